Source: an optimization exercise on an open RTL-to-GDS flow (aim: small area, a short achievable clock period and few clock cycles). Production flows keep margins and buffers that such runs may drop.
RTL that was checked went through simulation tests only; none was proved equivalent to the original.
The runs stand in the order in which they began. Some may have run side by side, so a run need not build on the results above it, and the first need not be the original design.
Not every run is shown, and edits may drop behaviour that the tests do not exercise.
Only the layout flow was run in runs 5 and 6; the RTL was not checked for function there.
No activity file was given, so power comes from the tool's default toggle rates.

==> design/flow/design.v <==
package instr_executor_pkg;
  localparam int PTR_W       = 5;
  localparam int OP_W        = 32;
  localparam int RES_W       = 64;
  localparam int DIV_LATENCY = 33;
  typedef enum logic [3:0] {
    ZERO  = 4'd0,
    PASSA = 4'd1,
    PASSB = 4'd2,
    ADD   = 4'd3,
    SUB   = 4'd4,
    MULT  = 4'd5,
    DIV   = 4'd6,
    MOD   = 4'd7
  } opcode_t;
  typedef logic signed [OP_W-1:0]  operand_t;
  typedef logic signed [RES_W-1:0] result_t;
  typedef struct packed {
    opcode_t  opc;
    operand_t op_a;
    operand_t op_b;
  } instruction_t;
  typedef enum logic [2:0] {
    IDLE     = 3'd0,
    FETCH    = 3'd1,
    EXEC     = 3'd2,
    DIV_WAIT = 3'd3,
    RESULT   = 3'd4
  } exec_state_t;
  function automatic logic signed [RES_W-1:0] sext(input logic signed [OP_W-1:0] v);
    sext = v;
  endfunction
endpackage
import instr_executor_pkg::*;
module instr_divider (
  input  logic                   clk,
  input  logic                   reset,
  input  logic                   div_start,
  input  instr_executor_pkg::operand_t               dividend,
  input  instr_executor_pkg::operand_t               divisor,
  output logic signed [OP_W:0]   quotient,
  output logic signed [OP_W:0]   remainder,
  output logic                   div_done
);
  logic [OP_W-1:0] dvd_q;
  logic [OP_W-1:0] dsr_q;
  logic [OP_W-1:0] rem_q;
  logic            neg_quo;
  logic            neg_rem;
  logic            running;
  logic            fixup;
  logic [5:0]      count;
  logic [OP_W:0]   rem_sh;
  logic [OP_W:0]   diff;
  logic [OP_W:0]   quo_mag;
  logic [OP_W:0]   rem_mag;
  function automatic logic [OP_W-1:0] mag(input instr_executor_pkg::operand_t v);
    mag = v[OP_W-1] ? OP_W'(-v) : OP_W'(v);
  endfunction
  always_comb begin
    rem_sh = {rem_q, dvd_q[OP_W-1]};
    diff   = rem_sh - {1'b0, dsr_q};
  end
  always_ff @(posedge clk) begin
    if (reset) begin
      dvd_q   <= '0;
      dsr_q   <= '0;
      rem_q   <= '0;
      neg_quo <= 1'b0;
      neg_rem <= 1'b0;
      running <= 1'b0;
      fixup   <= 1'b0;
      count   <= '0;
    end else if (div_start) begin
      dvd_q   <= mag(dividend);
      dsr_q   <= mag(divisor);
      rem_q   <= '0;
      neg_quo <= dividend[OP_W-1] ^ divisor[OP_W-1];
      neg_rem <= dividend[OP_W-1];
      running <= 1'b1;
      fixup   <= 1'b0;
      count   <= '0;
    end else if (running) begin
      if (!diff[OP_W]) begin
        rem_q <= diff[OP_W-1:0];
        dvd_q <= {dvd_q[OP_W-2:0], 1'b1};
      end else begin
        rem_q <= rem_sh[OP_W-1:0];
        dvd_q <= {dvd_q[OP_W-2:0], 1'b0};
      end
      count <= count + 1'b1;
      if (count == 6'(DIV_LATENCY - 2)) begin
        running <= 1'b0;
        fixup   <= 1'b1;
      end
    end else begin
      fixup <= 1'b0;
    end
  end
  always_comb begin
    quo_mag   = {1'b0, dvd_q};
    rem_mag   = {1'b0, rem_q};
    quotient  = neg_quo ? -quo_mag : quo_mag;
    remainder = neg_rem ? -rem_mag : rem_mag;
  end
  assign div_done = fixup;
endmodule
import instr_executor_pkg::*;
module instr_executor (
  input  logic               clk,
  input  logic               reset,
  input  logic               start,
  input  logic [PTR_W-1:0]   first_ptr,
  input  logic [PTR_W-1:0]   last_ptr,
  output logic [PTR_W-1:0]   read_pointer,
  input  instr_executor_pkg::instruction_t       instruction_word,
  output logic               res_valid,
  input  logic               res_ready,
  output logic [PTR_W-1:0]   res_pointer,
  output instr_executor_pkg::opcode_t            res_opcode,
  output instr_executor_pkg::result_t            result,
  output logic               div_by_zero,
  output logic               busy,
  output logic               done
);
  instr_executor_pkg::exec_state_t      state_q;
  instr_executor_pkg::exec_state_t      state_d;
  instr_executor_pkg::instruction_t     instr_q;
  logic [PTR_W-1:0] last_q;
  logic [PTR_W-1:0] rd_ptr_q;
  logic [PTR_W-1:0] res_ptr_q;
  instr_executor_pkg::opcode_t          res_opc_q;
  instr_executor_pkg::result_t          res_q;
  logic             dbz_q;
  logic             done_q;
  logic                  div_start;
  logic                  div_done;
  logic signed [OP_W:0]  quotient;
  logic signed [OP_W:0]  remainder;
  logic    is_div;
  logic    zero_div;
  logic    handshake;
  logic    last_hit;
  logic    load_res;
  logic    dbz_d;
  instr_executor_pkg::result_t a64;
  instr_executor_pkg::result_t b64;
  instr_executor_pkg::result_t exec_val;
  instr_executor_pkg::result_t res_d;
  instr_divider u_div (
    .clk       (clk),
    .reset     (reset),
    .div_start (div_start),
    .dividend  (instr_q.op_a),
    .divisor   (instr_q.op_b),
    .quotient  (quotient),
    .remainder (remainder),
    .div_done  (div_done)
  );
  always_comb begin
    a64      = {{OP_W{instr_q.op_a[OP_W-1]}}, instr_q.op_a};
    b64      = {{OP_W{instr_q.op_b[OP_W-1]}}, instr_q.op_b};
    is_div   = (instr_q.opc == DIV) || (instr_q.opc == MOD);
    zero_div = (instr_q.op_b == '0);
    case (instr_q.opc)
      PASSA:   exec_val = a64;
      PASSB:   exec_val = b64;
      ADD:     exec_val = a64 + b64;
      SUB:     exec_val = a64 - b64;
      MULT:    exec_val = a64 * b64;
      default: exec_val = '0;
    endcase
  end
  always_comb begin
    state_d   = state_q;
    div_start = 1'b0;
    load_res  = 1'b0;
    res_d     = '0;
    dbz_d     = 1'b0;
    handshake = (state_q == RESULT) && res_ready;
    last_hit  = (rd_ptr_q == last_q);
    case (state_q)
      IDLE:     if (start) state_d = FETCH;
      FETCH:    state_d = EXEC;
      EXEC: begin
        if (is_div && !zero_div) begin
          div_start = 1'b1;
          state_d   = DIV_WAIT;
        end else begin
          state_d  = RESULT;
          load_res = 1'b1;
          res_d    = exec_val;
          dbz_d    = is_div;
        end
      end
      DIV_WAIT: begin
        if (div_done) begin
          state_d  = RESULT;
          load_res = 1'b1;
          res_d    = (instr_q.opc == DIV) ? RES_W'(quotient) : RES_W'(remainder);
        end
      end
      RESULT:   if (handshake) state_d = last_hit ? IDLE : FETCH;
      default:  state_d = IDLE;
    endcase
  end
  always_ff @(posedge clk) begin
    if (reset) begin
      state_q   <= IDLE;
      instr_q   <= '0;
      last_q    <= '0;
      rd_ptr_q  <= '0;
      res_ptr_q <= '0;
      res_opc_q <= ZERO;
      res_q     <= '0;
      dbz_q     <= 1'b0;
      done_q    <= 1'b0;
    end else begin
      state_q <= state_d;
      done_q  <= 1'b0;
      if (state_q == IDLE && start) begin
        last_q   <= last_ptr;
        rd_ptr_q <= first_ptr;
      end
      if (state_q == FETCH) instr_q <= instruction_word;
      if (load_res) begin
        res_q     <= res_d;
        res_ptr_q <= rd_ptr_q;
        res_opc_q <= instr_q.opc;
        dbz_q     <= dbz_d;
      end
      if (handshake) begin
        if (last_hit) done_q   <= 1'b1;
        else          rd_ptr_q <= rd_ptr_q + 1'b1;
      end
    end
  end
  assign read_pointer = rd_ptr_q;
  assign res_valid    = (state_q == RESULT);
  assign res_pointer  = res_ptr_q;
  assign res_opcode   = res_opc_q;
  assign result       = res_q;
  assign div_by_zero  = dbz_q;
  assign busy         = (state_q != IDLE);
  assign done         = done_q;
endmodule
==> design/flow/run.sh <==
#!/bin/bash
# synth_recipe.tcl (not shown) runs the flow's synth.tcl, then flattens the netlist and writes it again
# the make line also repeats each setting of config.mk as NAME=value (left out here)
make -C /OpenROAD-flow-scripts/flow DESIGN_CONFIG=/design/flow/config.mk WORK_HOME=/design/flow/orfs CLKGATE_MAP_FILE= SYNTH_SCRIPT=/design/flow/synth_recipe.tcl finish
==> design/flow/config.mk <==
export PLATFORM = sky130hd
export DESIGN_NAME = instr_executor
export DESIGN_NICKNAME = instr_executor
export VERILOG_FILES = /design/flow/design.v
export SDC_FILE = /design/flow/constraint.sdc
export NUM_CORES = 4
export LEC_CHECK = 0
export CAP_MARGIN = 20
export CORE_MARGIN = 2
export CORE_UTILIZATION = 40
export SLEW_MARGIN = 20
==> design/flow/constraint.sdc <==
create_clock -name core_clock -period 10.0 [get_ports {clk}]
set_input_delay 2.0000 -clock core_clock [delete_from_list [all_inputs] [get_ports {clk}]]
set_output_delay 2.0000 -clock core_clock [all_outputs]
set_load 0.01 [all_outputs]
==> flow_metrics.tcl, run 1 <==
set metrics [dict create \
    clock_skew_ps 60.3 \
    overflow 0 \
    ctsHoldBuffers 0 \
    detail-route-antenna-nets 0 \
    async_flop_share_pct 0 \
    vias_per_cell 5.54 \
    grt_max_degree 68 \
    synth-edff-count 0 \
    cts_buffers 37 \
    hold_class "reg -> reg" \
    syn_inst 6436 \
    hold_viol_final 0 \
    rr_endpoint "res_q[62]" \
    drv_slew 0 \
    clock-sinks 262 \
    worstSetupStartpointType "register" \
    grt_pass1_wl_um 298000 \
    tns_ps 0 \
    required_ps 10480 \
    grt_pass1_vias 47373 \
    synth.distinct_cells 92 \
    outcome "no timing/DRC/antenna violations" \
    hp-start "res_ptr_q[4]" \
    vias 45356 \
    slowest_delay_ps 950 \
    end_kind "register" \
    hold_depth 2 \
    layout-area-overhead-vs-synth_pct 8.64 \
    maxCapViolCount 0 \
    drcViolationCount 0 \
    drtIter0Drc 3875 \
    p_sw_mw 3.43 \
    ctsResizeCount 0 \
    sw_frac_of_total_pct 50.8 \
    finalCriticalPeriod_ps 9250 \
    drt_pass1_iterations 6 \
    period_share_pct 92.5 \
    grt_util_all_layers_pct 27.7 \
    clk_latency_ps 640 \
    power_leakage_nw 28.0 \
    fp.dieH_um 375 \
    crit_buf_inv 7 \
    clk_path_buf_depth 3 \
    reg2reg_depth 26 \
    slew_headroom_pct 24.0 \
    avgSynthCellArea_um2 8.56 \
    die_area_um2 141000 \
    fmax_mhz 108 \
    io_pins 164 \
    finalInstanceArea_um2 59800 \
    holdPathEnd "res_ptr_q[4]" \
    nNetsFinal 7812 \
    drt-total-wl_um 192000 \
    htreeDepth 2 \
    synthFlopType "dfxtp_1" \
    rows 136 \
    wire_per_inst_um 23.4 \
    critPathMaxFanout 20 \
    syn_area_um2 55100 \
    syn_nets 7890 \
    ys_seq_area_share_pct 9.52 \
    drive_above_1_share_pct 4.48 \
    regToRegStartpoint "instr_q[5]" \
    critical_path_class "reg -> reg" \
    dp_hpwl_um 151000 \
    setup_viol 0 \
    path_common_cell "fa_1" \
    p_int_mw 3.32 \
    cpMaxStageDelayCell "dfxtp_1" \
    fp.dieW_um 375 \
    tightest_slew_ps 1110 \
    comb_power_share_pct 59.4 \
    root_buffer "clkbuf_16" \
    clockPowerShare_pct 21.2 \
    antenna_found_initial 11 \
    fp.coreArea_um2 137000 \
    yosys_warnings 2 \
    seqPwrFrac_pct 19.3 \
    arrival_ps 9730 \
    vdd.ir_drop.worst_mv 0.113 \
    rsz0062_at_grt "false" \
    postCtsSetupBuffers 0 \
    timing.critical_path.max_delay_family "adder cells" \
    cts_tree "built" \
    power_density_nw_per_um2 113 \
    port_buffers 163 \
    path_clk_slew_ps 70 \
    start_util_pct 40.2 \
    r2r_slack_ps 750 \
    ys_ff_latch 262 \
    place_area_um2 58500 \
    gp_congestion 0.954 \
]
[cells in the mapped netlist (10+ instances only)]
cell type	count	area [um2]
nand4_1	22	138
xnor2_1	150	1310
nand3_1	46	230
and2_1	459	2870
a221oi_1	25	219
nor2_1	307	1150
or3_1	25	156
o21ai_0	233	1170
nor2b_1	24	150
a211oi_1	102	766
nor4_1	12	75.1
a221o_1	14	140
ha_1	287	3590
mux2i_1	60	601
nand2_1	826	3100
xor2_1	69	604
o22ai_1	19	119
o41ai_1	23	201
a31oi_1	17	106
inv_1	1078	4050
nand2b_1	40	250
nor3_1	54	270
a21oi_1	343	1720
buf_2	10	50.1
and3_1	23	144
dfxtp_1	262	5250
o221ai_1	11	96.3
fa_1	1085	21700
o21a_1	20	150
buf_1	40	150
clkbuf_1	363	1360
o211ai_1	13	97.6
a22oi_1	26	195
a222oi_1	18	180
o31ai_1	62	465
or4_1	23	173
or2_2	14	87.6
a21o_1	48	360
o21bai_1	24	180
[worst reg2reg max path, cell delays in order, from the launching register on]
cell	delay (ps)
dfxtp_1	950
nand2_1	320
inv_1	150
fa_1	410
inv_1	230
fa_1	460
inv_1	220
fa_1	500
fa_1	880
inv_1	420
fa_1	590
inv_1	60
fa_1	540
inv_1	50
fa_1	480
inv_1	50
fa_1	460
ha_1	410
a21oi_1	230
o21ai_0	150
a21oi_1	210
o211ai_1	150
o31ai_1	200
o21ai_0	240
o41ai_1	430
mux2i_1	220
o21ai_1	80
[through the flow]
step	total power [mW]	cells	hold slack (ps)	worst slack (ps)	util, %
floorplan	3.79	6436	440	1680	-
global placement	5.27	8112	443	765	42.7
detailed placement	5.24	8113	450	727	42.7
CTS	6.75	8180	457	645	43.6
global route	7.20	8181	483	282	43.6
finish	6.75	8184	459	749	43.6
[cell families after synthesis]
group	count (synthesis)	synth area share [%]
adders and majority gates	1372	46.0
DFF	262	9.52
AOI/OAI and AO/OA	1109	13.1
buffers and inverters	1505	10.4
and+or+nand+nor	1908	16.5
muxes	61	1.11
xor gates and xnor gates	219	3.48
[area by class of cell]
type	instances	area, um2
multi-input combinational	4669	44200
fill	13680	77300
clock buffer	46	1030
antenna	4	10.0
inverter	1081	4060
clock inverter	21	249
tap	1794	2240
timing repair buffer	307	2770
sequential	262	5260
[worst max path at each step]
stage | to | start | cells after the start
2_1_floorplan | res_q[62] | instr_q[63] | 30
3_3_place_gp | res_q[62] | instr_q[5] | 26
3_5_place_dp | res_q[62] | instr_q[5] | 26
4_1_cts | res_q[62] | instr_q[5] | 26
5_1_grt | res_q[62] | instr_q[5] | 26
6_report | res_q[62] | instr_q[5] | 26
[power by group through the flow]
stage | logic (mW) | clock network (mW) | registers [mW]
after floorplan | 2.61 | 0 | 1.18
after global placement | 3.95 | 0 | 1.32
after detailed placement | 3.92 | 0 | 1.32
after CTS | 3.99 | 1.46 | 1.30
after global routing | 4.40 | 1.49 | 1.31
final | 4.02 | 1.43 | 1.31
[metal layers]
| metal | vias up | GRT usage, % | wire length [um] |
|---|---|---|---|
| met5 | - | 0 | 34 |
| met4 | 6 | 9.87 | 7940 |
| met3 | 360 | 5.18 | 15600 |
| met2 | 1783 | 44.5 | 88200 |
| met1 | 23086 | 37.3 | 79800 |
| li1 | 20121 | - | - |
[layout by cell type, fill, tap and decap left out, drive strengths merged, types with 25 or more instances in the layout]
master         instances
clkdlybuf4s50        162
nand2                826
or3                   26
o41ai                 25
o21ai                239
ha                   287
a21oi                351
clkbuf                46
mux2i                 60
a221oi                27
a21o                  48
buf                  145
or4                   28
and2                 459
o31ai                 63
a22oi                 26
fa                  1085
a211oi               103
nand3                 46
xor2                  69
dfxtp                262
nor3                  54
nor2                 308
inv                 1078
nand2b                40
xnor2                150
[state kept, by name, indices dropped and copies added, names as in the netlist]
| signal | flops |
|---|---|
| u_div.neg_quo | 1 |
| state_q | 3 |
| last_q | 5 |
| rd_ptr_q | 5 |
| u_div.fixup | 1 |
| res_q | 64 |
| res_ptr_q | 5 |
| u_div.count | 6 |
| dbz_q | 1 |
| res_opc_q | 4 |
| instr_q | 68 |
| u_div.dsr_q | 32 |
| done_q | 1 |
| u_div.running | 1 |
| u_div.neg_rem | 1 |
| u_div.dvd_q | 32 |
| u_div.rem_q | 32 |
Testbench counts, summed over its fixed seeds: cycles 217,307.
==> inputs of run 2 (changes only) <==
==> design/flow/design.v (replaced) <==
package instr_executor_pkg;
  localparam int PTR_W = 5;
  localparam int OP_W  = 32;
  localparam int RES_W = 64;
  typedef enum logic [3:0] {
    ZERO  = 4'd0,
    PASSA = 4'd1,
    PASSB = 4'd2,
    ADD   = 4'd3,
    SUB   = 4'd4,
    MULT  = 4'd5,
    DIV   = 4'd6,
    MOD   = 4'd7
  } opcode_t;
  typedef logic signed [OP_W-1:0]  operand_t;
  typedef logic signed [RES_W-1:0] result_t;
  typedef struct packed {
    opcode_t  opc;
    operand_t op_a;
    operand_t op_b;
  } instruction_t;
  typedef enum logic [1:0] {
    E0  = 2'd0,    
    E1  = 2'd1,    
    IT  = 2'd2,    
    NEG = 2'd3     
  } exec_step_t;
endpackage
import instr_executor_pkg::*;
module instr_div_lz (
  input  logic [31:0] v,
  output logic [5:0]  lz
);
  always_comb begin
    lz = 6'd32;
    for (int i = 0; i < 32; i++)
      if (v[i]) lz = 6'(31 - i);
  end
endmodule
module instr_div_step (
  input  logic [31:0] rem,       
  input  logic [32:0] dsr,       
  output logic        q_hi,
  output logic        q_lo,
  output logic [31:0] rem_next
);
  logic [33:0] t1;
  logic [32:0] t2;
  logic [31:0] r1;
  logic [31:0] d2;
  always_comb begin
    t1       = {2'b00, rem} - {1'b0, dsr};
    q_hi     = ~t1[33];
    r1       = q_hi ? t1[31:0] : rem;
    d2       = dsr[32:1];
    t2       = {1'b0, r1} - {1'b0, d2};
    q_lo     = ~t2[32];
    rem_next = q_lo ? t2[31:0] : r1;
  end
endmodule
import instr_executor_pkg::*;
module instr_executor (
  input  logic               clk,
  input  logic               reset,
  input  logic               start,
  input  logic [PTR_W-1:0]   first_ptr,
  input  logic [PTR_W-1:0]   last_ptr,
  output logic [PTR_W-1:0]   read_pointer,
  input  instr_executor_pkg::instruction_t       instruction_word,
  output logic               res_valid,
  input  logic               res_ready,
  output logic [PTR_W-1:0]   res_pointer,
  output instr_executor_pkg::opcode_t            res_opcode,
  output instr_executor_pkg::result_t            result,
  output logic               div_by_zero,
  output logic               busy,
  output logic               done
);
  logic             busy_q;
  logic             done_q;
  logic             fetch_q;           
  logic [PTR_W-1:0] rd_ptr_q;
  logic [PTR_W-1:0] last_q;
  logic             e_val_q;           
  instr_executor_pkg::exec_step_t es_q;
  logic [3:0]       e_opc_q;
  logic [PTR_W-1:0] e_ptr_q;
  logic             e_last_q;
  logic             swap_q;            
  logic             a_sgn1_q;          
  logic             b_sgn1_q;          
  logic             b_zero_q;          
  logic             neg_q;             
  logic [3:0]       cnt_q;             
  logic             qm1_q;             
  logic [63:0]      a_q;               
  logic [32:0]      b_q;               
  logic             r_val_q;
  logic             r_last_q;
  logic [63:0]      res_q;             
  logic [PTR_W-1:0] r_ptr_q;
  logic [3:0]       r_opc_q;
  logic             r_dbz_q;
  logic is_mul, is_dm, is_div;
  logic st_e0, st_e1, st_it, st_neg;
  always_comb begin
    is_mul = (e_opc_q == MULT);
    is_div = (e_opc_q == DIV);
    is_dm  = (e_opc_q == DIV) || (e_opc_q == MOD);
    st_e0  = (es_q == E0);
    st_e1  = (es_q == E1);
    st_it  = (es_q == IT);
    st_neg = (es_q == NEG);
  end
  logic [31:0] q_cur;
  logic        qm1_cur;
  logic        b_one, b_two, b_neg;
  logic        mul_last;
  always_comb begin
    q_cur   = (st_e0 && swap_q) ? a_q[31:0] : b_q[31:0];
    qm1_cur = st_e0 ? 1'b0 : qm1_q;
    b_one   = q_cur[0] ^ qm1_cur;
    b_two   = (q_cur[1] & ~q_cur[0] & ~qm1_cur) | (~q_cur[1] & q_cur[0] & qm1_cur);
    b_neg   = q_cur[1] & ~(q_cur[0] & qm1_cur);
    if (st_e0) mul_last = swap_q ? a_sgn1_q : b_sgn1_q;
    else       mul_last = (b_q[31:1] == '0) || (b_q[31:1] == '1);
  end
  logic [63:0] bsx;
  logic [63:0] x_op, y_src, y_op, sum;
  logic        inv;
  logic        op_add, op_sub, op_pa, op_pb;
  logic        mul_e0, mul_it, dm_e0;
  logic        sel_xa, sel_xr;
  logic        sel_a, sel_a2, sel_b, sel_b2, sel_r;
  always_comb begin
    bsx    = {{32{b_q[31]}}, b_q[31:0]};
    op_add = st_e0 && (e_opc_q == ADD);
    op_sub = st_e0 && (e_opc_q == SUB);
    op_pa  = st_e0 && (e_opc_q == PASSA);
    op_pb  = st_e0 && (e_opc_q == PASSB);
    mul_e0 = st_e0 && is_mul;
    mul_it = st_it && is_mul;
    dm_e0  = st_e0 && is_dm && !b_zero_q;
    sel_xa = op_add || op_sub || op_pa;
    sel_xr = mul_it;
    sel_a  = dm_e0 || (mul_e0 && !swap_q && b_one) || (mul_it && b_one);
    sel_a2 = (mul_e0 && !swap_q && b_two) || (mul_it && b_two);
    sel_b  = op_add || op_sub || op_pb || (mul_e0 && swap_q && b_one);
    sel_b2 = mul_e0 && swap_q && b_two;
    sel_r  = st_neg;
    inv    = op_sub || (dm_e0 && a_q[63]) || ((mul_e0 || mul_it) && b_neg) || st_neg;
    x_op  = ({64{sel_xa}} & a_q) | ({64{sel_xr}} & res_q);
    y_src = ({64{sel_a}}  & a_q)
          | ({64{sel_a2}} & {a_q[62:0], 1'b0})
          | ({64{sel_b}}  & bsx)
          | ({64{sel_b2}} & {bsx[62:0], 1'b0})
          | ({64{sel_r}}  & res_q);
    y_op  = y_src ^ {64{inv}};
    sum   = x_op + y_op + {63'd0, inv};
  end
  logic [5:0]  lz_a, lz_b;
  logic [5:0]  sh_d;
  logic        q_zero;
  logic [4:0]  sh;
  logic [32:0] dsr_norm;
  logic [31:0] b_mag;
  logic        q_hi, q_lo;
  logic [31:0] rem_next;
  logic [31:0] quo_next;
  instr_div_lz u_lz_a (.v(res_q[31:0]), .lz(lz_a));
  instr_div_lz u_lz_b (.v(b_q[31:0]),   .lz(lz_b));
  instr_div_step u_step (
    .rem      (res_q[31:0]),
    .dsr      (b_q),
    .q_hi     (q_hi),
    .q_lo     (q_lo),
    .rem_next (rem_next)
  );
  always_comb begin
    b_mag    = b_q[31] ? 32'(-b_q[31:0]) : b_q[31:0];
    sh_d     = lz_b - lz_a;
    q_zero   = (lz_a > lz_b);                
    sh       = sh_d[4:0] | 5'd1;             
    dsr_norm = {1'b0, b_q[31:0]} << sh;
    quo_next = {res_q[61:32], q_hi, q_lo};
  end
  logic        res_free;
  logic        step;
  logic        fin;           
  logic        fetch_en;
  logic        xfer;
  logic [63:0] res_d;
  logic [31:0] dm_val;
  logic        div_last;
  always_comb begin
    res_free = !r_val_q || res_ready;
    step     = e_val_q && res_free;
    div_last = (cnt_q == 4'd0);
    dm_val   = is_div ? quo_next : rem_next;
    case (es_q)
      E0:      fin = !(is_mul && !mul_last) && !dm_e0;
      E1:      fin = q_zero;
      IT:      fin = is_mul ? mul_last : (div_last && !neg_q);
      default: fin = 1'b1;
    endcase
    res_d = sum;
    if (st_e1)
      res_d = q_zero ? (is_div ? 64'd0 : a_q) : {32'd0, res_q[31:0]};
    else if (st_it && !is_mul)
      res_d = div_last ? {32'd0, dm_val} : {quo_next, rem_next};
    xfer     = r_val_q && res_ready;
    fetch_en = fetch_q && (!e_val_q || (step && fin));
  end
  always_ff @(posedge clk) begin
    if (reset) begin
      busy_q   <= 1'b0;
      done_q   <= 1'b0;
      fetch_q  <= 1'b0;
      e_val_q  <= 1'b0;
      es_q     <= E0;
      r_val_q  <= 1'b0;
    end else begin
      done_q <= 1'b0;
      if (!busy_q && start) begin
        busy_q  <= 1'b1;
        fetch_q <= 1'b1;
      end
      if (xfer && r_last_q) begin
        busy_q <= 1'b0;
        done_q <= 1'b1;
      end
      if (fetch_en && (rd_ptr_q == last_q)) fetch_q <= 1'b0;
      if (fetch_en)          e_val_q <= 1'b1;
      else if (step && fin)  e_val_q <= 1'b0;
      if (fetch_en || (step && fin)) es_q <= E0;
      else if (step) begin
        case (es_q)
          E0:      es_q <= is_mul ? IT : E1;
          E1:      es_q <= IT;
          IT:      if (!is_mul && div_last) es_q <= NEG;
          default: es_q <= E0;
        endcase
      end
      if (step && fin) r_val_q <= 1'b1;
      else if (xfer)   r_val_q <= 1'b0;
    end
  end
  always_ff @(posedge clk) begin
    if (!busy_q && start) begin
      rd_ptr_q <= first_ptr;
      last_q   <= last_ptr;
    end else if (fetch_en) begin
      rd_ptr_q <= rd_ptr_q + 1'b1;
    end
    if (fetch_en) begin
      e_opc_q  <= instruction_word.opc;
      e_ptr_q  <= rd_ptr_q;
      e_last_q <= (rd_ptr_q == last_q);
      a_q      <= {{32{instruction_word.op_a[31]}}, instruction_word.op_a};
      b_q      <= {instruction_word.op_b[31], instruction_word.op_b};
      a_sgn1_q <= (instruction_word.op_a[31:1] == '0) || (instruction_word.op_a[31:1] == '1);
      b_sgn1_q <= (instruction_word.op_b[31:1] == '0) || (instruction_word.op_b[31:1] == '1);
      b_zero_q <= (instruction_word.op_b == '0);
      swap_q   <= ((instruction_word.op_a[31:15] == '0) || (instruction_word.op_a[31:15] == '1))
               && !((instruction_word.op_b[31:15] == '0) || (instruction_word.op_b[31:15] == '1));
    end else if (step) begin
      if (is_mul) begin
        a_q   <= (st_e0 && swap_q) ? {bsx[61:0], 2'b00} : {a_q[61:0], 2'b00};
        b_q   <= {q_cur[31], q_cur[31], q_cur[31], q_cur[31:2]};
        qm1_q <= q_cur[1];
      end else if (st_e0) begin
        b_q   <= {1'b0, b_mag};
        neg_q <= is_div ? (a_q[63] ^ b_q[31]) : a_q[63];
      end else if (st_e1) begin
        b_q   <= dsr_norm;
        cnt_q <= sh_d[4:1];
      end else if (st_it) begin
        b_q   <= {2'b00, b_q[32:2]};
        cnt_q <= cnt_q - 1'b1;
      end
    end
    if (step) res_q <= res_d;
    if (step && fin) begin
      r_ptr_q  <= e_ptr_q;
      r_opc_q  <= e_opc_q;
      r_dbz_q  <= st_e0 && is_dm && b_zero_q;
      r_last_q <= e_last_q;
    end
  end
  assign read_pointer = rd_ptr_q;
  assign res_valid    = r_val_q;
  assign res_pointer  = r_ptr_q;
  assign res_opcode   = instr_executor_pkg::opcode_t'(r_opc_q);
  assign result       = res_q;
  assign div_by_zero  = r_dbz_q;
  assign busy         = busy_q;
  assign done         = done_q;
endmodule
==> run 2 against run 1 <==
Effect of this change: still clean on timing, DRC and antenna; register-to-register slack better by 1400 ps; power down 24%; critical path depth is 4 lower; cell count down 53%; routed wire length shrank 40%; maximum frequency grew 18%; combinational power decreased by 33%; final area fell by 54%; non-clock buffer count fell by 82; worst hold slack got worse by 32 ps; sequential cell count shrank 53.
==> flow_metrics.tcl, run 2 <==
set metrics [dict create \
    outcome "no timing/DRC/antenna violations" \
    setup_viol 0 \
    detail-route-antenna-nets 0 \
    timing.critical_path.max_delay_family "compound AO/OA/AOI/OAI gates" \
    regToRegStartpoint "b_q[9]" \
    cpMaxStageDelayCell "edfxtp_1" \
    required_ps 10350 \
    rows 90 \
    ctsHoldBuffers 0 \
    avgSynthCellArea_um2 8.06 \
    reg2reg_depth 22 \
    ctsResizeCount 0 \
    fin_ws_ps 2130 \
    fmax_mhz 127 \
    final_common_cell "nand2_1" \
    synth_top_area_share_pct 25.0 \
    start_util_pct 40.3 \
    pre_cts_slack_ps 2370 \
    drive_above_1_share_pct 6.55 \
    gp_congestion 1.05 \
    arrival_ps 8220 \
    post_synth_main_area_contributors "edfxtp_1 25%, ha_1 7.6%, a21oi_1 6.5%, xnor2_1 5.8%, nand2_1 5.5%" \
    met1_usage_pct 48.4 \
    layout-area-overhead-vs-synth_pct 13.4 \
    clock-sinks 209 \
    gr-usage-met3_pct 8.02 \
    async_flop_share_pct 0 \
    mostFrequentLayoutCells "355 x nand2_1, 312 x a21oi_1, 218 x o21ai_0, 202 x edfxtp_1, 166 x nor2_1" \
    wire_per_inst_um 30.1 \
    slowest_delay_ps 690 \
    syn_inst 3009 \
    drtIter0Drc 3208 \
    drv_slew 0 \
    dp_hpwl_um 88000 \
    hold_depth 0 \
    htreeDepth 1 \
    antenna_found_initial 4 \
    fp.dieW_um 250 \
    synth-edff-count 202 \
    yosys_warnings 3 \
    cts_buffers 28 \
    rsz0062_at_grt "false" \
    tightest_slew_ps 1160 \
    fp.dieH_um 250 \
    drt_pass1_iterations 13 \
    synth.distinct_cells 106 \
    hp-start "e_ptr_q[2]" \
    grt_util_all_layers_pct 35.6 \
    yosysMostFrequentCell "nand2_1" \
    fp.coreArea_um2 60100 \
    hold_viol_final 0 \
    critical_path_class "reg -> reg" \
    root_buffer "clkbuf_16" \
    path_clk_slew_ps 70 \
    period_share_pct 78.7 \
    place_inst 3784 \
    vias_per_cell 6.72 \
    clk_path_buf_depth 3 \
    drt-total-wl_um 115000 \
    io_pins 164 \
    crit_buf_inv 2 \
    rr_endpoint "res_q[0]" \
    syn_area_um2 24300 \
    fillers 6036 \
    critPathMaxFanout 45 \
    port_buffers 163 \
    finalCriticalPeriod_ps 7870 \
    grt_max_degree 66 \
    slew_headroom_pct 21.9 \
    worstSetupStartpointType "register" \
    vdd.ir_drop.worst_mv 0.124 \
    clk_latency_ps 600 \
    syn_nets 3243 \
    grt-busiest-layer "met2" \
    holdPathEnd "r_ptr_q[2]" \
    die_area_um2 62600 \
    clock_skew_ps 27.1 \
    overflow 0 \
    stdcell_count 3836 \
    crit_path_start "b_q[9]" \
    ys_seq_area_share_pct 25.6 \
    r2r_slack_ps 2130 \
    yosys-top-cells-count "357 x nand2_1, 315 x a21oi_1, 218 x o21ai_0" \
    cp_cell_sequence "inv_1, ha_1, and4_1, a21o_1, or3_4, o31ai_4, o31ai_4, a211oi_4, or2_1, mux2_2, fa_1, a211oi_1, o21ai_0, a32oi_1, a21oi_1, a211oi_1, o21ai_1, a21boi_4, buf_12, a21oi_1, a311o_1, a22o_1" \
    tns_ps 0 \
    cts_tree "built" \
    grt_pass1_wl_um 168000 \
    synth_top_area_cell "edfxtp_1" \
    power_leakage_nw 10.4 \
    top_regs "a_q: 64 flops, res_q: 64 flops, b_q: 33 flops" \
    postCtsSetupBuffers 0 \
    vias 25778 \
    drcViolationCount 0 \
    hold_class "reg -> reg" \
    grt_pass1_vias 24374 \
    synthFlopType "edfxtp_1" \
    end_kind "register" \
    nNetsFinal 3266 \
    use_met2_pct 55.2 \
    maxCapViolCount 0 \
    power_density_nw_per_um2 187 \
    ys_ff_latch 209 \
]
run 2: cell types whose count changed after synthesis, sizes merged, moves of 137 or more:
cell / before / now
and2: 459 / 13
clkbuf: 363 / 166
dfxtp: 262 / 7
edfxtp: 0 / 202
fa: 1085 / 4
ha: 287 / 148
inv: 1078 / 104
nand2: 826 / 357
nor2: 308 / 171
run 2: layout make-up:
class                           instances  area, um2  area share (%)
Multi-Input combinational cell       2463      16800            61.2
Timing Repair Buffer                  225       2110            7.67
Clock inverter                         18        224           0.815
Tap cell                              782        978            3.56
Clock buffer                           33        741            2.69
Inverter                              105        394            1.43
Antenna cell                            1       2.50         0.00910
Sequential cell                       209       6210            22.6
run 2: worst max path at each step:
stage	slack, ps	cells past startpoint	endpoint
2_1_floorplan	2920	23	a_q[0]
3_3_place_gp	2550	22	res_q[0]
3_5_place_dp	2370	22	res_q[0]
4_1_cts	2310	22	res_q[0]
5_1_grt	1960	22	res_q[0]
6_report	2130	22	res_q[0]
run 2: report_power, final:
group          total [mW]  leakage [nW]  internal (mW)  switching (mW)
clock                1.10         0.459          0.637           0.459
sequential           1.36          1.97           1.12           0.241
combinational        2.69          7.95           1.01            1.68
total                5.15          10.4           2.77            2.38
run 2: per-layer routing:
metal	share of wire, %	vias up	wire (um)
met2	43	1506	50100
met5	0.0095	-	11
met3	11	217	12100
met1	42	12520	48400
met4	4.1	2	4730
li1	-	11533	-
run 2: kinds of logic (layout without fill, tap and decap cells):
group | Yosys count | in the layout | share of synthesized area, %
compound gates | 1138 | 1138 | 31.6
fa+ha+maj | 152 | 152 | 7.96
flops | 209 | 209 | 25.6
xor+xnor | 206 | 206 | 7.44
simple gates | 855 | 855 | 16.9
buf+inv | 337 | 381 | 5.57
other cells | 0 | 1 | 0
mux | 112 | 112 | 4.96
run 2: through the flow:
step / utilization (%) / hold slack, ps / power, mW / cell area [um2]
after global routing: 45.7 / 442 / 5.39 / 27500
after floorplan: - / 400 / 3.04 / 24300
after global placement: 44.1 / 406 / 3.97 / 26500
after CTS: 45.7 / 427 / 5.07 / 27500
final: 45.7 / 427 / 5.15 / 27500
after detailed placement: 44.1 / 412 / 3.97 / 26500
Testbench counts for the RTL of run 2, summed over its fixed seeds: cycles 61,376.
==> inputs of run 3 (changes only) <==
--- a/design/flow/config.mk
+++ b/design/flow/config.mk
@@ -6,6 +6,8 @@
 export NUM_CORES = 4
 export LEC_CHECK = 0
+export ABC_CLOCK_PERIOD_IN_PS = 2000
 export CAP_MARGIN = 20
 export CORE_MARGIN = 2
 export CORE_UTILIZATION = 40
+export SETUP_SLACK_MARGIN = 5
 export SLEW_MARGIN = 20
==> run 3 against run 2 <==
Effect of this change: maximum frequency grew 32%; clock-buffer cell count up 8; still clean on timing, DRC and antenna; critical endpoint unchanged; critical path type unchanged; final area increased by 28%; worst setup slack improved by 1900 ps; critical path depth up 4; sequential cell count stayed put; first-iteration DRC count grew 21%; highest routed layer unchanged; sequential share of layout area is 4.9 points lower; register-to-register slack gained 1900 ps; clock power about the same; worst hold slack lost 4.3 ps; synthesized cell count unchanged.
==> flow_metrics.tcl, run 3 <==
set metrics [dict create \
    hold_viol_final 0 \
    vdd.ir_drop.worst_mv 0.126 \
    syn_inst 3009 \
    finalCriticalPeriod_ps 5950 \
    ys_seq_area_share_pct 25.6 \
    hold_class "reg -> reg" \
    fmax_mhz 168 \
    slew_headroom_pct 21.9 \
    regToRegStartpoint "res_q[11]" \
    hold-worst-slack_ps 422 \
    synth_top_area_share_pct 25.0 \
    r2r_slack_ps 4050 \
    drt_pass1_iterations 9 \
    root_buffer "clkbuf_16" \
    drcViolationCount 0 \
    power_density_nw_per_um2 187 \
    yosys_warnings 3 \
    grt_pass1_vias 27764 \
    avgSynthCellArea_um2 8.06 \
    required_ps 10350 \
    yosys-top-cells-count "357 x nand2_1, 315 x a21oi_1, 218 x o21ai_0" \
    end_kind "register" \
    synth_compound_area_share_pct 31.6 \
    rsz0062_at_grt "true" \
    die_area_um2 62600 \
    power_leakage_nw 13.3 \
    worstSetupStartpointType "register" \
    clk_latency_ps 600 \
    path_clk_slew_ps 60 \
    io_pins 164 \
    overflow 0 \
    period_share_pct 59.5 \
    outcome "no timing/DRC/antenna violations" \
    post_synth_main_area_contributors "edfxtp_1 25%, ha_1 7.6%, a21oi_1 6.5%, xnor2_1 5.8%, nand2_1 5.5%" \
    antenna_found_initial 7 \
    setup_viol 0 \
    hp-start "e_last_q" \
    rows 90 \
    holdPathEnd "r_last_q" \
    grt_pass1_wl_um 192000 \
    yosysMostFrequentCell "nand2_1" \
    ys_ff_latch 209 \
    start_util_pct 40.3 \
    nNetsFinal 3664 \
    async_flop_share_pct 0 \
    synth_xor_area_share_pct 7.44 \
    grt_max_degree 66 \
    gp_congestion 1.04 \
    htreeDepth 1 \
    top_regs "a_q: 64 flops, res_q: 64 flops, b_q: 33 flops" \
    synth.distinct_cells 106 \
    mostFrequentLayoutCells "322 x nand2_1, 289 x buf_4, 204 x a21oi_1, 202 x edfxtp_1, 163 x clkdlybuf4s50_1" \
    arrival_ps 6310 \
    rr_endpoint "res_q[0]" \
    fp.coreArea_um2 60100 \
    drv_slew 0 \
    fin_total_pwr_mw 6.59 \
    syn_area_um2 24300 \
    grt_util_all_layers_pct 41.2 \
    clock-sinks 209 \
    clk_path_buf_depth 3 \
    dp_hpwl_um 86800 \
    vias 29077 \
    layout-area-overhead-vs-synth_pct 44.9 \
    maxCapViolCount 0 \
    port_buffers 163 \
    synth-edff-count 202 \
    cts_buffers 29 \
    tns_ps 0 \
    synth_top_area_cell "edfxtp_1" \
    vias_per_cell 6.86 \
    wire_per_inst_um 32.0 \
    critical_path_class "reg -> reg" \
    synth_mux_area_share_pct 4.96 \
    drive_above_1_share_pct 30.5 \
    synthFlopType "edfxtp_1" \
    clock_skew_ps 14.8 \
    tightest_slew_ps 1170 \
    hold_depth 0 \
    drtIter0Drc 3881 \
    critPathMaxFanout 7 \
    syn_nets 3243 \
    synthAdderAreaFrac_pct 7.96 \
    reg2reg_depth 26 \
    drt-total-wl_um 136000 \
    synth_comb_area_leader "compound AO/OA/AOI/OAI gates" \
    final_common_cell "nand2_1" \
    detail-route-antenna-nets 0 \
    post_synth_and_or_nand_nor_area_fraction_pct 16.9 \
    fp.dieW_um 250 \
    ctsHoldBuffers 0 \
    fp.dieH_um 250 \
    cts_tree "built" \
]
## run 3: kinds of logic after synthesis
logic type	after synthesis
simple gates	855
mux	112
compound gates	1138
fa+ha+maj	152
xor+xnor	206
flops	209
buf+inv	337
## run 3: worst max-delay path by stage
stage | start | to | slack [ps]
6_report | res_q[11] | res_q[0] | 4050
5_1_grt | res_q[11] | res_q[0] | 3910
4_1_cts | res_q[11] | res_q[0] | 4240
3_5_place_dp | b_q[9] | res_q[0] | 2370
3_3_place_gp | b_q[9] | res_q[0] | 2440
2_1_floorplan | b_q[8] | res_q[31] | 4590
## run 3: cell type report
cell class / count / area, um2
clock buffers: 41 / 791
clock inverters: 13 / 146
flip-flops and latches: 209 / 6210
repair buffers: 614 / 6640
multi-input cells: 2471 / 19900
well taps: 782 / 978
fillers: 5284 / 25000
diodes: 2 / 5.00
inverters: 105 / 442
## run 3: worst max-delay path, cell delays in order, from the launching register on
cell       delay [ps]
edfxtp_1          520
ha_4              320
and4_4            170
a21o_1            190
or3_4             340
o31ai_4           260
buf_12            160
o31ai_4            90
a211oi_4          270
buf_6             190
nor2_4             60
buf_12            190
clkbuf_16         160
mux2_2            320
ha_4              260
a21oi_1           190
o211ai_1          160
a221o_1           390
a211oi_2          200
buf_4             160
o21ai_4            60
a21boi_4          190
buf_12            150
buf_12            150
a21oi_1            50
a311o_1           280
a22o_1            180
## run 3: repair_timing
item                                    CTS  global route
setup buffers                           295            67
pin swaps                               228           117
cloned                                   43             4
endpoints found under the setup margin  332           331
resized for setup                       626           242
endpoints found under the hold margin     0             0
## run 3: metal layers
layer	up-vias	GRT usage (%)	wire length (um)
li1	12370	-	-
met1	14059	51.2	50800
met2	2069	60.9	56800
met3	569	13.1	17000
met4	10	27.7	11000
met5	-	0	66
## run 3: power breakdown
part	leakage (nW)	switching, mW	internal (mW)
clock	0.445	0.457	0.624
sequential	1.97	0.191	1.12
combinational	10.9	2.33	1.87
## run 3: through the flow
stage          utilization, %  setup slack, ps  instances  instance area, um2
6_report                 58.4             4050       4237               35100
4_1_cts                  55.6             4240       4164               33400
3_3_place_gp             44.2             2440       3772               26600
2_1_floorplan               -             4590       3009               24500
3_5_place_dp             44.2             2370       3772               26600
5_1_grt                  58.4             3910       4235               35100
==> inputs of run 4 (changes only) <==
--- a/design/flow/config.mk
+++ b/design/flow/config.mk
@@ -6,5 +6,5 @@
 export NUM_CORES = 4
 export LEC_CHECK = 0
-export ABC_CLOCK_PERIOD_IN_PS = 2000
+export ABC_CLOCK_PERIOD_IN_PS = 4000
 export CAP_MARGIN = 20
 export CORE_MARGIN = 2
==> run 4 against run 3 <==
Effect of this change: still clean on timing, DRC and antenna; first-iteration DRC count did not move; maximum frequency did not move; synthesized area did not move; via count did not move; cell count did not move; die area did not move; worst setup slack did not move; core utilization did not move; non-clock buffer count did not move.
==> flow_metrics.tcl, run 4 <==
set metrics [dict create \
    clock_skew_ps 14.8 \
    ctsHoldBuffers 0 \
    yosys-top-cells-count "357 x nand2_1, 315 x a21oi_1, 218 x o21ai_0" \
    seqPwrFrac_pct 19.8 \
    fmax_mhz 168 \
    met1_length_um 50800 \
    worstSetupStartpointType "register" \
    clock-sinks 209 \
    arrival_ps 6310 \
    grt_pass1_vias 27764 \
    synthFlopType "edfxtp_1" \
    hold_viol_final 0 \
    wl_met3_um 17000 \
    path_clk_slew_ps 60 \
    rsz0062_at_grt "true" \
    mostFrequentLayoutCells "322 x nand2_1, 289 x buf_4, 204 x a21oi_1, 202 x edfxtp_1, 163 x clkdlybuf4s50_1" \
    clockPowerShare_pct 16.4 \
    vias 29077 \
    rows 90 \
    critical_path_class "reg -> reg" \
    ys_ff_latch 209 \
    drt_pass1_iterations 9 \
    gp_congestion 1.04 \
    top_regs "a_q: 64 flops, res_q: 64 flops, b_q: 33 flops" \
    drive_above_1_share_pct 30.5 \
    grt_pass1_wl_um 192000 \
    reg2reg_depth 26 \
    nNetsFinal 3664 \
    r2r_slack_ps 4050 \
    period_share_pct 59.5 \
    syn_nets 3243 \
    synth_top_area_cell "edfxtp_1" \
    post_synth_main_area_contributors "edfxtp_1 25%, ha_1 7.6%, a21oi_1 6.5%, xnor2_1 5.8%, nand2_1 5.5%" \
    antenna_found_initial 7 \
    crit_path_start "res_q[11]" \
    syn_area_um2 24300 \
    clk_path_buf_depth 3 \
    power_density_nw_per_um2 187 \
    drv_slew 0 \
    hp-start "e_last_q" \
    port_buffers 163 \
    final_common_cell "nand2_1" \
    htreeDepth 1 \
    drcViolationCount 0 \
    start_util_pct 40.3 \
    place_inst 3772 \
    layout-area-overhead-vs-synth_pct 44.9 \
    fp.coreArea_um2 60100 \
    tns_ps 0 \
    critPathMaxFanout 7 \
    syn_inst 3009 \
    slew_headroom_pct 21.9 \
    clk_latency_ps 600 \
    grt_max_degree 66 \
    maxCapViolCount 0 \
    hold_depth 0 \
    die_area_um2 62600 \
    tightest_slew_ps 1170 \
    sw_frac_of_total_pct 45.2 \
    yosys_warnings 3 \
    dp_hpwl_um 86800 \
    drt-total-wl_um 136000 \
    yosysMostFrequentCell "nand2_1" \
    finalCriticalPeriod_ps 5950 \
    power_leakage_nw 13.3 \
    p_sw_mw 2.98 \
    wl_met2_um 56800 \
    dr.max_layer_used "met5" \
    synth_top_area_share_pct 25.0 \
    grt_util_all_layers_pct 41.2 \
    fp.dieH_um 250 \
    setup_viol 0 \
    hold_class "reg -> reg" \
    required_ps 10350 \
    avgSynthCellArea_um2 8.06 \
    async_flop_share_pct 0 \
    end_kind "register" \
    p_int_mw 3.61 \
    io_pins 164 \
    fin_ws_ps 4050 \
    regToRegStartpoint "res_q[11]" \
    wire_per_inst_um 32.0 \
    ys_seq_area_share_pct 25.6 \
    comb_power_share_pct 63.8 \
    cts_buffers 29 \
    overflow 0 \
    detail-route-antenna-nets 0 \
    stdcell_count 4237 \
    vdd.ir_drop.worst_mv 0.126 \
    root_buffer "clkbuf_16" \
    pre_cts_slack_ps 2370 \
    fp.dieW_um 250 \
    synth.distinct_cells 106 \
    outcome "no timing/DRC/antenna violations" \
    cts_tree "built" \
    synth-edff-count 202 \
    drtIter0Drc 3881 \
    vias_per_cell 6.86 \
]
==> run 4: cell counts after synthesis <==
No cell type changed its count.
==> run 4: critical path, cell delays in order (launching register included) <==
cell       delay, ps
edfxtp_1         520
ha_4             320
and4_4           170
a21o_1           190
or3_4            340
o31ai_4          260
buf_12           160
o31ai_4           90
a211oi_4         270
buf_6            190
nor2_4            60
buf_12           190
clkbuf_16        160
mux2_2           320
ha_4             260
a21oi_1          190
o211ai_1         160
a221o_1          390
a211oi_2         200
buf_4            160
o21ai_4           60
a21boi_4         190
buf_12           150
buf_12           150
a21oi_1           50
a311o_1          280
a22o_1           180
==> run 4: timing repair <==
action / CTS / global route
pin swaps: 228 / 117
setup endpoints to repair: 332 / 331
setup buffers: 295 / 67
gates cloned: 43 / 4
hold endpoints to repair: 0 / 0
resized for setup: 626 / 242
==> run 4: final cells by class <==
cell class / instances / area, um2
clock inverter: 13 / 146
tap: 782 / 978
inverter: 105 / 442
sequential: 209 / 6210
clock buffer: 41 / 791
multi-input combinational: 2471 / 19900
fill: 5284 / 25000
timing repair buffer: 614 / 6640
antenna: 2 / 5.00
==> run 4: worst paths after layout <==
check	endpoint
max	res_q[0]
min	r_last_q
max reg2reg	res_q[0]
min reg2reg	r_last_q
==> run 4: cell families after synthesis <==
group,Yosys count,synth area share (%)
adders and majority gates,152,7.96
xor gates and xnor gates,206,7.44
and+or+nand+nor,855,16.9
AOI/OAI and AO/OA,1138,31.6
DFF,209,25.6
muxes,112,4.96
buffers and inverters,337,5.57
==> run 4: routing by layer <==
| layer | up-vias | global-route usage, % |
|---|---|---|
| li1 | 12370 | - |
| met1 | 14059 | 51.2 |
| met2 | 2069 | 60.9 |
| met3 | 569 | 13.1 |
| met4 | 10 | 27.7 |
| met5 | - | 0 |
==> run 4: per-stage QoR <==
step / instance area [um2] / total power [mW] / util [%] / hold slack [ps]
floorplan: 24500 / 3.11 / - / 400
finish: 35100 / 6.59 / 58.4 / 422
CTS: 33400 / 6.07 / 55.6 / 425
global placement: 26600 / 3.98 / 44.2 / 415
detailed placement: 26600 / 3.97 / 44.2 / 408
global route: 35100 / 6.79 / 58.4 / 432
==> run 4: power groups by stage <==
| stage | clock [mW] | combinational, mW | sequential (mW) |
|---|---|---|---|
| 5_1_grt | 1.11 | 4.37 | 1.31 |
| 4_1_cts | 1.09 | 3.69 | 1.30 |
| 2_1_floorplan | 0 | 1.88 | 1.23 |
| 3_3_place_gp | 0 | 2.62 | 1.36 |
| 3_5_place_dp | 0 | 2.61 | 1.36 |
| 6_report | 1.08 | 4.20 | 1.31 |
==> inputs of run 5 (changes only) <==
==> design/flow/design.v (replaced) <==
package instr_executor_pkg;
  localparam int PTR_W = 5;
  localparam int OP_W  = 32;
  localparam int RES_W = 64;
  typedef enum logic [3:0] {
    ZERO  = 4'd0,
    PASSA = 4'd1,
    PASSB = 4'd2,
    ADD   = 4'd3,
    SUB   = 4'd4,
    MULT  = 4'd5,
    DIV   = 4'd6,
    MOD   = 4'd7
  } opcode_t;
  typedef logic signed [OP_W-1:0]  operand_t;
  typedef logic signed [RES_W-1:0] result_t;
  typedef struct packed {
    opcode_t  opc;
    operand_t op_a;
    operand_t op_b;
  } instruction_t;
  typedef enum logic [2:0] {
    E0  = 3'd0,    
    E1  = 3'd1,    
    E2  = 3'd2,    
    IT  = 3'd3,    
    NG  = 3'd4     
  } exec_step_t;
endpackage
import instr_executor_pkg::*;
module instr_div_lsc (
  input  logic [31:0] v,
  output logic [5:0]  n
);
  logic [31:0] y;
  always_comb begin
    y = v ^ {32{v[31]}};
    n = 6'd32;
    for (int i = 0; i < 32; i++)
      if (y[i]) n = 6'(31 - i);
  end
endmodule
module instr_div_step (
  input  logic [31:0] rem,
  input  logic [33:0] dsr1,      
  input  logic [35:0] dsr3,      
  output logic [1:0]  digit,
  output logic [31:0] rem_next
);
  logic [36:0] t1, t2, t3;
  logic        ge1, ge2, ge3;
  always_comb begin
    t1  = {5'd0, rem} - {3'd0, dsr1};
    t2  = {5'd0, rem} - {2'd0, dsr1, 1'b0};
    t3  = {5'd0, rem} - {1'd0, dsr3};
    ge1 = ~t1[36];
    ge2 = ~t2[36];
    ge3 = ~t3[36];
    if (ge3)      begin digit = 2'd3; rem_next = t3[31:0]; end
    else if (ge2) begin digit = 2'd2; rem_next = t2[31:0]; end
    else if (ge1) begin digit = 2'd1; rem_next = t1[31:0]; end
    else          begin digit = 2'd0; rem_next = rem;      end
  end
endmodule
import instr_executor_pkg::*;
module instr_executor (
  input  logic               clk,
  input  logic               reset,
  input  logic               start,
  input  logic [PTR_W-1:0]   first_ptr,
  input  logic [PTR_W-1:0]   last_ptr,
  output logic [PTR_W-1:0]   read_pointer,
  input  instr_executor_pkg::instruction_t       instruction_word,
  output logic               res_valid,
  input  logic               res_ready,
  output logic [PTR_W-1:0]   res_pointer,
  output instr_executor_pkg::opcode_t            res_opcode,
  output instr_executor_pkg::result_t            result,
  output logic               div_by_zero,
  output logic               busy,
  output logic               done
);
  typedef struct packed {
    logic xa;     
    logic xr;     
    logic xb;     
    logic ya;     
    logic ya2;    
    logic yb;     
    logic yb2;    
    logic yr;     
    logic yd2;    
    logic inv;    
    logic wr;     
    logic rdiv;   
    logic dlast;  
    logic fin;    
  } ctrl_t;
  logic             busy_q;
  logic             done_q;
  logic             fetch_q;           
  logic [PTR_W-1:0] rd_ptr_q;
  logic [PTR_W-1:0] last_q;
  logic             e_val_q;           
  instr_executor_pkg::exec_step_t es_q;
  ctrl_t            c_q;
  logic [3:0]       e_opc_q;
  logic [PTR_W-1:0] e_ptr_q;
  logic             e_last_q;
  logic             swap_q;            
  logic             neg_q;             
  logic [4:0]       cnt_q;             
  logic [63:0]      a_q;               
  logic [33:0]      b_q;               
  logic             r_val_q;
  logic             r_last_q;
  logic [63:0]      res_q;             
  logic [PTR_W-1:0] r_ptr_q;
  logic [3:0]       r_opc_q;
  logic             r_dbz_q;
  logic is_mul, is_dm, is_div;
  always_comb begin
    is_mul = (e_opc_q == MULT);
    is_div = (e_opc_q == DIV);
    is_dm  = (e_opc_q == DIV) || (e_opc_q == MOD);
  end
  logic [63:0] bsx;
  logic [63:0] x_op, y_src, y_op, sum;
  always_comb begin
    bsx   = {{32{b_q[31]}}, b_q[31:0]};
    x_op  = ({64{c_q.xa}}  & a_q)
          | ({64{c_q.xr}}  & res_q)
          | ({64{c_q.xb}}  & {30'd0, b_q});
    y_src = ({64{c_q.ya}}  & a_q)
          | ({64{c_q.ya2}} & {a_q[62:0], 1'b0})
          | ({64{c_q.yb}}  & bsx)
          | ({64{c_q.yb2}} & {bsx[62:0], 1'b0})
          | ({64{c_q.yr}}  & res_q)
          | ({64{c_q.yd2}} & {29'd0, b_q, 1'b0});
    y_op  = y_src ^ {64{c_q.inv}};
    sum   = x_op + y_op + {63'd0, c_q.inv};
  end
  logic [5:0]  lsc_a, lsc_b;
  logic [6:0]  s_est;
  logic        q0_now;
  logic [31:0] b_mag;
  logic [1:0]  digit;
  logic [31:0] rem_next;
  logic [31:0] quo_next;
  logic [33:0] dsr_norm;
  instr_div_lsc u_lsc_a (.v(a_q[31:0]), .n(lsc_a));
  instr_div_lsc u_lsc_b (.v(b_q[31:0]), .n(lsc_b));
  instr_div_step u_step (
    .rem      (res_q[31:0]),
    .dsr1     (b_q),
    .dsr3     (a_q[35:0]),
    .digit    (digit),
    .rem_next (rem_next)
  );
  always_comb begin
    b_mag    = b_q[31] ? 32'(-b_q[31:0]) : b_q[31:0];
    s_est    = {1'b0, lsc_b} - {1'b0, lsc_a} + {6'd0, a_q[31]};
    q0_now   = s_est[6];                       
    dsr_norm = b_q << {cnt_q, 1'b0};
    quo_next = {res_q[61:32], digit};
  end
  function automatic ctrl_t booth_ctrl(input logic [2:0] d, input logic use_b, input logic acc);
    ctrl_t c;
    logic  one, two;
    c     = '0;
    one   = d[1] ^ d[0];
    two   = (d[2] & ~d[1] & ~d[0]) | (~d[2] & d[1] & d[0]);
    c.xr  = acc;
    c.ya  = one & ~use_b;
    c.ya2 = two & ~use_b;
    c.yb  = one & use_b;
    c.yb2 = two & use_b;
    c.inv = d[2] & ~(d[1] & d[0]);
    c.wr  = 1'b1;
    booth_ctrl = c;
  endfunction
  logic [31:0] q_cur;
  always_comb begin
    q_cur = (es_q == E0 && swap_q) ? a_q[31:0] : b_q[31:0];
  end
  logic        res_free;
  logic        step;
  logic        fetch_en;
  logic        xfer;
  ctrl_t       c_next;           
  ctrl_t       c_fetch;          
  instr_executor_pkg::exec_step_t es_next;
  logic [63:0] res_d;
  logic [3:0]  f_opc;
  logic [31:0] f_a, f_b;
  logic        f_swap, f_bz, f_last1;
  logic [31:0] f_q;
  always_comb begin
    f_opc   = instruction_word.opc;
    f_a     = instruction_word.op_a;
    f_b     = instruction_word.op_b;
    f_swap  = ((f_a[31:15] == '0) || (f_a[31:15] == '1))
           && !((f_b[31:15] == '0) || (f_b[31:15] == '1));
    f_q     = f_swap ? f_a : f_b;
    f_last1 = (f_q[31:1] == '0) || (f_q[31:1] == '1);
    f_bz    = (f_b == '0);
    c_fetch = '0;
    c_fetch.wr = 1'b1;
    c_fetch.fin = 1'b1;
    case (f_opc)
      PASSA: c_fetch.xa = 1'b1;
      PASSB: c_fetch.yb = 1'b1;
      ADD:   begin c_fetch.xa = 1'b1; c_fetch.yb = 1'b1; end
      SUB:   begin c_fetch.xa = 1'b1; c_fetch.yb = 1'b1; c_fetch.inv = 1'b1; end
      MULT:  begin
        c_fetch     = booth_ctrl({f_q[1:0], 1'b0}, f_swap, 1'b0);
        c_fetch.fin = f_last1;
      end
      DIV, MOD: if (!f_bz) begin
        c_fetch.ya  = 1'b1;                  
        c_fetch.inv = f_a[31];
        c_fetch.fin = 1'b0;
      end
      default: ;
    endcase
  end
  always_comb begin
    c_next  = '0;
    es_next = es_q;
    case (es_q)
      E0: if (is_mul) begin
        es_next    = IT;
        c_next     = booth_ctrl(q_cur[3:1], 1'b0, 1'b1);
        c_next.fin = (q_cur[31:3] == '0) || (q_cur[31:3] == '1);
      end else begin
        es_next    = E1;
        c_next.fin = q0_now;
        c_next.wr  = q0_now;
        c_next.xa  = q0_now && !is_div;      
      end
      E1: begin
        es_next    = E2;
        c_next.xb  = 1'b1;                   
        c_next.yd2 = 1'b1;
      end
      E2: begin
        es_next     = IT;
        c_next.wr   = 1'b1;
        c_next.rdiv = 1'b1;
        c_next.dlast = (cnt_q == 5'd0);
        c_next.fin  = (cnt_q == 5'd0) && !neg_q;
      end
      IT: if (is_mul) begin
        c_next     = booth_ctrl(b_q[3:1], 1'b0, 1'b1);
        c_next.fin = (b_q[31:3] == '0) || (b_q[31:3] == '1);
      end else if (cnt_q == 5'd0) begin
        es_next    = NG;
        c_next.yr  = 1'b1;
        c_next.inv = 1'b1;
        c_next.wr  = 1'b1;
        c_next.fin = 1'b1;
      end else begin
        c_next.wr   = 1'b1;
        c_next.rdiv = 1'b1;
        c_next.dlast = (cnt_q == 5'd1);
        c_next.fin  = (cnt_q == 5'd1) && !neg_q;
      end
      default: ;
    endcase
  end
  always_comb begin
    res_free = !r_val_q || res_ready;
    step     = e_val_q && res_free;
    xfer     = r_val_q && res_ready;
    fetch_en = fetch_q && (!e_val_q || (step && c_q.fin));
    if (c_q.rdiv)
      res_d = c_q.dlast ? {32'd0, is_div ? quo_next : rem_next} : {quo_next, rem_next};
    else
      res_d = sum;
  end
  always_ff @(posedge clk) begin
    if (reset) begin
      busy_q  <= 1'b0;
      done_q  <= 1'b0;
      fetch_q <= 1'b0;
      e_val_q <= 1'b0;
      r_val_q <= 1'b0;
    end else begin
      done_q <= 1'b0;
      if (!busy_q && start) begin
        busy_q  <= 1'b1;
        fetch_q <= 1'b1;
      end
      if (xfer && r_last_q) begin
        busy_q <= 1'b0;
        done_q <= 1'b1;
      end
      if (fetch_en && (rd_ptr_q == last_q)) fetch_q <= 1'b0;
      if (fetch_en)              e_val_q <= 1'b1;
      else if (step && c_q.fin)  e_val_q <= 1'b0;
      if (step && c_q.fin) r_val_q <= 1'b1;
      else if (xfer)       r_val_q <= 1'b0;
    end
  end
  always_ff @(posedge clk) begin
    if (!busy_q && start) begin
      rd_ptr_q <= first_ptr;
      last_q   <= last_ptr;
    end else if (fetch_en) begin
      rd_ptr_q <= rd_ptr_q + 1'b1;
    end
    if (fetch_en) begin
      es_q     <= E0;
      c_q      <= c_fetch;
      e_opc_q  <= f_opc;
      e_ptr_q  <= rd_ptr_q;
      e_last_q <= (rd_ptr_q == last_q);
      swap_q   <= f_swap;
      a_q      <= {{32{f_a[31]}}, f_a};
      b_q      <= {{2{f_b[31]}}, f_b};
    end else if (step) begin
      es_q <= es_next;
      c_q  <= c_next;
      case (es_q)
        E0: if (is_mul) begin
          a_q <= swap_q ? {bsx[61:0], 2'b00} : {a_q[61:0], 2'b00};
          b_q <= {{4{q_cur[31]}}, q_cur[31:2]};
        end else begin
          b_q   <= {2'b00, b_mag};
          cnt_q <= s_est[5:1];
          neg_q <= is_div ? (a_q[31] ^ b_q[31]) : a_q[31];
        end
        E1: b_q <= dsr_norm;
        E2: a_q <= sum;
        IT: if (is_mul) begin
          a_q <= {a_q[61:0], 2'b00};
          b_q <= {{2{b_q[33]}}, b_q[33:2]};
        end else begin
          a_q   <= {2'b00, a_q[63:2]};
          b_q   <= {2'b00, b_q[33:2]};
          cnt_q <= cnt_q - 1'b1;
        end
        default: ;
      endcase
    end
    if (step && c_q.wr) res_q <= res_d;
    if (step && c_q.fin) begin
      r_ptr_q  <= e_ptr_q;
      r_opc_q  <= e_opc_q;
      r_dbz_q  <= (es_q == E0) && is_dm;
      r_last_q <= e_last_q;
    end
  end
  assign read_pointer = rd_ptr_q;
  assign res_valid    = r_val_q;
  assign res_pointer  = r_ptr_q;
  assign res_opcode   = instr_executor_pkg::opcode_t'(r_opc_q);
  assign result       = res_q;
  assign div_by_zero  = r_dbz_q;
  assign busy         = busy_q;
  assign done         = done_q;
endmodule
--- a/design/flow/config.mk
+++ b/design/flow/config.mk
@@ -6,5 +6,4 @@
 export NUM_CORES = 4
 export LEC_CHECK = 0
-export ABC_CLOCK_PERIOD_IN_PS = 4000
 export CAP_MARGIN = 20
 export CORE_MARGIN = 2
==> run 5 against run 4 <==
Effect of this change: still clean on timing, DRC and antenna; synthesized area is 13% higher; sequential share of layout area is 3.3 points higher; synthesized cell count is 19% higher; first-iteration DRC count is 36% higher; register-to-register slack better by 1000 ps; final area is 11% lower; worst hold slack worse by 1.3 ps; sequential cell count is 13 higher; die area is 13% higher; critical path depth is 14 lower; cell count is 5.8% higher; sequential power is 31% higher.
==> flow_metrics.tcl, run 5 <==
set metrics [dict create \
    outcome "no timing/DRC/antenna violations" \
    synth.distinct_cells 87 \
    yosys_warnings 3 \
    hold_class "reg -> reg" \
    die_area_um2 70600 \
    grt_pass1_vias 27582 \
    arrival_ps 5400 \
    cp_cell_sequence "clkdlybuf4s50_1, nor4_1, nand4_1, nor4_1, a41oi_1, nor3_1, a32o_1, a21o_1, nand2_1, o211ai_1, nand3_1, o41ai_2" \
    slew_headroom_pct 23.5 \
    top_regs "a_q: 64 flops, res_q: 64 flops, b_q: 34 flops" \
    path_common_cell "nor4_1" \
    rows 95 \
    avgSynthCellArea_um2 7.68 \
    hold_depth 0 \
    finalCriticalPeriod_ps 4970 \
    fin_total_pwr_mw 8.30 \
    holdPathEnd "r_ptr_q[0]" \
    drive_above_1_share_pct 6.74 \
    drt-total-wl_um 129000 \
    ctsHoldBuffers 0 \
    grt_pass1_wl_um 186000 \
    power_leakage_nw 12.0 \
    clock_skew_ps 34.5 \
    post_synth_main_area_contributors "edfxtp_1 23%, ha_1 8.0%, xnor2_1 5.8%, a21oi_1 5.7%, nand2_1 4.8%" \
    hp-start "e_ptr_q[0]" \
    yosys-top-cells-count "351 x nand2_1, 311 x a21oi_1, 297 x nor2_1" \
    nNetsFinal 3842 \
    clock-sinks 222 \
    fp.coreArea_um2 67500 \
    worstSetupStartpointType "input port" \
    clk_latency_ps 650 \
    grt_max_degree 70 \
    maxCapViolCount 0 \
    final_common_cell "nand2_1" \
    async_flop_share_pct 0 \
    vias 30645 \
    drv_slew 0 \
    fmax_mhz 201 \
    critPathMaxFanout 8 \
    path_clk_slew_ps 60 \
    antenna_found_initial 6 \
    synth-edff-count 209 \
    fp.dieH_um 266 \
    setup_viol 0 \
    crit_path_start "instruction_word[48]" \
    end_kind "register" \
    drtIter0Drc 5264 \
    synth_top_area_cell "edfxtp_1" \
    clk_path_buf_depth 3 \
    io_pins 164 \
    root_buffer "clkbuf_16" \
    rr_endpoint "c_q[0]" \
    htreeDepth 1 \
    required_ps 10430 \
    cts_tree "built" \
    reg2reg_depth 22 \
    ys_ff_latch 222 \
    vias_per_cell 6.84 \
    fillers 6802 \
    power_density_nw_per_um2 266 \
    mostFrequentLayoutCells "347 x nand2_1, 302 x a21oi_1, 294 x nor2_1, 219 x o21ai_0, 209 x edfxtp_1" \
    synth_top_area_share_pct 22.9 \
    slowest_delay_ps 860 \
    overflow 0 \
    regToRegStartpoint "b_q[1]" \
    multiInputGateArea_um2 19400 \
    ys_seq_area_share_pct 23.8 \
    rsz0062_at_grt "true" \
    syn_nets 3831 \
    r2r_slack_ps 5050 \
    synthFlopType "edfxtp_1" \
    critical_path_class "in -> reg" \
    gp_congestion 1.01 \
    yosysMostFrequentCell "nand2_1" \
    pre_cts_slack_ps 4230 \
    fp.dieW_um 266 \
    detail-route-antenna-nets 0 \
    hold_viol_final 0 \
    dp_hpwl_um 93100 \
    cts_buffers 31 \
    vdd.ir_drop.worst_mv 0.148 \
    start_util_pct 40.6 \
    tns_ps 0 \
    tightest_slew_ps 1140 \
    cpMaxStageDelayCell "nor3_1" \
    grt_util_all_layers_pct 34.7 \
    period_share_pct 49.7 \
    port_buffers 163 \
    layout-area-overhead-vs-synth_pct 13.8 \
    drcViolationCount 0 \
    fin_ws_ps 5030 \
    drt_pass1_iterations 14 \
    syn_inst 3569 \
    wire_per_inst_um 28.7 \
    syn_area_um2 27400 \
    ff_latch_area_um2 6540 \
]
## run 5: cell count changes after synthesis, moves of 38 or more
cell      before  now
nor2_1       169  297
a222oi_1      56   94
a31oi_1       13   73
inv_1        102  153
clkbuf_1     165  270
nor3_1        52   95
a22oi_1       39   94
a221oi_1      15   60
## run 5: per-stage QoR
step	instances	area, um2	utilization, %	hold WS (ps)
floorplan	3569	27400	-	400
global placement	4380	29700	43.9	400
detailed placement	4380	29700	43.9	408
CTS	4453	30800	45.6	422
global route	4478	31200	46.2	430
finish	4481	31200	46.2	421
## run 5: area by class of cell
type | instances | share of cell area, %
antenna | 3 | 0.0241
clock buffer | 38 | 2.57
clock inverter | 20 | 0.554
inverter | 157 | 1.97
multi-input combinational | 2888 | 62.1
sequential | 222 | 21.0
tap | 873 | 3.50
timing repair buffer | 278 | 8.30
timing repair inverter | 2 | 0.0321
## run 5: power by group
| part | switching, mW | leakage (nW) | internal (mW) |
|---|---|---|---|
| sequential | 0.371 | 2.07 | 1.33 |
| combinational | 3.47 | 9.42 | 2.01 |
| clock | 0.491 | 0.472 | 0.622 |
## run 5: critical path, delay by kind of cell
family | cells | cell delay, ps
AND/OR/NAND/NOR | 6 | 2070
AO/OA/AOI/OAI | 5 | 850
buffers and inverters | 1 | 480
## run 5: cell families after synthesis
logic type / Yosys count / share of synthesized area [%]
muxes: 60 / 2.48
and+or+nand+nor: 1088 / 18.4
buffers and inverters: 459 / 6.33
DFF: 222 / 23.8
AOI/OAI and AO/OA: 1313 / 32.7
xor gates and xnor gates: 247 / 7.89
adders and majority gates: 180 / 8.35
## run 5: worst max-delay path by stage
stage                     endpoint  slack (ps)  cells past startpoint
final                       c_q[0]        5030                     12
after global routing        c_q[0]        4860                     22
after CTS                   c_q[0]        4880                     23
after detailed placement   a_q[61]        4230                     14
after global placement     a_q[61]        4310                     14
after floorplan            a_q[62]        5030                     22
## run 5: routing by layer
layer | wire length [um] | track usage (%) | share of wire, % | vias to the layer above
met3 | 16800 | 8.02 | 13 | 458
met4 | 8490 | 17.9 | 6.6 | 8
met2 | 53200 | 51.1 | 41 | 2230
met5 | 54 | 0 | 0.042 | -
met1 | 50100 | 47.1 | 39 | 14353
li1 | - | - | - | 13596
## run 5: repair_timing
item                       CTS  global route
gates resized for setup     15            47
setup buffers               14            23
setup endpoints to repair   64           128
gates cloned                 1             2
pin swaps                    1             2
==> inputs of run 6 (changes only) <==
--- a/design/flow/config.mk
+++ b/design/flow/config.mk
@@ -9,4 +9,3 @@
 export CORE_MARGIN = 2
 export CORE_UTILIZATION = 40
-export SETUP_SLACK_MARGIN = 5
 export SLEW_MARGIN = 20
==> run 6 against run 5 <==
Effect of this change: worst hold slack about the same; via count shrank 0.70%; cell count decreased by 1.0%; sequential power increased by 2%; final area fell by 1.8%; non-clock buffer count is 39 lower; routed wire length is 0.71% lower; global-route usage about the same; critical path depth is 10 higher; largest cell class unchanged; clock skew fell by 13 ps.
==> flow_metrics.tcl, run 6 <==
set metrics [dict create \
    cts_buffers 28 \
    syn_inst 3569 \
    ys_seq_area_share_pct 23.8 \
    fp.dieH_um 266 \
    clk_latency_ps 620 \
    holdPathEnd "r_ptr_q[4]" \
    die_area_um2 70600 \
    ctsHoldBuffers 0 \
    rows 95 \
    tns_ps 0 \
    final_common_cell "nand2_1" \
    ctsResizeCount 0 \
    hp-start "e_ptr_q[4]" \
    ys_ff_latch 222 \
    detail-route-antenna-nets 0 \
    grt_util_all_layers_pct 34.7 \
    p_sw_mw 4.30 \
    fin_ws_ps 4100 \
    top_regs "a_q: 64 flops, res_q: 64 flops, b_q: 34 flops" \
    drt_pass1_iterations 14 \
    drt-total-wl_um 128000 \
    critical_path_class "reg -> reg" \
    sw_frac_of_total_pct 52.5 \
    port_buffers 163 \
    hold_class "reg -> reg" \
    synth.distinct_cells 87 \
    r2r_slack_ps 4100 \
    pre_cts_slack_ps 4200 \
    clock_skew_ps 21.9 \
    overflow 0 \
    start_util_pct 40.6 \
    post_synth_main_area_contributors "edfxtp_1 23%, ha_1 8.0%, xnor2_1 5.8%, a21oi_1 5.7%, nand2_1 4.8%" \
    tightest_slew_ps 1150 \
    vdd.ir_drop.worst_mv 0.142 \
    critPathMaxFanout 17 \
    io_pins 164 \
    drv_slew 0 \
    grt_max_degree 87 \
    setup_viol 0 \
    grt_pass1_wl_um 186000 \
    path_clk_slew_ps 70 \
    drcViolationCount 0 \
    vias 30432 \
    async_flop_share_pct 0 \
    fin_total_pwr_mw 8.18 \
    place_inst 4379 \
    hold_viol_final 0 \
    finalCriticalPeriod_ps 5900 \
    maxCapViolCount 0 \
    drive_above_1_share_pct 4.89 \
    grt_pass1_vias 27624 \
    dp_hpwl_um 93000 \
    syn_nets 3831 \
    yosys-top-cells-count "351 x nand2_1, 311 x a21oi_1, 297 x nor2_1" \
    mostFrequentLayoutCells "348 x nand2_1, 310 x a21oi_1, 296 x nor2_1, 223 x o21ai_0, 209 x edfxtp_1" \
    required_ps 10410 \
    htreeDepth 1 \
    nNetsFinal 3798 \
    regToRegStartpoint "b_q[1]" \
    reg2reg_depth 22 \
    rsz0062_at_grt "false" \
    postCtsSetupBuffers 0 \
    period_share_pct 59.0 \
    outcome "no timing/DRC/antenna violations" \
    root_buffer "clkbuf_16" \
    end_kind "register" \
    utilization_pct 45.4 \
    fp.coreArea_um2 67500 \
    synthFlopType "edfxtp_1" \
    finalInstanceArea_um2 30600 \
    syn_area_um2 27400 \
    hold-worst-slack_ps 421 \
    synth_top_area_share_pct 22.9 \
    wire_per_inst_um 28.8 \
    clock-sinks 222 \
    clk_path_buf_depth 3 \
    synth-edff-count 209 \
    hold_depth 0 \
    place_area_um2 29600 \
    layout-area-overhead-vs-synth_pct 11.7 \
    slew_headroom_pct 23.0 \
    avgSynthCellArea_um2 7.68 \
    p_int_mw 3.88 \
    synth_top_area_cell "edfxtp_1" \
    stdcell_count 4434 \
    power_leakage_nw 11.7 \
    drtIter0Drc 4977 \
    yosys_warnings 3 \
    fp.dieW_um 266 \
    worstSetupStartpointType "register" \
    power_density_nw_per_um2 267 \
    yosysMostFrequentCell "nand2_1" \
    vias_per_cell 6.86 \
    clockPowerShare_pct 13.3 \
    fmax_mhz 169 \
    antenna_found_initial 11 \
    gp_congestion 1.03 \
    cts_tree "built" \
    seqPwrFrac_pct 21.4 \
    arrival_ps 6310 \
    rr_endpoint "c_q[0]" \
    comb_power_share_pct 65.2 \
]
## run 6: area by class of cell
class,instances,area (um2)
fill,6827,36900
multi-input combinational,2888,19200
sequential,222,6540
timing repair buffer,239,2200
tap,873,1090
clock buffer,36,803
inverter,157,589
clock inverter,16,166
antenna,3,7.51
## run 6: per-layer routing
layer  vias up  GRT usage [%]  part of all wire (%)
met4        14           19.6                   6.7
met1     14253           46.1                    39
met5         -              0                 0.074
li1      13500              -                     -
met2      2219           50.4                    41
met3       446           9.75                    13
## run 6: worst max-delay path by stage
stage	from	end	cells past startpoint
2_1_floorplan	res_ready	b_q[10]	5
3_3_place_gp	res_ready	b_q[26]	12
3_5_place_dp	res_ready	b_q[26]	12
4_1_cts	b_q[1]	c_q[0]	22
5_1_grt	b_q[1]	c_q[0]	22
6_report	b_q[1]	c_q[0]	22
## run 6: worst max-delay path, stage by stage (launching register included)
cell,delay (ps)
edfxtp_1,990
inv_1,410
o2111ai_1,310
a32oi_1,130
a21oi_1,130
a21oi_1,60
a21oi_1,200
o31ai_1,90
a2111oi_0,430
o32ai_1,160
a211oi_1,270
o22ai_1,160
ha_1,350
fa_1,410
a21oi_1,160
nor2_1,50
nor2_1,160
o21bai_1,80
a21oi_1,170
xnor2_1,190
a21oi_1,290
a221oi_1,120
o41ai_1,350
## run 6: logic make-up after synthesis
group	count (synthesis)	synth area share (%)
adders and majority gates	180	8.35
buffers and inverters	459	6.33
xor gates and xnor gates	247	7.89
DFF	222	23.8
AOI/OAI and AO/OA	1313	32.7
and+or+nand+nor	1088	18.4
muxes	60	2.48
## run 6: power by group through the flow
stage          sequential (mW)  clock [mW]  combinational (mW)
3_3_place_gp              1.74           0                5.11
4_1_cts                   1.72        1.09                5.13
2_1_floorplan             1.52           0                3.58
3_5_place_dp              1.74           0                5.10
5_1_grt                   1.75        1.12                5.70
6_report                  1.75        1.09                5.34
==> inputs of run 7 (changes only) <==
==> design/flow/design.v (replaced) <==
package instr_executor_pkg;
  localparam int PTR_W = 5;
  localparam int OP_W  = 32;
  localparam int RES_W = 64;
  typedef enum logic [3:0] {
    ZERO  = 4'd0,
    PASSA = 4'd1,
    PASSB = 4'd2,
    ADD   = 4'd3,
    SUB   = 4'd4,
    MULT  = 4'd5,
    DIV   = 4'd6,
    MOD   = 4'd7
  } opcode_t;
  typedef logic signed [OP_W-1:0]  operand_t;
  typedef logic signed [RES_W-1:0] result_t;
  typedef struct packed {
    opcode_t  opc;
    operand_t op_a;
    operand_t op_b;
  } instruction_t;
  typedef enum logic [2:0] {
    E0  = 3'd0,    
    E1  = 3'd1,    
    E2  = 3'd2,    
    IT  = 3'd3,    
    NG  = 3'd4     
  } exec_step_t;
endpackage
import instr_executor_pkg::*;
module instr_div_lsc (
  input  logic [31:0] v,
  output logic [5:0]  n
);
  logic [31:0] y;
  always_comb begin
    y = v ^ {32{v[31]}};
    n = 6'd32;
    for (int i = 0; i < 32; i++)
      if (y[i]) n = 6'(31 - i);
  end
endmodule
module instr_div_q0 (
  input  logic [31:0] a,
  input  logic [31:0] b,
  output logic        q0
);
  logic [31:0] ya, yb;
  logic [32:0] ta, tb;         
  always_comb begin
    ya = a ^ {32{a[31]}};
    yb = b ^ {32{b[31]}};
    ta[32] = 1'b0;
    tb[32] = 1'b0;
    for (int i = 31; i >= 0; i--) begin
      ta[i] = ta[i+1] | ya[i];
      tb[i] = tb[i+1] | yb[i];
    end
    q0 = 1'b0;
    for (int i = 0; i < 32; i++)
      q0 = q0 | (tb[i] & ~(a[31] ? (i == 0 ? 1'b1 : ta[i-1]) : ta[i]));
  end
endmodule
module instr_div_step (
  input  logic [31:0] rem,
  input  logic [33:0] dsr1,      
  input  logic [31:0] t3,        
  input  logic        ge3,       
  output logic [1:0]  digit,
  output logic [31:0] rem_next
);
  logic [35:0] t1, t2;
  logic        ge1, ge2;
  always_comb begin
    t1  = {4'd0, rem} - {2'd0, dsr1};
    t2  = {4'd0, rem} - {1'd0, dsr1, 1'b0};
    ge1 = ~t1[35];
    ge2 = ~t2[35];
    if (ge3)      begin digit = 2'd3; rem_next = t3[31:0]; end
    else if (ge2) begin digit = 2'd2; rem_next = t2[31:0]; end
    else if (ge1) begin digit = 2'd1; rem_next = t1[31:0]; end
    else          begin digit = 2'd0; rem_next = rem;      end
  end
endmodule
import instr_executor_pkg::*;
module instr_executor (
  input  logic               clk,
  input  logic               reset,
  input  logic               start,
  input  logic [PTR_W-1:0]   first_ptr,
  input  logic [PTR_W-1:0]   last_ptr,
  output logic [PTR_W-1:0]   read_pointer,
  input  instr_executor_pkg::instruction_t       instruction_word,
  output logic               res_valid,
  input  logic               res_ready,
  output logic [PTR_W-1:0]   res_pointer,
  output instr_executor_pkg::opcode_t            res_opcode,
  output instr_executor_pkg::result_t            result,
  output logic               div_by_zero,
  output logic               busy,
  output logic               done
);
  typedef struct packed {
    logic xa;     
    logic xrh;    
    logic xrl;    
    logic ya;     
    logic ya2;    
    logic yb;     
    logic inv;    
    logic wr;     
    logic rdiv;   
    logic dlast;  
    logic fin;    
  } ctrl_t;
  logic             busy_q;
  logic             done_q;
  logic             fetch_q;           
  logic [PTR_W-1:0] rd_ptr_q;
  logic [PTR_W-1:0] last_q;
  logic             e_val_q;           
  instr_executor_pkg::exec_step_t es_q;
  ctrl_t            c_q;
  logic [3:0]       e_opc_q;
  logic [PTR_W-1:0] e_ptr_q;
  logic             e_last_q;
  logic             neg_q;             
  logic [4:0]       cnt_q;             
  logic [63:0]      a_q;               
  logic [33:0]      b_q;               
  logic             r_val_q;
  logic             r_last_q;
  logic [63:0]      res_q;             
  logic [PTR_W-1:0] r_ptr_q;
  logic [3:0]       r_opc_q;
  logic             r_dbz_q;
  logic is_mul, is_dm, is_div;
  always_comb begin
    is_mul = (e_opc_q == MULT);
    is_div = (e_opc_q == DIV);
    is_dm  = (e_opc_q == DIV) || (e_opc_q == MOD);
  end
  logic [63:0] x_op, y_src, y_op, sum;
  always_comb begin
    x_op  = ({64{c_q.xa}} & a_q)
          | ({{32{c_q.xrh}}, {32{c_q.xrl}}} & res_q);
    y_src = ({64{c_q.ya}}  & a_q)
          | ({64{c_q.ya2}} & {a_q[62:0], 1'b0})
          | ({64{c_q.yb}}  & {{32{b_q[31]}}, b_q[31:0]});
    y_op  = y_src ^ {64{c_q.inv}};
    sum   = x_op + y_op + {63'd0, c_q.inv};
  end
  logic [5:0]  lsc_a, lsc_b;
  logic [6:0]  s_est;
  logic        q0_now;
  logic [31:0] b_mag;
  logic [1:0]  digit;
  logic [31:0] rem_next;
  logic [31:0] quo_next;
  logic [31:0] dm_val;
  logic [33:0] dsr_norm;
  instr_div_lsc u_lsc_a (.v(a_q[31:0]), .n(lsc_a));
  instr_div_lsc u_lsc_b (.v(b_q[31:0]), .n(lsc_b));
  instr_div_q0  u_q0    (.a(a_q[31:0]), .b(b_q[31:0]), .q0(q0_now));
  instr_div_step u_step (
    .rem      (res_q[31:0]),
    .dsr1     (b_q),
    .t3       (sum[31:0]),
    .ge3      (~sum[36]),                 
    .digit    (digit),
    .rem_next (rem_next)
  );
  always_comb begin
    b_mag    = b_q[31] ? 32'(-b_q[31:0]) : b_q[31:0];
    s_est    = {1'b0, lsc_b} - {1'b0, lsc_a} + {6'd0, a_q[31]};
    dsr_norm = b_q << {cnt_q, 1'b0};
    quo_next = {res_q[61:32], digit};
    dm_val   = is_div ? quo_next : rem_next;
  end
  function automatic ctrl_t booth_ctrl(input logic [2:0] d, input logic acc);
    ctrl_t c;
    c     = '0;
    c.xrh = acc;
    c.xrl = acc;
    c.ya  = d[1] ^ d[0];
    c.ya2 = (d[2] & ~d[1] & ~d[0]) | (~d[2] & d[1] & d[0]);
    c.inv = d[2] & ~(d[1] & d[0]);
    c.wr  = 1'b1;
    booth_ctrl = c;
  endfunction
  function automatic logic all_same(input logic [28:0] v);
    all_same = (v == '0) || (v == '1);
  endfunction
  ctrl_t       c_fetch;          
  logic [3:0]  f_opc;
  logic [31:0] f_a, f_b, f_m, f_q;
  logic        f_swap;
  always_comb begin
    f_opc   = instruction_word.opc;
    f_a     = instruction_word.op_a;
    f_b     = instruction_word.op_b;
    f_swap  = (f_opc == MULT)
           && ((f_a[31:15] == '0) || (f_a[31:15] == '1))
           && !((f_b[31:15] == '0) || (f_b[31:15] == '1));
    f_m     = f_swap ? f_b : f_a;
    f_q     = f_swap ? f_a : f_b;
    c_fetch = '0;
    c_fetch.wr  = 1'b1;
    c_fetch.fin = 1'b1;
    case (f_opc)
      PASSA: c_fetch.xa = 1'b1;
      PASSB: c_fetch.yb = 1'b1;
      ADD:   begin c_fetch.xa = 1'b1; c_fetch.yb = 1'b1; end
      SUB:   begin c_fetch.xa = 1'b1; c_fetch.yb = 1'b1; c_fetch.inv = 1'b1; end
      MULT:  begin
        c_fetch     = booth_ctrl({f_q[1:0], 1'b0}, 1'b0);
        c_fetch.fin = (f_q[31:1] == '0) || (f_q[31:1] == '1);
      end
      DIV, MOD: if (f_b != '0) begin
        c_fetch.ya  = 1'b1;                  
        c_fetch.inv = f_a[31];
        c_fetch.fin = 1'b0;
      end
      default: ;
    endcase
  end
  ctrl_t       c_next;           
  instr_executor_pkg::exec_step_t es_next;
  logic [63:0] a_next;
  logic [33:0] b_next;
  always_comb begin
    c_next  = '0;
    es_next = es_q;
    a_next  = a_q;
    b_next  = b_q;
    case (es_q)
      E0: if (is_mul) begin
        es_next    = IT;
        c_next     = booth_ctrl(b_q[3:1], 1'b1);
        c_next.fin = all_same(b_q[31:3]);
        a_next     = {a_q[61:0], 2'b00};
        b_next     = {{2{b_q[33]}}, b_q[33:2]};
      end else begin
        es_next    = E1;
        c_next.fin = q0_now;
        c_next.wr  = q0_now;
        c_next.xa  = q0_now && !is_div;      
        b_next     = {2'b00, b_mag};
      end
      E1: begin                              
        es_next    = E2;
        c_next.xa  = 1'b1;                   
        c_next.ya2 = 1'b1;
        a_next     = {30'd0, dsr_norm};
        b_next     = dsr_norm;
      end
      E2: begin
        es_next      = IT;
        c_next.xrl   = 1'b1;                 
        c_next.ya    = 1'b1;
        c_next.inv   = 1'b1;
        c_next.wr    = 1'b1;
        c_next.rdiv  = 1'b1;
        c_next.dlast = (cnt_q == 5'd0);
        c_next.fin   = (cnt_q == 5'd0) && !neg_q;
        a_next       = {28'd0, sum[35:0]};
      end
      IT: if (is_mul) begin
        c_next     = booth_ctrl(b_q[3:1], 1'b1);
        c_next.fin = all_same(b_q[31:3]);
        a_next     = {a_q[61:0], 2'b00};
        b_next     = {{2{b_q[33]}}, b_q[33:2]};
      end else if (c_q.dlast) begin          
        es_next    = NG;
        c_next.ya  = 1'b1;
        c_next.inv = 1'b1;
        c_next.wr  = 1'b1;
        c_next.fin = 1'b1;
        a_next     = {32'd0, dm_val};
      end else begin
        c_next.xrl   = 1'b1;
        c_next.ya    = 1'b1;
        c_next.inv   = 1'b1;
        c_next.wr    = 1'b1;
        c_next.rdiv  = 1'b1;
        c_next.dlast = (cnt_q == 5'd1);
        c_next.fin   = (cnt_q == 5'd1) && !neg_q;
        a_next       = {2'b00, a_q[63:2]};
        b_next       = {2'b00, b_q[33:2]};
      end
      default: ;
    endcase
  end
  logic        adv;              
  logic        step;
  logic        fetch_sel;        
  logic        fetch_en;
  logic        e_en;             
  logic        xfer;
  logic [63:0] res_d;
  always_comb begin
    adv       = !r_val_q || res_ready;
    step      = e_val_q && adv;
    fetch_sel = fetch_q && (!e_val_q || c_q.fin);
    fetch_en  = fetch_sel && (!e_val_q || adv);
    e_en      = e_val_q ? adv : fetch_q;
    xfer      = r_val_q && res_ready;
    if (c_q.rdiv)
      res_d = c_q.dlast ? {32'd0, dm_val} : {quo_next, rem_next};
    else
      res_d = sum;
  end
  always_ff @(posedge clk) begin
    if (reset) begin
      busy_q  <= 1'b0;
      done_q  <= 1'b0;
      fetch_q <= 1'b0;
      e_val_q <= 1'b0;
      r_val_q <= 1'b0;
    end else begin
      done_q <= 1'b0;
      if (!busy_q && start) begin
        busy_q  <= 1'b1;
        fetch_q <= 1'b1;
      end
      if (xfer && r_last_q) begin
        busy_q <= 1'b0;
        done_q <= 1'b1;
      end
      if (fetch_en && (rd_ptr_q == last_q)) fetch_q <= 1'b0;
      if (fetch_en)              e_val_q <= 1'b1;
      else if (step && c_q.fin)  e_val_q <= 1'b0;
      if (step && c_q.fin) r_val_q <= 1'b1;
      else if (xfer)       r_val_q <= 1'b0;
    end
  end
  always_ff @(posedge clk) begin
    if (!busy_q && start) begin
      rd_ptr_q <= first_ptr;
      last_q   <= last_ptr;
    end else if (fetch_en) begin
      rd_ptr_q <= rd_ptr_q + 1'b1;
    end
    if (e_en) begin
      if (fetch_sel) begin
        es_q     <= E0;
        c_q      <= c_fetch;
        e_opc_q  <= f_opc;
        e_ptr_q  <= rd_ptr_q;
        e_last_q <= (rd_ptr_q == last_q);
        a_q      <= {{32{f_m[31]}}, f_m};
        b_q      <= {{2{f_q[31]}}, f_q};
      end else begin
        es_q     <= es_next;
        c_q      <= c_next;
        a_q      <= a_next;
        b_q      <= b_next;
      end
    end
    if (step && es_q == E0 && is_dm) begin
      cnt_q <= s_est[5:1];
      neg_q <= is_div ? (a_q[31] ^ b_q[31]) : a_q[31];
    end else if (step && es_q == IT) begin
      cnt_q <= cnt_q - 1'b1;
    end
    if (step && c_q.wr) res_q <= res_d;
    if (step && c_q.fin) begin
      r_ptr_q  <= e_ptr_q;
      r_opc_q  <= e_opc_q;
      r_dbz_q  <= (es_q == E0) && is_dm;
      r_last_q <= e_last_q;
    end
  end
  assign read_pointer = rd_ptr_q;
  assign res_valid    = r_val_q;
  assign res_pointer  = r_ptr_q;
  assign res_opcode   = instr_executor_pkg::opcode_t'(r_opc_q);
  assign result       = res_q;
  assign div_by_zero  = r_dbz_q;
  assign busy         = busy_q;
  assign done         = done_q;
endmodule
==> run 7 against run 6 <==
Effect of this change: still clean on timing, DRC and antenna; sequential power decreased by 16%; via count down 6.2%; clock skew is 6.0 ps lower; final area down 5.3%; cell count fell by 5.5%; non-clock buffer count down 24; sequential share of layout area grew 1.0 points; routed wire length is essentially flat; die area decreased by 5.3%; clock power down 6%; critical endpoint is now a_q[13].
==> flow_metrics.tcl, run 7 <==
set metrics [dict create \
    tightest_slew_ps 1200 \
    place_inst 4138 \
    power_leakage_nw 10.6 \
    synth_top_area_cell "edfxtp_1" \
    power_density_nw_per_um2 203 \
    die_area_um2 66900 \
    required_ps 10340 \
    period_share_pct 60.4 \
    pre_cts_slack_ps 4030 \
    vdd.ir_drop.worst_mv 0.152 \
    crit_buf_inv 1 \
    nNetsFinal 3539 \
    setup_viol 0 \
    gp_congestion 1.02 \
    layout-area-overhead-vs-synth_pct 11.8 \
    yosys-top-cells-count "334 x nand2_1, 292 x a21oi_1, 267 x o21ai_0" \
    vias 28558 \
    slowest_delay_ps 690 \
    grt_util_all_layers_pct 37.2 \
    final_common_cell "nand2_1" \
    worstSetupStartpointType "register" \
    grt_pass1_wl_um 186000 \
    timing.critical_path.max_delay_family "compound AO/OA/AOI/OAI gates" \
    hold-worst-slack_ps 414 \
    fp.dieH_um 259 \
    drive_above_1_share_pct 5.40 \
    yosysMostFrequentCell "nand2_1" \
    clk_latency_ps 590 \
    grt_pass1_vias 26445 \
    drcViolationCount 0 \
    top_regs "a_q: 64 flops, res_q: 64 flops, b_q: 34 flops" \
    io_pins 164 \
    drv_slew 0 \
    ys_ff_latch 218 \
    clk_path_buf_depth 3 \
    cts_buffers 28 \
    grt_max_degree 68 \
    root_buffer "clkbuf_16" \
    syn_inst 3335 \
    async_flop_share_pct 0 \
    place_area_um2 28100 \
    mostFrequentLayoutCells "334 x nand2_1, 291 x a21oi_1, 265 x o21ai_0, 258 x nor2_1, 213 x edfxtp_1" \
    ctsHoldBuffers 0 \
    fp.coreArea_um2 64200 \
    rows 93 \
    synth.distinct_cells 90 \
    rsz0062_at_grt "false" \
    stdcell_count 4192 \
    ys_seq_area_share_pct 25.1 \
    fin_total_pwr_mw 5.88 \
    synth_top_area_share_pct 24.7 \
    utilization_pct 45.1 \
    vias_per_cell 6.81 \
    clock-sinks 218 \
    drt_pass1_iterations 10 \
    cts_tree "built" \
    post_synth_main_area_contributors "edfxtp_1 25%, ha_1 6.8%, xnor2_1 6.0%, a21oi_1 5.6%, o21ai_0 5.2%" \
    hold_class "reg -> reg" \
    wire_per_inst_um 30.5 \
    htreeDepth 1 \
    yosys_warnings 4 \
    path_clk_slew_ps 70 \
    arrival_ps 6380 \
    maxCapViolCount 0 \
    finalInstanceArea_um2 29000 \
    cp_cell_sequence "a222oi_1, xnor2_1, ha_1, a2111oi_0, a22oi_1, a32oi_1, a2111oi_2, a211o_1, a31oi_1, xnor2_2, buf_4, o21ai_2, nor2b_1, a2111oi_0, o21ai_0, o221a_2" \
    drt-total-wl_um 128000 \
    port_buffers 163 \
    fillers 6567 \
    syn_area_um2 25900 \
    critPathMaxFanout 31 \
    dp_hpwl_um 98000 \
    ctsResizeCount 0 \
    tns_ps 0 \
    detail-route-antenna-nets 0 \
    outcome "no timing/DRC/antenna violations" \
    postCtsSetupBuffers 0 \
    synthFlopType "edfxtp_1" \
    drtIter0Drc 4498 \
    cpMaxStageDelayCell "edfxtp_1" \
    antenna_found_initial 3 \
    critical_path_class "reg -> reg" \
    overflow 0 \
    syn_nets 3561 \
    fp.dieW_um 259 \
    path_common_cell "a2111oi_0" \
    hold_viol_final 0 \
    synth-edff-count 213 \
    slew_headroom_pct 19.4 \
    fin_ws_ps 3960 \
    start_util_pct 40.4 \
    fmax_mhz 166 \
    finalCriticalPeriod_ps 6040 \
    end_kind "register" \
    avgSynthCellArea_um2 7.77 \
    clock_skew_ps 15.9 \
]
-- run 7: cell types whose count changed in the layout (fill, tap and decap cells not counted), moves of 35 or more --
cell and delta:
a22oi_1 -44, a22o_1 +38, ha_1 -35, a222oi_1 -62, nor2_1 -38, o21ai_0 +42
inv_1 -52
-- run 7: cells by family after synthesis --
family / after synthesis / share of synthesized area, %
flip-flops: 218 / 25.1
adder cells (fa/ha/maj): 144 / 7.07
AO/OA/AOI/OAI: 1263 / 32.9
buffers and inverters: 374 / 5.52
multiplexers: 75 / 3.16
AND/OR/NAND/NOR: 1028 / 18.4
XOR/XNOR: 233 / 7.87
-- run 7: report_power, final --
part	switching, mW	internal (mW)	leakage, nW
Clock	0.441	0.594	0.443
Combinational	2.14	1.24	8.09
Sequential	0.262	1.20	2.04
-- run 7: final cells by class --
cell class              count  area, um2  area share [%]
inverters                 107        402            1.39
flip-flops and latches    218       6500            22.4
clock buffers              35        768            2.65
clock inverters            17        145           0.501
well taps                 855       1070            3.69
repair buffers            215       2020            6.97
multi-input cells        2743      18100            62.4
diodes                      2       5.00          0.0173
-- run 7: final timing paths --
path / from / to / slack [ps] / cells after the start
min: e_ptr_q[1] / r_ptr_q[1] / 410 / 0
min reg2reg: e_ptr_q[1] / r_ptr_q[1] / 410 / 0
max: c_q[7] / a_q[13] / 3960 / 16
max reg2reg: c_q[7] / a_q[13] / 3960 / 16
-- run 7: metal layers --
metal	track usage [%]	vias to the layer above	share of wire, %
met5	0	-	0.032
li1	-	12703	-
met1	50.2	13576	40
met3	7.76	400	11
met4	22.9	6	7.5
met2	54.3	1873	41
Testbench counts for the RTL of run 7, summed over its fixed seeds: cycles 65,080.
==> inputs of run 8 (changes only) <==
--- a/design/flow/design.v
+++ b/design/flow/design.v
@@ -41,25 +41,4 @@
   end
 endmodule
-module instr_div_q0 (
-  input  logic [31:0] a,
-  input  logic [31:0] b,
-  output logic        q0
-);
-  logic [31:0] ya, yb;
-  logic [32:0] ta, tb;         
-  always_comb begin
-    ya = a ^ {32{a[31]}};
-    yb = b ^ {32{b[31]}};
-    ta[32] = 1'b0;
-    tb[32] = 1'b0;
-    for (int i = 31; i >= 0; i--) begin
-      ta[i] = ta[i+1] | ya[i];
-      tb[i] = tb[i+1] | yb[i];
-    end
-    q0 = 1'b0;
-    for (int i = 0; i < 32; i++)
-      q0 = q0 | (tb[i] & ~(a[31] ? (i == 0 ? 1'b1 : ta[i-1]) : ta[i]));
-  end
-endmodule
 module instr_div_step (
   input  logic [31:0] rem,
@@ -70,11 +49,11 @@
   output logic [31:0] rem_next
 );
-  logic [35:0] t1, t2;
+  logic [32:0] t1, t2;
   logic        ge1, ge2;
   always_comb begin
-    t1  = {4'd0, rem} - {2'd0, dsr1};
-    t2  = {4'd0, rem} - {1'd0, dsr1, 1'b0};
-    ge1 = ~t1[35];
-    ge2 = ~t2[35];
+    t1  = {1'b0, rem} - {1'b0, dsr1[31:0]};
+    t2  = {1'b0, rem} - {1'b0, dsr1[30:0], 1'b0};
+    ge1 = ~t1[32] & (dsr1[33:32] == 2'b00);
+    ge2 = ~t2[32] & (dsr1[33:31] == 3'b000);
     if (ge3)      begin digit = 2'd3; rem_next = t3[31:0]; end
     else if (ge2) begin digit = 2'd2; rem_next = t2[31:0]; end
@@ -162,5 +141,4 @@
   instr_div_lsc u_lsc_a (.v(a_q[31:0]), .n(lsc_a));
   instr_div_lsc u_lsc_b (.v(b_q[31:0]), .n(lsc_b));
-  instr_div_q0  u_q0    (.a(a_q[31:0]), .b(b_q[31:0]), .q0(q0_now));
   instr_div_step u_step (
     .rem      (res_q[31:0]),
@@ -174,4 +152,5 @@
     b_mag    = b_q[31] ? 32'(-b_q[31:0]) : b_q[31:0];
     s_est    = {1'b0, lsc_b} - {1'b0, lsc_a} + {6'd0, a_q[31]};
+    q0_now   = ({1'b0, lsc_b} + {6'd0, a_q[31]}) < {1'b0, lsc_a};    
     dsr_norm = b_q << {cnt_q, 1'b0};
     quo_next = {res_q[61:32], digit};
--- a/design/flow/config.mk
+++ b/design/flow/config.mk
@@ -9,3 +9,4 @@
 export CORE_MARGIN = 2
 export CORE_UTILIZATION = 40
+export SETUP_SLACK_MARGIN = 5
 export SLEW_MARGIN = 20
==> run 8 against run 7 <==
Effect of this change: core utilization up 1.8 points; critical path depth down 1; cell count up 0.95%; first-iteration DRC count up 2.8%; clock skew up 0.90 ps; die area down 0.14%; routed wire length up 13%; critical path type unchanged.
==> flow_metrics.tcl, run 8 <==
set metrics [dict create \
    htreeDepth 1 \
    finalCriticalPeriod_ps 5040 \
    antenna_found_initial 2 \
    comb_power_share_pct 60.3 \
    mostFrequentLayoutCells "325 x nand2_1, 246 x nor2_1, 234 x a21oi_1, 219 x o21ai_0, 213 x edfxtp_1" \
    p_sw_mw 3.17 \
    tns_ps 0 \
    dp_hpwl_um 108000 \
    avgSynthCellArea_um2 7.89 \
    period_share_pct 50.4 \
    slowest_delay_ps 860 \
    drcViolationCount 0 \
    wire_per_inst_um 34.2 \
    end_kind "register" \
    post_synth_main_area_contributors "edfxtp_1 25%, ha_1 7.1%, xnor2_1 5.6%, nand2_1 4.7%, a21oi_1 4.7%" \
    timing.critical_path.max_delay_family "compound AO/OA/AOI/OAI gates" \
    ys_seq_area_share_pct 25.1 \
    detail-route-antenna-nets 0 \
    reg2reg_depth 15 \
    async_flop_share_pct 0 \
    slew_headroom_pct 16.4 \
    synth.distinct_cells 94 \
    place_inst 4113 \
    fin_total_pwr_mw 6.54 \
    synth_top_area_cell "edfxtp_1" \
    clock_skew_ps 16.8 \
    crit_buf_inv 3 \
    synth-edff-count 213 \
    arrival_ps 5350 \
    clock-sinks 218 \
    critPathMaxFanout 7 \
    die_area_um2 66800 \
    syn_nets 3513 \
    hold-worst-slack_ps 417 \
    synth_top_area_share_pct 24.7 \
    layout-area-overhead-vs-synth_pct 16.5 \
    grt_util_all_layers_pct 41.5 \
    cp_cell_sequence "clkinvlp_4, buf_4, buf_4, fa_1, a21o_1, a21oi_1, o211a_1, or4_1, a31oi_2, o21ai_1, o21ai_0, a31oi_1, xnor2_1, o21ai_0, a21oi_1" \
    hold_class "reg -> reg" \
    drtIter0Drc 4622 \
    ff_latch_area_um2 6500 \
    required_ps 10310 \
    syn_inst 3280 \
    vias 29676 \
    drt_pass1_iterations 12 \
    ys_ff_latch 218 \
    port_buffers 163 \
    rows 93 \
    fp.coreArea_um2 64200 \
    path_clk_slew_ps 70 \
    drv_slew 0 \
    grt_max_degree 65 \
    tightest_slew_ps 1240 \
    fp.dieW_um 258 \
    p_int_mw 3.36 \
    power_density_nw_per_um2 217 \
    fmax_mhz 199 \
    crit_path_start "b_q[1]" \
    worstSetupStartpointType "register" \
    utilization_pct 47.0 \
    cts_buffers 30 \
    yosys-top-cells-count "325 x nand2_1, 250 x nor2_1, 243 x a21oi_1" \
    clockPowerShare_pct 17.6 \
    cts_tree "built" \
    stdcell_count 4232 \
    sw_frac_of_total_pct 48.6 \
    path_depth 15 \
    ctsHoldBuffers 0 \
    syn_area_um2 25900 \
    final_common_cell "nand2_1" \
    root_buffer "clkbuf_16" \
    rsz0062_at_grt "true" \
    synthFlopType "edfxtp_1" \
    yosys_warnings 3 \
    drt-total-wl_um 145000 \
    start_util_pct 40.3 \
    r2r_slack_ps 4960 \
    overflow 0 \
    nNetsFinal 3586 \
    hp-start "e_ptr_q[1]" \
    setup_viol 0 \
    hold_viol_final 0 \
    io_pins 164 \
    fillers 6386 \
    fp.dieH_um 258 \
    worstSetupEndpoint "res_q[31]" \
    grt_pass1_wl_um 202000 \
    maxCapViolCount 0 \
    rr_endpoint "res_q[31]" \
    outcome "no timing/DRC/antenna violations" \
    gp_congestion 1.06 \
    cpMaxStageDelayCell "o21ai_0" \
    clk_path_buf_depth 3 \
    vias_per_cell 7.01 \
    regToRegStartpoint "b_q[1]" \
    top_regs "a_q: 64 flops, res_q: 64 flops, b_q: 34 flops" \
    vdd.ir_drop.worst_mv 0.166 \
    power_leakage_nw 11.2 \
    clk_latency_ps 630 \
    critical_path_class "reg -> reg" \
    yosysMostFrequentCell "nand2_1" \
    drive_above_1_share_pct 9.42 \
    seqPwrFrac_pct 22.1 \
    grt_pass1_vias 27354 \
    multiInputGateArea_um2 18300 \
]
run 8: cell types whose count changed after synthesis, sizes merged, moves of 14 or more:
cell	change
a211oi	+16
xor2	-16
a22oi	-32
a21oi	-48
o21ai	-40
a221o	+32
nand4	-18
nor4	+14
o21a	+15
nand2b	+14
nand3	+24
run 8: cell type report:
class,count,share of cell area [%]
antenna,1,0.00829
clock buffer,35,2.55
clock inverter,20,0.763
inverter,96,1.30
multi-input combinational,2698,60.8
sequential,218,21.5
tap,855,3.55
timing repair buffer,308,9.52
timing repair inverter,1,0.0166
run 8: how the worst min path moves through the flow:
| stage | cells past startpoint | slack [ps] | end |
|---|---|---|---|
| final | 0 | 420 | r_ptr_q[1] |
| after global routing | 0 | 430 | r_ptr_q[4] |
| after CTS | 0 | 420 | r_ptr_q[1] |
| after detailed placement | 0 | 400 | r_ptr_q[1] |
| after global placement | 0 | 400 | r_ptr_q[3] |
| after floorplan | 0 | 400 | r_last_q |
run 8: logic make-up (layout without fill, tap and decap cells):
kind of cell / count (synthesis) / after routing / share of synthesized area [%]
AO/OA/AOI/OAI: 1191 / 1191 / 32.1
AND/OR/NAND/NOR: 1074 / 1074 / 19.7
buffers and inverters: 364 / 460 / 5.44
flip-flops: 218 / 218 / 25.1
XOR/XNOR: 204 / 204 / 6.93
adder cells (fa/ha/maj): 151 / 151 / 7.41
multiplexers: 78 / 78 / 3.28
other: 0 / 1 / 0
run 8: metal layers:
metal  share of wire (%)  up-vias  wire length [um]  track usage, %
met5                   0        -                 0               0
met4                 8.8        0             12800            28.9
met3                  12      491             17400            11.7
met2                  42     2122             60300            61.9
met1                  38    14338             54400            51.8
li1                    -    12725                 -               -
run 8: per-stage QoR:
stage	area (um2)	worst slack, ps
2_1_floorplan	25900	5330
3_3_place_gp	28300	4010
3_5_place_dp	28300	3950
4_1_cts	29500	5000
5_1_grt	30200	4980
6_report	30200	4960
run 8: what timing repair did:
action                                  4_1_cts  5_1_grt
endpoints found under the setup margin       87       61
pin swaps                                     4       19
setup buffers                                15       43
resized for setup                            34       63
cloned                                        0        4
run 8: power groups by stage:
stage / Combinational, mW / Clock (mW) / Sequential, mW
floorplan: 2.51 / 0 / 1.31
global placement: 3.56 / 0 / 1.46
detailed placement: 3.58 / 0 / 1.46
CTS: 3.69 / 1.15 / 1.44
global route: 4.18 / 1.18 / 1.44
finish: 3.95 / 1.15 / 1.44
Testbench counts for the RTL of run 8, summed over its fixed seeds: cycles 65,080.
==> inputs of run 9 (changes only) <==
--- a/design/flow/design.v
+++ b/design/flow/design.v
@@ -20,10 +20,9 @@
     operand_t op_b;
   } instruction_t;
-  typedef enum logic [2:0] {
-    E0  = 3'd0,    
-    E1  = 3'd1,    
-    E2  = 3'd2,    
-    IT  = 3'd3,    
-    NG  = 3'd4     
+  typedef enum logic [1:0] {
+    E0  = 2'd0,    
+    E1  = 2'd1,    
+    IT  = 2'd2,    
+    NG  = 2'd3     
   } exec_step_t;
 endpackage
@@ -91,4 +90,6 @@
     logic rdiv;   
     logic dlast;  
+    logic dq0;    
+    logic dbz;    
     logic fin;    
   } ctrl_t;
@@ -106,4 +107,6 @@
   logic             neg_q;             
   logic [4:0]       cnt_q;             
+  logic [5:0]       lz_a_q;            
+  logic [5:0]       lz_b_q;            
   logic [63:0]      a_q;               
   logic [33:0]      b_q;               
@@ -139,6 +142,4 @@
   logic [31:0] dm_val;
   logic [33:0] dsr_norm;
-  instr_div_lsc u_lsc_a (.v(a_q[31:0]), .n(lsc_a));
-  instr_div_lsc u_lsc_b (.v(b_q[31:0]), .n(lsc_b));
   instr_div_step u_step (
     .rem      (res_q[31:0]),
@@ -151,7 +152,7 @@
   always_comb begin
     b_mag    = b_q[31] ? 32'(-b_q[31:0]) : b_q[31:0];
-    s_est    = {1'b0, lsc_b} - {1'b0, lsc_a} + {6'd0, a_q[31]};
-    q0_now   = ({1'b0, lsc_b} + {6'd0, a_q[31]}) < {1'b0, lsc_a};    
-    dsr_norm = b_q << {cnt_q, 1'b0};
+    s_est    = {1'b0, lz_b_q} - {1'b0, lz_a_q};
+    q0_now   = lz_b_q < lz_a_q;
+    dsr_norm = {2'b00, b_mag} << {s_est[5:1], 1'b0};
     quo_next = {res_q[61:32], digit};
     dm_val   = is_div ? quo_next : rem_next;
@@ -171,8 +172,15 @@
     all_same = (v == '0) || (v == '1);
   endfunction
+  function automatic logic neg_pow2(input logic [31:0] v);
+    neg_pow2 = v[31];
+    for (int i = 1; i < 32; i++)
+      neg_pow2 = neg_pow2 & ~(~v[i] & v[i-1]);
+  endfunction
   ctrl_t       c_fetch;          
   logic [3:0]  f_opc;
   logic [31:0] f_a, f_b, f_m, f_q;
   logic        f_swap;
+  instr_div_lsc u_lsc_a (.v(instruction_word.op_a), .n(lsc_a));
+  instr_div_lsc u_lsc_b (.v(instruction_word.op_b), .n(lsc_b));
   always_comb begin
     f_opc   = instruction_word.opc;
@@ -199,5 +207,8 @@
         c_fetch.ya  = 1'b1;                  
         c_fetch.inv = f_a[31];
+        c_fetch.dq0 = 1'b1;
         c_fetch.fin = 1'b0;
+      end else begin
+        c_fetch.dbz = 1'b1;
       end
       default: ;
@@ -220,13 +231,6 @@
         a_next     = {a_q[61:0], 2'b00};
         b_next     = {{2{b_q[33]}}, b_q[33:2]};
-      end else begin
+      end else begin                         
         es_next    = E1;
-        c_next.fin = q0_now;
-        c_next.wr  = q0_now;
-        c_next.xa  = q0_now && !is_div;      
-        b_next     = {2'b00, b_mag};
-      end
-      E1: begin                              
-        es_next    = E2;
         c_next.xa  = 1'b1;                   
         c_next.ya2 = 1'b1;
@@ -234,5 +238,5 @@
         b_next     = dsr_norm;
       end
-      E2: begin
+      E1: begin
         es_next      = IT;
         c_next.xrl   = 1'b1;                 
@@ -273,4 +277,5 @@
   logic        adv;              
   logic        step;
+  logic        fin;              
   logic        fetch_sel;        
   logic        fetch_en;
@@ -278,12 +283,23 @@
   logic        xfer;
   logic [63:0] res_d;
+  logic             fetch_any;       
+  logic [PTR_W-1:0] ptr_cur;         
+  logic             ptr_last;        
+  always_comb begin
+    ptr_cur   = busy_q ? rd_ptr_q : first_ptr;
+    ptr_last  = busy_q ? (rd_ptr_q == last_q) : (first_ptr == last_ptr);
+    fetch_any = busy_q ? fetch_q : start;
+  end
   always_comb begin
     adv       = !r_val_q || res_ready;
     step      = e_val_q && adv;
-    fetch_sel = fetch_q && (!e_val_q || c_q.fin);
+    fin       = c_q.fin || (c_q.dq0 && q0_now);
+    fetch_sel = fetch_any && (!e_val_q || fin);
     fetch_en  = fetch_sel && (!e_val_q || adv);
-    e_en      = e_val_q ? adv : fetch_q;
+    e_en      = e_val_q ? adv : fetch_any;
     xfer      = r_val_q && res_ready;
-    if (c_q.rdiv)
+    if (c_q.dq0 && q0_now)
+      res_d = is_div ? 64'd0 : a_q;          
+    else if (c_q.rdiv)
       res_d = c_q.dlast ? {32'd0, dm_val} : {quo_next, rem_next};
     else
@@ -299,26 +315,19 @@
     end else begin
       done_q <= 1'b0;
-      if (!busy_q && start) begin
-        busy_q  <= 1'b1;
-        fetch_q <= 1'b1;
-      end
+      if (!busy_q && start) busy_q <= 1'b1;
       if (xfer && r_last_q) begin
         busy_q <= 1'b0;
         done_q <= 1'b1;
       end
-      if (fetch_en && (rd_ptr_q == last_q)) fetch_q <= 1'b0;
+      if (fetch_en) fetch_q <= !ptr_last;
       if (fetch_en)              e_val_q <= 1'b1;
-      else if (step && c_q.fin)  e_val_q <= 1'b0;
-      if (step && c_q.fin) r_val_q <= 1'b1;
+      else if (step && fin)  e_val_q <= 1'b0;
+      if (step && fin) r_val_q <= 1'b1;
       else if (xfer)       r_val_q <= 1'b0;
     end
   end
   always_ff @(posedge clk) begin
-    if (!busy_q && start) begin
-      rd_ptr_q <= first_ptr;
-      last_q   <= last_ptr;
-    end else if (fetch_en) begin
-      rd_ptr_q <= rd_ptr_q + 1'b1;
-    end
+    if (!busy_q && start) last_q <= last_ptr;
+    if (fetch_en) rd_ptr_q <= ptr_cur + 1'b1;
     if (e_en) begin
       if (fetch_sel) begin
@@ -326,6 +335,6 @@
         c_q      <= c_fetch;
         e_opc_q  <= f_opc;
-        e_ptr_q  <= rd_ptr_q;
-        e_last_q <= (rd_ptr_q == last_q);
+        e_ptr_q  <= ptr_cur;
+        e_last_q <= ptr_last;
         a_q      <= {{32{f_m[31]}}, f_m};
         b_q      <= {{2{f_q[31]}}, f_q};
@@ -337,4 +346,8 @@
       end
     end
+    if (fetch_en) begin
+      lz_a_q  <= lsc_a - {5'd0, neg_pow2(f_a)};
+      lz_b_q  <= lsc_b - {5'd0, neg_pow2(f_b)};
+    end
     if (step && es_q == E0 && is_dm) begin
       cnt_q <= s_est[5:1];
@@ -344,12 +357,12 @@
     end
     if (step && c_q.wr) res_q <= res_d;
-    if (step && c_q.fin) begin
+    if (step && fin) begin
       r_ptr_q  <= e_ptr_q;
       r_opc_q  <= e_opc_q;
-      r_dbz_q  <= (es_q == E0) && is_dm;
+      r_dbz_q  <= c_q.dbz;
       r_last_q <= e_last_q;
     end
   end
-  assign read_pointer = rd_ptr_q;
+  assign read_pointer = ptr_cur;
   assign res_valid    = r_val_q;
   assign res_pointer  = r_ptr_q;
--- a/design/flow/config.mk
+++ b/design/flow/config.mk
@@ -8,5 +8,5 @@
 export CAP_MARGIN = 20
 export CORE_MARGIN = 2
-export CORE_UTILIZATION = 40
+export CORE_UTILIZATION = 55
 export SETUP_SLACK_MARGIN = 5
 export SLEW_MARGIN = 20
==> run 9 against run 8 <==
Effect of this change: still clean on timing, DRC and antenna; final area up 4.2%; clock-buffer cell count down 1; via count up 6.9%; global-route usage up 5.1 points; die area down 23%; sequential share of layout area up 0.38 points; routed wire length down 13%; maximum frequency up 0.69%; non-clock buffer count down 24; core utilization up 17 points; critical path depth down 4; first-iteration DRC count up 42%; critical endpoint is now lz_b_q[4].
==> flow_metrics.tcl, run 9 <==
set metrics [dict create \
    yosysMostFrequentCell "nand2_1" \
    ys_ff_latch 231 \
    die_area_um2 51600 \
    end_kind "register" \
    nNetsFinal 3772 \
    slowest_delay_ps 660 \
    drt_pass1_iterations 14 \
    yosys-top-cells-count "364 x nand2_1, 312 x a21oi_1, 291 x nor2_1" \
    rsz0062_at_grt "true" \
    crit_buf_inv 1 \
    grt_util_all_layers_pct 46.6 \
    tns_ps 0 \
    finalCriticalPeriod_ps 5000 \
    synth_comb_area_leader "compound AO/OA/AOI/OAI gates" \
    synth_compound_area_share_pct 33.6 \
    slew_headroom_pct 25.9 \
    synth_xor_area_share_pct 7.17 \
    critical_path_class "in -> reg" \
    drcViolationCount 0 \
    grt_max_degree 81 \
    clk_latency_ps 580 \
    r2r_slack_ps 5090 \
    top_regs "a_q: 64 flops, res_q: 64 flops, b_q: 34 flops" \
    rows 81 \
    post_synth_main_area_contributors "edfxtp_1 25%, ha_1 6.7%, a21oi_1 5.7%, xnor2_1 5.6%, nand2_1 5.0%" \
    clk_path_buf_depth 3 \
    mostFrequentLayoutCells "361 x nand2_1, 297 x a21oi_1, 284 x nor2_1, 226 x edfxtp_1, 213 x o21ai_0" \
    yosys_warnings 3 \
    hold_depth 0 \
    grt_pass1_wl_um 181000 \
    worstSetupStartpointType "input port" \
    rr_endpoint "a_q[26]" \
    htreeDepth 1 \
    holdPathEnd "r_ptr_q[0]" \
    clock_skew_ps 36.8 \
    wire_per_inst_um 29.8 \
    drive_above_1_share_pct 9.44 \
    clock-sinks 231 \
    setup_viol 0 \
    synthAdderAreaFrac_pct 7.01 \
    hold-worst-slack_ps 418 \
    syn_area_um2 27400 \
    vias_per_cell 7.51 \
    arrival_ps 5320 \
    synth.distinct_cells 84 \
    fmax_mhz 200 \
    synthFlopType "edfxtp_1" \
    required_ps 10320 \
    regToRegStartpoint "c_q[9]" \
    start_util_pct 55.8 \
    maxCapViolCount 0 \
    drv_slew 0 \
    cp_cell_sequence "clkdlybuf4s50_1, nor2_1, a21oi_1, or4_1, or4_1, nor4_4, ha_1, ha_1, nand3_1, a21oi_1, nor2_1" \
    antenna_found_initial 2 \
    final_common_cell "nand2_1" \
    ys_seq_area_share_pct 25.2 \
    reg2reg_depth 20 \
    gp_congestion 1.10 \
    hold_viol_final 0 \
    fillers 4415 \
    layout-area-overhead-vs-synth_pct 14.9 \
    avgSynthCellArea_um2 7.79 \
    cts_tree "built" \
    async_flop_share_pct 0 \
    synth_top_area_cell "edfxtp_1" \
    synth_mux_area_share_pct 3.42 \
    fp.dieH_um 227 \
    port_buffers 163 \
    hold_class "reg -> reg" \
    overflow 0 \
    drt-total-wl_um 126000 \
    path_clk_slew_ps 70 \
    syn_nets 3747 \
    hp-start "e_ptr_q[0]" \
    critPathMaxFanout 8 \
    post_synth_and_or_nand_nor_area_fraction_pct 17.9 \
    timing.critical_path.max_delay_family "simple AND/OR/NAND/NOR gates" \
    synth-edff-count 226 \
    io_pins 164 \
    syn_inst 3514 \
    grt_pass1_vias 28788 \
    cts_buffers 27 \
    tightest_slew_ps 1110 \
    dp_hpwl_um 88800 \
    root_buffer "clkbuf_16" \
    outcome "no timing/DRC/antenna violations" \
    fp.dieW_um 227 \
    synth_top_area_share_pct 24.8 \
    period_share_pct 50.0 \
    cpMaxStageDelayCell "clkdlybuf4s50_1" \
    vias 31712 \
    drtIter0Drc 6547 \
    detail-route-antenna-nets 0 \
    fp.coreArea_um2 49100 \
]
[run 9: final cells by class]
class,instances,area [um2],area share (%)
antenna,1,2.50,0.00796
inverter,123,465,1.48
timing repair buffer,284,2780,8.85
multi-input combinational,2871,19600,62.5
tap,664,831,2.64
clock inverter,15,108,0.342
clock buffer,34,712,2.26
sequential,231,6890,21.9
timing repair inverter,1,5.00,0.0159
[run 9: through the flow]
stage	setup slack, ps	cell area, um2	instances	util (%)
2_1_floorplan	5010	27400	3514	-
4_1_cts	4940	30600	4169	62.3
6_report	5000	31400	4224	64.1
5_1_grt	4920	31400	4223	64.1
3_5_place_dp	3490	29200	4102	59.6
3_3_place_gp	3570	29200	4102	59.6
[run 9: how the worst max path moves through the flow]
stage / end / slack (ps) / startpoint / cells past startpoint
finish: lz_b_q[4] / 5000 / instruction_word[28] / 11
global route: a_q[2] / 4920 / c_q[9] / 21
CTS: c_q[0] / 4940 / instruction_word[63] / 16
detailed placement: c_q[0] / 3490 / instruction_word[20] / 15
global placement: c_q[0] / 3570 / instruction_word[20] / 15
floorplan: lz_a_q[5] / 5010 / instruction_word[63] / 16
[run 9: worst register-to-register path, delay by kind of cell (launching register included)]
family / cells / cell delay [ps]
compound gates: 12 / 2400
flops: 1 / 430
mux: 1 / 310
xor+xnor: 1 / 170
fa+ha+maj: 1 / 370
simple gates: 1 / 170
buf+inv: 4 / 760
[run 9: kinds of logic (layout without fill, tap and decap cells)]
kind of cell,after synthesis,in the layout
compound gates,1340,1342
simple gates,1063,1064
buf+inv,415,457
flops,231,231
xor+xnor,224,224
fa+ha+maj,151,151
mux,90,90
other cells,0,1
[run 9: layer usage]
metal,track usage [%],routed length (um)
met5,0,0
met3,14.7,19400
met1,59.7,44300
met4,29.2,11100
met2,68.3,51000
[run 9: repair_timing]
action / CTS / global route
setup buffers: 13 / 46
gates resized for setup: 115 / 150
cloned: 5 / 7
pin swaps: 9 / 36
hold buffers: 0 / 0
setup endpoints to repair: 229 / 153
Testbench counts for the RTL of run 9, summed over its fixed seeds: cycles 58,034.
Power of run 9 is not shown: the default activity estimate is doubtful for this run.
==> inputs of run 10 (changes only) <==
--- a/design/flow/design.v
+++ b/design/flow/design.v
@@ -45,4 +45,5 @@
   input  logic [31:0] t3,        
   input  logic        ge3,       
+  input  logic        one_bit,   
   output logic [1:0]  digit,
   output logic [31:0] rem_next
@@ -54,6 +55,6 @@
     t2  = {1'b0, rem} - {1'b0, dsr1[30:0], 1'b0};
     ge1 = ~t1[32] & (dsr1[33:32] == 2'b00);
-    ge2 = ~t2[32] & (dsr1[33:31] == 3'b000);
-    if (ge3)      begin digit = 2'd3; rem_next = t3[31:0]; end
+    ge2 = ~t2[32] & (dsr1[33:31] == 3'b000) & ~one_bit;
+    if (ge3 && !one_bit) begin digit = 2'd3; rem_next = t3[31:0]; end
     else if (ge2) begin digit = 2'd2; rem_next = t2[31:0]; end
     else if (ge1) begin digit = 2'd1; rem_next = t1[31:0]; end
@@ -90,4 +91,5 @@
     logic rdiv;   
     logic dlast;  
+    logic d1;     
     logic dq0;    
     logic dbz;    
@@ -135,4 +137,5 @@
   logic [5:0]  lsc_a, lsc_b;
   logic [6:0]  s_est;
+  logic        neg_now;
   logic        q0_now;
   logic [31:0] b_mag;
@@ -147,4 +150,5 @@
     .t3       (sum[31:0]),
     .ge3      (~sum[36]),                 
+    .one_bit  (c_q.d1),
     .digit    (digit),
     .rem_next (rem_next)
@@ -153,4 +157,5 @@
     b_mag    = b_q[31] ? 32'(-b_q[31:0]) : b_q[31:0];
     s_est    = {1'b0, lz_b_q} - {1'b0, lz_a_q};
+    neg_now  = is_div ? (a_q[31] ^ b_q[31]) : a_q[31];
     q0_now   = lz_b_q < lz_a_q;
     dsr_norm = {2'b00, b_mag} << {s_est[5:1], 1'b0};
@@ -232,11 +237,34 @@
         b_next     = {{2{b_q[33]}}, b_q[33:2]};
       end else begin                         
-        es_next    = E1;
-        c_next.xa  = 1'b1;                   
-        c_next.ya2 = 1'b1;
-        a_next     = {30'd0, dsr_norm};
-        b_next     = dsr_norm;
+        es_next      = E1;
+        c_next.xa    = 1'b1;                 
+        c_next.ya2   = 1'b1;
+        c_next.d1    = !s_est[0];
+        c_next.wr    = !s_est[0];
+        c_next.rdiv  = !s_est[0];
+        c_next.dlast = !s_est[0] && (s_est[5:1] == 5'd0);
+        c_next.fin   = !s_est[0] && (s_est[5:1] == 5'd0) && !neg_now;
+        a_next       = {30'd0, dsr_norm};
+        b_next       = dsr_norm;
       end
-      E1: begin
+      E1: if (c_q.dlast) begin               
+        es_next    = NG;
+        c_next.ya  = 1'b1;
+        c_next.inv = 1'b1;
+        c_next.wr  = 1'b1;
+        c_next.fin = 1'b1;
+        a_next     = {32'd0, dm_val};
+      end else if (c_q.d1) begin
+        es_next      = IT;
+        c_next.xrl   = 1'b1;                 
+        c_next.ya    = 1'b1;
+        c_next.inv   = 1'b1;
+        c_next.wr    = 1'b1;
+        c_next.rdiv  = 1'b1;
+        c_next.dlast = (cnt_q == 5'd1);
+        c_next.fin   = (cnt_q == 5'd1) && !neg_q;
+        a_next       = {30'd0, sum[35:2]};
+        b_next       = {2'b00, b_q[33:2]};
+      end else begin
         es_next      = IT;
         c_next.xrl   = 1'b1;                 
@@ -352,6 +380,6 @@
     if (step && es_q == E0 && is_dm) begin
       cnt_q <= s_est[5:1];
-      neg_q <= is_div ? (a_q[31] ^ b_q[31]) : a_q[31];
-    end else if (step && es_q == IT) begin
+      neg_q <= neg_now;
+    end else if (step && (es_q == IT || (es_q == E1 && c_q.d1))) begin
       cnt_q <= cnt_q - 1'b1;
     end
--- a/design/flow/config.mk
+++ b/design/flow/config.mk
@@ -8,5 +8,5 @@
 export CAP_MARGIN = 20
 export CORE_MARGIN = 2
-export CORE_UTILIZATION = 55
+export CORE_UTILIZATION = 40
 export SETUP_SLACK_MARGIN = 5
 export SLEW_MARGIN = 20
==> run 10 against run 9 <==
Effect of this change: register-to-register slack lost 180 ps; final area up 5.7%; worst hold slack lost 1.3 ps; critical path type is now reg -> reg.
==> flow_metrics.tcl, run 10 <==
set metrics [dict create \
    wl_met3_um 18400 \
    detail-route-antenna-nets 0 \
    layout-area-overhead-vs-synth_pct 17.8 \
    tightest_slew_ps 1290 \
    fmax_mhz 197 \
    fp.dieH_um 270 \
    drtIter0Drc 5609 \
    post_synth_main_area_contributors "edfxtp_1 24%, ha_1 6.6%, a21oi_1 6.5%, nand2_1 5.8%, xnor2_1 5.2%" \
    wl_met2_um 55600 \
    grt_util_all_layers_pct 35.1 \
    fp.dieW_um 270 \
    wire_per_inst_um 29.2 \
    yosys_warnings 3 \
    async_flop_share_pct 0 \
    fin_ws_ps 4910 \
    synthFlopType "edfxtp_1" \
    hold_class "reg -> reg" \
    synth-edff-count 227 \
    yosysMostFrequentCell "nand2_1" \
    cts_tree "built" \
    syn_nets 3930 \
    rows 97 \
    nNetsFinal 3960 \
    grt_pass1_wl_um 195000 \
    synth.distinct_cells 85 \
    path_common_cell "buf_4" \
    cts_buffers 28 \
    mostFrequentLayoutCells "431 x nand2_1, 354 x a21oi_1, 264 x nor2_1, 231 x o21ai_0, 227 x edfxtp_1" \
    drive_above_1_share_pct 11.6 \
    gp_congestion 1.07 \
    fp.coreArea_um2 69900 \
    clk_path_buf_depth 3 \
    grt_pass1_vias 29095 \
    drt-total-wl_um 137000 \
    dp_hpwl_um 97700 \
    path_clk_slew_ps 70 \
    pre_cts_slack_ps 3470 \
    required_ps 10340 \
    syn_inst 3696 \
    finalCriticalPeriod_ps 5090 \
    final_common_cell "nand2_1" \
    root_buffer "clkbuf_16" \
    io_pins 164 \
    cpMaxStageDelayCell "edfxtp_1" \
    setup_viol 0 \
    start_util_pct 40.3 \
    arrival_ps 5430 \
    yosys-top-cells-count "435 x nand2_1, 365 x a21oi_1, 273 x nor2_1" \
    drt_pass1_iterations 11 \
    grt_max_degree 65 \
    die_area_um2 72600 \
    slowest_delay_ps 480 \
    ys_seq_area_share_pct 24.5 \
    drcViolationCount 0 \
    synth_top_area_cell "edfxtp_1" \
    worstSetupStartpointType "register" \
    clock-sinks 232 \
    end_kind "register" \
    utilization_pct 47.5 \
    htreeDepth 1 \
    critPathMaxFanout 16 \
    vias_per_cell 6.88 \
    slew_headroom_pct 13.2 \
    syn_area_um2 28200 \
    outcome "no timing/DRC/antenna violations" \
    top_regs "a_q: 64 flops, res_q: 64 flops, b_q: 34 flops" \
    clock_skew_ps 20.1 \
    hold-worst-slack_ps 417 \
    cp_cell_sequence "buf_6, buf_4, clkbuf_16, a222oi_1, xnor2_1, ha_1, a21oi_2, o21a_1, o21ai_2, a21oi_2, buf_4, or3_4, nand3_4, a21oi_4, mux2_4, or2_4, buf_12, a211o_1, o21ai_2, buf_4, a211o_1, a21oi_1" \
    synth_top_area_share_pct 24.2 \
    vias 32269 \
    met1_length_um 52700 \
    ys_ff_latch 232 \
    clk_latency_ps 590 \
    antenna_found_initial 6 \
    avgSynthCellArea_um2 7.63 \
    fillers 7066 \
    dr.max_layer_used "met5" \
    rsz0062_at_grt "true" \
    period_share_pct 50.9 \
    drv_slew 0 \
    port_buffers 163 \
    tns_ps 0 \
    critical_path_class "reg -> reg" \
    hold_viol_final 0 \
    overflow 0 \
    maxCapViolCount 0 \
]
## run 10: cell types whose count changed in the layout (fill, tap and decap cells not counted), moves of 21 or more
cell      delta
a211oi_1    -23
a21oi_1     +57
nand2_1     +70
buf_4       +25
nand3_1     +37
o31ai_1     -21
## run 10: timing repair
action	CTS	global route
resized for setup	139	196
pin swaps	12	54
setup endpoints to repair	223	158
cloned	6	7
setup buffers	32	45
hold buffers	0	0
## run 10: kinds of logic (layout without fill, tap and decap cells)
kind of cell	Yosys count	count (layout)	share of synthesized area [%]
AOI/OAI and AO/OA	1413	1413	33.7
adders and majority gates	152	152	6.85
buffers and inverters	435	486	5.88
xor gates and xnor gates	227	227	7.05
other	0	4	0
and+or+nand+nor	1149	1149	18.7
DFF	232	232	24.5
muxes	88	88	3.30
## run 10: critical path: cells and delay by family (launching register included)
family,cells,cell delay (ps)
adders and majority gates,1,350
DFF,1,480
and+or+nand+nor,3,800
xor gates and xnor gates,1,130
buffers and inverters,6,990
AOI/OAI and AO/OA,10,1730
muxes,1,340
## run 10: per-stage QoR
step / cell area, um2 / cells
after floorplan: 28300 / 3696
after global placement: 30400 / 4545
after detailed placement: 30400 / 4545
after CTS: 32200 / 4634
after global routing: 33200 / 4689
final: 33200 / 4691
## run 10: final cells by class
class | instances | area, um2 | area share (%)
repair buffers | 318 | 3170 | 9.55
inverters | 117 | 454 | 1.37
well taps | 940 | 1180 | 3.54
flip-flops and latches | 232 | 6920 | 20.8
multi-input cells | 3029 | 20500 | 61.8
clock inverters | 20 | 259 | 0.780
diodes | 4 | 10.0 | 0.0301
clock buffers | 31 | 712 | 2.14
## run 10: path summary, 6_finish.rpt
kind	startpoint	end	slack [ps]	cells past startpoint
setup reg to reg	c_q[10]	a_q[5]	4910	22
hold reg to reg	e_last_q	r_last_q	420	0
hold / removal	e_last_q	r_last_q	420	0
setup / recovery	c_q[10]	a_q[5]	4910	22
## run 10: routing by layer
layer,up-vias,GRT usage (%)
met1,15237,47.0
met3,525,8.69
met5,-,0
li1,14054,-
met2,2447,51.3
met4,6,20.2
Testbench counts for the RTL of run 10, summed over its fixed seeds: cycles 56,570.
Power of run 10 is not shown: default switching activity piles up to over one toggle a cycle in this logic, so the estimate is an artifact.
==> inputs of run 11 (changes only) <==
--- a/design/flow/design.v
+++ b/design/flow/design.v
@@ -42,8 +42,7 @@
 module instr_div_step (
   input  logic [31:0] rem,
-  input  logic [33:0] dsr1,      
+  input  logic [31:0] dsr1,      
   input  logic [31:0] t3,        
   input  logic        ge3,       
-  input  logic        one_bit,   
   output logic [1:0]  digit,
   output logic [31:0] rem_next
@@ -52,9 +51,9 @@
   logic        ge1, ge2;
   always_comb begin
-    t1  = {1'b0, rem} - {1'b0, dsr1[31:0]};
+    t1  = {1'b0, rem} - {1'b0, dsr1};
     t2  = {1'b0, rem} - {1'b0, dsr1[30:0], 1'b0};
-    ge1 = ~t1[32] & (dsr1[33:32] == 2'b00);
-    ge2 = ~t2[32] & (dsr1[33:31] == 3'b000) & ~one_bit;
-    if (ge3 && !one_bit) begin digit = 2'd3; rem_next = t3[31:0]; end
+    ge1 = ~t1[32];
+    ge2 = ~t2[32] & ~dsr1[31];
+    if (ge3)      begin digit = 2'd3; rem_next = t3[31:0]; end
     else if (ge2) begin digit = 2'd2; rem_next = t2[31:0]; end
     else if (ge1) begin digit = 2'd1; rem_next = t1[31:0]; end
@@ -91,5 +90,4 @@
     logic rdiv;   
     logic dlast;  
-    logic d1;     
     logic dq0;    
     logic dbz;    
@@ -108,9 +106,9 @@
   logic             e_last_q;
   logic             neg_q;             
-  logic [4:0]       cnt_q;             
+  logic [3:0]       cnt_q;             
   logic [5:0]       lz_a_q;            
   logic [5:0]       lz_b_q;            
   logic [63:0]      a_q;               
-  logic [33:0]      b_q;               
+  logic [31:0]      b_q;               
   logic             r_val_q;
   logic             r_last_q;
@@ -137,5 +135,4 @@
   logic [5:0]  lsc_a, lsc_b;
   logic [6:0]  s_est;
-  logic        neg_now;
   logic        q0_now;
   logic [31:0] b_mag;
@@ -144,11 +141,10 @@
   logic [31:0] quo_next;
   logic [31:0] dm_val;
-  logic [33:0] dsr_norm;
+  logic [31:0] dsr_norm;
   instr_div_step u_step (
     .rem      (res_q[31:0]),
     .dsr1     (b_q),
     .t3       (sum[31:0]),
-    .ge3      (~sum[36]),                 
-    .one_bit  (c_q.d1),
+    .ge3      (~sum[34]),                 
     .digit    (digit),
     .rem_next (rem_next)
@@ -157,7 +153,6 @@
     b_mag    = b_q[31] ? 32'(-b_q[31:0]) : b_q[31:0];
     s_est    = {1'b0, lz_b_q} - {1'b0, lz_a_q};
-    neg_now  = is_div ? (a_q[31] ^ b_q[31]) : a_q[31];
     q0_now   = lz_b_q < lz_a_q;
-    dsr_norm = {2'b00, b_mag} << {s_est[5:1], 1'b0};
+    dsr_norm = b_mag << {s_est[4:1], 1'b0};
     quo_next = {res_q[61:32], digit};
     dm_val   = is_div ? quo_next : rem_next;
@@ -235,36 +230,13 @@
         c_next.fin = all_same(b_q[31:3]);
         a_next     = {a_q[61:0], 2'b00};
-        b_next     = {{2{b_q[33]}}, b_q[33:2]};
+        b_next     = {{2{b_q[31]}}, b_q[31:2]};
       end else begin                         
-        es_next      = E1;
-        c_next.xa    = 1'b1;                 
-        c_next.ya2   = 1'b1;
-        c_next.d1    = !s_est[0];
-        c_next.wr    = !s_est[0];
-        c_next.rdiv  = !s_est[0];
-        c_next.dlast = !s_est[0] && (s_est[5:1] == 5'd0);
-        c_next.fin   = !s_est[0] && (s_est[5:1] == 5'd0) && !neg_now;
-        a_next       = {30'd0, dsr_norm};
-        b_next       = dsr_norm;
+        es_next    = E1;
+        c_next.xa  = 1'b1;                   
+        c_next.ya2 = 1'b1;
+        a_next     = {32'd0, dsr_norm};
+        b_next     = dsr_norm;
       end
-      E1: if (c_q.dlast) begin               
-        es_next    = NG;
-        c_next.ya  = 1'b1;
-        c_next.inv = 1'b1;
-        c_next.wr  = 1'b1;
-        c_next.fin = 1'b1;
-        a_next     = {32'd0, dm_val};
-      end else if (c_q.d1) begin
-        es_next      = IT;
-        c_next.xrl   = 1'b1;                 
-        c_next.ya    = 1'b1;
-        c_next.inv   = 1'b1;
-        c_next.wr    = 1'b1;
-        c_next.rdiv  = 1'b1;
-        c_next.dlast = (cnt_q == 5'd1);
-        c_next.fin   = (cnt_q == 5'd1) && !neg_q;
-        a_next       = {30'd0, sum[35:2]};
-        b_next       = {2'b00, b_q[33:2]};
-      end else begin
+      E1: begin
         es_next      = IT;
         c_next.xrl   = 1'b1;                 
@@ -273,7 +245,7 @@
         c_next.wr    = 1'b1;
         c_next.rdiv  = 1'b1;
-        c_next.dlast = (cnt_q == 5'd0);
-        c_next.fin   = (cnt_q == 5'd0) && !neg_q;
-        a_next       = {28'd0, sum[35:0]};
+        c_next.dlast = (cnt_q == 4'd0);
+        c_next.fin   = (cnt_q == 4'd0) && !neg_q;
+        a_next       = {30'd0, sum[33:0]};
       end
       IT: if (is_mul) begin
@@ -281,5 +253,5 @@
         c_next.fin = all_same(b_q[31:3]);
         a_next     = {a_q[61:0], 2'b00};
-        b_next     = {{2{b_q[33]}}, b_q[33:2]};
+        b_next     = {{2{b_q[31]}}, b_q[31:2]};
       end else if (c_q.dlast) begin          
         es_next    = NG;
@@ -295,8 +267,8 @@
         c_next.wr    = 1'b1;
         c_next.rdiv  = 1'b1;
-        c_next.dlast = (cnt_q == 5'd1);
-        c_next.fin   = (cnt_q == 5'd1) && !neg_q;
+        c_next.dlast = (cnt_q == 4'd1);
+        c_next.fin   = (cnt_q == 4'd1) && !neg_q;
         a_next       = {2'b00, a_q[63:2]};
-        b_next       = {2'b00, b_q[33:2]};
+        b_next       = {2'b00, b_q[31:2]};
       end
       default: ;
@@ -366,5 +338,5 @@
         e_last_q <= ptr_last;
         a_q      <= {{32{f_m[31]}}, f_m};
-        b_q      <= {{2{f_q[31]}}, f_q};
+        b_q      <= f_q;
       end else begin
         es_q     <= es_next;
@@ -379,7 +351,7 @@
     end
     if (step && es_q == E0 && is_dm) begin
-      cnt_q <= s_est[5:1];
-      neg_q <= neg_now;
-    end else if (step && (es_q == IT || (es_q == E1 && c_q.d1))) begin
+      cnt_q <= s_est[4:1];
+      neg_q <= is_div ? (a_q[31] ^ b_q[31]) : a_q[31];
+    end else if (step && es_q == IT) begin
       cnt_q <= cnt_q - 1'b1;
     end
--- a/design/flow/config.mk
+++ b/design/flow/config.mk
@@ -8,5 +8,5 @@
 export CAP_MARGIN = 20
 export CORE_MARGIN = 2
-export CORE_UTILIZATION = 40
+export CORE_UTILIZATION = 55
 export SETUP_SLACK_MARGIN = 5
 export SLEW_MARGIN = 20
==> run 11 against run 10 <==
Effect of this change: clock skew shrank 5.9 ps; via count grew 1.2%; sequential share of layout area grew 0.33 points; sequential cell count shrank 4; synthesized cell count shrank 5.3%; largest cell class unchanged; maximum frequency shrank 1.1%; critical path depth shrank 10; still clean on timing, DRC and antenna; clock-buffer cell count grew 1; highest routed layer unchanged.
==> flow_metrics.tcl, run 11 <==
set metrics [dict create \
    maxCapViolCount 0 \
    clock_skew_ps 14.3 \
    finalInstanceArea_um2 32100 \
    vias_per_cell 7.70 \
    slowest_delay_ps 960 \
    drt-total-wl_um 133000 \
    start_util_pct 55.7 \
    detail-route-antenna-nets 0 \
    grt-busiest-layer "met2" \
    yosysMostFrequentCell "nand2_1" \
    gr-usage-met3_pct 19.2 \
    layout-area-overhead-vs-synth_pct 17.8 \
    synth_top_area_share_pct 24.5 \
    gp_congestion 1.07 \
    finalCriticalPeriod_ps 5140 \
    synthFlopType "edfxtp_1" \
    post_synth_main_area_contributors "edfxtp_1 25%, ha_1 6.8%, a21oi_1 5.8%, xnor2_1 5.5%, nand2_1 4.8%" \
    htreeDepth 1 \
    critPathMaxFanout 18 \
    vias 32662 \
    cpMaxStageDelayCell "edfxtp_1" \
    fp.dieH_um 227 \
    clk_latency_ps 570 \
    fmax_mhz 194 \
    nNetsFinal 3791 \
    slew_headroom_pct 14.9 \
    root_buffer "clkbuf_16" \
    overflow 0 \
    final_common_cell "nand2_1" \
    tightest_slew_ps 1260 \
    grt_max_degree 71 \
    grt_pass1_vias 29122 \
    required_ps 10380 \
    place_inst 4100 \
    crit_path_start "b_q[24]" \
    stdcell_count 4243 \
    synth_top_area_cell "edfxtp_1" \
    hold_viol_final 0 \
    fillers 4151 \
    avgSynthCellArea_um2 7.79 \
    syn_inst 3501 \
    cts_tree "built" \
    top_regs "a_q: 64 flops, res_q: 64 flops, b_q: 32 flops" \
    synth-edff-count 223 \
    ys_seq_area_share_pct 24.9 \
    multiInputGateArea_um2 20000 \
    timing.critical_path.max_delay_family "compound AO/OA/AOI/OAI gates" \
    yosys-top-cells-count "347 x nand2_1, 315 x a21oi_1, 260 x nor2_1" \
    tns_ps 0 \
    yosys_warnings 3 \
    drcViolationCount 0 \
    clk_path_buf_depth 3 \
    antenna_found_initial 2 \
    async_flop_share_pct 0 \
    grt_util_all_layers_pct 48.3 \
    die_area_um2 51400 \
    drv_slew 0 \
    rsz0062_at_grt "true" \
    drt_pass1_iterations 22 \
    use_met2_pct 68.7 \
    fp.coreArea_um2 49000 \
    rows 81 \
    period_share_pct 51.4 \
    end_kind "register" \
    mostFrequentLayoutCells "343 x nand2_1, 286 x a21oi_1, 248 x nor2_1, 237 x o21ai_0, 223 x edfxtp_1" \
    ff_latch_area_um2 6800 \
    outcome "no timing/DRC/antenna violations" \
    fp.dieW_um 227 \
    hp-start "e_ptr_q[3]" \
    clock-sinks 228 \
    arrival_ps 5520 \
    port_buffers 163 \
    utilization_pct 65.6 \
    critical_path_class "reg -> reg" \
    dp_hpwl_um 93300 \
    cts_buffers 26 \
    synth.distinct_cells 89 \
    drtIter0Drc 6382 \
    grt_pass1_wl_um 186000 \
    path_clk_slew_ps 70 \
    io_pins 164 \
    met1_usage_pct 60.6 \
    cp_cell_sequence "inv_1, ha_1, a21o_1, a21o_1, a21oi_1, o21ai_0, a21oi_1, nor2_1, or2_2, o41ai_2, mux2i_1, o21ai_0" \
    wire_per_inst_um 31.2 \
    syn_area_um2 27300 \
    regToRegStartpoint "b_q[24]" \
    worstSetupStartpointType "register" \
    place_area_um2 29200 \
    syn_nets 3735 \
    setup_viol 0 \
    drive_above_1_share_pct 11.4 \
    hold_class "reg -> reg" \
    crit_buf_inv 1 \
    ys_ff_latch 228 \
]
## run 11: through the flow
step / hold WS (ps) / setup slack [ps]
3_5_place_dp: 408 / 3230
2_1_floorplan: 400 / 4950
6_report: 431 / 4860
4_1_cts: 432 / 4870
3_3_place_gp: 403 / 3270
5_1_grt: 437 / 4780
## run 11: path summary, 6_finish.rpt
kind	cells past startpoint	to	slack, ps
worst max-delay path	12	res_q[17]	4860
worst min-delay path	0	r_ptr_q[3]	430
worst max register to register	12	res_q[17]	4860
worst min register to register	0	r_ptr_q[3]	430
## run 11: timing repair
action	in CTS	in global routing
hold buffers	0	0
gates cloned	3	9
endpoints found under the setup margin	200	93
pin swaps	11	65
resized for setup	155	219
endpoints found under the hold margin	0	0
setup buffers	21	59
## run 11: final cells by class
cell class,count,share of cell area [%]
Antenna cell,2,0.0156
Clock buffer,32,2.09
Clock inverter,16,0.958
Inverter,129,1.57
Multi-Input combinational cell,2866,62.3
Sequential cell,228,21.2
Tap cell,664,2.59
Timing Repair Buffer,306,9.29
## run 11: cells by family (layout without fill, tap and decap cells)
logic type               Yosys count  after routing  synth area share (%)
AND/OR/NAND/NOR                 1031           1032                  17.7
other                              0              2                     0
multiplexers                      89             89                  3.47
flip-flops                       228            228                  24.9
XOR/XNOR                         214            214                  6.87
AO/OA/AOI/OAI                   1378           1379                  34.2
adder cells (fa/ha/maj)          152            152                  7.08
buffers and inverters            409            483                  5.75
## run 11: layer usage
metal / vias to the layer above / wire (um)
met5: - / 13
met3: 753 / 22000
li1: 13559 / -
met4: 2 / 12100
met2: 3207 / 52300
met1: 15141 / 46200
Testbench counts for the RTL of run 11, summed over its fixed seeds: cycles 58,034.
Power of run 11 is left out for the same reason.
==> inputs of run 12 (changes only) <==
--- a/design/flow/design.v
+++ b/design/flow/design.v
@@ -42,5 +42,5 @@
 module instr_div_step (
   input  logic [31:0] rem,
-  input  logic [31:0] dsr1,      
+  input  logic [33:0] dsr1,      
   input  logic [31:0] t3,        
   input  logic        ge3,       
@@ -51,8 +51,8 @@
   logic        ge1, ge2;
   always_comb begin
-    t1  = {1'b0, rem} - {1'b0, dsr1};
+    t1  = {1'b0, rem} - {1'b0, dsr1[31:0]};
     t2  = {1'b0, rem} - {1'b0, dsr1[30:0], 1'b0};
-    ge1 = ~t1[32];
-    ge2 = ~t2[32] & ~dsr1[31];
+    ge1 = ~t1[32] & (dsr1[33:32] == 2'b00);
+    ge2 = ~t2[32] & (dsr1[33:31] == 3'b000);
     if (ge3)      begin digit = 2'd3; rem_next = t3[31:0]; end
     else if (ge2) begin digit = 2'd2; rem_next = t2[31:0]; end
@@ -80,10 +80,9 @@
 );
   typedef struct packed {
-    logic xa;     
+    logic xb;     
     logic xrh;    
     logic xrl;    
     logic ya;     
     logic ya2;    
-    logic yb;     
     logic inv;    
     logic wr;     
@@ -106,9 +105,9 @@
   logic             e_last_q;
   logic             neg_q;             
-  logic [3:0]       cnt_q;             
+  logic [4:0]       cnt_q;             
   logic [5:0]       lz_a_q;            
   logic [5:0]       lz_b_q;            
   logic [63:0]      a_q;               
-  logic [31:0]      b_q;               
+  logic [33:0]      b_q;               
   logic             r_val_q;
   logic             r_last_q;
@@ -125,9 +124,8 @@
   logic [63:0] x_op, y_src, y_op, sum;
   always_comb begin
-    x_op  = ({64{c_q.xa}} & a_q)
+    x_op  = ({64{c_q.xb}} & {{30{b_q[33]}}, b_q})
           | ({{32{c_q.xrh}}, {32{c_q.xrl}}} & res_q);
     y_src = ({64{c_q.ya}}  & a_q)
-          | ({64{c_q.ya2}} & {a_q[62:0], 1'b0})
-          | ({64{c_q.yb}}  & {{32{b_q[31]}}, b_q[31:0]});
+          | ({64{c_q.ya2}} & {a_q[62:0], 1'b0});
     y_op  = y_src ^ {64{c_q.inv}};
     sum   = x_op + y_op + {63'd0, c_q.inv};
@@ -141,10 +139,10 @@
   logic [31:0] quo_next;
   logic [31:0] dm_val;
-  logic [31:0] dsr_norm;
+  logic [33:0] dsr_norm;
   instr_div_step u_step (
     .rem      (res_q[31:0]),
     .dsr1     (b_q),
     .t3       (sum[31:0]),
-    .ge3      (~sum[34]),                 
+    .ge3      (~sum[36]),                 
     .digit    (digit),
     .rem_next (rem_next)
@@ -154,5 +152,5 @@
     s_est    = {1'b0, lz_b_q} - {1'b0, lz_a_q};
     q0_now   = lz_b_q < lz_a_q;
-    dsr_norm = b_mag << {s_est[4:1], 1'b0};
+    dsr_norm = {2'b00, b_mag} << {s_est[5:1], 1'b0};
     quo_next = {res_q[61:32], digit};
     dm_val   = is_div ? quo_next : rem_next;
@@ -187,7 +185,8 @@
     f_a     = instruction_word.op_a;
     f_b     = instruction_word.op_b;
-    f_swap  = (f_opc == MULT)
-           && ((f_a[31:15] == '0) || (f_a[31:15] == '1))
-           && !((f_b[31:15] == '0) || (f_b[31:15] == '1));
+    f_swap  = (f_opc == SUB)
+           || ((f_opc == MULT)
+            && ((f_a[31:15] == '0) || (f_a[31:15] == '1))
+            && !((f_b[31:15] == '0) || (f_b[31:15] == '1)));
     f_m     = f_swap ? f_b : f_a;
     f_q     = f_swap ? f_a : f_b;
@@ -196,8 +195,8 @@
     c_fetch.fin = 1'b1;
     case (f_opc)
-      PASSA: c_fetch.xa = 1'b1;
-      PASSB: c_fetch.yb = 1'b1;
-      ADD:   begin c_fetch.xa = 1'b1; c_fetch.yb = 1'b1; end
-      SUB:   begin c_fetch.xa = 1'b1; c_fetch.yb = 1'b1; c_fetch.inv = 1'b1; end
+      PASSA: c_fetch.ya = 1'b1;
+      PASSB: c_fetch.xb = 1'b1;
+      ADD:   begin c_fetch.xb = 1'b1; c_fetch.ya = 1'b1; end
+      SUB:   begin c_fetch.xb = 1'b1; c_fetch.ya = 1'b1; c_fetch.inv = 1'b1; end
       MULT:  begin
         c_fetch     = booth_ctrl({f_q[1:0], 1'b0}, 1'b0);
@@ -230,10 +229,10 @@
         c_next.fin = all_same(b_q[31:3]);
         a_next     = {a_q[61:0], 2'b00};
-        b_next     = {{2{b_q[31]}}, b_q[31:2]};
+        b_next     = {{2{b_q[33]}}, b_q[33:2]};
       end else begin                         
         es_next    = E1;
-        c_next.xa  = 1'b1;                   
+        c_next.xb  = 1'b1;                   
         c_next.ya2 = 1'b1;
-        a_next     = {32'd0, dsr_norm};
+        a_next     = {30'd0, dsr_norm};
         b_next     = dsr_norm;
       end
@@ -245,7 +244,7 @@
         c_next.wr    = 1'b1;
         c_next.rdiv  = 1'b1;
-        c_next.dlast = (cnt_q == 4'd0);
-        c_next.fin   = (cnt_q == 4'd0) && !neg_q;
-        a_next       = {30'd0, sum[33:0]};
+        c_next.dlast = (cnt_q == 5'd0);
+        c_next.fin   = (cnt_q == 5'd0) && !neg_q;
+        a_next       = {28'd0, sum[35:0]};
       end
       IT: if (is_mul) begin
@@ -253,5 +252,5 @@
         c_next.fin = all_same(b_q[31:3]);
         a_next     = {a_q[61:0], 2'b00};
-        b_next     = {{2{b_q[31]}}, b_q[31:2]};
+        b_next     = {{2{b_q[33]}}, b_q[33:2]};
       end else if (c_q.dlast) begin          
         es_next    = NG;
@@ -267,8 +266,8 @@
         c_next.wr    = 1'b1;
         c_next.rdiv  = 1'b1;
-        c_next.dlast = (cnt_q == 4'd1);
-        c_next.fin   = (cnt_q == 4'd1) && !neg_q;
+        c_next.dlast = (cnt_q == 5'd1);
+        c_next.fin   = (cnt_q == 5'd1) && !neg_q;
         a_next       = {2'b00, a_q[63:2]};
-        b_next       = {2'b00, b_q[31:2]};
+        b_next       = {2'b00, b_q[33:2]};
       end
       default: ;
@@ -338,5 +337,5 @@
         e_last_q <= ptr_last;
         a_q      <= {{32{f_m[31]}}, f_m};
-        b_q      <= f_q;
+        b_q      <= {{2{f_q[31]}}, f_q};
       end else begin
         es_q     <= es_next;
@@ -351,5 +350,5 @@
     end
     if (step && es_q == E0 && is_dm) begin
-      cnt_q <= s_est[4:1];
+      cnt_q <= s_est[5:1];
       neg_q <= is_div ? (a_q[31] ^ b_q[31]) : a_q[31];
     end else if (step && es_q == IT) begin
==> run 12 against run 11 <==
Effect of this change: still clean on timing, DRC and antenna; non-clock buffer count fell by 27; synthesized area rose by 0.48%; routed wire length fell by 3.6%; highest routed layer unchanged.
==> flow_metrics.tcl, run 12 <==
set metrics [dict create \
    drv_slew 0 \
    drt_pass1_iterations 14 \
    avgSynthCellArea_um2 7.68 \
    synth-edff-count 225 \
    syn_inst 3570 \
    regToRegStartpoint "b_q[1]" \
    setup_viol 0 \
    start_util_pct 55.9 \
    hold_class "reg -> reg" \
    syn_area_um2 27400 \
    drive_above_1_share_pct 8.85 \
    wl_met2_um 52500 \
    post_synth_main_area_contributors "edfxtp_1 25%, ha_1 6.7%, a21oi_1 6.0%, xnor2_1 5.7%, nand2_1 5.3%" \
    tightest_slew_ps 1150 \
    detail-route-antenna-nets 0 \
    end_kind "register" \
    outcome "no timing/DRC/antenna violations" \
    drtIter0Drc 6545 \
    hold_viol_final 0 \
    wire_per_inst_um 30.0 \
    reg2reg_depth 15 \
    synthFlopType "edfxtp_1" \
    rr_endpoint "a_q[29]" \
    die_area_um2 51700 \
    clk_path_buf_depth 3 \
    hp-start "e_ptr_q[2]" \
    arrival_ps 5390 \
    clock_skew_ps 34.4 \
    drt-total-wl_um 128000 \
    finalCriticalPeriod_ps 5020 \
    vias 31656 \
    synth_top_area_share_pct 24.6 \
    gp_congestion 1.05 \
    clk_latency_ps 580 \
    cts_buffers 27 \
    cts_tree "built" \
    required_ps 10370 \
    port_buffers 163 \
    top_regs "a_q: 64 flops, res_q: 64 flops, b_q: 34 flops" \
    fillers 4336 \
    final_common_cell "nand2_1" \
    worstSetupEndpoint "a_q[29]" \
    fmax_mhz 199 \
    path_clk_slew_ps 70 \
    yosys_warnings 3 \
    mostFrequentLayoutCells "388 x nand2_1, 315 x a21oi_1, 289 x nor2_1, 225 x edfxtp_1, 208 x o21ai_0" \
    fp.coreArea_um2 49100 \
    r2r_slack_ps 4980 \
    root_buffer "clkbuf_16" \
    overflow 0 \
    grt_max_degree 80 \
    vias_per_cell 7.43 \
    met1_length_um 45400 \
    clock-sinks 230 \
    layout-area-overhead-vs-synth_pct 14.4 \
    yosys-top-cells-count "390 x nand2_1, 329 x a21oi_1, 296 x nor2_1" \
    grt_pass1_vias 28553 \
    crit_path_start "b_q[1]" \
    dp_hpwl_um 91600 \
    synth.distinct_cells 98 \
    antenna_found_initial 4 \
    fp.dieW_um 227 \
    period_share_pct 50.2 \
    slew_headroom_pct 23.1 \
    grt_util_all_layers_pct 47.1 \
    tns_ps 0 \
    hold_depth 0 \
    drcViolationCount 0 \
    dr.max_layer_used "met5" \
    synth_top_area_cell "edfxtp_1" \
    ys_seq_area_share_pct 25.0 \
    htreeDepth 1 \
    critical_path_class "reg -> reg" \
    grt_pass1_wl_um 183000 \
    rsz0062_at_grt "true" \
    ctsHoldBuffers 0 \
    critPathMaxFanout 6 \
    nNetsFinal 3808 \
    worstSetupStartpointType "register" \
    maxCapViolCount 0 \
    wl_met3_um 19000 \
    ys_ff_latch 230 \
    async_flop_share_pct 0 \
    io_pins 164 \
    rows 81 \
    yosysMostFrequentCell "nand2_1" \
    fp.dieH_um 227 \
    syn_nets 3803 \
]
==> run 12: what timing repair did <==
item | CTS | global route
cloned | 1 | 4
pin swaps | 4 | 21
endpoints found under the setup margin | 233 | 83
setup buffers | 23 | 33
gates resized for setup | 121 | 122
==> run 12: worst max-delay path: stages (launching register included) <==
cell and delay [ps]:
edfxtp_1 550, clkinvlp_4 270, fa_1 480, a21o_1 180, a21oi_1 320, o21ai_0 140
a21oi_1 410, o21ai_0 210, o21ai_0 340, o21ai_0 250, nand4_1 190, a221o_1 230
xnor2_1 140, a2bb2oi_1 600, a221oi_1 200, a221oi_1 310
==> run 12: how the worst min path moves through the flow <==
| stage | endpoint | slack [ps] |
|---|---|---|
| CTS | r_ptr_q[2] | 430 |
| global placement | r_ptr_q[3] | 400 |
| finish | r_ptr_q[2] | 430 |
| floorplan | r_dbz_q | 400 |
| detailed placement | r_last_q | 410 |
| global route | r_last_q | 440 |
==> run 12: layer usage <==
| layer | up-vias | track usage (%) |
|---|---|---|
| li1 | 13454 | - |
| met1 | 14757 | 59.7 |
| met2 | 2711 | 68.4 |
| met3 | 728 | 15.5 |
| met4 | 6 | 30.8 |
| met5 | - | 0 |
==> run 12: final cells by class <==
type,instances,area (um2),area share [%]
inverter,107,409,1.30
sequential,230,6860,21.9
clock buffer,29,683,2.18
tap,664,831,2.65
timing repair buffer,279,2670,8.52
antenna,3,7.51,0.0239
multi-input combinational,2930,19600,62.5
clock inverter,19,314,1.00
==> run 12: cells by family (layout without fill, tap and decap cells) <==
kind of cell,after synthesis,in the layout,share of synthesized area [%]
AND/OR/NAND/NOR,1124,1124,19.0
XOR/XNOR,243,243,7.79
AO/OA/AOI/OAI,1319,1319,32.0
buffers and inverters,410,434,5.71
flip-flops,230,230,25.0
other,0,3,0
multiplexers,93,93,3.54
adder cells (fa/ha/maj),151,151,7.00
==> run 12: metrics by stage <==
stage	std cells	util [%]	setup slack (ps)	hold slack [ps]	area [um2]
2_1_floorplan	3570	-	4960	400	27500
6_report	4261	63.9	4980	426	31400
3_3_place_gp	4148	59.6	3740	402	29300
4_1_cts	4220	62.5	4960	427	30600
3_5_place_dp	4148	59.6	3690	407	29300
5_1_grt	4258	63.9	4950	436	31300
Testbench counts for the RTL of run 12, summed over its fixed seeds: cycles 58,034.
Power of run 12 is not shown: the default activity estimate is doubtful for this run.
==> inputs of run 13 (changes only) <==
--- a/design/flow/design.v
+++ b/design/flow/design.v
@@ -80,9 +80,10 @@
 );
   typedef struct packed {
-    logic xb;     
+    logic xa;     
     logic xrh;    
     logic xrl;    
     logic ya;     
     logic ya2;    
+    logic yb;     
     logic inv;    
     logic wr;     
@@ -124,8 +125,9 @@
   logic [63:0] x_op, y_src, y_op, sum;
   always_comb begin
-    x_op  = ({64{c_q.xb}} & {{30{b_q[33]}}, b_q})
+    x_op  = ({64{c_q.xa}} & a_q)
           | ({{32{c_q.xrh}}, {32{c_q.xrl}}} & res_q);
     y_src = ({64{c_q.ya}}  & a_q)
-          | ({64{c_q.ya2}} & {a_q[62:0], 1'b0});
+          | ({64{c_q.ya2}} & {a_q[62:0], 1'b0})
+          | ({64{c_q.yb}}  & {{32{b_q[31]}}, b_q[31:0]});
     y_op  = y_src ^ {64{c_q.inv}};
     sum   = x_op + y_op + {63'd0, c_q.inv};
@@ -185,8 +187,7 @@
     f_a     = instruction_word.op_a;
     f_b     = instruction_word.op_b;
-    f_swap  = (f_opc == SUB)
-           || ((f_opc == MULT)
-            && ((f_a[31:15] == '0) || (f_a[31:15] == '1))
-            && !((f_b[31:15] == '0) || (f_b[31:15] == '1)));
+    f_swap  = (f_opc == MULT)
+           && ((f_a[31:15] == '0) || (f_a[31:15] == '1))
+           && !((f_b[31:15] == '0) || (f_b[31:15] == '1));
     f_m     = f_swap ? f_b : f_a;
     f_q     = f_swap ? f_a : f_b;
@@ -195,8 +196,8 @@
     c_fetch.fin = 1'b1;
     case (f_opc)
-      PASSA: c_fetch.ya = 1'b1;
-      PASSB: c_fetch.xb = 1'b1;
-      ADD:   begin c_fetch.xb = 1'b1; c_fetch.ya = 1'b1; end
-      SUB:   begin c_fetch.xb = 1'b1; c_fetch.ya = 1'b1; c_fetch.inv = 1'b1; end
+      PASSA: c_fetch.xa = 1'b1;
+      PASSB: c_fetch.yb = 1'b1;
+      ADD:   begin c_fetch.xa = 1'b1; c_fetch.yb = 1'b1; end
+      SUB:   begin c_fetch.xa = 1'b1; c_fetch.yb = 1'b1; c_fetch.inv = 1'b1; end
       MULT:  begin
         c_fetch     = booth_ctrl({f_q[1:0], 1'b0}, 1'b0);
@@ -232,5 +233,5 @@
       end else begin                         
         es_next    = E1;
-        c_next.xb  = 1'b1;                   
+        c_next.xa  = 1'b1;                   
         c_next.ya2 = 1'b1;
         a_next     = {30'd0, dsr_norm};
==> design/flow/flow/run.sh (new file) <==
#!/bin/bash
set -euo pipefail
export SETUP_SLACK_MARGIN=5.4
bash standard.sh finish > standard_flow.log 2>&1
==> design/flow/standard.sh (new file) <==
#!/bin/bash
# synth_recipe.tcl (not shown) runs the flow's synth.tcl, then flattens the netlist and writes it again
# the make line also repeats each setting of config.mk as NAME=value (left out here)
make -C /OpenROAD-flow-scripts/flow DESIGN_CONFIG=/design/flow/config.mk WORK_HOME=/design/flow/orfs CLKGATE_MAP_FILE= SYNTH_SCRIPT=/design/flow/synth_recipe.tcl "${@:-finish}"
--- a/design/flow/config.mk
+++ b/design/flow/config.mk
@@ -8,5 +8,4 @@
 export CAP_MARGIN = 20
 export CORE_MARGIN = 2
-export CORE_UTILIZATION = 55
-export SETUP_SLACK_MARGIN = 5
+export CORE_UTILIZATION = 50
 export SLEW_MARGIN = 20
removed: design/flow/run.sh
==> run 13 against run 12 <==
Effect of this change: clock skew barely moved; clock-buffer cell count rose by 7; global-route usage fell by 1.7 points; non-clock buffer count rose by 117; synthesized area fell by 0.20%; sequential cell count rose by 1; sequential share of layout area fell by 1.6 points; via count rose by 2.2%; final area rose by 8.5%; register-to-register slack improved by 70 ps; highest routed layer unchanged.
==> flow_metrics.tcl, run 13 <==
set metrics [dict create \
    cpMaxStageDelayCell "a221oi_4" \
    hold_viol_final 0 \
    fp.dieW_um 238 \
    drt-total-wl_um 135000 \
    syn_inst 3514 \
    tightest_slew_ps 1350 \
    rows 85 \
    avgSynthCellArea_um2 7.79 \
    ys_ff_latch 231 \
    post_synth_main_area_contributors "edfxtp_1 25%, ha_1 6.7%, a21oi_1 5.7%, xnor2_1 5.6%, nand2_1 5.0%" \
    synth_top_area_share_pct 24.8 \
    worstSetupStartpointType "register" \
    vias 32356 \
    pre_cts_slack_ps 3040 \
    mostFrequentLayoutCells "356 x nand2_1, 274 x nor2_1, 273 x a21oi_1, 226 x edfxtp_1, 188 x o21ai_0" \
    drtIter0Drc 6246 \
    slew_headroom_pct 9.78 \
    timing.critical_path.max_delay_family "compound AO/OA/AOI/OAI gates" \
    cp_cell_sequence "buf_12, a222oi_1, xnor2_1, fa_2, a21o_1, a21oi_2, o21bai_1, a21o_1, a21oi_2, o21ai_1, buf_4, a21oi_4, mux2i_4, nand2_4, a21o_4, buf_12, buf_4, a221oi_4, a221oi_2" \
    clock_skew_ps 34.3 \
    multiInputGateArea_um2 20900 \
    drcViolationCount 0 \
    syn_area_um2 27400 \
    synth_top_area_cell "edfxtp_1" \
    final_common_cell "nand2_1" \
    maxCapViolCount 0 \
    setup_viol 0 \
    required_ps 10290 \
    start_util_pct 50.8 \
    yosys_warnings 3 \
    htreeDepth 1 \
    critical_path_class "reg -> reg" \
    detail-route-antenna-nets 0 \
    syn_nets 3747 \
    tns_ps 0 \
    vias_per_cell 7.40 \
    antenna_found_initial 11 \
    end_kind "register" \
    grt_max_degree 68 \
    clock-sinks 231 \
    grt_pass1_vias 29446 \
    outcome "no timing/DRC/antenna violations" \
    port_buffers 163 \
    grt_pass1_wl_um 194000 \
    cts_buffers 27 \
    yosys-top-cells-count "364 x nand2_1, 312 x a21oi_1, 291 x nor2_1" \
    root_buffer "clkbuf_16" \
    path_clk_slew_ps 70 \
    drv_slew 0 \
    die_area_um2 56600 \
    crit_buf_inv 4 \
    fp.coreArea_um2 53900 \
    fillers 4561 \
    period_share_pct 49.5 \
    clk_latency_ps 600 \
    top_regs "a_q: 64 flops, res_q: 64 flops, b_q: 34 flops" \
    yosysMostFrequentCell "nand2_1" \
    grt_util_all_layers_pct 45.4 \
    layout-area-overhead-vs-synth_pct 24.3 \
    nNetsFinal 3883 \
    fmax_mhz 202 \
    ys_seq_area_share_pct 25.2 \
    clk_path_buf_depth 3 \
    finalCriticalPeriod_ps 4950 \
    synth-edff-count 226 \
    synth.distinct_cells 84 \
    ff_latch_area_um2 6890 \
    fp.dieH_um 238 \
    arrival_ps 5240 \
    critPathMaxFanout 7 \
    drive_above_1_share_pct 17.2 \
    overflow 0 \
    io_pins 164 \
    gp_congestion 1.05 \
    fin_ws_ps 5050 \
    slowest_delay_ps 500 \
    dp_hpwl_um 93400 \
    wire_per_inst_um 31.0 \
    synthFlopType "edfxtp_1" \
    drt_pass1_iterations 17 \
    rsz0062_at_grt "true" \
    cts_tree "built" \
    hold_class "reg -> reg" \
    async_flop_share_pct 0 \
]
[run 13: cell count changes in the layout (fill, tap and decap cells not counted), sizes merged, moves of 18 or more]
cell / previous run / this run
buf: 117 / 250
a22oi: 124 / 55
a22o: 33 / 65
nand3: 115 / 83
o21ai: 268 / 236
a221oi: 49 / 78
nand2: 390 / 364
inv: 103 / 124
o211ai: 27 / 45
[run 13: layer usage]
layer / up-vias / wire (um) / track usage (%) / part of all wire (%)
met4: 6 / 12100 / 29.9 / 8.9
met2: 2676 / 54300 / 65.1 / 40
li1: 13714 / - / - / -
met1: 15246 / 48600 / 57.5 / 36
met3: 714 / 20300 / 15.8 / 15
met5: - / 62 / 0 / 0.046
[run 13: logic make-up after synthesis]
group,share of synthesized area [%]
multiplexers,3.42
flip-flops,25.2
XOR/XNOR,7.17
AND/OR/NAND/NOR,17.9
AO/OA/AOI/OAI,33.6
buffers and inverters,5.78
adder cells (fa/ha/maj),7.01
[run 13: layout make-up]
class,count,share of cell area [%]
clock buffer,36,2.20
tap,696,2.56
multi-input combinational,2870,61.4
sequential,231,20.2
timing repair buffer,396,11.6
inverter,123,1.37
clock inverter,14,0.548
antenna,8,0.0589
timing repair inverter,1,0.0147
[run 13: worst paths after layout]
check | from | endpoint | slack [ps] | depth (start not counted)
worst max register to register | c_q[9] | a_q[15] | 5050 | 19
worst min register to register | e_ptr_q[0] | r_ptr_q[0] | 430 | 0
worst min-delay path | e_ptr_q[0] | r_ptr_q[0] | 430 | 0
worst max-delay path | c_q[9] | a_q[15] | 5050 | 19
[run 13: worst register-to-register path, cell delays in order (launching register included)]
cell and delay (ps):
edfxtp_1 480, buf_12 180, a222oi_1 410, xnor2_1 210, fa_2 410, a21o_1 270, a21oi_2 170, o21bai_1 80
a21o_1 230, a21oi_2 180, o21ai_1 100, buf_4 170, a21oi_4 210, mux2i_4 290, nand2_4 120, a21o_4 290
buf_12 150, buf_4 140, a221oi_4 500, a221oi_2 80
[run 13: repair_timing]
| item | CTS | global route |
|---|---|---|
| setup endpoints to repair | 291 | 124 |
| pin swaps | 80 | 123 |
| setup buffers | 81 | 84 |
| gates resized for setup | 340 | 298 |
| cloned | 11 | 3 |
| hold buffers | 0 | 0 |
[run 13: metrics by stage]
step	area [um2]	std cells	hold WS [ps]	util [%]
after floorplan	27500	3514	400	-
after global placement	29400	4137	409	54.5
after detailed placement	29400	4137	407	54.5
after CTS	31900	4279	429	59.1
after global routing	34000	4371	431	63.1
final	34000	4375	426	63.1
Testbench counts for the RTL of run 13, summed over its fixed seeds: cycles 58,034.
Power of run 13 is not shown: the default activity estimate is doubtful for this run.
==> inputs of run 14 (changes only) <==
==> design/flow/design.v: back to that of run 11 <==
==> design/flow/run.sh (new file) <==
#!/bin/bash
# synth_recipe.tcl (not shown) runs the flow's synth.tcl, then flattens the netlist and writes it again
# the make line also repeats each setting of config.mk as NAME=value (left out here)
make -C /OpenROAD-flow-scripts/flow DESIGN_CONFIG=/design/flow/config.mk WORK_HOME=/design/flow/orfs CLKGATE_MAP_FILE= SYNTH_SCRIPT=/design/flow/synth_recipe.tcl finish
--- a/design/flow/config.mk
+++ b/design/flow/config.mk
@@ -8,4 +8,5 @@
 export CAP_MARGIN = 20
 export CORE_MARGIN = 2
-export CORE_UTILIZATION = 50
+export CORE_UTILIZATION = 45
+export SETUP_SLACK_MARGIN = 5
 export SLEW_MARGIN = 20
removed: design/flow/flow/run.sh
removed: design/flow/standard.sh
==> run 14 against run 13 <==
Effect of this change: non-clock buffer count is 99 lower; sequential share of layout area is 1.0 points higher; core utilization is 10 points lower; cell count is 0.46% lower; die area is 11% higher; largest cell class unchanged.
==> flow_metrics.tcl, run 14 <==
set metrics [dict create \
    setup_viol 0 \
    drt_pass1_iterations 11 \
    place_inst 4226 \
    avgSynthCellArea_um2 7.79 \
    stdcell_count 4355 \
    grt_pass1_vias 28333 \
    io_pins 164 \
    ys_ff_latch 228 \
    yosysMostFrequentCell "nand2_1" \
    drv_slew 0 \
    top_regs "a_q: 64 flops, res_q: 64 flops, b_q: 32 flops" \
    end_kind "register" \
    die_area_um2 62600 \
    yosys-top-cells-count "347 x nand2_1, 315 x a21oi_1, 260 x nor2_1" \
    clk_path_buf_depth 3 \
    ys_seq_area_share_pct 24.9 \
    hold-worst-slack_ps 418 \
    fp.dieW_um 250 \
    cts_buffers 29 \
    yosys_warnings 3 \
    syn_nets 3735 \
    synth-edff-count 223 \
    gp_congestion 1.04 \
    fmax_mhz 197 \
    cts_tree "built" \
    rsz0062_at_grt "true" \
    critical_path_class "in -> reg" \
    maxCapViolCount 0 \
    required_ps 10400 \
    fp.coreArea_um2 60100 \
    layout-area-overhead-vs-synth_pct 17.0 \
    root_buffer "clkbuf_16" \
    synth_top_area_share_pct 24.5 \
    drtIter0Drc 4658 \
    tightest_slew_ps 1190 \
    clk_latency_ps 610 \
    start_util_pct 45.4 \
    synthFlopType "edfxtp_1" \
    path_clk_slew_ps 60 \
    outcome "no timing/DRC/antenna violations" \
    syn_area_um2 27300 \
    dp_hpwl_um 97200 \
    clock-sinks 228 \
    vias_per_cell 7.18 \
    drive_above_1_share_pct 10.7 \
    overflow 0 \
    arrival_ps 5480 \
    synth.distinct_cells 89 \
    wire_per_inst_um 30.9 \
    grt_pass1_wl_um 191000 \
    critPathMaxFanout 33 \
    htreeDepth 1 \
    slew_headroom_pct 20.3 \
    drcViolationCount 0 \
    clock_skew_ps 43.0 \
    final_common_cell "nand2_1" \
    hold_class "reg -> reg" \
    drt-total-wl_um 134000 \
    met1_length_um 52200 \
    async_flop_share_pct 0 \
    mostFrequentLayoutCells "343 x nand2_1, 291 x a21oi_1, 251 x nor2_1, 238 x o21ai_0, 223 x edfxtp_1" \
    fp.dieH_um 250 \
    grt_max_degree 71 \
    antenna_found_initial 3 \
    worstSetupStartpointType "input port" \
    wl_met3_um 18100 \
    dr.max_layer_used "met5" \
    tns_ps 0 \
    wl_met2_um 55600 \
    grt_util_all_layers_pct 40.4 \
    port_buffers 163 \
    nNetsFinal 3785 \
    rows 90 \
    synth_top_area_cell "edfxtp_1" \
    hold_viol_final 0 \
    vias 31263 \
    period_share_pct 50.8 \
    fillers 5811 \
    detail-route-antenna-nets 0 \
    post_synth_main_area_contributors "edfxtp_1 25%, ha_1 6.8%, a21oi_1 5.8%, xnor2_1 5.5%, nand2_1 4.8%" \
    diodes 0 \
    ctsHoldBuffers 0 \
    syn_inst 3501 \
    finalCriticalPeriod_ps 5080 \
]
run 14: cell types whose count changed in the layout (fill, tap and decap cells not counted), sizes merged, moves of 17 or more:
cell    change
o211ai     +18
nor3       -17
nand2      -17
nand3      +26
buf       -110
o21ai      +22
nor2       -31
a22oi      +18
run 14: stage by stage:
step	utilization (%)	worst slack (ps)	cell area, um2
global placement	48.9	3190	29400
CTS	51.5	4680	31000
floorplan	-	4950	27400
detailed placement	48.9	3140	29400
global route	53.1	4810	31900
finish	53.1	4920	31900
run 14: path summary, 6_finish.rpt:
path,endpoint,slack [ps],cells after the start,startpoint
setup / recovery,c_q[0],4920,14,instruction_word[54]
hold / removal,r_ptr_q[2],420,0,e_ptr_q[2]
setup reg to reg,res_q[62],4960,17,c_q[9]
hold reg to reg,r_ptr_q[2],420,0,e_ptr_q[2]
run 14: kinds of logic after synthesis:
kind of cell	synth area share (%)
AND/OR/NAND/NOR	17.7
AO/OA/AOI/OAI	34.2
XOR/XNOR	6.87
flip-flops	24.9
buffers and inverters	5.75
multiplexers	3.47
adder cells (fa/ha/maj)	7.08
run 14: worst max-delay path, cell delays in order:
cell and delay [ps]:
clkdlybuf4s50_1 500, or4_1 520, nor4_1 280, nand3_1 130, o21ai_2 120, and4b_2 320
buf_12 220, mux2i_4 330, nand4_1 230, nor4_2 290, nand4_1 120, nand3_1 180
o211ai_1 120, o31ai_1 110
run 14: final cells by class:
type	instances	area (um2)	area share, %
clock buffers	37	830	2.60
flip-flops and latches	228	6800	21.3
inverters	129	505	1.58
well taps	782	978	3.06
clock inverters	16	141	0.443
multi-input cells	2866	19700	61.9
repair buffers	297	2930	9.16
run 14: routing by layer:
layer	track usage (%)	vias to the layer above
li1	-	13531
met1	54.7	14978
met2	58.6	2315
met3	11.1	437
met4	20.6	2
met5	0	-
run 14: timing repair:
action,4_1_cts,5_1_grt
endpoints found under the setup margin,225,120
pin swaps,9,53
gates resized for setup,151,189
setup buffers,21,46
cloned,4,4
Testbench counts for the RTL of run 14, summed over its fixed seeds: cycles 58,034.
Power of run 14 is not shown: the default activity estimate is doubtful for this run.
==> inputs of run 15 (changes only) <==
--- a/design/flow/design.v
+++ b/design/flow/design.v
@@ -103,6 +103,4 @@
   ctrl_t            c_q;
   logic [3:0]       e_opc_q;
-  logic [PTR_W-1:0] e_ptr_q;
-  logic             e_last_q;
   logic             neg_q;             
   logic [3:0]       cnt_q;             
@@ -112,7 +110,7 @@
   logic [31:0]      b_q;               
   logic             r_val_q;
-  logic             r_last_q;
   logic [63:0]      res_q;             
-  logic [PTR_W-1:0] r_ptr_q;
+  logic [PTR_W-1:0] r_ptr;             
+  logic             r_last;            
   logic [3:0]       r_opc_q;
   logic             r_dbz_q;
@@ -292,4 +290,8 @@
   end
   always_comb begin
+    r_ptr  = rd_ptr_q - {{(PTR_W-1){1'b0}}, 1'b1} - {{(PTR_W-1){1'b0}}, e_val_q};
+    r_last = (r_ptr == last_q);
+  end
+  always_comb begin
     adv       = !r_val_q || res_ready;
     step      = e_val_q && adv;
@@ -316,5 +318,5 @@
       done_q <= 1'b0;
       if (!busy_q && start) busy_q <= 1'b1;
-      if (xfer && r_last_q) begin
+      if (xfer && r_last) begin
         busy_q <= 1'b0;
         done_q <= 1'b1;
@@ -335,6 +337,4 @@
         c_q      <= c_fetch;
         e_opc_q  <= f_opc;
-        e_ptr_q  <= ptr_cur;
-        e_last_q <= ptr_last;
         a_q      <= {{32{f_m[31]}}, f_m};
         b_q      <= f_q;
@@ -358,13 +358,11 @@
     if (step && c_q.wr) res_q <= res_d;
     if (step && fin) begin
-      r_ptr_q  <= e_ptr_q;
       r_opc_q  <= e_opc_q;
       r_dbz_q  <= c_q.dbz;
-      r_last_q <= e_last_q;
     end
   end
   assign read_pointer = ptr_cur;
   assign res_valid    = r_val_q;
-  assign res_pointer  = r_ptr_q;
+  assign res_pointer  = r_ptr;
   assign res_opcode   = instr_executor_pkg::opcode_t'(r_opc_q);
   assign result       = res_q;
==> run 15 against run 14 <==
Effect of this change: first-iteration DRC count is 7.1% higher; non-clock buffer count is 14 lower; still clean; critical endpoint is now a_q[2]; final area is 2.8% lower; sequential cell count is 12 lower; register-to-register slack worse by 70 ps; clock-buffer cell count is 4 lower; global-route usage is 1.6 points higher; highest routed layer unchanged.
==> flow_metrics.tcl, run 15 <==
set metrics [dict create \
    outcome "no timing/DRC/antenna violations" \
    vias 30876 \
    async_flop_share_pct 0 \
    synth.distinct_cells 88 \
    fp.dieW_um 247 \
    top_regs "a_q: 64 flops, res_q: 64 flops, b_q: 32 flops" \
    synth_mux_area_share_pct 3.15 \
    maxCapViolCount 0 \
    synth_top_area_cell "edfxtp_1" \
    grt_util_all_layers_pct 42.0 \
    critical_path_class "reg -> reg" \
    cts_buffers 28 \
    yosys_warnings 3 \
    slew_headroom_pct 24.6 \
    path_clk_slew_ps 70 \
    nNetsFinal 3728 \
    detail-route-antenna-nets 0 \
    gp_congestion 1.03 \
    clk_latency_ps 600 \
    synthFlopType "edfxtp_1" \
    syn_inst 3463 \
    grt_pass1_wl_um 192000 \
    grt_pass1_vias 27830 \
    place_inst 4176 \
    period_share_pct 51.1 \
    drive_above_1_share_pct 9.79 \
    layout-area-overhead-vs-synth_pct 16.4 \
    io_pins 164 \
    required_ps 10330 \
    drt-total-wl_um 135000 \
    hold_class "reg -> reg" \
    mostFrequentLayoutCells "366 x nand2_1, 268 x a21oi_1, 245 x o21ai_0, 230 x nor2_1, 211 x edfxtp_1" \
    dr.max_layer_used "met5" \
    synth-edff-count 211 \
    syn_nets 3699 \
    post_synth_and_or_nand_nor_area_fraction_pct 18.0 \
    synthAdderAreaFrac_pct 7.34 \
    avgSynthCellArea_um2 7.70 \
    drt_pass1_iterations 11 \
    ys_ff_latch 216 \
    fp.coreArea_um2 58800 \
    tns_ps 0 \
    tightest_slew_ps 1130 \
    antenna_found_initial 2 \
    rsz0062_at_grt "true" \
    yosysMostFrequentCell "nand2_1" \
    die_area_um2 61200 \
    drcViolationCount 0 \
    synth_top_area_share_pct 23.8 \
    cp_cell_sequence "a222oi_1, xnor2_1, ha_4, a21o_1, a21o_1, a21oi_1, o21ai_0, a21oi_1, o21bai_2, a41oi_2, nand2_4, xnor2_2, buf_6, nor3_1, a211oi_1, nand2_1, nand3_1" \
    end_kind "register" \
    clock-sinks 216 \
    setup_viol 0 \
    hold_viol_final 0 \
    start_util_pct 45.4 \
    stdcell_count 4289 \
    synth_compound_area_share_pct 33.9 \
    overflow 0 \
    wl_met3_um 17800 \
    met1_length_um 52900 \
    wl_met2_um 55100 \
    port_buffers 163 \
    fmax_mhz 196 \
    finalCriticalPeriod_ps 5110 \
    slowest_delay_ps 870 \
    ys_seq_area_share_pct 24.1 \
    rows 89 \
    synth_comb_area_leader "compound AO/OA/AOI/OAI gates" \
    drtIter0Drc 4991 \
    drv_slew 0 \
    clock_skew_ps 32.5 \
    worstSetupStartpointType "register" \
    dp_hpwl_um 96800 \
    post_synth_main_area_contributors "edfxtp_1 24%, ha_1 7.0%, a21oi_1 5.4%, xnor2_1 5.4%, nand2_1 5.2%" \
    final_common_cell "nand2_1" \
    timing.critical_path.max_delay_family "compound AO/OA/AOI/OAI gates" \
    cpMaxStageDelayCell "a222oi_1" \
    cts_tree "built" \
    yosys-top-cells-count "369 x nand2_1, 287 x a21oi_1, 256 x o21ai_0" \
    arrival_ps 5430 \
    crit_buf_inv 1 \
    critPathMaxFanout 28 \
    grt_max_degree 69 \
    root_buffer "clkbuf_16" \
    vias_per_cell 7.20 \
    clk_path_buf_depth 3 \
    wire_per_inst_um 31.4 \
    syn_area_um2 26700 \
    htreeDepth 1 \
    fp.dieH_um 247 \
    synth_xor_area_share_pct 7.39 \
]
-- run 15: cell count changes in the layout (fill, tap and decap cells not counted), moves of 18 or more --
cell,previous run,this run
nor2_1,251,230
nor3_1,49,67
o211ai_1,63,41
a222oi_1,43,67
a21oi_1,291,268
clkdlybuf4s50_1,112,131
xor2_1,39,59
nand2_1,343,366
-- run 15: path summary, 6_finish.rpt --
kind	start	endpoint	slack [ps]	cells past startpoint
max	a_q[22]	a_q[2]	4890	17
min	c_q[1]	r_dbz_q	440	0
max reg2reg	a_q[22]	a_q[2]	4890	17
min reg2reg	c_q[1]	r_dbz_q	440	0
-- run 15: what timing repair did --
item,4_1_cts,5_1_grt
setup buffers,22,29
endpoints found under the setup margin,157,105
endpoints found under the hold margin,0,0
hold buffers,0,0
resized for setup,112,125
cloned,2,5
pin swaps,15,34
-- run 15: stage by stage --
step	worst slack [ps]	hold WS (ps)	cell area (um2)	utilization, %
after floorplan	5080	400	26700	-
after detailed placement	3440	406	28800	49.0
after CTS	4920	439	30300	51.6
after global routing	4940	448	31000	52.8
final	4890	441	31000	52.8
after global placement	3590	422	28800	49.0
-- run 15: routing by layer --
metal / track usage (%) / up-vias
li1: - / 13322
met3: 10.0 / 413
met1: 57.6 / 14814
met2: 60.7 / 2325
met4: 22.6 / 2
met5: 0 / -
-- run 15: worst register-to-register path, delay by kind of cell (launching register included) --
kind / cells / cell delay, ps
AOI/OAI and AO/OA: 9 / 2260
buffers and inverters: 1 / 240
adders and majority gates: 1 / 290
DFF: 1 / 610
and+or+nand+nor: 4 / 1010
xor gates and xnor gates: 2 / 420
-- run 15: cell families after synthesis --
family / Yosys count
buf+inv: 423
fa+ha+maj: 154
simple gates: 1036
xor+xnor: 225
compound gates: 1330
mux: 79
flops: 216
-- run 15: final cells by class --
type                            count  area [um2]
Fill cell                        5636       27800
Multi-Input combinational cell   2825       19400
Sequential cell                   216        6440
Timing Repair Buffer              283        2730
Tap cell                          773         967
Clock buffer                       33         741
Inverter                          138         522
Clock inverter                     19         225
Antenna cell                        2        5.00
Testbench counts for the RTL of run 15, summed over its fixed seeds: cycles 58,034.
Power of run 15 is not shown: the default activity estimate is doubtful for this run.

-- what the ideal ports hide --
Ports are ideal in the flow. The routed layouts listed here were re-timed in OpenROAD. Step 1 sets driving cells, clkbuf_16 on the clock port and buf_2 on the other inputs (assumed; they add their load-dependent delay and slew). Step 2 also shifts input and output timing later by t, the mid clock arrival at the registers, as if the neighbouring blocks saw the same clock. Slacks: no drivers / after step 1 / after step 2; pairs: no drivers / after step 1.
| run | shift t [ns] | setup WS [ns] | hold WS [ns] | slew at the worst register clock pin (ns) | worst data-port slew with drivers (ns) |
|---|---|---|---|---|---|
| run 1 | 0.677 | 0.749 / 0.749 / 0.749 | 0.459 / 0.459 / 0.459 | 0.07 / 0.07 | 0.07 |
| run 2 | 0.651 | 2.131 / 2.131 / 2.131 | 0.427 / 0.427 / 0.427 | 0.07 / 0.07 | 0.05 |
| run 3 | 0.661 | 4.045 / 4.045 / 4.045 | 0.422 / 0.422 / 0.422 | 0.07 / 0.07 | 0.05 |
| run 4 | 0.661 | 4.045 / 4.045 / 4.045 | 0.422 / 0.422 / 0.422 | 0.07 / 0.07 | 0.05 |
| run 5 | 0.696 | 5.026 / 5.050 / 4.371 | 0.421 / 0.421 / 0.421 | 0.07 / 0.07 | 0.14 |
| run 6 | 0.670 | 4.098 / 4.098 / 4.098 | 0.421 / 0.421 / 0.421 | 0.08 / 0.08 | 0.15 |
| run 7 | 0.644 | 3.962 / 3.962 / 3.962 | 0.414 / 0.414 / 0.414 | 0.07 / 0.07 | 0.06 |
| run 8 | 0.691 | 4.962 / 4.962 / 4.510 | 0.417 / 0.417 / 0.417 | 0.07 / 0.07 | 0.06 |
| run 9 | 0.619 | 4.997 / 4.992 / 4.408 | 0.418 / 0.418 / 0.418 | 0.07 / 0.07 | 0.04 |
| run 10 | 0.640 | 4.912 / 4.912 / 4.313 | 0.417 / 0.417 / 0.417 | 0.07 / 0.07 | 0.09 |
| run 11 | 0.624 | 4.858 / 4.858 / 4.310 | 0.431 / 0.431 / 0.431 | 0.07 / 0.07 | 0.10 |
| run 12 | 0.623 | 4.985 / 4.985 / 4.520 | 0.426 / 0.426 / 0.426 | 0.07 / 0.07 | 0.06 |
| run 13 | 0.640 | 5.054 / 5.054 / 4.680 | 0.426 / 0.426 / 0.426 | 0.07 / 0.07 | 0.06 |
| run 14 | 0.647 | 4.917 / 4.954 / 4.307 | 0.418 / 0.418 / 0.418 | 0.07 / 0.07 | 0.06 |
| run 15 | 0.634 | 4.895 / 4.895 / 4.510 | 0.441 / 0.441 / 0.441 | 0.07 / 0.07 | 0.04 |
After both steps every run listed still meets setup and hold. For run 5, which loses most, drivers alone change the setup slack by +0.024 ns; drivers and shift together by -0.655 ns.
